Context: an optimization exercise on an open-source flow, tuned for small area, a short achievable clock period and few clock cycles per item. The choices shown serve that exercise and are no tape-out recipe.
Function was checked by simulation only, so behaviour that the tests miss may differ from the original.
The runs stand in the order in which they began. Some may have run side by side, so a run need not build on the results above it, and the first need not be the original design.
Not every run is shown, and edits may drop behaviour that the tests do not exercise.

## flow/rpr_coef.hex

```
3ff03
3ff06
3ff09
3ff0b
3ff0e
3ff11
3ff13
3ff16
3ff19
3ff1b
3ff1e
3ff20
3ff23
3ff25
3ff28
3ff2a
3ff2d
3ff2f
3ff32
3ff34
3ff37
3ff39
3ff3c
3ff3e
3ff41
3ff44
3ff46
3ff49
3ff4c
3ff4e
3ff51
3ff54
3ff57
3ff59
3ff5c
3ff5f
3ff62
3ff65
3ff68
3ff6c
3ff6f
3ff72
3ff75
3ff79
3ff7c
3ff80
3ff83
3ff87
3ff8b
3ff8f
3ff93
3ff97
3ff9b
3ff9f
3ffa4
3ffa8
3ffad
3ffb1
3ffb6
3ffbb
3ffc0
3ffc5
3ffca
3ffd0
3ffd5
3ffdb
3ffe1
3ffe7
3ffed
3fff3
3fff9
00000
00007
0000e
00015
0001c
00023
0002b
00032
0003a
00042
0004b
00053
0005c
00065
0006e
00077
00081
0008a
00094
0009e
000a9
000b3
000be
000c9
000d4
000e0
000ec
000f8
00104
00110
0011d
0012a
00137
00145
00153
00161
0016f
0017e
0018d
0019c
001ab
001bb
001cb
001db
001ec
001fd
0020e
00220
00232
00244
00257
00269
0027c
00290
002a4
002b8
002cc
002e1
002f6
0030c
00322
00338
0034e
00365
0037d
00394
003ac
003c5
003dd
003f6
00410
0042a
00444
0045f
0047a
00495
004b1
004cd
004e9
00506
00524
00541
0055f
0057e
0059d
005bc
005dc
005fc
0061d
0063e
0065f
00681
006a3
006c6
006e9
0070c
00730
00755
0077a
0079f
007c5
007eb
00811
00838
00860
00887
008b0
008d9
00902
0092b
00955
00980
009ab
009d6
00a02
00a2e
00a5b
00a88
00ab6
00ae4
00b13
00b42
00b71
00ba1
00bd2
00c03
00c34
00c66
00c98
00ccb
00cfe
00d31
00d65
00d9a
00dcf
00e04
00e3a
00e70
00ea7
00ede
00f16
00f4e
00f87
00fc0
00ff9
01033
0106d
010a8
010e3
0111f
0115b
01198
011d5
01212
01250
0128f
012ce
0130d
0134c
0138d
013cd
0140e
0144f
01491
014d3
01516
01559
0159d
015e1
01625
0166a
016af
016f4
0173a
01781
017c7
0180f
01856
0189e
018e6
0192f
01978
019c2
01a0c
01a56
01aa1
01aec
01b37
01b83
01bcf
01c1b
01c68
01cb5
01d03
01d50
01d9f
01ded
01e3c
01e8b
01edb
01f2a
01f7b
01fcb
0201c
0206d
020be
02110
02162
021b4
02207
02259
022ac
02300
02353
023a7
023fc
02450
024a5
024f9
0254f
025a4
025fa
0264f
026a5
026fc
02752
027a9
02800
02857
028ae
02906
0295d
029b5
02a0d
02a65
02abe
02b16
02b6f
02bc8
02c20
02c79
02cd3
02d2c
02d85
02ddf
02e38
02e92
02eec
02f46
02fa0
02ffa
03054
030ae
03108
03163
031bd
03218
03272
032cc
03327
03381
033dc
03436
03491
034eb
03546
035a0
035fb
03655
036af
0370a
03764
037be
03818
03872
038cc
03926
03980
039da
03a33
03a8d
03ae6
03b40
03b99
03bf2
03c4b
03ca3
03cfc
03d54
03dad
03e05
03e5c
03eb4
03f0c
03f63
03fba
04011
04068
040be
04114
0416a
041c0
04215
0426a
042bf
04314
04368
043bd
04410
04464
044b7
0450a
0455d
045af
04601
04652
046a4
046f5
04745
04795
047e5
04835
04884
048d2
04921
0496f
049bc
04a09
04a56
04aa2
04aee
04b39
04b84
04bcf
04c19
04c62
04cab
04cf4
04d3c
04d84
04dcb
04e12
04e58
04e9e
04ee3
04f28
04f6c
04fb0
04ff3
05035
05077
050b9
050fa
0513a
0517a
051b9
051f8
05236
05273
052b0
052ec
05328
05363
0539e
053d8
05411
0544a
05482
054b9
054f0
05526
0555b
05590
055c4
055f8
0562a
0565d
0568e
056bf
056ef
0571e
0574d
0577b
057a8
057d5
05801
0582c
05857
05881
058aa
058d2
058fa
05921
05947
0596c
05991
059b5
059d8
059fb
05a1c
05a3d
05a5d
05a7d
05a9c
05ab9
05ad7
05af3
05b0f
05b29
05b43
05b5d
05b75
05b8d
05ba4
05bba
05bcf
05be4
05bf8
05c0b
05c1d
05c2e
05c3f
05c4f
05c5e
05c6c
05c79
05c86
05c92
05c9d
05ca7
05cb0
05cb9
05cc0
05cc7
05ccd
05cd3
05cd7
05cdb
05cde
05ce0
05ce1
05ce1
05ce1
05ce0
05cde
05cdb
05cd7
05cd3
05ccd
05cc7
05cc0
05cb9
05cb0
05ca7
05c9d
05c92
05c86
05c79
05c6c
05c5e
05c4f
05c3f
05c2e
05c1d
05c0b
05bf8
05be4
05bcf
05bba
05ba4
05b8d
05b75
05b5d
05b43
05b29
05b0f
05af3
05ad7
05ab9
05a9c
05a7d
05a5d
05a3d
05a1c
059fb
059d8
059b5
05991
0596c
05947
05921
058fa
058d2
058aa
05881
05857
0582c
05801
057d5
057a8
0577b
0574d
0571e
056ef
056bf
0568e
0565d
0562a
055f8
055c4
05590
0555b
05526
054f0
054b9
05482
0544a
05411
053d8
0539e
05363
05328
052ec
052b0
05273
05236
051f8
051b9
0517a
0513a
050fa
050b9
05077
05035
04ff3
04fb0
04f6c
04f28
04ee3
04e9e
04e58
04e12
04dcb
04d84
04d3c
04cf4
04cab
04c62
04c19
04bcf
04b84
04b39
04aee
04aa2
04a56
04a09
049bc
0496f
04921
048d2
04884
04835
047e5
04795
04745
046f5
046a4
04652
04601
045af
0455d
0450a
044b7
04464
04410
043bd
04368
04314
042bf
0426a
04215
041c0
0416a
04114
040be
04068
04011
03fba
03f63
03f0c
03eb4
03e5c
03e05
03dad
03d54
03cfc
03ca3
03c4b
03bf2
03b99
03b40
03ae6
03a8d
03a33
039da
03980
03926
038cc
03872
03818
037be
03764
0370a
036af
03655
035fb
035a0
03546
034eb
03491
03436
033dc
03381
03327
032cc
03272
03218
031bd
03163
03108
030ae
03054
02ffa
02fa0
02f46
02eec
02e92
02e38
02ddf
02d85
02d2c
02cd3
02c79
02c20
02bc8
02b6f
02b16
02abe
02a65
02a0d
029b5
0295d
02906
028ae
02857
02800
027a9
02752
026fc
026a5
0264f
025fa
025a4
0254f
024f9
024a5
02450
023fc
023a7
02353
02300
022ac
02259
02207
021b4
02162
02110
020be
0206d
0201c
01fcb
01f7b
01f2a
01edb
01e8b
01e3c
01ded
01d9f
01d50
01d03
01cb5
01c68
01c1b
01bcf
01b83
01b37
01aec
01aa1
01a56
01a0c
019c2
01978
0192f
018e6
0189e
01856
0180f
017c7
01781
0173a
016f4
016af
0166a
01625
015e1
0159d
01559
01516
014d3
01491
0144f
0140e
013cd
0138d
0134c
0130d
012ce
0128f
01250
01212
011d5
01198
0115b
0111f
010e3
010a8
0106d
01033
00ff9
00fc0
00f87
00f4e
00f16
00ede
00ea7
00e70
00e3a
00e04
00dcf
00d9a
00d65
00d31
00cfe
00ccb
00c98
00c66
00c34
00c03
00bd2
00ba1
00b71
00b42
00b13
00ae4
00ab6
00a88
00a5b
00a2e
00a02
009d6
009ab
00980
00955
0092b
00902
008d9
008b0
00887
00860
00838
00811
007eb
007c5
0079f
0077a
00755
00730
0070c
006e9
006c6
006a3
00681
0065f
0063e
0061d
005fc
005dc
005bc
0059d
0057e
0055f
00541
00524
00506
004e9
004cd
004b1
00495
0047a
0045f
00444
0042a
00410
003f6
003dd
003c5
003ac
00394
0037d
00365
0034e
00338
00322
0030c
002f6
002e1
002cc
002b8
002a4
00290
0027c
00269
00257
00244
00232
00220
0020e
001fd
001ec
001db
001cb
001bb
001ab
0019c
0018d
0017e
0016f
00161
00153
00145
00137
0012a
0011d
00110
00104
000f8
000ec
000e0
000d4
000c9
000be
000b3
000a9
0009e
00094
0008a
00081
00077
0006e
00065
0005c
00053
0004b
00042
0003a
00032
0002b
00023
0001c
00015
0000e
00007
00000
3fff9
3fff3
3ffed
3ffe7
3ffe1
3ffdb
3ffd5
3ffd0
3ffca
3ffc5
3ffc0
3ffbb
3ffb6
3ffb1
3ffad
3ffa8
3ffa4
3ff9f
3ff9b
3ff97
3ff93
3ff8f
3ff8b
3ff87
3ff83
3ff80
3ff7c
3ff79
3ff75
3ff72
3ff6f
3ff6c
3ff68
3ff65
3ff62
3ff5f
3ff5c
3ff59
3ff57
3ff54
3ff51
3ff4e
3ff4c
3ff49
3ff46
3ff44
3ff41
3ff3e
3ff3c
3ff39
3ff37
3ff34
3ff32
3ff2f
3ff2d
3ff2a
3ff28
3ff25
3ff23
3ff20
3ff1e
3ff1b
3ff19
3ff16
3ff13
3ff11
3ff0e
3ff0b
3ff09
3ff06
3ff03
```

## flow/run.sh

```bash
#!/bin/bash
# synth_recipe.tcl (not shown) runs the flow's synth.tcl, then flattens the netlist and writes it again
# the make line also repeats each setting of config.mk as NAME=value (left out here)
make -C /OpenROAD-flow-scripts/flow DESIGN_CONFIG=/design/flow/config.mk WORK_HOME=/design/flow/orfs CLKGATE_MAP_FILE= SYNTH_SCRIPT=/design/flow/synth_recipe.tcl finish
```

## flow/config.mk

```make
export PLATFORM = sky130hd
export DESIGN_NAME = rational_polyphase_resampler_unit
export DESIGN_NICKNAME = rational_polyphase_resampler_unit
export VERILOG_FILES = /design/flow/design.v
export SDC_FILE = /design/flow/constraint.sdc
export NUM_CORES = 4
export LEC_CHECK = 0
export CAP_MARGIN = 20
export CORE_MARGIN = 2
export CORE_UTILIZATION = 40
export SLEW_MARGIN = 20
export SYNTH_MEMORY_MAX_BITS = 65536
```

## flow/constraint.sdc

```tcl
create_clock -name core_clock -period 10.0 [get_ports {clk}]
set_input_delay 2.0000 -clock core_clock [delete_from_list [all_inputs] [get_ports {clk}]]
set_output_delay 2.0000 -clock core_clock [all_outputs]
set_load 0.01 [all_outputs]
```

## flow/design.v

```verilog
`default_nettype none
package rpr_pkg;
	localparam int DEF_UP_FACTOR   = 80;
	localparam int DEF_DOWN_FACTOR = 441;
	localparam int DEF_TAPS        = 1025;
	localparam int DEF_COEF_BITS   = 18;
	localparam int SAMPLE_W = 16;
	localparam logic signed [SAMPLE_W-1:0] SAMPLE_MAX = 16'sh7fff;
	localparam logic signed [SAMPLE_W-1:0] SAMPLE_MIN = 16'sh8000;
endpackage
`default_nettype wire
`default_nettype none
module rational_polyphase_resampler_unit #(
	parameter int UP_FACTOR   = rpr_pkg::DEF_UP_FACTOR,
	parameter int DOWN_FACTOR = rpr_pkg::DEF_DOWN_FACTOR,
	parameter int TAPS        = rpr_pkg::DEF_TAPS,
	parameter int COEF_BITS   = rpr_pkg::DEF_COEF_BITS
) (
	input  wire logic                                 clk,
	input  wire logic                                 arst_n,
	input  wire logic                                 in_valid,
	output logic                                      in_ready,
	input  wire logic signed [rpr_pkg::SAMPLE_W-1:0]  left_in,
	input  wire logic signed [rpr_pkg::SAMPLE_W-1:0]  right_in,
	output logic                                      out_valid,
	input  wire logic                                 out_ready,
	output logic signed [rpr_pkg::SAMPLE_W-1:0]       left_out,
	output logic signed [rpr_pkg::SAMPLE_W-1:0]       right_out
);
	localparam int SW         = rpr_pkg::SAMPLE_W;
	localparam int HIST_DEPTH = (TAPS + UP_FACTOR - 1) / UP_FACTOR;
	localparam int HP_W       = (HIST_DEPTH > 1) ? $clog2(HIST_DEPTH) : 1;
	localparam int CNT_W      = $clog2(HIST_DEPTH + 1);
	localparam int TAP_W      = $clog2(TAPS + UP_FACTOR);
	localparam int TAP_IW     = $clog2(TAPS);
	localparam int PH_W       = $clog2(UP_FACTOR + DOWN_FACTOR);
	localparam int FRAC_W     = COEF_BITS - 1;
	localparam int PROD_W     = SW + COEF_BITS;
	localparam int ACC_W      = PROD_W + CNT_W;
	localparam logic signed [ACC_W-1:0] RND_BIAS = ACC_W'((1 << FRAC_W) - 1);
	localparam logic [1:0] ST_IDLE  = 2'd0;
	localparam logic [1:0] ST_MAC   = 2'd1;
	localparam logic [1:0] ST_DRAIN = 2'd2;
	function automatic logic signed [SW-1:0] finish_sample(input logic signed [ACC_W-1:0] acc);
		logic signed [ACC_W-1:0] biased;
		logic signed [ACC_W-1:0] quo;
		biased = acc + (acc[ACC_W-1] ? RND_BIAS : '0);
		quo    = biased >>> FRAC_W;
		if (quo > ACC_W'(rpr_pkg::SAMPLE_MAX)) begin
			finish_sample = rpr_pkg::SAMPLE_MAX;
		end else if (quo < ACC_W'(rpr_pkg::SAMPLE_MIN)) begin
			finish_sample = rpr_pkg::SAMPLE_MIN;
		end else begin
			finish_sample = $signed(quo[SW-1:0]);
		end
	endfunction
	logic signed [COEF_BITS-1:0] coef_rom [TAPS];
	initial begin
		$readmemh("rpr_coef.hex", coef_rom);
	end
	logic [2*SW-1:0] hist_mem [HIST_DEPTH];
	logic [1:0]        state_q;
	logic [HP_W-1:0]   ptr_q;
	logic [HP_W-1:0]   rd_ptr_q;
	logic [CNT_W-1:0]  fill_q;
	logic [CNT_W-1:0]  j_q;
	logic [TAP_W-1:0]  tap_q;
	logic [PH_W-1:0]   phase_q;
	logic              rd_v_s1;
	logic              mul_v_s2;
	logic [2*SW-1:0]   hist_rd_s1;
	logic              hist_ok_s1;
	logic signed [COEF_BITS-1:0] coef_s1;
	logic signed [PROD_W-1:0]    prod_l_s2;
	logic signed [PROD_W-1:0]    prod_r_s2;
	logic signed [ACC_W-1:0]     acc_l_q;
	logic signed [ACC_W-1:0]     acc_r_q;
	logic              out_valid_q;
	logic signed [SW-1:0] left_out_q;
	logic signed [SW-1:0] right_out_q;
	logic              in_fire;
	logic              due;
	logic              issue;
	logic              phase_low;
	logic              done;
	logic signed [SW-1:0] smp_l;
	logic signed [SW-1:0] smp_r;
	assign in_ready  = (state_q == ST_IDLE);
	assign in_fire   = in_valid && in_ready;
	assign phase_low = (phase_q < PH_W'(UP_FACTOR));
	assign due       = phase_low;
	assign issue     = (state_q == ST_MAC) && (tap_q < TAP_W'(TAPS));
	assign done      = (state_q == ST_DRAIN) && !rd_v_s1 && !mul_v_s2 && !phase_low
		&& (!out_valid_q || out_ready);
	assign out_valid = out_valid_q;
	assign left_out  = left_out_q;
	assign right_out = right_out_q;
	assign smp_l = hist_ok_s1 ? $signed(hist_rd_s1[2*SW-1:SW]) : '0;
	assign smp_r = hist_ok_s1 ? $signed(hist_rd_s1[SW-1:0]) : '0;
	always_ff @(posedge clk) begin
		if (in_fire) begin
			hist_mem[ptr_q] <= {left_in, right_in};
		end
		if (issue) begin
			hist_rd_s1 <= hist_mem[rd_ptr_q];
			coef_s1    <= coef_rom[tap_q[TAP_IW-1:0]];
			hist_ok_s1 <= (j_q < fill_q);
		end
	end
	always_ff @(posedge clk) begin
		if (rd_v_s1) begin
			prod_l_s2 <= smp_l * coef_s1;
			prod_r_s2 <= smp_r * coef_s1;
		end
		if (in_fire) begin
			acc_l_q <= '0;
			acc_r_q <= '0;
		end else if (mul_v_s2) begin
			acc_l_q <= acc_l_q + ACC_W'(prod_l_s2);
			acc_r_q <= acc_r_q + ACC_W'(prod_r_s2);
		end
	end
	always_ff @(posedge clk) begin
		if (done) begin
			left_out_q  <= finish_sample(acc_l_q);
			right_out_q <= finish_sample(acc_r_q);
		end
	end
	always_ff @(posedge clk or negedge arst_n) begin
		if (!arst_n) begin
			state_q     <= ST_IDLE;
			ptr_q       <= '0;
			rd_ptr_q    <= '0;
			fill_q      <= '0;
			j_q         <= '0;
			tap_q       <= '0;
			phase_q     <= '0;
			rd_v_s1     <= 1'b0;
			mul_v_s2    <= 1'b0;
			out_valid_q <= 1'b0;
		end else begin
			rd_v_s1  <= issue;
			mul_v_s2 <= rd_v_s1;
			if (out_valid_q && out_ready) begin
				out_valid_q <= 1'b0;
			end
			if (done) begin
				out_valid_q <= 1'b1;
			end
			case (state_q)
				ST_IDLE: begin
					if (in_fire) begin
						ptr_q    <= (ptr_q == HP_W'(HIST_DEPTH - 1)) ? '0 : ptr_q + 1'b1;
						rd_ptr_q <= ptr_q;
						if (fill_q != CNT_W'(HIST_DEPTH)) begin
							fill_q <= fill_q + 1'b1;
						end
						j_q   <= '0;
						tap_q <= TAP_W'(phase_q);
						if (due) begin
							phase_q <= phase_q + PH_W'(DOWN_FACTOR);
							state_q <= ST_MAC;
						end else begin
							phase_q <= phase_q - PH_W'(UP_FACTOR);
						end
					end
				end
				ST_MAC: begin
					if (phase_low) begin
						phase_q <= phase_q + PH_W'(DOWN_FACTOR);
					end
					if (issue) begin
						tap_q    <= tap_q + TAP_W'(UP_FACTOR);
						j_q      <= j_q + 1'b1;
						rd_ptr_q <= (rd_ptr_q == '0) ? HP_W'(HIST_DEPTH - 1) : rd_ptr_q - 1'b1;
					end else begin
						state_q <= ST_DRAIN;
					end
				end
				ST_DRAIN: begin
					if (phase_low) begin
						phase_q <= phase_q + PH_W'(DOWN_FACTOR);
					end
					if (done) begin
						phase_q <= phase_q - PH_W'(UP_FACTOR);
						state_q <= ST_IDLE;
					end
				end
				default: begin
					state_q <= ST_IDLE;
				end
			endcase
		end
	end
endmodule
`default_nettype wire
```

==> metrics.cfg, run 1 <==
[status]
status = no timing/DRC/antenna violations

[clock_network]
cts_tree = built
numCtsBuffers = 78
cts_setup_buffers = 0
cts_max_level = 3
cts_resized = 0
clk_latency_ns = 0.71
cts_hold_buf = 0
cts_num_sinks = 683
cts_root_buffer = clkbuf_16
clockBufferDepth = 3
path_clk_slew_ns = 0.06

[timing]
finalSetupTns_ns = 0
tightest_slew_ns = 1.22
rsz0062_at_grt = no
slew_headroom_pct = 18.5
finalHoldViolations = 0
fin_crit_ns = 7.89
slew_violations = 0
finClkSkew_ns = 0.0520
post-route-period-util_pct = 78.9
setup_viol = 0
setup_ws_ns = 2.11
max_freq_ghz = 0.127

[synthesis]
synth_area_leaders = edfxtp_1 (28%), fa_1 (18%), ha_1 (6.4%), mux4_2 (5.0%), inv_1 (4.0%)
synth_compound_area_share_pct = 15.5
yosys.area_share.simple_pct = 13.9
synth_comb_area_leader = adder cells
syn_inst = 6266
async_flop_share_pct = 6.15
yosysWarnings = 1
yosysTopAreaCell = edfxtp_1
ys_types = 94
synth_fa_ha_area_share_pct = 24.1
synthMuxAreaShare_pct = 5.90
synth.top_cell.area_share_pct = 27.5
synth_common_cells = inv_1 (656), nand2_1 (589), edfxtp_1 (565), fa_1 (544), nor2_1 (417)
syn_area_per_cell_um2 = 9.83
synth_enable_flop_cells = 565
synthXorXnorAreaFrac_pct = 2.10
syn_area_um2 = 61600
synth_seq_cells = 683
yosysMostFrequentCell = inv_1
ys_seq_area_share_pct = 31.7
ys.flop_type = edfxtp_1

[setup_path]
cp-end-kind = register
worstPathArrival_ns = 8.42
cp-start-kind = register
cp_max_fo = 205
critPathRequiredTime_ns = 10.53
critPathKind = register to register

[finish]
syn2layout_area_growth_pct = 8.82
post-route-util_pct = 43.7
layout-drive-gt1-share_pct = 8.21
final_area_um2 = 67000
fill_cells = 14800
final-seq-area_um2 = 19600
multi_input_area_um2 = 38000
finish.net_count = 7033

[floorplan]
die_w_um = 396
die_h_um = 396
die_area_um2 = 157000
rows = 144
initial_core_util_pct = 40.1
boundaryPins = 70
core_region_area_um2 = 154000

[detailed_routing]
drtIter0Drc = 6980
vias_per_cell = 6.22
ant_nets = 0
met3WireLength_um = 24000
met1_length_um = 97100
wl_met2_um = 99400
wl_um = 235000
vias = 51300
routedWlPerCell_um = 28.5
highest_layer = met5
firstDrtPassIters = 12
route.detailed.drc = 0

[grt]
antenna_found_initial = 24
grt_pass1_vias = 50800
grt_usage_pct = 29.6
grt_pass1_wl_um = 346000
grt_overflow_total = 0
grt_max_degree = 206

[placed_design]
io_buffers = 69
routabilityCongestion = 1.06
dpl_worst_slack_ns = 2.20
hpwlAfterDp_um = 167000
dpl_cell_area_um2 = 64500

[worst_hold_path]
hold_path_class = register to register

[run]
drv_cap = 0

==> cell families after synthesis <==
logic type,after synthesis
fa+ha+maj,860
xor+xnor,148
buf+inv,1091
simple gates,1801
mux,190
compound gates,1493
flops,683
==> per-stage QoR <==
| stage | cells | hold slack [ns] |
|---|---|---|
| finish | 8253 | 0.495 |
| global route | 8245 | 0.519 |
| global placement | 8100 | 0.483 |
| CTS | 8243 | 0.496 |
| floorplan | 6266 | 0.462 |
| detailed placement | 8101 | 0.485 |
==> placed cells by master, fill, tap and decap left out, types with 126 or more instances in the layout <==
cell	n
a21oi_1	394
and3_1	270
buf_4	147
edfxtp_1	565
fa_1	544
ha_1	315
inv_1	654
mux4_2	138
nand2_1	586
nor2_1	410
nor3_1	126
o21ai_0	363
==> layer usage <==
metal,GRT usage [%],up-vias
li1,-,22100
met4,15.4,26
met1,40.5,25700
met3,7.45,749
met5,0,-
met2,43.4,2810
==> flip-flops by register name (all words and copies together) (netlist names), 10 cells and up <==
register	count
prod_l_s2	34
acc_r_q	38
phase_q	10
coef_s1	16
tap_q	11
hist_rd_s1	32
acc_l_q	38
hist_mem	416
prod_r_s2	34
left_out_q	16
right_out_q	16
==> final cells by class <==
| class | instances | share of cell area (%) |
|---|---|---|
| sequential | 683 | 29.2 |
| clock inverter | 43 | 0.726 |
| tap | 2044 | 3.81 |
| inverter | 660 | 3.70 |
| clock buffer | 99 | 3.07 |
| timing repair buffer | 222 | 2.83 |
| antenna | 10 | 0.0373 |
| multi-input combinational | 4492 | 56.6 |
==> path summary, 6_finish.rpt <==
kind | from | to | slack [ns] | cells past startpoint
max | hist_ok_s1$_DFFE_PP_ | prod_l_s2[30]$_DFFE_PP_ | 2.11 | 24
min | acc_r_q[10]$_SDFFE_PP0P_ | acc_r_q[10]$_SDFFE_PP0P_ | 0.49 | 2
max reg2reg | hist_ok_s1$_DFFE_PP_ | prod_l_s2[30]$_DFFE_PP_ | 2.11 | 24
min reg2reg | acc_r_q[10]$_SDFFE_PP0P_ | acc_r_q[10]$_SDFFE_PP0P_ | 0.49 | 2
max in group asynchronous | arst_n | rd_ptr_q[1]$_DFFE_PN0P_ | 8.06 | 2
min in group asynchronous | arst_n | tap_q[1]$_DFFE_PN0P_ | 1.41 | 2
==> critical path: stages, from the launching register on <==
cell,delay [ns]
edfxtp_1,0.62
buf_12,0.52
and2_1,0.46
nand2_1,0.18
inv_1,0.16
fa_1,0.43
inv_1,0.10
fa_1,0.43
fa_1,0.53
inv_1,0.06
fa_1,0.49
fa_1,0.49
inv_1,0.05
fa_1,0.48
inv_1,0.05
ha_1,0.35
nand3_1,0.14
nor2_1,0.29
o2111ai_1,0.22
nand4_1,0.23
a2111oi_0,0.14
nor3_1,0.33
a31oi_1,0.22
or4b_2,0.66
nand4_1,0.10
Testbench counts, summed over its fixed seeds: cycles 61,920, frames 16,000.
Power of run 1 is not shown: default switching activity piles up to over one toggle a cycle in this logic, so the estimate is an artifact.
==> run 2: changes to the inputs <==
==> flow/design.v (replaced) <==
`default_nettype none
package rpr_pkg;
	localparam int DEF_UP_FACTOR   = 80;
	localparam int DEF_DOWN_FACTOR = 441;
	localparam int DEF_TAPS        = 1025;
	localparam int DEF_COEF_BITS   = 18;
	localparam int SAMPLE_W = 16;
	localparam logic signed [SAMPLE_W-1:0] SAMPLE_MAX = 16'sh7fff;
	localparam logic signed [SAMPLE_W-1:0] SAMPLE_MIN = 16'sh8000;
endpackage
`default_nettype wire
`default_nettype none
module rpr_mac (
	input  wire logic [15:0] x,
	input  wire logic [23:0] bd,
	input  wire logic [32:0] s_in,
	input  wire logic [32:0] c_in,
	output logic [32:0] s_out,
	output logic [32:0] c_out
);
	logic p0_0, p0_1, p0_2, p0_3, p0_4, p0_5, p0_6, p0_7, p0_8, p0_9, p0_10, p0_11, p0_12, p0_13, p0_14, p0_15, p0_16, p1_0, p1_1, p1_2, p1_3, p1_4, p1_5, p1_6, p1_7, p1_8, p1_9, p1_10, p1_11, p1_12, p1_13, p1_14, p1_15, p1_16, p2_0, p2_1, p2_2, p2_3, p2_4, p2_5, p2_6, p2_7, p2_8, p2_9, p2_10, p2_11, p2_12, p2_13, p2_14, p2_15, p2_16, p3_0, p3_1, p3_2, p3_3, p3_4, p3_5, p3_6, p3_7, p3_8, p3_9, p3_10, p3_11, p3_12, p3_13, p3_14, p3_15, p3_16, p4_0, p4_1, p4_2, p4_3, p4_4, p4_5, p4_6, p4_7, p4_8, p4_9, p4_10, p4_11, p4_12, p4_13, p4_14, p4_15, p4_16, p5_0, p5_1, p5_2, p5_3, p5_4, p5_5, p5_6, p5_7, p5_8, p5_9, p5_10, p5_11, p5_12, p5_13, p5_14, p5_15, p5_16, p6_0, p6_1, p6_2, p6_3, p6_4, p6_5, p6_6, p6_7, p6_8, p6_9, p6_10, p6_11, p6_12, p6_13, p6_14, p6_15, p6_16, p7_0, p7_1, p7_2, p7_3, p7_4, p7_5, p7_6, p7_7, p7_8, p7_9, p7_10, p7_11, p7_12, p7_13, p7_14, p7_15, p7_16, t0, t1, t2, t3, t4, t5, t6, t7, t8, t9, t10, t11, t12, t13, t14, t15, t16, t17, t18, t19, t20, t21, t22, t23, t24, t25, t26, t27, t28, t29, t30, t31, t32, t33, t34, t35, t36, t37, t38, t39, t40, t41, t42, t43, t44, t45, t46, t47, t48, t49, t50, t51, t52, t53, t54, t55, t56, t57, t58, t59, t60, t61, t62, t63, t64, t65, t66, t67, t68, t69, t70, t71, t72, t73, t74, t75, t76, t77, t78, t79, t80, t81, t82, t83, t84, t85, t86, t87, t88, t89, t90, t91, t92, t93, t94, t95, t96, t97, t98, t99, t100, t101, t102, t103, t104, t105, t106, t107, t108, t109, t110, t111, t112, t113, t114, t115, t116, t117, t118, t119, t120, t121, t122, t123, t124, t125, t126, t127, t128, t129, t130, t131, t132, t133, t134, t135, t136, t137, t138, t139, t140, t141, t142, t143, t144, t145, t146, t147, t148, t149, t150, t151, t152, t153, t154, t155, t156, t157, t158, t159, t160, t161, t162, t163, t164, t165, t166, t167, t168, t169, t170, t171, t172, t173, t174, t175, t176, t177, t178, t179, t180, t181, t182, t183, t184, t185, t186, t187, t188, t189, t190, t191, t192, t193, t194, t195, t196, t197, t198, t199, t200, t201, t202, t203, t204, t205, t206, t207, t208, t209, t210, t211, t212, t213, t214, t215, t216, t217, t218, t219, t220, t221, t222, t223, t224, t225, t226, t227, t228, t229, t230, t231, t232, t233, t234, t235, t236, t237, t238, t239, t240, t241, t242, t243, t244, t245, t246, t247, t248, t249, t250, t251, t252, t253, t254, t255, t256, t257, t258, t259, t260, t261, t262, t263, t264, t265, t266, t267, t268, t269, t270, t271, t272, t273, t274, t275, t276, t277, t278, t279, t280, t281, t282, t283, t284, t285, t286, t287, t288, t289, t290, t291, t292, t293, t294, t295, t296, t297, t298, t299, t300, t301, t302, t303, t304, t305, t306, t307, t308, t309, t310, t311, t312, t313, t314, t315, t316, t317, t318, t319, t320, t321, t322, t323;
	assign p0_0 = (bd[0] & x[0]) ^ bd[2];
	assign p0_1 = ((bd[0] & x[1]) | (bd[1] & x[0])) ^ bd[2];
	assign p0_2 = ((bd[0] & x[2]) | (bd[1] & x[1])) ^ bd[2];
	assign p0_3 = ((bd[0] & x[3]) | (bd[1] & x[2])) ^ bd[2];
	assign p0_4 = ((bd[0] & x[4]) | (bd[1] & x[3])) ^ bd[2];
	assign p0_5 = ((bd[0] & x[5]) | (bd[1] & x[4])) ^ bd[2];
	assign p0_6 = ((bd[0] & x[6]) | (bd[1] & x[5])) ^ bd[2];
	assign p0_7 = ((bd[0] & x[7]) | (bd[1] & x[6])) ^ bd[2];
	assign p0_8 = ((bd[0] & x[8]) | (bd[1] & x[7])) ^ bd[2];
	assign p0_9 = ((bd[0] & x[9]) | (bd[1] & x[8])) ^ bd[2];
	assign p0_10 = ((bd[0] & x[10]) | (bd[1] & x[9])) ^ bd[2];
	assign p0_11 = ((bd[0] & x[11]) | (bd[1] & x[10])) ^ bd[2];
	assign p0_12 = ((bd[0] & x[12]) | (bd[1] & x[11])) ^ bd[2];
	assign p0_13 = ((bd[0] & x[13]) | (bd[1] & x[12])) ^ bd[2];
	assign p0_14 = ((bd[0] & x[14]) | (bd[1] & x[13])) ^ bd[2];
	assign p0_15 = ((bd[0] & x[15]) | (bd[1] & x[14])) ^ bd[2];
	assign p0_16 = ~(((bd[0] & x[15]) | (bd[1] & x[15])) ^ bd[2]);
	assign p1_0 = (bd[3] & x[0]) ^ bd[5];
	assign p1_1 = ((bd[3] & x[1]) | (bd[4] & x[0])) ^ bd[5];
	assign p1_2 = ((bd[3] & x[2]) | (bd[4] & x[1])) ^ bd[5];
	assign p1_3 = ((bd[3] & x[3]) | (bd[4] & x[2])) ^ bd[5];
	assign p1_4 = ((bd[3] & x[4]) | (bd[4] & x[3])) ^ bd[5];
	assign p1_5 = ((bd[3] & x[5]) | (bd[4] & x[4])) ^ bd[5];
	assign p1_6 = ((bd[3] & x[6]) | (bd[4] & x[5])) ^ bd[5];
	assign p1_7 = ((bd[3] & x[7]) | (bd[4] & x[6])) ^ bd[5];
	assign p1_8 = ((bd[3] & x[8]) | (bd[4] & x[7])) ^ bd[5];
	assign p1_9 = ((bd[3] & x[9]) | (bd[4] & x[8])) ^ bd[5];
	assign p1_10 = ((bd[3] & x[10]) | (bd[4] & x[9])) ^ bd[5];
	assign p1_11 = ((bd[3] & x[11]) | (bd[4] & x[10])) ^ bd[5];
	assign p1_12 = ((bd[3] & x[12]) | (bd[4] & x[11])) ^ bd[5];
	assign p1_13 = ((bd[3] & x[13]) | (bd[4] & x[12])) ^ bd[5];
	assign p1_14 = ((bd[3] & x[14]) | (bd[4] & x[13])) ^ bd[5];
	assign p1_15 = ((bd[3] & x[15]) | (bd[4] & x[14])) ^ bd[5];
	assign p1_16 = ~(((bd[3] & x[15]) | (bd[4] & x[15])) ^ bd[5]);
	assign p2_0 = (bd[6] & x[0]) ^ bd[8];
	assign p2_1 = ((bd[6] & x[1]) | (bd[7] & x[0])) ^ bd[8];
	assign p2_2 = ((bd[6] & x[2]) | (bd[7] & x[1])) ^ bd[8];
	assign p2_3 = ((bd[6] & x[3]) | (bd[7] & x[2])) ^ bd[8];
	assign p2_4 = ((bd[6] & x[4]) | (bd[7] & x[3])) ^ bd[8];
	assign p2_5 = ((bd[6] & x[5]) | (bd[7] & x[4])) ^ bd[8];
	assign p2_6 = ((bd[6] & x[6]) | (bd[7] & x[5])) ^ bd[8];
	assign p2_7 = ((bd[6] & x[7]) | (bd[7] & x[6])) ^ bd[8];
	assign p2_8 = ((bd[6] & x[8]) | (bd[7] & x[7])) ^ bd[8];
	assign p2_9 = ((bd[6] & x[9]) | (bd[7] & x[8])) ^ bd[8];
	assign p2_10 = ((bd[6] & x[10]) | (bd[7] & x[9])) ^ bd[8];
	assign p2_11 = ((bd[6] & x[11]) | (bd[7] & x[10])) ^ bd[8];
	assign p2_12 = ((bd[6] & x[12]) | (bd[7] & x[11])) ^ bd[8];
	assign p2_13 = ((bd[6] & x[13]) | (bd[7] & x[12])) ^ bd[8];
	assign p2_14 = ((bd[6] & x[14]) | (bd[7] & x[13])) ^ bd[8];
	assign p2_15 = ((bd[6] & x[15]) | (bd[7] & x[14])) ^ bd[8];
	assign p2_16 = ~(((bd[6] & x[15]) | (bd[7] & x[15])) ^ bd[8]);
	assign p3_0 = (bd[9] & x[0]) ^ bd[11];
	assign p3_1 = ((bd[9] & x[1]) | (bd[10] & x[0])) ^ bd[11];
	assign p3_2 = ((bd[9] & x[2]) | (bd[10] & x[1])) ^ bd[11];
	assign p3_3 = ((bd[9] & x[3]) | (bd[10] & x[2])) ^ bd[11];
	assign p3_4 = ((bd[9] & x[4]) | (bd[10] & x[3])) ^ bd[11];
	assign p3_5 = ((bd[9] & x[5]) | (bd[10] & x[4])) ^ bd[11];
	assign p3_6 = ((bd[9] & x[6]) | (bd[10] & x[5])) ^ bd[11];
	assign p3_7 = ((bd[9] & x[7]) | (bd[10] & x[6])) ^ bd[11];
	assign p3_8 = ((bd[9] & x[8]) | (bd[10] & x[7])) ^ bd[11];
	assign p3_9 = ((bd[9] & x[9]) | (bd[10] & x[8])) ^ bd[11];
	assign p3_10 = ((bd[9] & x[10]) | (bd[10] & x[9])) ^ bd[11];
	assign p3_11 = ((bd[9] & x[11]) | (bd[10] & x[10])) ^ bd[11];
	assign p3_12 = ((bd[9] & x[12]) | (bd[10] & x[11])) ^ bd[11];
	assign p3_13 = ((bd[9] & x[13]) | (bd[10] & x[12])) ^ bd[11];
	assign p3_14 = ((bd[9] & x[14]) | (bd[10] & x[13])) ^ bd[11];
	assign p3_15 = ((bd[9] & x[15]) | (bd[10] & x[14])) ^ bd[11];
	assign p3_16 = ~(((bd[9] & x[15]) | (bd[10] & x[15])) ^ bd[11]);
	assign p4_0 = (bd[12] & x[0]) ^ bd[14];
	assign p4_1 = ((bd[12] & x[1]) | (bd[13] & x[0])) ^ bd[14];
	assign p4_2 = ((bd[12] & x[2]) | (bd[13] & x[1])) ^ bd[14];
	assign p4_3 = ((bd[12] & x[3]) | (bd[13] & x[2])) ^ bd[14];
	assign p4_4 = ((bd[12] & x[4]) | (bd[13] & x[3])) ^ bd[14];
	assign p4_5 = ((bd[12] & x[5]) | (bd[13] & x[4])) ^ bd[14];
	assign p4_6 = ((bd[12] & x[6]) | (bd[13] & x[5])) ^ bd[14];
	assign p4_7 = ((bd[12] & x[7]) | (bd[13] & x[6])) ^ bd[14];
	assign p4_8 = ((bd[12] & x[8]) | (bd[13] & x[7])) ^ bd[14];
	assign p4_9 = ((bd[12] & x[9]) | (bd[13] & x[8])) ^ bd[14];
	assign p4_10 = ((bd[12] & x[10]) | (bd[13] & x[9])) ^ bd[14];
	assign p4_11 = ((bd[12] & x[11]) | (bd[13] & x[10])) ^ bd[14];
	assign p4_12 = ((bd[12] & x[12]) | (bd[13] & x[11])) ^ bd[14];
	assign p4_13 = ((bd[12] & x[13]) | (bd[13] & x[12])) ^ bd[14];
	assign p4_14 = ((bd[12] & x[14]) | (bd[13] & x[13])) ^ bd[14];
	assign p4_15 = ((bd[12] & x[15]) | (bd[13] & x[14])) ^ bd[14];
	assign p4_16 = ~(((bd[12] & x[15]) | (bd[13] & x[15])) ^ bd[14]);
	assign p5_0 = (bd[15] & x[0]) ^ bd[17];
	assign p5_1 = ((bd[15] & x[1]) | (bd[16] & x[0])) ^ bd[17];
	assign p5_2 = ((bd[15] & x[2]) | (bd[16] & x[1])) ^ bd[17];
	assign p5_3 = ((bd[15] & x[3]) | (bd[16] & x[2])) ^ bd[17];
	assign p5_4 = ((bd[15] & x[4]) | (bd[16] & x[3])) ^ bd[17];
	assign p5_5 = ((bd[15] & x[5]) | (bd[16] & x[4])) ^ bd[17];
	assign p5_6 = ((bd[15] & x[6]) | (bd[16] & x[5])) ^ bd[17];
	assign p5_7 = ((bd[15] & x[7]) | (bd[16] & x[6])) ^ bd[17];
	assign p5_8 = ((bd[15] & x[8]) | (bd[16] & x[7])) ^ bd[17];
	assign p5_9 = ((bd[15] & x[9]) | (bd[16] & x[8])) ^ bd[17];
	assign p5_10 = ((bd[15] & x[10]) | (bd[16] & x[9])) ^ bd[17];
	assign p5_11 = ((bd[15] & x[11]) | (bd[16] & x[10])) ^ bd[17];
	assign p5_12 = ((bd[15] & x[12]) | (bd[16] & x[11])) ^ bd[17];
	assign p5_13 = ((bd[15] & x[13]) | (bd[16] & x[12])) ^ bd[17];
	assign p5_14 = ((bd[15] & x[14]) | (bd[16] & x[13])) ^ bd[17];
	assign p5_15 = ((bd[15] & x[15]) | (bd[16] & x[14])) ^ bd[17];
	assign p5_16 = ~(((bd[15] & x[15]) | (bd[16] & x[15])) ^ bd[17]);
	assign p6_0 = (bd[18] & x[0]) ^ bd[20];
	assign p6_1 = ((bd[18] & x[1]) | (bd[19] & x[0])) ^ bd[20];
	assign p6_2 = ((bd[18] & x[2]) | (bd[19] & x[1])) ^ bd[20];
	assign p6_3 = ((bd[18] & x[3]) | (bd[19] & x[2])) ^ bd[20];
	assign p6_4 = ((bd[18] & x[4]) | (bd[19] & x[3])) ^ bd[20];
	assign p6_5 = ((bd[18] & x[5]) | (bd[19] & x[4])) ^ bd[20];
	assign p6_6 = ((bd[18] & x[6]) | (bd[19] & x[5])) ^ bd[20];
	assign p6_7 = ((bd[18] & x[7]) | (bd[19] & x[6])) ^ bd[20];
	assign p6_8 = ((bd[18] & x[8]) | (bd[19] & x[7])) ^ bd[20];
	assign p6_9 = ((bd[18] & x[9]) | (bd[19] & x[8])) ^ bd[20];
	assign p6_10 = ((bd[18] & x[10]) | (bd[19] & x[9])) ^ bd[20];
	assign p6_11 = ((bd[18] & x[11]) | (bd[19] & x[10])) ^ bd[20];
	assign p6_12 = ((bd[18] & x[12]) | (bd[19] & x[11])) ^ bd[20];
	assign p6_13 = ((bd[18] & x[13]) | (bd[19] & x[12])) ^ bd[20];
	assign p6_14 = ((bd[18] & x[14]) | (bd[19] & x[13])) ^ bd[20];
	assign p6_15 = ((bd[18] & x[15]) | (bd[19] & x[14])) ^ bd[20];
	assign p6_16 = ~(((bd[18] & x[15]) | (bd[19] & x[15])) ^ bd[20]);
	assign p7_0 = (bd[21] & x[0]) ^ bd[23];
	assign p7_1 = ((bd[21] & x[1]) | (bd[22] & x[0])) ^ bd[23];
	assign p7_2 = ((bd[21] & x[2]) | (bd[22] & x[1])) ^ bd[23];
	assign p7_3 = ((bd[21] & x[3]) | (bd[22] & x[2])) ^ bd[23];
	assign p7_4 = ((bd[21] & x[4]) | (bd[22] & x[3])) ^ bd[23];
	assign p7_5 = ((bd[21] & x[5]) | (bd[22] & x[4])) ^ bd[23];
	assign p7_6 = ((bd[21] & x[6]) | (bd[22] & x[5])) ^ bd[23];
	assign p7_7 = ((bd[21] & x[7]) | (bd[22] & x[6])) ^ bd[23];
	assign p7_8 = ((bd[21] & x[8]) | (bd[22] & x[7])) ^ bd[23];
	assign p7_9 = ((bd[21] & x[9]) | (bd[22] & x[8])) ^ bd[23];
	assign p7_10 = ((bd[21] & x[10]) | (bd[22] & x[9])) ^ bd[23];
	assign p7_11 = ((bd[21] & x[11]) | (bd[22] & x[10])) ^ bd[23];
	assign p7_12 = ((bd[21] & x[12]) | (bd[22] & x[11])) ^ bd[23];
	assign p7_13 = ((bd[21] & x[13]) | (bd[22] & x[12])) ^ bd[23];
	assign p7_14 = ((bd[21] & x[14]) | (bd[22] & x[13])) ^ bd[23];
	assign p7_15 = ((bd[21] & x[15]) | (bd[22] & x[14])) ^ bd[23];
	assign p7_16 = ~(((bd[21] & x[15]) | (bd[22] & x[15])) ^ bd[23]);
	assign t0 = bd[2] ^ s_in[0] ^ c_in[0];
	assign t1 = (bd[2] & s_in[0]) | (bd[2] & c_in[0]) | (s_in[0] & c_in[0]);
	assign t2 = s_in[1] ^ c_in[1] ^ t1;
	assign t3 = (s_in[1] & c_in[1]) | (s_in[1] & t1) | (c_in[1] & t1);
	assign t4 = bd[5] ^ s_in[2] ^ c_in[2];
	assign t5 = (bd[5] & s_in[2]) | (bd[5] & c_in[2]) | (s_in[2] & c_in[2]);
	assign t6 = t4 ^ p0_2 ^ p1_0;
	assign t7 = (t4 & p0_2) | (t4 & p1_0) | (p0_2 & p1_0);
	assign t8 = s_in[3] ^ c_in[3] ^ t5;
	assign t9 = (s_in[3] & c_in[3]) | (s_in[3] & t5) | (c_in[3] & t5);
	assign t10 = p0_3 ^ p1_1 ^ t8;
	assign t11 = (p0_3 & p1_1) | (p0_3 & t8) | (p1_1 & t8);
	assign t12 = bd[8] ^ s_in[4] ^ c_in[4];
	assign t13 = (bd[8] & s_in[4]) | (bd[8] & c_in[4]) | (s_in[4] & c_in[4]);
	assign t14 = t12 ^ p0_4 ^ p1_2;
	assign t15 = (t12 & p0_4) | (t12 & p1_2) | (p0_4 & p1_2);
	assign t16 = p2_0 ^ t9 ^ t14;
	assign t17 = (p2_0 & t9) | (p2_0 & t14) | (t9 & t14);
	assign t18 = s_in[5] ^ c_in[5] ^ t13;
	assign t19 = (s_in[5] & c_in[5]) | (s_in[5] & t13) | (c_in[5] & t13);
	assign t20 = p0_5 ^ p1_3 ^ p2_1;
	assign t21 = (p0_5 & p1_3) | (p0_5 & p2_1) | (p1_3 & p2_1);
	assign t22 = t18 ^ t15 ^ t20;
	assign t23 = (t18 & t15) | (t18 & t20) | (t15 & t20);
	assign t24 = bd[11] ^ s_in[6] ^ c_in[6];
	assign t25 = (bd[11] & s_in[6]) | (bd[11] & c_in[6]) | (s_in[6] & c_in[6]);
	assign t26 = t24 ^ p0_6 ^ p1_4;
	assign t27 = (t24 & p0_6) | (t24 & p1_4) | (p0_6 & p1_4);
	assign t28 = p2_2 ^ p3_0 ^ t19;
	assign t29 = (p2_2 & p3_0) | (p2_2 & t19) | (p3_0 & t19);
	assign t30 = t21 ^ t26 ^ t28;
	assign t31 = (t21 & t26) | (t21 & t28) | (t26 & t28);
	assign t32 = s_in[7] ^ c_in[7] ^ t25;
	assign t33 = (s_in[7] & c_in[7]) | (s_in[7] & t25) | (c_in[7] & t25);
	assign t34 = p0_7 ^ p1_5 ^ p2_3;
	assign t35 = (p0_7 & p1_5) | (p0_7 & p2_3) | (p1_5 & p2_3);
	assign t36 = p3_1 ^ t32 ^ t27;
	assign t37 = (p3_1 & t32) | (p3_1 & t27) | (t32 & t27);
	assign t38 = t34 ^ t29 ^ t36;
	assign t39 = (t34 & t29) | (t34 & t36) | (t29 & t36);
	assign t40 = bd[14] ^ s_in[8] ^ c_in[8];
	assign t41 = (bd[14] & s_in[8]) | (bd[14] & c_in[8]) | (s_in[8] & c_in[8]);
	assign t42 = t40 ^ p0_8 ^ p1_6;
	assign t43 = (t40 & p0_8) | (t40 & p1_6) | (p0_8 & p1_6);
	assign t44 = p2_4 ^ p3_2 ^ p4_0;
	assign t45 = (p2_4 & p3_2) | (p2_4 & p4_0) | (p3_2 & p4_0);
	assign t46 = t33 ^ t35 ^ t42;
	assign t47 = (t33 & t35) | (t33 & t42) | (t35 & t42);
	assign t48 = t44 ^ t37 ^ t46;
	assign t49 = (t44 & t37) | (t44 & t46) | (t37 & t46);
	assign t50 = s_in[9] ^ c_in[9] ^ t41;
	assign t51 = (s_in[9] & c_in[9]) | (s_in[9] & t41) | (c_in[9] & t41);
	assign t52 = p0_9 ^ p1_7 ^ p2_5;
	assign t53 = (p0_9 & p1_7) | (p0_9 & p2_5) | (p1_7 & p2_5);
	assign t54 = p3_3 ^ p4_1 ^ t50;
	assign t55 = (p3_3 & p4_1) | (p3_3 & t50) | (p4_1 & t50);
	assign t56 = t43 ^ t45 ^ t52;
	assign t57 = (t43 & t45) | (t43 & t52) | (t45 & t52);
	assign t58 = t54 ^ t56 ^ t47;
	assign t59 = (t54 & t56) | (t54 & t47) | (t56 & t47);
	assign t60 = bd[17] ^ s_in[10] ^ c_in[10];
	assign t61 = (bd[17] & s_in[10]) | (bd[17] & c_in[10]) | (s_in[10] & c_in[10]);
	assign t62 = t60 ^ p0_10 ^ p1_8;
	assign t63 = (t60 & p0_10) | (t60 & p1_8) | (p0_10 & p1_8);
	assign t64 = p2_6 ^ p3_4 ^ p4_2;
	assign t65 = (p2_6 & p3_4) | (p2_6 & p4_2) | (p3_4 & p4_2);
	assign t66 = p5_0 ^ t51 ^ t53;
	assign t67 = (p5_0 & t51) | (p5_0 & t53) | (t51 & t53);
	assign t68 = t62 ^ t64 ^ t55;
	assign t69 = (t62 & t64) | (t62 & t55) | (t64 & t55);
	assign t70 = t66 ^ t57 ^ t68;
	assign t71 = (t66 & t57) | (t66 & t68) | (t57 & t68);
	assign t72 = s_in[11] ^ c_in[11] ^ t61;
	assign t73 = (s_in[11] & c_in[11]) | (s_in[11] & t61) | (c_in[11] & t61);
	assign t74 = p0_11 ^ p1_9 ^ p2_7;
	assign t75 = (p0_11 & p1_9) | (p0_11 & p2_7) | (p1_9 & p2_7);
	assign t76 = p3_5 ^ p4_3 ^ p5_1;
	assign t77 = (p3_5 & p4_3) | (p3_5 & p5_1) | (p4_3 & p5_1);
	assign t78 = t72 ^ t63 ^ t65;
	assign t79 = (t72 & t63) | (t72 & t65) | (t63 & t65);
	assign t80 = t74 ^ t76 ^ t67;
	assign t81 = (t74 & t76) | (t74 & t67) | (t76 & t67);
	assign t82 = t78 ^ t69 ^ t80;
	assign t83 = (t78 & t69) | (t78 & t80) | (t69 & t80);
	assign t84 = bd[20] ^ s_in[12] ^ c_in[12];
	assign t85 = (bd[20] & s_in[12]) | (bd[20] & c_in[12]) | (s_in[12] & c_in[12]);
	assign t86 = t84 ^ p0_12 ^ p1_10;
	assign t87 = (t84 & p0_12) | (t84 & p1_10) | (p0_12 & p1_10);
	assign t88 = p2_8 ^ p3_6 ^ p4_4;
	assign t89 = (p2_8 & p3_6) | (p2_8 & p4_4) | (p3_6 & p4_4);
	assign t90 = p5_2 ^ p6_0 ^ t73;
	assign t91 = (p5_2 & p6_0) | (p5_2 & t73) | (p6_0 & t73);
	assign t92 = t75 ^ t77 ^ t86;
	assign t93 = (t75 & t77) | (t75 & t86) | (t77 & t86);
	assign t94 = t88 ^ t90 ^ t79;
	assign t95 = (t88 & t90) | (t88 & t79) | (t90 & t79);
	assign t96 = t92 ^ t94 ^ t81;
	assign t97 = (t92 & t94) | (t92 & t81) | (t94 & t81);
	assign t98 = s_in[13] ^ c_in[13] ^ t85;
	assign t99 = (s_in[13] & c_in[13]) | (s_in[13] & t85) | (c_in[13] & t85);
	assign t100 = p0_13 ^ p1_11 ^ p2_9;
	assign t101 = (p0_13 & p1_11) | (p0_13 & p2_9) | (p1_11 & p2_9);
	assign t102 = p3_7 ^ p4_5 ^ p5_3;
	assign t103 = (p3_7 & p4_5) | (p3_7 & p5_3) | (p4_5 & p5_3);
	assign t104 = p6_1 ^ t98 ^ t87;
	assign t105 = (p6_1 & t98) | (p6_1 & t87) | (t98 & t87);
	assign t106 = t89 ^ t100 ^ t102;
	assign t107 = (t89 & t100) | (t89 & t102) | (t100 & t102);
	assign t108 = t91 ^ t104 ^ t93;
	assign t109 = (t91 & t104) | (t91 & t93) | (t104 & t93);
	assign t110 = t106 ^ t95 ^ t108;
	assign t111 = (t106 & t95) | (t106 & t108) | (t95 & t108);
	assign t112 = bd[23] ^ s_in[14] ^ c_in[14];
	assign t113 = (bd[23] & s_in[14]) | (bd[23] & c_in[14]) | (s_in[14] & c_in[14]);
	assign t114 = t112 ^ p0_14 ^ p1_12;
	assign t115 = (t112 & p0_14) | (t112 & p1_12) | (p0_14 & p1_12);
	assign t116 = p2_10 ^ p3_8 ^ p4_6;
	assign t117 = (p2_10 & p3_8) | (p2_10 & p4_6) | (p3_8 & p4_6);
	assign t118 = p5_4 ^ p6_2 ^ p7_0;
	assign t119 = (p5_4 & p6_2) | (p5_4 & p7_0) | (p6_2 & p7_0);
	assign t120 = t99 ^ t101 ^ t103;
	assign t121 = (t99 & t101) | (t99 & t103) | (t101 & t103);
	assign t122 = t114 ^ t116 ^ t118;
	assign t123 = (t114 & t116) | (t114 & t118) | (t116 & t118);
	assign t124 = t105 ^ t120 ^ t107;
	assign t125 = (t105 & t120) | (t105 & t107) | (t120 & t107);
	assign t126 = t122 ^ t109 ^ t124;
	assign t127 = (t122 & t109) | (t122 & t124) | (t109 & t124);
	assign t128 = s_in[15] ^ c_in[15] ^ t113;
	assign t129 = (s_in[15] & c_in[15]) | (s_in[15] & t113) | (c_in[15] & t113);
	assign t130 = p0_15 ^ p1_13 ^ p2_11;
	assign t131 = (p0_15 & p1_13) | (p0_15 & p2_11) | (p1_13 & p2_11);
	assign t132 = p3_9 ^ p4_7 ^ p5_5;
	assign t133 = (p3_9 & p4_7) | (p3_9 & p5_5) | (p4_7 & p5_5);
	assign t134 = p6_3 ^ p7_1 ^ t128;
	assign t135 = (p6_3 & p7_1) | (p6_3 & t128) | (p7_1 & t128);
	assign t136 = t115 ^ t117 ^ t119;
	assign t137 = (t115 & t117) | (t115 & t119) | (t117 & t119);
	assign t138 = t130 ^ t132 ^ t134;
	assign t139 = (t130 & t132) | (t130 & t134) | (t132 & t134);
	assign t140 = t121 ^ t136 ^ t123;
	assign t141 = (t121 & t136) | (t121 & t123) | (t136 & t123);
	assign t142 = t138 ^ t125 ^ t140;
	assign t143 = (t138 & t125) | (t138 & t140) | (t125 & t140);
	assign t144 = 1'b1 ^ s_in[16] ^ c_in[16];
	assign t145 = (1'b1 & s_in[16]) | (1'b1 & c_in[16]) | (s_in[16] & c_in[16]);
	assign t146 = t144 ^ p0_16 ^ p1_14;
	assign t147 = (t144 & p0_16) | (t144 & p1_14) | (p0_16 & p1_14);
	assign t148 = p2_12 ^ p3_10 ^ p4_8;
	assign t149 = (p2_12 & p3_10) | (p2_12 & p4_8) | (p3_10 & p4_8);
	assign t150 = p5_6 ^ p6_4 ^ p7_2;
	assign t151 = (p5_6 & p6_4) | (p5_6 & p7_2) | (p6_4 & p7_2);
	assign t152 = t129 ^ t131 ^ t133;
	assign t153 = (t129 & t131) | (t129 & t133) | (t131 & t133);
	assign t154 = t146 ^ t148 ^ t150;
	assign t155 = (t146 & t148) | (t146 & t150) | (t148 & t150);
	assign t156 = t135 ^ t137 ^ t152;
	assign t157 = (t135 & t137) | (t135 & t152) | (t137 & t152);
	assign t158 = t154 ^ t139 ^ t141;
	assign t159 = (t154 & t139) | (t154 & t141) | (t139 & t141);
	assign t160 = t156 ^ t158 ^ t143;
	assign t161 = (t156 & t158) | (t156 & t143) | (t158 & t143);
	assign t162 = 1'b1 ^ s_in[17] ^ c_in[17];
	assign t163 = (1'b1 & s_in[17]) | (1'b1 & c_in[17]) | (s_in[17] & c_in[17]);
	assign t164 = t145 ^ t162 ^ p1_15;
	assign t165 = (t145 & t162) | (t145 & p1_15) | (t162 & p1_15);
	assign t166 = p2_13 ^ p3_11 ^ p4_9;
	assign t167 = (p2_13 & p3_11) | (p2_13 & p4_9) | (p3_11 & p4_9);
	assign t168 = p5_7 ^ p6_5 ^ p7_3;
	assign t169 = (p5_7 & p6_5) | (p5_7 & p7_3) | (p6_5 & p7_3);
	assign t170 = t164 ^ t147 ^ t149;
	assign t171 = (t164 & t147) | (t164 & t149) | (t147 & t149);
	assign t172 = t151 ^ t166 ^ t168;
	assign t173 = (t151 & t166) | (t151 & t168) | (t166 & t168);
	assign t174 = t153 ^ t170 ^ t155;
	assign t175 = (t153 & t170) | (t153 & t155) | (t170 & t155);
	assign t176 = t172 ^ t157 ^ t174;
	assign t177 = (t172 & t157) | (t172 & t174) | (t157 & t174);
	assign t178 = t159 ^ t176 ^ t161;
	assign t179 = (t159 & t176) | (t159 & t161) | (t176 & t161);
	assign t180 = s_in[18] ^ c_in[18] ^ t163;
	assign t181 = (s_in[18] & c_in[18]) | (s_in[18] & t163) | (c_in[18] & t163);
	assign t182 = p1_16 ^ p2_14 ^ p3_12;
	assign t183 = (p1_16 & p2_14) | (p1_16 & p3_12) | (p2_14 & p3_12);
	assign t184 = p4_10 ^ p5_8 ^ p6_6;
	assign t185 = (p4_10 & p5_8) | (p4_10 & p6_6) | (p5_8 & p6_6);
	assign t186 = p7_4 ^ t180 ^ t165;
	assign t187 = (p7_4 & t180) | (p7_4 & t165) | (t180 & t165);
	assign t188 = t167 ^ t169 ^ t182;
	assign t189 = (t167 & t169) | (t167 & t182) | (t169 & t182);
	assign t190 = t184 ^ t186 ^ t171;
	assign t191 = (t184 & t186) | (t184 & t171) | (t186 & t171);
	assign t192 = t188 ^ t173 ^ t190;
	assign t193 = (t188 & t173) | (t188 & t190) | (t173 & t190);
	assign t194 = t175 ^ t192 ^ t177;
	assign t195 = (t175 & t192) | (t175 & t177) | (t192 & t177);
	assign t196 = 1'b1 ^ s_in[19] ^ c_in[19];
	assign t197 = (1'b1 & s_in[19]) | (1'b1 & c_in[19]) | (s_in[19] & c_in[19]);
	assign t198 = t196 ^ p2_15 ^ p3_13;
	assign t199 = (t196 & p2_15) | (t196 & p3_13) | (p2_15 & p3_13);
	assign t200 = p4_11 ^ p5_9 ^ p6_7;
	assign t201 = (p4_11 & p5_9) | (p4_11 & p6_7) | (p5_9 & p6_7);
	assign t202 = p7_5 ^ t181 ^ t183;
	assign t203 = (p7_5 & t181) | (p7_5 & t183) | (t181 & t183);
	assign t204 = t185 ^ t198 ^ t200;
	assign t205 = (t185 & t198) | (t185 & t200) | (t198 & t200);
	assign t206 = t202 ^ t187 ^ t189;
	assign t207 = (t202 & t187) | (t202 & t189) | (t187 & t189);
	assign t208 = t204 ^ t191 ^ t206;
	assign t209 = (t204 & t191) | (t204 & t206) | (t191 & t206);
	assign t210 = t193 ^ t208 ^ t195;
	assign t211 = (t193 & t208) | (t193 & t195) | (t208 & t195);
	assign t212 = s_in[20] ^ c_in[20] ^ t197;
	assign t213 = (s_in[20] & c_in[20]) | (s_in[20] & t197) | (c_in[20] & t197);
	assign t214 = p2_16 ^ p3_14 ^ p4_12;
	assign t215 = (p2_16 & p3_14) | (p2_16 & p4_12) | (p3_14 & p4_12);
	assign t216 = p5_10 ^ p6_8 ^ p7_6;
	assign t217 = (p5_10 & p6_8) | (p5_10 & p7_6) | (p6_8 & p7_6);
	assign t218 = t212 ^ t199 ^ t201;
	assign t219 = (t212 & t199) | (t212 & t201) | (t199 & t201);
	assign t220 = t214 ^ t216 ^ t203;
	assign t221 = (t214 & t216) | (t214 & t203) | (t216 & t203);
	assign t222 = t218 ^ t205 ^ t220;
	assign t223 = (t218 & t205) | (t218 & t220) | (t205 & t220);
	assign t224 = t207 ^ t222 ^ t209;
	assign t225 = (t207 & t222) | (t207 & t209) | (t222 & t209);
	assign t226 = 1'b1 ^ s_in[21] ^ c_in[21];
	assign t227 = (1'b1 & s_in[21]) | (1'b1 & c_in[21]) | (s_in[21] & c_in[21]);
	assign t228 = t226 ^ p3_15 ^ p4_13;
	assign t229 = (t226 & p3_15) | (t226 & p4_13) | (p3_15 & p4_13);
	assign t230 = p5_11 ^ p6_9 ^ p7_7;
	assign t231 = (p5_11 & p6_9) | (p5_11 & p7_7) | (p6_9 & p7_7);
	assign t232 = t213 ^ t215 ^ t217;
	assign t233 = (t213 & t215) | (t213 & t217) | (t215 & t217);
	assign t234 = t228 ^ t230 ^ t219;
	assign t235 = (t228 & t230) | (t228 & t219) | (t230 & t219);
	assign t236 = t232 ^ t234 ^ t221;
	assign t237 = (t232 & t234) | (t232 & t221) | (t234 & t221);
	assign t238 = t223 ^ t236 ^ t225;
	assign t239 = (t223 & t236) | (t223 & t225) | (t236 & t225);
	assign t240 = s_in[22] ^ c_in[22] ^ t227;
	assign t241 = (s_in[22] & c_in[22]) | (s_in[22] & t227) | (c_in[22] & t227);
	assign t242 = p3_16 ^ p4_14 ^ p5_12;
	assign t243 = (p3_16 & p4_14) | (p3_16 & p5_12) | (p4_14 & p5_12);
	assign t244 = p6_10 ^ p7_8 ^ t240;
	assign t245 = (p6_10 & p7_8) | (p6_10 & t240) | (p7_8 & t240);
	assign t246 = t229 ^ t231 ^ t242;
	assign t247 = (t229 & t231) | (t229 & t242) | (t231 & t242);
	assign t248 = t244 ^ t233 ^ t246;
	assign t249 = (t244 & t233) | (t244 & t246) | (t233 & t246);
	assign t250 = t235 ^ t248 ^ t237;
	assign t251 = (t235 & t248) | (t235 & t237) | (t248 & t237);
	assign t252 = 1'b1 ^ s_in[23] ^ c_in[23];
	assign t253 = (1'b1 & s_in[23]) | (1'b1 & c_in[23]) | (s_in[23] & c_in[23]);
	assign t254 = t252 ^ p4_15 ^ p5_13;
	assign t255 = (t252 & p4_15) | (t252 & p5_13) | (p4_15 & p5_13);
	assign t256 = p6_11 ^ p7_9 ^ t241;
	assign t257 = (p6_11 & p7_9) | (p6_11 & t241) | (p7_9 & t241);
	assign t258 = t243 ^ t254 ^ t245;
	assign t259 = (t243 & t254) | (t243 & t245) | (t254 & t245);
	assign t260 = t256 ^ t247 ^ t258;
	assign t261 = (t256 & t247) | (t256 & t258) | (t247 & t258);
	assign t262 = t249 ^ t260 ^ t251;
	assign t263 = (t249 & t260) | (t249 & t251) | (t260 & t251);
	assign t264 = s_in[24] ^ c_in[24] ^ t253;
	assign t265 = (s_in[24] & c_in[24]) | (s_in[24] & t253) | (c_in[24] & t253);
	assign t266 = p4_16 ^ p5_14 ^ p6_12;
	assign t267 = (p4_16 & p5_14) | (p4_16 & p6_12) | (p5_14 & p6_12);
	assign t268 = p7_10 ^ t264 ^ t255;
	assign t269 = (p7_10 & t264) | (p7_10 & t255) | (t264 & t255);
	assign t270 = t266 ^ t257 ^ t268;
	assign t271 = (t266 & t257) | (t266 & t268) | (t257 & t268);
	assign t272 = t259 ^ t270 ^ t261;
	assign t273 = (t259 & t270) | (t259 & t261) | (t270 & t261);
	assign t274 = 1'b1 ^ s_in[25] ^ c_in[25];
	assign t275 = (1'b1 & s_in[25]) | (1'b1 & c_in[25]) | (s_in[25] & c_in[25]);
	assign t276 = t274 ^ p5_15 ^ p6_13;
	assign t277 = (t274 & p5_15) | (t274 & p6_13) | (p5_15 & p6_13);
	assign t278 = p7_11 ^ t265 ^ t267;
	assign t279 = (p7_11 & t265) | (p7_11 & t267) | (t265 & t267);
	assign t280 = t276 ^ t278 ^ t269;
	assign t281 = (t276 & t278) | (t276 & t269) | (t278 & t269);
	assign t282 = t271 ^ t280 ^ t273;
	assign t283 = (t271 & t280) | (t271 & t273) | (t280 & t273);
	assign t284 = s_in[26] ^ c_in[26] ^ t275;
	assign t285 = (s_in[26] & c_in[26]) | (s_in[26] & t275) | (c_in[26] & t275);
	assign t286 = p5_16 ^ p6_14 ^ p7_12;
	assign t287 = (p5_16 & p6_14) | (p5_16 & p7_12) | (p6_14 & p7_12);
	assign t288 = t284 ^ t277 ^ t286;
	assign t289 = (t284 & t277) | (t284 & t286) | (t277 & t286);
	assign t290 = t279 ^ t288 ^ t281;
	assign t291 = (t279 & t288) | (t279 & t281) | (t288 & t281);
	assign t292 = 1'b1 ^ s_in[27] ^ c_in[27];
	assign t293 = (1'b1 & s_in[27]) | (1'b1 & c_in[27]) | (s_in[27] & c_in[27]);
	assign t294 = t292 ^ p6_15 ^ p7_13;
	assign t295 = (t292 & p6_15) | (t292 & p7_13) | (p6_15 & p7_13);
	assign t296 = t285 ^ t287 ^ t294;
	assign t297 = (t285 & t287) | (t285 & t294) | (t287 & t294);
	assign t298 = t296 ^ t289 ^ t291;
	assign t299 = (t296 & t289) | (t296 & t291) | (t289 & t291);
	assign t300 = s_in[28] ^ c_in[28] ^ t293;
	assign t301 = (s_in[28] & c_in[28]) | (s_in[28] & t293) | (c_in[28] & t293);
	assign t302 = p6_16 ^ p7_14 ^ t300;
	assign t303 = (p6_16 & p7_14) | (p6_16 & t300) | (p7_14 & t300);
	assign t304 = t295 ^ t302 ^ t297;
	assign t305 = (t295 & t302) | (t295 & t297) | (t302 & t297);
	assign t306 = 1'b1 ^ s_in[29] ^ c_in[29];
	assign t307 = (1'b1 & s_in[29]) | (1'b1 & c_in[29]) | (s_in[29] & c_in[29]);
	assign t308 = t306 ^ p7_15 ^ t301;
	assign t309 = (t306 & p7_15) | (t306 & t301) | (p7_15 & t301);
	assign t310 = t303 ^ t308 ^ t305;
	assign t311 = (t303 & t308) | (t303 & t305) | (t308 & t305);
	assign t312 = s_in[30] ^ c_in[30] ^ t307;
	assign t313 = (s_in[30] & c_in[30]) | (s_in[30] & t307) | (c_in[30] & t307);
	assign t314 = p7_16 ^ t312 ^ t309;
	assign t315 = (p7_16 & t312) | (p7_16 & t309) | (t312 & t309);
	assign t316 = 1'b1 ^ s_in[31] ^ c_in[31];
	assign t317 = (1'b1 & s_in[31]) | (1'b1 & c_in[31]) | (s_in[31] & c_in[31]);
	assign t318 = t316 ^ t313 ^ t315;
	assign t319 = (t316 & t313) | (t316 & t315) | (t313 & t315);
	assign t320 = 1'b1 ^ s_in[32] ^ c_in[32];
	assign t321 = (1'b1 & s_in[32]) | (1'b1 & c_in[32]) | (s_in[32] & c_in[32]);
	assign t322 = t317 ^ t320 ^ t319;
	assign t323 = (t317 & t320) | (t317 & t319) | (t320 & t319);
	assign s_out[0] = p0_0;
	assign c_out[0] = t0;
	assign s_out[1] = p0_1;
	assign c_out[1] = t2;
	assign s_out[2] = t3;
	assign c_out[2] = t6;
	assign s_out[3] = t7;
	assign c_out[3] = t10;
	assign s_out[4] = t11;
	assign c_out[4] = t16;
	assign s_out[5] = t17;
	assign c_out[5] = t22;
	assign s_out[6] = t23;
	assign c_out[6] = t30;
	assign s_out[7] = t31;
	assign c_out[7] = t38;
	assign s_out[8] = t39;
	assign c_out[8] = t48;
	assign s_out[9] = t49;
	assign c_out[9] = t58;
	assign s_out[10] = t59;
	assign c_out[10] = t70;
	assign s_out[11] = t71;
	assign c_out[11] = t82;
	assign s_out[12] = t83;
	assign c_out[12] = t96;
	assign s_out[13] = t97;
	assign c_out[13] = t110;
	assign s_out[14] = t111;
	assign c_out[14] = t126;
	assign s_out[15] = t127;
	assign c_out[15] = t142;
	assign s_out[16] = t160;
	assign c_out[16] = 1'b0;
	assign s_out[17] = t178;
	assign c_out[17] = 1'b0;
	assign s_out[18] = t179;
	assign c_out[18] = t194;
	assign s_out[19] = t210;
	assign c_out[19] = 1'b0;
	assign s_out[20] = t211;
	assign c_out[20] = t224;
	assign s_out[21] = t238;
	assign c_out[21] = 1'b0;
	assign s_out[22] = t239;
	assign c_out[22] = t250;
	assign s_out[23] = t262;
	assign c_out[23] = 1'b0;
	assign s_out[24] = t263;
	assign c_out[24] = t272;
	assign s_out[25] = t282;
	assign c_out[25] = 1'b0;
	assign s_out[26] = t283;
	assign c_out[26] = t290;
	assign s_out[27] = t298;
	assign c_out[27] = 1'b0;
	assign s_out[28] = t299;
	assign c_out[28] = t304;
	assign s_out[29] = t310;
	assign c_out[29] = 1'b0;
	assign s_out[30] = t311;
	assign c_out[30] = t314;
	assign s_out[31] = t318;
	assign c_out[31] = 1'b0;
	assign s_out[32] = t322;
	assign c_out[32] = 1'b0;
endmodule
module rational_polyphase_resampler_unit #(
	parameter int UP_FACTOR   = rpr_pkg::DEF_UP_FACTOR,
	parameter int DOWN_FACTOR = rpr_pkg::DEF_DOWN_FACTOR,
	parameter int TAPS        = rpr_pkg::DEF_TAPS,
	parameter int COEF_BITS   = rpr_pkg::DEF_COEF_BITS
) (
	input  wire logic                                 clk,
	input  wire logic                                 arst_n,
	input  wire logic                                 in_valid,
	output logic                                      in_ready,
	input  wire logic signed [rpr_pkg::SAMPLE_W-1:0]  left_in,
	input  wire logic signed [rpr_pkg::SAMPLE_W-1:0]  right_in,
	output logic                                      out_valid,
	input  wire logic                                 out_ready,
	output logic signed [rpr_pkg::SAMPLE_W-1:0]       left_out,
	output logic signed [rpr_pkg::SAMPLE_W-1:0]       right_out
);
	localparam int SW     = rpr_pkg::SAMPLE_W;
	localparam int CW     = 16;           
	localparam int BW     = 24;           
	localparam int ACC_W  = 33;
	localparam int FRAC_W = COEF_BITS - 1;
	function automatic logic signed [15:0] rom_a(input logic [8:0] a);
		case (a)
			9'd0: rom_a = -16'sd253;
			9'd1: rom_a = -16'sd250;
			9'd2: rom_a = -16'sd247;
			9'd3: rom_a = -16'sd245;
			9'd4: rom_a = -16'sd242;
			9'd5: rom_a = -16'sd239;
			9'd6: rom_a = -16'sd237;
			9'd7: rom_a = -16'sd234;
			9'd8: rom_a = -16'sd231;
			9'd9: rom_a = -16'sd229;
			9'd10: rom_a = -16'sd226;
			9'd11: rom_a = -16'sd224;
			9'd12: rom_a = -16'sd221;
			9'd13: rom_a = -16'sd219;
			9'd14: rom_a = -16'sd216;
			9'd15: rom_a = -16'sd214;
			9'd16: rom_a = -16'sd211;
			9'd17: rom_a = -16'sd209;
			9'd18: rom_a = -16'sd206;
			9'd19: rom_a = -16'sd204;
			9'd20: rom_a = -16'sd201;
			9'd21: rom_a = -16'sd199;
			9'd22: rom_a = -16'sd196;
			9'd23: rom_a = -16'sd194;
			9'd24: rom_a = -16'sd191;
			9'd25: rom_a = -16'sd188;
			9'd26: rom_a = -16'sd186;
			9'd27: rom_a = -16'sd183;
			9'd28: rom_a = -16'sd180;
			9'd29: rom_a = -16'sd178;
			9'd30: rom_a = -16'sd175;
			9'd31: rom_a = -16'sd172;
			9'd32: rom_a = -16'sd169;
			9'd33: rom_a = -16'sd167;
			9'd34: rom_a = -16'sd164;
			9'd35: rom_a = -16'sd161;
			9'd36: rom_a = -16'sd158;
			9'd37: rom_a = -16'sd155;
			9'd38: rom_a = -16'sd152;
			9'd39: rom_a = -16'sd148;
			9'd40: rom_a = -16'sd145;
			9'd41: rom_a = -16'sd142;
			9'd42: rom_a = -16'sd139;
			9'd43: rom_a = -16'sd135;
			9'd44: rom_a = -16'sd132;
			9'd45: rom_a = -16'sd128;
			9'd46: rom_a = -16'sd125;
			9'd47: rom_a = -16'sd121;
			9'd48: rom_a = -16'sd117;
			9'd49: rom_a = -16'sd113;
			9'd50: rom_a = -16'sd109;
			9'd51: rom_a = -16'sd105;
			9'd52: rom_a = -16'sd101;
			9'd53: rom_a = -16'sd97;
			9'd54: rom_a = -16'sd92;
			9'd55: rom_a = -16'sd88;
			9'd56: rom_a = -16'sd83;
			9'd57: rom_a = -16'sd79;
			9'd58: rom_a = -16'sd74;
			9'd59: rom_a = -16'sd69;
			9'd60: rom_a = -16'sd64;
			9'd61: rom_a = -16'sd59;
			9'd62: rom_a = -16'sd54;
			9'd63: rom_a = -16'sd48;
			9'd64: rom_a = -16'sd43;
			9'd65: rom_a = -16'sd37;
			9'd66: rom_a = -16'sd31;
			9'd67: rom_a = -16'sd25;
			9'd68: rom_a = -16'sd19;
			9'd69: rom_a = -16'sd13;
			9'd70: rom_a = -16'sd7;
			9'd71: rom_a = 16'sd0;
			9'd72: rom_a = 16'sd7;
			9'd73: rom_a = 16'sd14;
			9'd74: rom_a = 16'sd21;
			9'd75: rom_a = 16'sd28;
			9'd76: rom_a = 16'sd35;
			9'd77: rom_a = 16'sd43;
			9'd78: rom_a = 16'sd50;
			9'd79: rom_a = 16'sd58;
			9'd80: rom_a = 16'sd66;
			9'd81: rom_a = 16'sd75;
			9'd82: rom_a = 16'sd83;
			9'd83: rom_a = 16'sd92;
			9'd84: rom_a = 16'sd101;
			9'd85: rom_a = 16'sd110;
			9'd86: rom_a = 16'sd119;
			9'd87: rom_a = 16'sd129;
			9'd88: rom_a = 16'sd138;
			9'd89: rom_a = 16'sd148;
			9'd90: rom_a = 16'sd158;
			9'd91: rom_a = 16'sd169;
			9'd92: rom_a = 16'sd179;
			9'd93: rom_a = 16'sd190;
			9'd94: rom_a = 16'sd201;
			9'd95: rom_a = 16'sd212;
			9'd96: rom_a = 16'sd224;
			9'd97: rom_a = 16'sd236;
			9'd98: rom_a = 16'sd248;
			9'd99: rom_a = 16'sd260;
			9'd100: rom_a = 16'sd272;
			9'd101: rom_a = 16'sd285;
			9'd102: rom_a = 16'sd298;
			9'd103: rom_a = 16'sd311;
			9'd104: rom_a = 16'sd325;
			9'd105: rom_a = 16'sd339;
			9'd106: rom_a = 16'sd353;
			9'd107: rom_a = 16'sd367;
			9'd108: rom_a = 16'sd382;
			9'd109: rom_a = 16'sd397;
			9'd110: rom_a = 16'sd412;
			9'd111: rom_a = 16'sd427;
			9'd112: rom_a = 16'sd443;
			9'd113: rom_a = 16'sd459;
			9'd114: rom_a = 16'sd475;
			9'd115: rom_a = 16'sd492;
			9'd116: rom_a = 16'sd509;
			9'd117: rom_a = 16'sd526;
			9'd118: rom_a = 16'sd544;
			9'd119: rom_a = 16'sd562;
			9'd120: rom_a = 16'sd580;
			9'd121: rom_a = 16'sd599;
			9'd122: rom_a = 16'sd617;
			9'd123: rom_a = 16'sd636;
			9'd124: rom_a = 16'sd656;
			9'd125: rom_a = 16'sd676;
			9'd126: rom_a = 16'sd696;
			9'd127: rom_a = 16'sd716;
			9'd128: rom_a = 16'sd737;
			9'd129: rom_a = 16'sd758;
			9'd130: rom_a = 16'sd780;
			9'd131: rom_a = 16'sd802;
			9'd132: rom_a = 16'sd824;
			9'd133: rom_a = 16'sd846;
			9'd134: rom_a = 16'sd869;
			9'd135: rom_a = 16'sd893;
			9'd136: rom_a = 16'sd916;
			9'd137: rom_a = 16'sd940;
			9'd138: rom_a = 16'sd965;
			9'd139: rom_a = 16'sd989;
			9'd140: rom_a = 16'sd1014;
			9'd141: rom_a = 16'sd1040;
			9'd142: rom_a = 16'sd1066;
			9'd143: rom_a = 16'sd1092;
			9'd144: rom_a = 16'sd1119;
			9'd145: rom_a = 16'sd1146;
			9'd146: rom_a = 16'sd1173;
			9'd147: rom_a = 16'sd1201;
			9'd148: rom_a = 16'sd1229;
			9'd149: rom_a = 16'sd1257;
			9'd150: rom_a = 16'sd1286;
			9'd151: rom_a = 16'sd1316;
			9'd152: rom_a = 16'sd1345;
			9'd153: rom_a = 16'sd1375;
			9'd154: rom_a = 16'sd1406;
			9'd155: rom_a = 16'sd1437;
			9'd156: rom_a = 16'sd1468;
			9'd157: rom_a = 16'sd1500;
			9'd158: rom_a = 16'sd1532;
			9'd159: rom_a = 16'sd1565;
			9'd160: rom_a = 16'sd1598;
			9'd161: rom_a = 16'sd1631;
			9'd162: rom_a = 16'sd1665;
			9'd163: rom_a = 16'sd1699;
			9'd164: rom_a = 16'sd1734;
			9'd165: rom_a = 16'sd1769;
			9'd166: rom_a = 16'sd1804;
			9'd167: rom_a = 16'sd1840;
			9'd168: rom_a = 16'sd1877;
			9'd169: rom_a = 16'sd1914;
			9'd170: rom_a = 16'sd1951;
			9'd171: rom_a = 16'sd1989;
			9'd172: rom_a = 16'sd2027;
			9'd173: rom_a = 16'sd2065;
			9'd174: rom_a = 16'sd2104;
			9'd175: rom_a = 16'sd2144;
			9'd176: rom_a = 16'sd2183;
			9'd177: rom_a = 16'sd2224;
			9'd178: rom_a = 16'sd2265;
			9'd179: rom_a = 16'sd2306;
			9'd180: rom_a = 16'sd2347;
			9'd181: rom_a = 16'sd2389;
			9'd182: rom_a = 16'sd2432;
			9'd183: rom_a = 16'sd2475;
			9'd184: rom_a = 16'sd2518;
			9'd185: rom_a = 16'sd2562;
			9'd186: rom_a = 16'sd2606;
			9'd187: rom_a = 16'sd2651;
			9'd188: rom_a = 16'sd2696;
			9'd189: rom_a = 16'sd2742;
			9'd190: rom_a = 16'sd2788;
			9'd191: rom_a = 16'sd2835;
			9'd192: rom_a = 16'sd2882;
			9'd193: rom_a = 16'sd2929;
			9'd194: rom_a = 16'sd2977;
			9'd195: rom_a = 16'sd3026;
			9'd196: rom_a = 16'sd3075;
			9'd197: rom_a = 16'sd3124;
			9'd198: rom_a = 16'sd3174;
			9'd199: rom_a = 16'sd3224;
			9'd200: rom_a = 16'sd3275;
			9'd201: rom_a = 16'sd3326;
			9'd202: rom_a = 16'sd3377;
			9'd203: rom_a = 16'sd3429;
			9'd204: rom_a = 16'sd3482;
			9'd205: rom_a = 16'sd3535;
			9'd206: rom_a = 16'sd3588;
			9'd207: rom_a = 16'sd3642;
			9'd208: rom_a = 16'sd3696;
			9'd209: rom_a = 16'sd3751;
			9'd210: rom_a = 16'sd3806;
			9'd211: rom_a = 16'sd3862;
			9'd212: rom_a = 16'sd3918;
			9'd213: rom_a = 16'sd3975;
			9'd214: rom_a = 16'sd4032;
			9'd215: rom_a = 16'sd4089;
			9'd216: rom_a = 16'sd4147;
			9'd217: rom_a = 16'sd4205;
			9'd218: rom_a = 16'sd4264;
			9'd219: rom_a = 16'sd4323;
			9'd220: rom_a = 16'sd4383;
			9'd221: rom_a = 16'sd4443;
			9'd222: rom_a = 16'sd4504;
			9'd223: rom_a = 16'sd4565;
			9'd224: rom_a = 16'sd4626;
			9'd225: rom_a = 16'sd4688;
			9'd226: rom_a = 16'sd4751;
			9'd227: rom_a = 16'sd4814;
			9'd228: rom_a = 16'sd4877;
			9'd229: rom_a = 16'sd4940;
			9'd230: rom_a = 16'sd5005;
			9'd231: rom_a = 16'sd5069;
			9'd232: rom_a = 16'sd5134;
			9'd233: rom_a = 16'sd5199;
			9'd234: rom_a = 16'sd5265;
			9'd235: rom_a = 16'sd5331;
			9'd236: rom_a = 16'sd5398;
			9'd237: rom_a = 16'sd5465;
			9'd238: rom_a = 16'sd5533;
			9'd239: rom_a = 16'sd5601;
			9'd240: rom_a = 16'sd5669;
			9'd241: rom_a = 16'sd5738;
			9'd242: rom_a = 16'sd5807;
			9'd243: rom_a = 16'sd5876;
			9'd244: rom_a = 16'sd5946;
			9'd245: rom_a = 16'sd6017;
			9'd246: rom_a = 16'sd6087;
			9'd247: rom_a = 16'sd6159;
			9'd248: rom_a = 16'sd6230;
			9'd249: rom_a = 16'sd6302;
			9'd250: rom_a = 16'sd6374;
			9'd251: rom_a = 16'sd6447;
			9'd252: rom_a = 16'sd6520;
			9'd253: rom_a = 16'sd6594;
			9'd254: rom_a = 16'sd6668;
			9'd255: rom_a = 16'sd6742;
			9'd256: rom_a = 16'sd6817;
			9'd257: rom_a = 16'sd6892;
			9'd258: rom_a = 16'sd6967;
			9'd259: rom_a = 16'sd7043;
			9'd260: rom_a = 16'sd7119;
			9'd261: rom_a = 16'sd7195;
			9'd262: rom_a = 16'sd7272;
			9'd263: rom_a = 16'sd7349;
			9'd264: rom_a = 16'sd7427;
			9'd265: rom_a = 16'sd7504;
			9'd266: rom_a = 16'sd7583;
			9'd267: rom_a = 16'sd7661;
			9'd268: rom_a = 16'sd7740;
			9'd269: rom_a = 16'sd7819;
			9'd270: rom_a = 16'sd7899;
			9'd271: rom_a = 16'sd7978;
			9'd272: rom_a = 16'sd8059;
			9'd273: rom_a = 16'sd8139;
			9'd274: rom_a = 16'sd8220;
			9'd275: rom_a = 16'sd8301;
			9'd276: rom_a = 16'sd8382;
			9'd277: rom_a = 16'sd8464;
			9'd278: rom_a = 16'sd8546;
			9'd279: rom_a = 16'sd8628;
			9'd280: rom_a = 16'sd8711;
			9'd281: rom_a = 16'sd8793;
			9'd282: rom_a = 16'sd8876;
			9'd283: rom_a = 16'sd8960;
			9'd284: rom_a = 16'sd9043;
			9'd285: rom_a = 16'sd9127;
			9'd286: rom_a = 16'sd9212;
			9'd287: rom_a = 16'sd9296;
			9'd288: rom_a = 16'sd9381;
			9'd289: rom_a = 16'sd9465;
			9'd290: rom_a = 16'sd9551;
			9'd291: rom_a = 16'sd9636;
			9'd292: rom_a = 16'sd9722;
			9'd293: rom_a = 16'sd9807;
			9'd294: rom_a = 16'sd9893;
			9'd295: rom_a = 16'sd9980;
			9'd296: rom_a = 16'sd10066;
			9'd297: rom_a = 16'sd10153;
			9'd298: rom_a = 16'sd10240;
			9'd299: rom_a = 16'sd10327;
			9'd300: rom_a = 16'sd10414;
			9'd301: rom_a = 16'sd10502;
			9'd302: rom_a = 16'sd10589;
			9'd303: rom_a = 16'sd10677;
			9'd304: rom_a = 16'sd10765;
			9'd305: rom_a = 16'sd10853;
			9'd306: rom_a = 16'sd10942;
			9'd307: rom_a = 16'sd11030;
			9'd308: rom_a = 16'sd11119;
			9'd309: rom_a = 16'sd11208;
			9'd310: rom_a = 16'sd11296;
			9'd311: rom_a = 16'sd11385;
			9'd312: rom_a = 16'sd11475;
			9'd313: rom_a = 16'sd11564;
			9'd314: rom_a = 16'sd11653;
			9'd315: rom_a = 16'sd11743;
			9'd316: rom_a = 16'sd11832;
			9'd317: rom_a = 16'sd11922;
			9'd318: rom_a = 16'sd12012;
			9'd319: rom_a = 16'sd12102;
			9'd320: rom_a = 16'sd12192;
			9'd321: rom_a = 16'sd12282;
			9'd322: rom_a = 16'sd12372;
			9'd323: rom_a = 16'sd12462;
			9'd324: rom_a = 16'sd12552;
			9'd325: rom_a = 16'sd12643;
			9'd326: rom_a = 16'sd12733;
			9'd327: rom_a = 16'sd12824;
			9'd328: rom_a = 16'sd12914;
			9'd329: rom_a = 16'sd13004;
			9'd330: rom_a = 16'sd13095;
			9'd331: rom_a = 16'sd13185;
			9'd332: rom_a = 16'sd13276;
			9'd333: rom_a = 16'sd13366;
			9'd334: rom_a = 16'sd13457;
			9'd335: rom_a = 16'sd13547;
			9'd336: rom_a = 16'sd13638;
			9'd337: rom_a = 16'sd13728;
			9'd338: rom_a = 16'sd13819;
			9'd339: rom_a = 16'sd13909;
			9'd340: rom_a = 16'sd13999;
			9'd341: rom_a = 16'sd14090;
			9'd342: rom_a = 16'sd14180;
			9'd343: rom_a = 16'sd14270;
			9'd344: rom_a = 16'sd14360;
			9'd345: rom_a = 16'sd14450;
			9'd346: rom_a = 16'sd14540;
			9'd347: rom_a = 16'sd14630;
			9'd348: rom_a = 16'sd14720;
			9'd349: rom_a = 16'sd14810;
			9'd350: rom_a = 16'sd14899;
			9'd351: rom_a = 16'sd14989;
			9'd352: rom_a = 16'sd15078;
			9'd353: rom_a = 16'sd15168;
			9'd354: rom_a = 16'sd15257;
			9'd355: rom_a = 16'sd15346;
			9'd356: rom_a = 16'sd15435;
			9'd357: rom_a = 16'sd15523;
			9'd358: rom_a = 16'sd15612;
			9'd359: rom_a = 16'sd15700;
			9'd360: rom_a = 16'sd15789;
			9'd361: rom_a = 16'sd15877;
			9'd362: rom_a = 16'sd15964;
			9'd363: rom_a = 16'sd16052;
			9'd364: rom_a = 16'sd16140;
			9'd365: rom_a = 16'sd16227;
			9'd366: rom_a = 16'sd16314;
			9'd367: rom_a = 16'sd16401;
			9'd368: rom_a = 16'sd16488;
			9'd369: rom_a = 16'sd16574;
			9'd370: rom_a = 16'sd16660;
			9'd371: rom_a = 16'sd16746;
			9'd372: rom_a = 16'sd16832;
			9'd373: rom_a = 16'sd16917;
			9'd374: rom_a = 16'sd17002;
			9'd375: rom_a = 16'sd17087;
			9'd376: rom_a = 16'sd17172;
			9'd377: rom_a = 16'sd17256;
			9'd378: rom_a = 16'sd17341;
			9'd379: rom_a = 16'sd17424;
			9'd380: rom_a = 16'sd17508;
			9'd381: rom_a = 16'sd17591;
			9'd382: rom_a = 16'sd17674;
			9'd383: rom_a = 16'sd17757;
			9'd384: rom_a = 16'sd17839;
			9'd385: rom_a = 16'sd17921;
			9'd386: rom_a = 16'sd18002;
			9'd387: rom_a = 16'sd18084;
			9'd388: rom_a = 16'sd18165;
			9'd389: rom_a = 16'sd18245;
			9'd390: rom_a = 16'sd18325;
			9'd391: rom_a = 16'sd18405;
			9'd392: rom_a = 16'sd18485;
			9'd393: rom_a = 16'sd18564;
			9'd394: rom_a = 16'sd18642;
			9'd395: rom_a = 16'sd18721;
			9'd396: rom_a = 16'sd18799;
			9'd397: rom_a = 16'sd18876;
			9'd398: rom_a = 16'sd18953;
			9'd399: rom_a = 16'sd19030;
			9'd400: rom_a = 16'sd19106;
			9'd401: rom_a = 16'sd19182;
			9'd402: rom_a = 16'sd19257;
			9'd403: rom_a = 16'sd19332;
			9'd404: rom_a = 16'sd19407;
			9'd405: rom_a = 16'sd19481;
			9'd406: rom_a = 16'sd19554;
			9'd407: rom_a = 16'sd19627;
			9'd408: rom_a = 16'sd19700;
			9'd409: rom_a = 16'sd19772;
			9'd410: rom_a = 16'sd19844;
			9'd411: rom_a = 16'sd19915;
			9'd412: rom_a = 16'sd19986;
			9'd413: rom_a = 16'sd20056;
			9'd414: rom_a = 16'sd20126;
			9'd415: rom_a = 16'sd20195;
			9'd416: rom_a = 16'sd20264;
			9'd417: rom_a = 16'sd20332;
			9'd418: rom_a = 16'sd20400;
			9'd419: rom_a = 16'sd20467;
			9'd420: rom_a = 16'sd20533;
			9'd421: rom_a = 16'sd20599;
			9'd422: rom_a = 16'sd20665;
			9'd423: rom_a = 16'sd20730;
			9'd424: rom_a = 16'sd20794;
			9'd425: rom_a = 16'sd20858;
			9'd426: rom_a = 16'sd20921;
			9'd427: rom_a = 16'sd20984;
			9'd428: rom_a = 16'sd21046;
			9'd429: rom_a = 16'sd21107;
			9'd430: rom_a = 16'sd21168;
			9'd431: rom_a = 16'sd21228;
			9'd432: rom_a = 16'sd21288;
			9'd433: rom_a = 16'sd21347;
			9'd434: rom_a = 16'sd21406;
			9'd435: rom_a = 16'sd21464;
			9'd436: rom_a = 16'sd21521;
			9'd437: rom_a = 16'sd21578;
			9'd438: rom_a = 16'sd21634;
			9'd439: rom_a = 16'sd21689;
			9'd440: rom_a = 16'sd21744;
			default: rom_a = '0;
		endcase
	endfunction
	function automatic logic signed [15:0] rom_b(input logic [8:0] a);
		case (a)
			9'd0: rom_b = 16'sd21798;
			9'd1: rom_b = 16'sd21851;
			9'd2: rom_b = 16'sd21904;
			9'd3: rom_b = 16'sd21956;
			9'd4: rom_b = 16'sd22008;
			9'd5: rom_b = 16'sd22058;
			9'd6: rom_b = 16'sd22109;
			9'd7: rom_b = 16'sd22158;
			9'd8: rom_b = 16'sd22207;
			9'd9: rom_b = 16'sd22255;
			9'd10: rom_b = 16'sd22302;
			9'd11: rom_b = 16'sd22349;
			9'd12: rom_b = 16'sd22395;
			9'd13: rom_b = 16'sd22440;
			9'd14: rom_b = 16'sd22485;
			9'd15: rom_b = 16'sd22529;
			9'd16: rom_b = 16'sd22572;
			9'd17: rom_b = 16'sd22615;
			9'd18: rom_b = 16'sd22657;
			9'd19: rom_b = 16'sd22698;
			9'd20: rom_b = 16'sd22738;
			9'd21: rom_b = 16'sd22778;
			9'd22: rom_b = 16'sd22817;
			9'd23: rom_b = 16'sd22855;
			9'd24: rom_b = 16'sd22892;
			9'd25: rom_b = 16'sd22929;
			9'd26: rom_b = 16'sd22965;
			9'd27: rom_b = 16'sd23000;
			9'd28: rom_b = 16'sd23035;
			9'd29: rom_b = 16'sd23068;
			9'd30: rom_b = 16'sd23101;
			9'd31: rom_b = 16'sd23133;
			9'd32: rom_b = 16'sd23165;
			9'd33: rom_b = 16'sd23196;
			9'd34: rom_b = 16'sd23225;
			9'd35: rom_b = 16'sd23255;
			9'd36: rom_b = 16'sd23283;
			9'd37: rom_b = 16'sd23311;
			9'd38: rom_b = 16'sd23337;
			9'd39: rom_b = 16'sd23363;
			9'd40: rom_b = 16'sd23389;
			9'd41: rom_b = 16'sd23413;
			9'd42: rom_b = 16'sd23437;
			9'd43: rom_b = 16'sd23460;
			9'd44: rom_b = 16'sd23482;
			9'd45: rom_b = 16'sd23503;
			9'd46: rom_b = 16'sd23524;
			9'd47: rom_b = 16'sd23544;
			9'd48: rom_b = 16'sd23563;
			9'd49: rom_b = 16'sd23581;
			9'd50: rom_b = 16'sd23598;
			9'd51: rom_b = 16'sd23615;
			9'd52: rom_b = 16'sd23631;
			9'd53: rom_b = 16'sd23646;
			9'd54: rom_b = 16'sd23660;
			9'd55: rom_b = 16'sd23673;
			9'd56: rom_b = 16'sd23686;
			9'd57: rom_b = 16'sd23698;
			9'd58: rom_b = 16'sd23709;
			9'd59: rom_b = 16'sd23719;
			9'd60: rom_b = 16'sd23728;
			9'd61: rom_b = 16'sd23737;
			9'd62: rom_b = 16'sd23744;
			9'd63: rom_b = 16'sd23751;
			9'd64: rom_b = 16'sd23757;
			9'd65: rom_b = 16'sd23763;
			9'd66: rom_b = 16'sd23767;
			9'd67: rom_b = 16'sd23771;
			9'd68: rom_b = 16'sd23774;
			9'd69: rom_b = 16'sd23776;
			9'd70: rom_b = 16'sd23777;
			9'd71: rom_b = 16'sd23777;
			9'd72: rom_b = 16'sd23777;
			9'd73: rom_b = 16'sd23776;
			9'd74: rom_b = 16'sd23774;
			9'd75: rom_b = 16'sd23771;
			9'd76: rom_b = 16'sd23767;
			9'd77: rom_b = 16'sd23763;
			9'd78: rom_b = 16'sd23757;
			9'd79: rom_b = 16'sd23751;
			9'd80: rom_b = 16'sd23744;
			9'd81: rom_b = 16'sd23737;
			9'd82: rom_b = 16'sd23728;
			9'd83: rom_b = 16'sd23719;
			9'd84: rom_b = 16'sd23709;
			9'd85: rom_b = 16'sd23698;
			9'd86: rom_b = 16'sd23686;
			9'd87: rom_b = 16'sd23673;
			9'd88: rom_b = 16'sd23660;
			9'd89: rom_b = 16'sd23646;
			9'd90: rom_b = 16'sd23631;
			9'd91: rom_b = 16'sd23615;
			9'd92: rom_b = 16'sd23598;
			9'd93: rom_b = 16'sd23581;
			9'd94: rom_b = 16'sd23563;
			9'd95: rom_b = 16'sd23544;
			9'd96: rom_b = 16'sd23524;
			9'd97: rom_b = 16'sd23503;
			9'd98: rom_b = 16'sd23482;
			9'd99: rom_b = 16'sd23460;
			9'd100: rom_b = 16'sd23437;
			9'd101: rom_b = 16'sd23413;
			9'd102: rom_b = 16'sd23389;
			9'd103: rom_b = 16'sd23363;
			9'd104: rom_b = 16'sd23337;
			9'd105: rom_b = 16'sd23311;
			9'd106: rom_b = 16'sd23283;
			9'd107: rom_b = 16'sd23255;
			9'd108: rom_b = 16'sd23225;
			9'd109: rom_b = 16'sd23196;
			9'd110: rom_b = 16'sd23165;
			9'd111: rom_b = 16'sd23133;
			9'd112: rom_b = 16'sd23101;
			9'd113: rom_b = 16'sd23068;
			9'd114: rom_b = 16'sd23035;
			9'd115: rom_b = 16'sd23000;
			9'd116: rom_b = 16'sd22965;
			9'd117: rom_b = 16'sd22929;
			9'd118: rom_b = 16'sd22892;
			9'd119: rom_b = 16'sd22855;
			9'd120: rom_b = 16'sd22817;
			9'd121: rom_b = 16'sd22778;
			9'd122: rom_b = 16'sd22738;
			9'd123: rom_b = 16'sd22698;
			9'd124: rom_b = 16'sd22657;
			9'd125: rom_b = 16'sd22615;
			9'd126: rom_b = 16'sd22572;
			9'd127: rom_b = 16'sd22529;
			9'd128: rom_b = 16'sd22485;
			9'd129: rom_b = 16'sd22440;
			9'd130: rom_b = 16'sd22395;
			9'd131: rom_b = 16'sd22349;
			9'd132: rom_b = 16'sd22302;
			9'd133: rom_b = 16'sd22255;
			9'd134: rom_b = 16'sd22207;
			9'd135: rom_b = 16'sd22158;
			9'd136: rom_b = 16'sd22109;
			9'd137: rom_b = 16'sd22058;
			9'd138: rom_b = 16'sd22008;
			9'd139: rom_b = 16'sd21956;
			9'd140: rom_b = 16'sd21904;
			9'd141: rom_b = 16'sd21851;
			9'd142: rom_b = 16'sd21798;
			9'd143: rom_b = 16'sd21744;
			9'd144: rom_b = 16'sd21689;
			9'd145: rom_b = 16'sd21634;
			9'd146: rom_b = 16'sd21578;
			9'd147: rom_b = 16'sd21521;
			9'd148: rom_b = 16'sd21464;
			9'd149: rom_b = 16'sd21406;
			9'd150: rom_b = 16'sd21347;
			9'd151: rom_b = 16'sd21288;
			9'd152: rom_b = 16'sd21228;
			9'd153: rom_b = 16'sd21168;
			9'd154: rom_b = 16'sd21107;
			9'd155: rom_b = 16'sd21046;
			9'd156: rom_b = 16'sd20984;
			9'd157: rom_b = 16'sd20921;
			9'd158: rom_b = 16'sd20858;
			9'd159: rom_b = 16'sd20794;
			9'd160: rom_b = 16'sd20730;
			9'd161: rom_b = 16'sd20665;
			9'd162: rom_b = 16'sd20599;
			9'd163: rom_b = 16'sd20533;
			9'd164: rom_b = 16'sd20467;
			9'd165: rom_b = 16'sd20400;
			9'd166: rom_b = 16'sd20332;
			9'd167: rom_b = 16'sd20264;
			9'd168: rom_b = 16'sd20195;
			9'd169: rom_b = 16'sd20126;
			9'd170: rom_b = 16'sd20056;
			9'd171: rom_b = 16'sd19986;
			9'd172: rom_b = 16'sd19915;
			9'd173: rom_b = 16'sd19844;
			9'd174: rom_b = 16'sd19772;
			9'd175: rom_b = 16'sd19700;
			9'd176: rom_b = 16'sd19627;
			9'd177: rom_b = 16'sd19554;
			9'd178: rom_b = 16'sd19481;
			9'd179: rom_b = 16'sd19407;
			9'd180: rom_b = 16'sd19332;
			9'd181: rom_b = 16'sd19257;
			9'd182: rom_b = 16'sd19182;
			9'd183: rom_b = 16'sd19106;
			9'd184: rom_b = 16'sd19030;
			9'd185: rom_b = 16'sd18953;
			9'd186: rom_b = 16'sd18876;
			9'd187: rom_b = 16'sd18799;
			9'd188: rom_b = 16'sd18721;
			9'd189: rom_b = 16'sd18642;
			9'd190: rom_b = 16'sd18564;
			9'd191: rom_b = 16'sd18485;
			9'd192: rom_b = 16'sd18405;
			9'd193: rom_b = 16'sd18325;
			9'd194: rom_b = 16'sd18245;
			9'd195: rom_b = 16'sd18165;
			9'd196: rom_b = 16'sd18084;
			9'd197: rom_b = 16'sd18002;
			9'd198: rom_b = 16'sd17921;
			9'd199: rom_b = 16'sd17839;
			9'd200: rom_b = 16'sd17757;
			9'd201: rom_b = 16'sd17674;
			9'd202: rom_b = 16'sd17591;
			9'd203: rom_b = 16'sd17508;
			9'd204: rom_b = 16'sd17424;
			9'd205: rom_b = 16'sd17341;
			9'd206: rom_b = 16'sd17256;
			9'd207: rom_b = 16'sd17172;
			9'd208: rom_b = 16'sd17087;
			9'd209: rom_b = 16'sd17002;
			9'd210: rom_b = 16'sd16917;
			9'd211: rom_b = 16'sd16832;
			9'd212: rom_b = 16'sd16746;
			9'd213: rom_b = 16'sd16660;
			9'd214: rom_b = 16'sd16574;
			9'd215: rom_b = 16'sd16488;
			9'd216: rom_b = 16'sd16401;
			9'd217: rom_b = 16'sd16314;
			9'd218: rom_b = 16'sd16227;
			9'd219: rom_b = 16'sd16140;
			9'd220: rom_b = 16'sd16052;
			9'd221: rom_b = 16'sd15964;
			9'd222: rom_b = 16'sd15877;
			9'd223: rom_b = 16'sd15789;
			9'd224: rom_b = 16'sd15700;
			9'd225: rom_b = 16'sd15612;
			9'd226: rom_b = 16'sd15523;
			9'd227: rom_b = 16'sd15435;
			9'd228: rom_b = 16'sd15346;
			9'd229: rom_b = 16'sd15257;
			9'd230: rom_b = 16'sd15168;
			9'd231: rom_b = 16'sd15078;
			9'd232: rom_b = 16'sd14989;
			9'd233: rom_b = 16'sd14899;
			9'd234: rom_b = 16'sd14810;
			9'd235: rom_b = 16'sd14720;
			9'd236: rom_b = 16'sd14630;
			9'd237: rom_b = 16'sd14540;
			9'd238: rom_b = 16'sd14450;
			9'd239: rom_b = 16'sd14360;
			9'd240: rom_b = 16'sd14270;
			9'd241: rom_b = 16'sd14180;
			9'd242: rom_b = 16'sd14090;
			9'd243: rom_b = 16'sd13999;
			9'd244: rom_b = 16'sd13909;
			9'd245: rom_b = 16'sd13819;
			9'd246: rom_b = 16'sd13728;
			9'd247: rom_b = 16'sd13638;
			9'd248: rom_b = 16'sd13547;
			9'd249: rom_b = 16'sd13457;
			9'd250: rom_b = 16'sd13366;
			9'd251: rom_b = 16'sd13276;
			9'd252: rom_b = 16'sd13185;
			9'd253: rom_b = 16'sd13095;
			9'd254: rom_b = 16'sd13004;
			9'd255: rom_b = 16'sd12914;
			9'd256: rom_b = 16'sd12824;
			9'd257: rom_b = 16'sd12733;
			9'd258: rom_b = 16'sd12643;
			9'd259: rom_b = 16'sd12552;
			9'd260: rom_b = 16'sd12462;
			9'd261: rom_b = 16'sd12372;
			9'd262: rom_b = 16'sd12282;
			9'd263: rom_b = 16'sd12192;
			9'd264: rom_b = 16'sd12102;
			9'd265: rom_b = 16'sd12012;
			9'd266: rom_b = 16'sd11922;
			9'd267: rom_b = 16'sd11832;
			9'd268: rom_b = 16'sd11743;
			9'd269: rom_b = 16'sd11653;
			9'd270: rom_b = 16'sd11564;
			9'd271: rom_b = 16'sd11475;
			9'd272: rom_b = 16'sd11385;
			9'd273: rom_b = 16'sd11296;
			9'd274: rom_b = 16'sd11208;
			9'd275: rom_b = 16'sd11119;
			9'd276: rom_b = 16'sd11030;
			9'd277: rom_b = 16'sd10942;
			9'd278: rom_b = 16'sd10853;
			9'd279: rom_b = 16'sd10765;
			9'd280: rom_b = 16'sd10677;
			9'd281: rom_b = 16'sd10589;
			9'd282: rom_b = 16'sd10502;
			9'd283: rom_b = 16'sd10414;
			9'd284: rom_b = 16'sd10327;
			9'd285: rom_b = 16'sd10240;
			9'd286: rom_b = 16'sd10153;
			9'd287: rom_b = 16'sd10066;
			9'd288: rom_b = 16'sd9980;
			9'd289: rom_b = 16'sd9893;
			9'd290: rom_b = 16'sd9807;
			9'd291: rom_b = 16'sd9722;
			9'd292: rom_b = 16'sd9636;
			9'd293: rom_b = 16'sd9551;
			9'd294: rom_b = 16'sd9465;
			9'd295: rom_b = 16'sd9381;
			9'd296: rom_b = 16'sd9296;
			9'd297: rom_b = 16'sd9212;
			9'd298: rom_b = 16'sd9127;
			9'd299: rom_b = 16'sd9043;
			9'd300: rom_b = 16'sd8960;
			9'd301: rom_b = 16'sd8876;
			9'd302: rom_b = 16'sd8793;
			9'd303: rom_b = 16'sd8711;
			9'd304: rom_b = 16'sd8628;
			9'd305: rom_b = 16'sd8546;
			9'd306: rom_b = 16'sd8464;
			9'd307: rom_b = 16'sd8382;
			9'd308: rom_b = 16'sd8301;
			9'd309: rom_b = 16'sd8220;
			9'd310: rom_b = 16'sd8139;
			9'd311: rom_b = 16'sd8059;
			9'd312: rom_b = 16'sd7978;
			9'd313: rom_b = 16'sd7899;
			9'd314: rom_b = 16'sd7819;
			9'd315: rom_b = 16'sd7740;
			9'd316: rom_b = 16'sd7661;
			9'd317: rom_b = 16'sd7583;
			9'd318: rom_b = 16'sd7504;
			9'd319: rom_b = 16'sd7427;
			9'd320: rom_b = 16'sd7349;
			9'd321: rom_b = 16'sd7272;
			9'd322: rom_b = 16'sd7195;
			9'd323: rom_b = 16'sd7119;
			9'd324: rom_b = 16'sd7043;
			9'd325: rom_b = 16'sd6967;
			9'd326: rom_b = 16'sd6892;
			9'd327: rom_b = 16'sd6817;
			9'd328: rom_b = 16'sd6742;
			9'd329: rom_b = 16'sd6668;
			9'd330: rom_b = 16'sd6594;
			9'd331: rom_b = 16'sd6520;
			9'd332: rom_b = 16'sd6447;
			9'd333: rom_b = 16'sd6374;
			9'd334: rom_b = 16'sd6302;
			9'd335: rom_b = 16'sd6230;
			9'd336: rom_b = 16'sd6159;
			9'd337: rom_b = 16'sd6087;
			9'd338: rom_b = 16'sd6017;
			9'd339: rom_b = 16'sd5946;
			9'd340: rom_b = 16'sd5876;
			9'd341: rom_b = 16'sd5807;
			9'd342: rom_b = 16'sd5738;
			9'd343: rom_b = 16'sd5669;
			9'd344: rom_b = 16'sd5601;
			9'd345: rom_b = 16'sd5533;
			9'd346: rom_b = 16'sd5465;
			9'd347: rom_b = 16'sd5398;
			9'd348: rom_b = 16'sd5331;
			9'd349: rom_b = 16'sd5265;
			9'd350: rom_b = 16'sd5199;
			9'd351: rom_b = 16'sd5134;
			9'd352: rom_b = 16'sd5069;
			9'd353: rom_b = 16'sd5005;
			9'd354: rom_b = 16'sd4940;
			9'd355: rom_b = 16'sd4877;
			9'd356: rom_b = 16'sd4814;
			9'd357: rom_b = 16'sd4751;
			9'd358: rom_b = 16'sd4688;
			9'd359: rom_b = 16'sd4626;
			9'd360: rom_b = 16'sd4565;
			9'd361: rom_b = 16'sd4504;
			9'd362: rom_b = 16'sd4443;
			9'd363: rom_b = 16'sd4383;
			9'd364: rom_b = 16'sd4323;
			9'd365: rom_b = 16'sd4264;
			9'd366: rom_b = 16'sd4205;
			9'd367: rom_b = 16'sd4147;
			9'd368: rom_b = 16'sd4089;
			9'd369: rom_b = 16'sd4032;
			9'd370: rom_b = 16'sd3975;
			9'd371: rom_b = 16'sd3918;
			9'd372: rom_b = 16'sd3862;
			9'd373: rom_b = 16'sd3806;
			9'd374: rom_b = 16'sd3751;
			9'd375: rom_b = 16'sd3696;
			9'd376: rom_b = 16'sd3642;
			9'd377: rom_b = 16'sd3588;
			9'd378: rom_b = 16'sd3535;
			9'd379: rom_b = 16'sd3482;
			9'd380: rom_b = 16'sd3429;
			9'd381: rom_b = 16'sd3377;
			9'd382: rom_b = 16'sd3326;
			9'd383: rom_b = 16'sd3275;
			9'd384: rom_b = 16'sd3224;
			9'd385: rom_b = 16'sd3174;
			9'd386: rom_b = 16'sd3124;
			9'd387: rom_b = 16'sd3075;
			9'd388: rom_b = 16'sd3026;
			9'd389: rom_b = 16'sd2977;
			9'd390: rom_b = 16'sd2929;
			9'd391: rom_b = 16'sd2882;
			9'd392: rom_b = 16'sd2835;
			9'd393: rom_b = 16'sd2788;
			9'd394: rom_b = 16'sd2742;
			9'd395: rom_b = 16'sd2696;
			9'd396: rom_b = 16'sd2651;
			9'd397: rom_b = 16'sd2606;
			9'd398: rom_b = 16'sd2562;
			9'd399: rom_b = 16'sd2518;
			9'd400: rom_b = 16'sd2475;
			9'd401: rom_b = 16'sd2432;
			9'd402: rom_b = 16'sd2389;
			9'd403: rom_b = 16'sd2347;
			9'd404: rom_b = 16'sd2306;
			9'd405: rom_b = 16'sd2265;
			9'd406: rom_b = 16'sd2224;
			9'd407: rom_b = 16'sd2183;
			9'd408: rom_b = 16'sd2144;
			9'd409: rom_b = 16'sd2104;
			9'd410: rom_b = 16'sd2065;
			9'd411: rom_b = 16'sd2027;
			9'd412: rom_b = 16'sd1989;
			9'd413: rom_b = 16'sd1951;
			9'd414: rom_b = 16'sd1914;
			9'd415: rom_b = 16'sd1877;
			9'd416: rom_b = 16'sd1840;
			9'd417: rom_b = 16'sd1804;
			9'd418: rom_b = 16'sd1769;
			9'd419: rom_b = 16'sd1734;
			9'd420: rom_b = 16'sd1699;
			9'd421: rom_b = 16'sd1665;
			9'd422: rom_b = 16'sd1631;
			9'd423: rom_b = 16'sd1598;
			9'd424: rom_b = 16'sd1565;
			9'd425: rom_b = 16'sd1532;
			9'd426: rom_b = 16'sd1500;
			9'd427: rom_b = 16'sd1468;
			9'd428: rom_b = 16'sd1437;
			9'd429: rom_b = 16'sd1406;
			9'd430: rom_b = 16'sd1375;
			9'd431: rom_b = 16'sd1345;
			9'd432: rom_b = 16'sd1316;
			9'd433: rom_b = 16'sd1286;
			9'd434: rom_b = 16'sd1257;
			9'd435: rom_b = 16'sd1229;
			9'd436: rom_b = 16'sd1201;
			9'd437: rom_b = 16'sd1173;
			9'd438: rom_b = 16'sd1146;
			9'd439: rom_b = 16'sd1119;
			9'd440: rom_b = 16'sd1092;
			default: rom_b = '0;
		endcase
	endfunction
	function automatic logic signed [15:0] rom_c(input logic [8:0] a);
		case (a)
			9'd0: rom_c = 16'sd1066;
			9'd1: rom_c = 16'sd1040;
			9'd2: rom_c = 16'sd1014;
			9'd3: rom_c = 16'sd989;
			9'd4: rom_c = 16'sd965;
			9'd5: rom_c = 16'sd940;
			9'd6: rom_c = 16'sd916;
			9'd7: rom_c = 16'sd893;
			9'd8: rom_c = 16'sd869;
			9'd9: rom_c = 16'sd846;
			9'd10: rom_c = 16'sd824;
			9'd11: rom_c = 16'sd802;
			9'd12: rom_c = 16'sd780;
			9'd13: rom_c = 16'sd758;
			9'd14: rom_c = 16'sd737;
			9'd15: rom_c = 16'sd716;
			9'd16: rom_c = 16'sd696;
			9'd17: rom_c = 16'sd676;
			9'd18: rom_c = 16'sd656;
			9'd19: rom_c = 16'sd636;
			9'd20: rom_c = 16'sd617;
			9'd21: rom_c = 16'sd599;
			9'd22: rom_c = 16'sd580;
			9'd23: rom_c = 16'sd562;
			9'd24: rom_c = 16'sd544;
			9'd25: rom_c = 16'sd526;
			9'd26: rom_c = 16'sd509;
			9'd27: rom_c = 16'sd492;
			9'd28: rom_c = 16'sd475;
			9'd29: rom_c = 16'sd459;
			9'd30: rom_c = 16'sd443;
			9'd31: rom_c = 16'sd427;
			9'd32: rom_c = 16'sd412;
			9'd33: rom_c = 16'sd397;
			9'd34: rom_c = 16'sd382;
			9'd35: rom_c = 16'sd367;
			9'd36: rom_c = 16'sd353;
			9'd37: rom_c = 16'sd339;
			9'd38: rom_c = 16'sd325;
			9'd39: rom_c = 16'sd311;
			9'd40: rom_c = 16'sd298;
			9'd41: rom_c = 16'sd285;
			9'd42: rom_c = 16'sd272;
			9'd43: rom_c = 16'sd260;
			9'd44: rom_c = 16'sd248;
			9'd45: rom_c = 16'sd236;
			9'd46: rom_c = 16'sd224;
			9'd47: rom_c = 16'sd212;
			9'd48: rom_c = 16'sd201;
			9'd49: rom_c = 16'sd190;
			9'd50: rom_c = 16'sd179;
			9'd51: rom_c = 16'sd169;
			9'd52: rom_c = 16'sd158;
			9'd53: rom_c = 16'sd148;
			9'd54: rom_c = 16'sd138;
			9'd55: rom_c = 16'sd129;
			9'd56: rom_c = 16'sd119;
			9'd57: rom_c = 16'sd110;
			9'd58: rom_c = 16'sd101;
			9'd59: rom_c = 16'sd92;
			9'd60: rom_c = 16'sd83;
			9'd61: rom_c = 16'sd75;
			9'd62: rom_c = 16'sd66;
			9'd63: rom_c = 16'sd58;
			9'd64: rom_c = 16'sd50;
			9'd65: rom_c = 16'sd43;
			9'd66: rom_c = 16'sd35;
			9'd67: rom_c = 16'sd28;
			9'd68: rom_c = 16'sd21;
			9'd69: rom_c = 16'sd14;
			9'd70: rom_c = 16'sd7;
			9'd71: rom_c = 16'sd0;
			9'd72: rom_c = -16'sd7;
			9'd73: rom_c = -16'sd13;
			9'd74: rom_c = -16'sd19;
			9'd75: rom_c = -16'sd25;
			9'd76: rom_c = -16'sd31;
			9'd77: rom_c = -16'sd37;
			9'd78: rom_c = -16'sd43;
			9'd79: rom_c = -16'sd48;
			9'd80: rom_c = -16'sd54;
			9'd81: rom_c = -16'sd59;
			9'd82: rom_c = -16'sd64;
			9'd83: rom_c = -16'sd69;
			9'd84: rom_c = -16'sd74;
			9'd85: rom_c = -16'sd79;
			9'd86: rom_c = -16'sd83;
			9'd87: rom_c = -16'sd88;
			9'd88: rom_c = -16'sd92;
			9'd89: rom_c = -16'sd97;
			9'd90: rom_c = -16'sd101;
			9'd91: rom_c = -16'sd105;
			9'd92: rom_c = -16'sd109;
			9'd93: rom_c = -16'sd113;
			9'd94: rom_c = -16'sd117;
			9'd95: rom_c = -16'sd121;
			9'd96: rom_c = -16'sd125;
			9'd97: rom_c = -16'sd128;
			9'd98: rom_c = -16'sd132;
			9'd99: rom_c = -16'sd135;
			9'd100: rom_c = -16'sd139;
			9'd101: rom_c = -16'sd142;
			9'd102: rom_c = -16'sd145;
			9'd103: rom_c = -16'sd148;
			9'd104: rom_c = -16'sd152;
			9'd105: rom_c = -16'sd155;
			9'd106: rom_c = -16'sd158;
			9'd107: rom_c = -16'sd161;
			9'd108: rom_c = -16'sd164;
			9'd109: rom_c = -16'sd167;
			9'd110: rom_c = -16'sd169;
			9'd111: rom_c = -16'sd172;
			9'd112: rom_c = -16'sd175;
			9'd113: rom_c = -16'sd178;
			9'd114: rom_c = -16'sd180;
			9'd115: rom_c = -16'sd183;
			9'd116: rom_c = -16'sd186;
			9'd117: rom_c = -16'sd188;
			9'd118: rom_c = -16'sd191;
			9'd119: rom_c = -16'sd194;
			9'd120: rom_c = -16'sd196;
			9'd121: rom_c = -16'sd199;
			9'd122: rom_c = -16'sd201;
			9'd123: rom_c = -16'sd204;
			9'd124: rom_c = -16'sd206;
			9'd125: rom_c = -16'sd209;
			9'd126: rom_c = -16'sd211;
			9'd127: rom_c = -16'sd214;
			9'd128: rom_c = -16'sd216;
			9'd129: rom_c = -16'sd219;
			9'd130: rom_c = -16'sd221;
			9'd131: rom_c = -16'sd224;
			9'd132: rom_c = -16'sd226;
			9'd133: rom_c = -16'sd229;
			9'd134: rom_c = -16'sd231;
			9'd135: rom_c = -16'sd234;
			9'd136: rom_c = -16'sd237;
			9'd137: rom_c = -16'sd239;
			9'd138: rom_c = -16'sd242;
			9'd139: rom_c = -16'sd245;
			9'd140: rom_c = -16'sd247;
			9'd141: rom_c = -16'sd250;
			9'd142: rom_c = -16'sd253;
			default: rom_c = '0;
		endcase
	endfunction
	function automatic logic [BW-1:0] booth(input logic [CW-1:0] cf);
		logic [CW:0] e;
		e = {cf, 1'b0};
		for (int i = 0; i < 8; i++) begin
			booth[3*i]   = e[2*i+1] ^ e[2*i];
			booth[3*i+1] = (e[2*i+2] && !e[2*i+1] && !e[2*i]) || (!e[2*i+2] && e[2*i+1] && e[2*i]);
			booth[3*i+2] = e[2*i+2] && !(e[2*i+1] && e[2*i]);
		end
	endfunction
	logic [8:0]  r_q;
	logic        due_q;       
	logic        rdy_q;       
	logic [1:0]  bp_q;
	logic [SW-1:0] xl_q, xr_q;
	logic [BW-1:0] bq [3];
	logic [2:0]  en_q;        
	logic        cmp_q;       
	logic [1:0]  cs_q;
	logic [ACC_W-1:0] sl_q [3];
	logic [ACC_W-1:0] cl_q [3];
	logic [ACC_W-1:0] sr_q [3];
	logic [ACC_W-1:0] cr_q [3];
	logic [2:0]  vld_q;       
	logic        f1_q, f2_q;
	logic [1:0]  fs_q;
	logic        out_valid_q;
	logic signed [SW-1:0] left_out_q, right_out_q;
	logic        in_fire;
	logic [BW-1:0] ba, bb, bc;
	logic        cc_ok;
	assign in_ready = rdy_q;
	assign in_fire  = in_valid && rdy_q;
	assign ba    = booth(rom_a(r_q));
	assign bb    = booth(rom_b(r_q));
	assign bc    = booth(rom_c(r_q));
	assign cc_ok = (r_q < 9'd143);
	assign out_valid = out_valid_q;
	assign left_out  = left_out_q;
	assign right_out = right_out_q;
	always_ff @(posedge clk) begin
		xl_q <= in_fire ? left_in : '0;
		xr_q <= in_fire ? right_in : '0;
		case (bp_q)
			2'd1: begin bq[0] <= bc; bq[1] <= ba; bq[2] <= bb; end
			2'd2: begin bq[0] <= bb; bq[1] <= bc; bq[2] <= ba; end
			default: begin bq[0] <= ba; bq[1] <= bb; bq[2] <= bc; end
		endcase
		cs_q <= bp_q;
	end
	for (genvar i = 0; i < 3; i++) begin : g_slot
		logic [ACC_W-1:0] sl_n, cl_n, sr_n, cr_n;
		rpr_mac u_l (.x(xl_q), .bd(bq[i]), .s_in(vld_q[i] ? sl_q[i] : '0), .c_in(vld_q[i] ? cl_q[i] : '0),
			.s_out(sl_n), .c_out(cl_n));
		rpr_mac u_r (.x(xr_q), .bd(bq[i]), .s_in(vld_q[i] ? sr_q[i] : '0), .c_in(vld_q[i] ? cr_q[i] : '0),
			.s_out(sr_n), .c_out(cr_n));
		always_ff @(posedge clk) begin
			sl_q[i] <= sl_n;
			cl_q[i] <= cl_n;
			sr_q[i] <= sr_n;
			cr_q[i] <= cr_n;
		end
	end
	logic [ACC_W-1:0] suml, sumr;
	logic [SW-1:0] hil_q, hir_q;
	logic          rul_q, rur_q;      
	assign suml = sl_q[fs_q] + cl_q[fs_q];
	assign sumr = sr_q[fs_q] + cr_q[fs_q];
	always_ff @(posedge clk) begin
		if (f1_q) begin
			hil_q <= suml[ACC_W-1:FRAC_W];
			hir_q <= sumr[ACC_W-1:FRAC_W];
			rul_q <= suml[ACC_W-1] && (suml[FRAC_W-1:0] != '0);
			rur_q <= sumr[ACC_W-1] && (sumr[FRAC_W-1:0] != '0);
		end
		if (f2_q) begin
			left_out_q  <= hil_q + SW'(rul_q);
			right_out_q <= hir_q + SW'(rur_q);
		end
	end
	logic [8:0] r_n;
	logic       due_n, cmp_n, f1_n, f2_n, ov_n;
	always_comb begin
		r_n = r_q;
		if (in_fire) r_n = due_q ? r_q + 9'd361 : r_q - 9'd80;
		due_n = (r_n < 9'd80);
		cmp_n = in_fire && due_q;
		f1_n  = cmp_q;
		f2_n  = f1_q;
		ov_n  = (out_valid_q && !out_ready) || f2_q;
	end
	always_ff @(posedge clk or negedge arst_n) begin
		if (!arst_n) begin
			r_q         <= '0;
			due_q       <= 1'b1;
			rdy_q       <= 1'b1;
			bp_q        <= '0;
			en_q        <= '0;
			cmp_q       <= 1'b0;
			vld_q       <= '0;
			f1_q        <= 1'b0;
			f2_q        <= 1'b0;
			fs_q        <= '0;
			out_valid_q <= 1'b0;
		end else begin
			r_q   <= r_n;
			due_q <= due_n;
			rdy_q <= !due_n || !(cmp_n || f1_n || f2_n || ov_n);
			cmp_q <= cmp_n;
			en_q  <= '0;
			if (in_fire) begin
				case (bp_q)
					2'd1: en_q <= {1'b1, 1'b1, cc_ok};
					2'd2: en_q <= {1'b1, cc_ok, 1'b1};
					default: en_q <= {cc_ok, 1'b1, 1'b1};
				endcase
				if (due_q) bp_q <= (bp_q == 2'd2) ? 2'd0 : bp_q + 2'd1;
			end
			for (int i = 0; i < 3; i++) begin
				if (en_q[i]) vld_q[i] <= 1'b1;
			end
			if (cmp_q) vld_q[cs_q] <= 1'b0;
			if (cmp_q) fs_q <= cs_q;
			f1_q <= f1_n;
			f2_q <= f2_n;
			out_valid_q <= ov_n;
		end
	end
endmodule
`default_nettype wire
removed: flow/rpr_coef.hex
==> run 2 against run 1 <==
Net effect:
- still clean on timing, DRC and antenna
- synthesized cell count grew 25%
- critical path depth shrank 10
- first-iteration DRC count grew 31%
- cell area grew 9.1%
- via count grew 25%
- count of clock-buffer cells in the layout shrank 5
- synthesized area grew 11%
- routed wire length grew 49%
- non-clock buffer count grew 98
- maximum frequency grew 35%
- critical path type unchanged
==> metrics.cfg, run 2 <==
[status]
status = no timing/DRC/antenna violations

[synthesis]
syn_area_um2 = 68300  ; +11%
syn_inst = 7831  ; +25%
ys_seq_area_share_pct = 16.8  ; -15 points
synth_seq_cells = 533  ; -22%
async_flop_share_pct = 4.69  ; -1.5 points
ys.flop_type = dfxtp_1
synth_enable_flop_cells = 66  ; -88%
synth.top_cell.area_share_pct = 26.6  ; -0.93 points
syn_area_per_cell_um2 = 8.73  ; -11%
yosysWarnings = 11  ; +10
yosysTopAreaCell = fa_1
synth_common_cells = inv_1 (912), fa_1 (908), a22oi_1 (857), nand2_1 (545), clkbuf_1 (501)
synth_area_leaders = fa_1 (27%), dfxtp_1 (13%), a22oi_1 (9.4%), xnor2_1 (6.0%), xor2_1 (5.7%)
yosysMostFrequentCell = inv_1
ys_types = 110  ; +17%

[worst_hold_path]
hp-start = bp_q[1]$_DFFE_PN0P_
hold_path_depth = 0  ; -2
hold_path_class = register to register
min_to = cs_q[1]$_DFF_P_

[grt]
grt_pass1_wl_um = 498000  ; +44%
grt_max_degree = 150  ; -27%
antenna_found_initial = 46  ; +92%
grt_pass1_vias = 65600  ; +29%
grt_usage_pct = 40.1  ; +10 points
grt_overflow_total = 0  ; unchanged

[floorplan]
boundaryPins = 70  ; unchanged
die_area_um2 = 174000  ; +11%
initial_core_util_pct = 40.3  ; +0.18 points
core_region_area_um2 = 169000  ; +10%
die_w_um = 417  ; +5.3%
rows = 151  ; +4.9%
die_h_um = 417  ; +5.3%

[timing]
post-route-period-util_pct = 58.2  ; -21 points
finalHoldViolations = 0  ; unchanged
setup_viol = 0  ; unchanged
max_freq_ghz = 0.172  ; +35%
slew_headroom_pct = 9.54  ; -8.9 points
rsz0062_at_grt = no
finClkSkew_ns = 0.0364  ; -0.0156 ns
fin_crit_ns = 5.82  ; -2.07 ns
slew_violations = 0  ; unchanged
tightest_slew_ns = 1.35  ; +0.133 ns
finalSetupTns_ns = 0  ; unchanged

[setup_path]
reg2reg_depth = 14  ; -42%
slowest_stage = dfrtp_4
critPathBufInv = 4  ; -2
critPathRequiredTime_ns = 10.62  ; +0.09 ns
crit_path_cell_trace = buf_4 > buf_4 > nor2b_1 > buf_4 > nand2_1 > o221ai_1 > a21oi_1 > a31oi_1 > a311o_1 > inv_1 > ha_1 > nor3_1 > a221oi_1 > nor2_1
r2r_slack_ns = 4.18  ; +2.07 ns
worstPathArrival_ns = 6.45  ; -1.97 ns
r2r-end = bq[1][11]$_DFF_P_
cp_top_family = compound AO/OA/AOI/OAI gates
cp-start-kind = register
cp-end-kind = register
critPathKind = register to register
path_depth = 14  ; -42%
crit_path_frequent_cell = buf_4
reg2reg_from = r_q[4]$_DFF_PN0_
slowest_delay_ns = 0.73  ; +0.07 ns
cp_max_fo = 51  ; -75%

[detailed_routing]
drtIter0Drc = 9135  ; +31%
routedWlPerCell_um = 36.0  ; +26%
firstDrtPassIters = 6  ; -6
vias = 64400  ; +25%
wl_um = 350000  ; +49%
ant_nets = 0  ; unchanged
route.detailed.drc = 0  ; unchanged
vias_per_cell = 6.61  ; +6.3%

[clock_network]
cts_root_buffer = clkbuf_16
numCtsBuffers = 68  ; -13%
cts_hold_buf = 0  ; unchanged
cts_resized = 0  ; unchanged
cts_tree = built
clk_latency_ns = 0.71  ; about the same
path_clk_slew_ns = 0.06  ; about the same
cts_setup_buffers = 0  ; unchanged
cts_num_sinks = 533  ; -22%
clockBufferDepth = 3  ; unchanged
cts_max_level = 3  ; unchanged

[finish]
layout-drive-gt1-share_pct = 7.33  ; -0.88 points
layout_commonest_cell = inv_1
final_cell_mix = inv_1 (910), fa_1 (908), a22oi_1 (857), nand2_1 (544), xnor2_1 (471)
reg_top3 = sl_q x99, sr_q x99, bq x72
fill_cells = 16700  ; +13%
post-route-util_pct = 43.1  ; -0.53 points
syn2layout_area_growth_pct = 7.02
finish.net_count = 8494  ; +21%

[run]
drv_cap = 0  ; unchanged

[placed_design]
io_buffers = 69  ; unchanged
routabilityCongestion = 1.10  ; +3.5%
hpwlAfterDp_um = 237000  ; +42%

run 2: logic make-up after synthesis:
logic type               Yosys count  synth area share, %
flip-flops                       533                 16.8
adder cells (fa/ha/maj)         1028                 28.8
AO/OA/AOI/OAI                   2090                 21.3
buffers and inverters           1713                 9.93
AND/OR/NAND/NOR                 1509                 10.6
other                              1              0.00549
XOR/XNOR                         915                 11.7
multiplexers                      42                0.830
run 2: per-stage QoR:
step                      std cells  hold slack, ns  setup WS, ns  instance area (µm²)
final                          9739           0.421          4.18                73100
after global routing           9714           0.431          3.70                73100
after CTS                      9701           0.413          4.22                73000
after detailed placement       9577           0.399          4.24                70600
after floorplan                7833           0.371          5.46                68300
after global placement         9576           0.385          4.19                70600
run 2: per-layer routing:
layer / GRT usage (%) / wire (µm) / share of wire (%)
met4: 33.1 / 34200 / 9.8
met1: 46.8 / 124000 / 35
met5: 0 / 197 / 0.056
met3: 12.3 / 39000 / 11
met2: 60.5 / 153000 / 44
run 2: how the worst max path moves through the flow:
stage	start	to	slack, ns
floorplan	fs_q[0]$_DFFE_PN0P_	rur_q$_DFFE_PP_	5.46
finish	r_q[4]$_DFF_PN0_	bq[1][11]$_DFF_P_	4.18
global placement	fs_q[0]$_DFFE_PN0P_	hir_q[14]$_DFFE_PP_	4.19
CTS	fs_q[0]$_DFFE_PN0P_	hir_q[14]$_DFFE_PP_	4.22
global route	fs_q[0]$_DFFE_PN0P_	hir_q[14]$_DFFE_PP_	3.70
detailed placement	fs_q[0]$_DFFE_PN0P_	hir_q[14]$_DFFE_PP_	4.24
run 2: final cells by class:
| cell class | instances | area, µm² | area share [%] |
|---|---|---|---|
| Antenna cell | 36 | 90.1 | 0.123 |
| Timing Repair Buffer | 320 | 2630 | 3.60 |
| Clock buffer | 94 | 2000 | 2.74 |
| Sequential cell | 533 | 11600 | 15.8 |
| Multi-Input combinational cell | 5587 | 50300 | 68.7 |
| Tap cell | 2218 | 2780 | 3.80 |
| Inverter | 921 | 3460 | 4.73 |
| Clock inverter | 30 | 340 | 0.465 |
Testbench counts for the RTL of run 2, summed over its fixed seeds: cycles 16,000, frames 16,000.
Power of run 2 is left out for the same reason.
==> run 3: changes to the inputs <==
==> flow/flow/run.sh (new file) <==
#!/bin/bash
# Standard layout, with one extra step between synthesis and floorplan:
# flow/polfix.py removes inverters between full adders (and xor gates) of the
# synthesized netlist by reassigning their output polarity (a full adder is
# self-dual; an xor absorbs input inversions as xor<->xnor). Registers and the
# function at every register and port are unchanged.
set -euo pipefail
R=orfs/results/${FLOW_PLATFORM}/rational_polyphase_resampler_unit/base
bash standard.sh synth > synth.log 2>&1
cp $R/1_2_yosys.v 1_2_yosys.orig.v
python3 flow/polfix.py 1_2_yosys.orig.v $R/1_2_yosys.v > polfix.log 2>&1
rm -f $R/1_synth.odb $R/1_synth.sdc
bash standard.sh > layout.log 2>&1
==> flow/flow/polfix.py (new file) <==
#!/usr/bin/env python3
"""Inverter removal by polarity reassignment in a flat sky130hd gate netlist.

A full adder is self-dual: FA(~a,~b,~c) = (~sum, ~cout). An xor2/xnor2 absorbs
an inversion on any input by swapping to its complement. So each full adder
and each xor2/xnor2 may produce its output(s) in either polarity; inverter
chains between cells are collapsed, and an inverter is put back only where a
consumer needs the complement of what its net physically carries (at most one
inverter per net). The result computes exactly the same function at every
port and register.

usage: polfix.py IN.v OUT.v
"""
import re
import sys
import random
from collections import defaultdict

INV_RE = re.compile(r'^sky130_fd_sc_hd__(inv|clkinv)_\d+$')
BUF_RE = re.compile(r'^sky130_fd_sc_hd__(buf|clkbuf)_\d+$')
FA_RE = re.compile(r'^sky130_fd_sc_hd__fa_\d+$')
XOR_RE = re.compile(r'^sky130_fd_sc_hd__(xor2|xnor2)_(\d+)$')
OUT_PINS = {'X', 'Y', 'Q', 'Q_N', 'SUM', 'COUT', 'HI', 'LO'}


def parse(text):
    # split module header/decls from instances
    inst_re = re.compile(r'^  (\S+) (\S+(?: )?) \(\n((?:    \..*\n)+?)  \);\n', re.M)
    insts = []
    spans = []
    for m in inst_re.finditer(text):
        typ, name, body = m.group(1), m.group(2), m.group(3)
        pins = []
        for pm in re.finditer(r'\.(\w+)\((.*)\)', body):
            pins.append([pm.group(1), pm.group(2).strip()])
        insts.append({'type': typ, 'name': name, 'pins': pins})
        spans.append((m.start(), m.end()))
    return insts, spans


def main():
    src, dst = sys.argv[1], sys.argv[2]
    text = open(src).read()
    insts, spans = parse(text)
    head = text[:spans[0][0]]
    tail = text[spans[-1][1]:]
    between = ''.join(text[spans[i][1]:spans[i + 1][0]] for i in range(len(spans) - 1))
    assert between.strip() == '', 'unexpected text between instances'
    assert 'assign' not in head and 'assign' not in tail, 'assigns not supported'

    ports = set()
    for m in re.finditer(r'^\s*(input|output)\s+(\[(\d+):(\d+)\]\s+)?(\S+);', head, re.M):
        nm = m.group(5)
        if m.group(2):
            hi, lo = int(m.group(3)), int(m.group(4))
            for i in range(min(hi, lo), max(hi, lo) + 1):
                ports.add('%s[%d]' % (nm, i))
        ports.add(nm)

    driver = {}
    loads = defaultdict(list)
    for k, inst in enumerate(insts):
        for pi, (pin, net) in enumerate(inst['pins']):
            if pin in OUT_PINS:
                driver[net] = (k, pin)
            else:
                loads[net].append((k, pi))

    def is_port(net):
        return net in ports or net.split('[')[0] in ports

    # collapsible inverters: internal input and output nets
    inv_in = {}
    for k, inst in enumerate(insts):
        if INV_RE.match(inst['type']) or BUF_RE.match(inst['type']):
            p = dict(inst['pins'])
            a, y = p['A'], p.get('Y', p.get('X'))
            if not is_port(a) and not is_port(y) and not a.startswith("1'"):
                inv_in[y] = (k, a, 1 if INV_RE.match(inst['type']) else 0)
    removed = set(v[0] for v in inv_in.values())

    def base(net):
        q = 0
        while net in inv_in:
            q ^= inv_in[net][2]
            net = inv_in[net][1]
        return net, q

    # flippable cells: FA and xor2/xnor2
    flip = {}
    for k, inst in enumerate(insts):
        if FA_RE.match(inst['type']) or XOR_RE.match(inst['type']):
            flip[k] = 0

    # consumers: every input pin of a non-removed cell
    # each consumer -> (base net, parity)
    cons = []  # (k, pi, basenet, q)
    for k, inst in enumerate(insts):
        if k in removed:
            continue
        for pi, (pin, net) in enumerate(inst['pins']):
            if pin in OUT_PINS:
                continue
            b, q = base(net)
            cons.append((k, pi, b, q))
    # output ports driven through a removed inverter chain are not possible (port nets excluded)

    cons_by_base = defaultdict(list)
    for c in cons:
        cons_by_base[c[2]].append(c)

    def pol(b):
        d = driver.get(b)
        if d is None:
            return 0
        return flip.get(d[0], 0)

    def need_inv(c):
        k, pi, b, q = c
        inst = insts[k]
        if XOR_RE.match(inst['type']):
            return 0
        need = q ^ pol(b)
        if FA_RE.match(inst['type']):
            need ^= flip[k]
        return need

    def base_cost(b):
        return 1 if any(need_inv(c) for c in cons_by_base[b]) else 0

    # nets touched by a flip of cell k
    def touched(k):
        inst = insts[k]
        s = set()
        for pin, net in inst['pins']:
            if pin in OUT_PINS:
                s.add(net)
            else:
                s.add(base(net)[0])
        return s

    touch = {k: touched(k) for k in flip}
    initial = sum(base_cost(b) for b in cons_by_base)

    # hard parity edges between flippable cells: consumer FA pin fed (through parity q)
    # by a flippable driver wants flip[cons] = flip[drv] ^ q
    adj = defaultdict(list)
    for c in cons:
        k, pi, b, q = c
        if not FA_RE.match(insts[k]['type']):
            continue
        d = driver.get(b)
        if d is None or d[0] not in flip:
            continue
        adj[k].append((d[0], q))
        adj[d[0]].append((k, q))
    seen = {}
    comps = []
    for k0 in flip:
        if k0 in seen:
            continue
        comp = [k0]
        seen[k0] = 0
        stack = [k0]
        while stack:
            u = stack.pop()
            for v, q in adj[u]:
                if v not in seen:
                    seen[v] = seen[u] ^ q
                    comp.append(v)
                    stack.append(v)
        comps.append(comp)
    for comp in comps:
        for k in comp:
            flip[k] = seen[k]
        nets = set()
        for k in comp:
            nets |= touch[k]
        c0 = sum(base_cost(b) for b in nets)
        for k in comp:
            flip[k] ^= 1
        c1 = sum(base_cost(b) for b in nets)
        if c0 <= c1:
            for k in comp:
                flip[k] ^= 1
    mid = sum(base_cost(b) for b in cons_by_base)
    print('components %d, after coloring %d' % (len(comps), mid))

    ks = list(flip)
    rnd = random.Random(1)
    for it in range(20):
        changed = 0
        rnd.shuffle(ks)
        for k in ks:
            nets = touch[k]
            before = sum(base_cost(b) for b in nets)
            flip[k] ^= 1
            after = sum(base_cost(b) for b in nets)
            if after < before:
                changed += 1
            else:
                flip[k] ^= 1
        if changed == 0:
            break
    final = sum(base_cost(b) for b in cons_by_base)

    # rewrite
    newinv = {}
    new_insts = []
    n = 0

    def inv_of(b):
        nonlocal n
        if b not in newinv:
            y = '_pinv%d_' % n
            newinv[b] = y
            new_insts.append({'type': 'sky130_fd_sc_hd__inv_1', 'name': '_pinvc%d_' % n,
                              'pins': [['A', b], ['Y', y]]})
            n += 1
        return newinv[b]

    for c in cons:
        k, pi, b, q = c
        inst = insts[k]
        if XOR_RE.match(inst['type']):
            inst['pins'][pi][1] = b
            inst.setdefault('err', 0)
            inst['err'] ^= q ^ pol(b)
        else:
            inst['pins'][pi][1] = inv_of(b) if need_inv(c) else b
    out_insts = []
    for k, inst in enumerate(insts):
        if k in removed:
            continue
        m = XOR_RE.match(inst['type'])
        if m:
            kind = 1 if m.group(1) == 'xnor2' else 0
            kind ^= inst.get('err', 0) ^ flip[k]
            inst['type'] = 'sky130_fd_sc_hd__%s_%s' % ('xnor2' if kind else 'xor2', m.group(2))
            for pp in inst['pins']:
                if pp[0] in ('X', 'Y'):
                    pp[0] = 'Y' if kind else 'X'
        out_insts.append(inst)
    out_insts += new_insts

    decl = ''.join('  wire %s;\n' % y for y in newinv.values())
    body = []
    for inst in out_insts:
        body.append('  %s %s (\n' % (inst['type'], inst['name']))
        body.append(',\n'.join('    .%s(%s)' % (p, net + ' ' if net.startswith('\\') else net)
                                for p, net in inst['pins']) + '\n  );\n')
    # insert new wire declarations before first instance
    open(dst, 'w').write(head + decl + ''.join(body) + tail)
    ninv_before = sum(1 for i in insts if INV_RE.match(i['type']))
    print('inverters: %d collapsed, %d added; nets needing inversion %d -> %d; flipped %d of %d' % (
        len(removed), len(new_insts), initial, final, sum(flip.values()), len(flip)))


if __name__ == '__main__':
    main()
==> flow/standard.sh (new file) <==
#!/bin/bash
# synth_recipe.tcl (not shown) runs the flow's synth.tcl, then flattens the netlist and writes it again
# the make line also repeats each setting of config.mk as NAME=value (left out here)
make -C /OpenROAD-flow-scripts/flow DESIGN_CONFIG=/design/flow/config.mk WORK_HOME=/design/flow/orfs CLKGATE_MAP_FILE= SYNTH_SCRIPT=/design/flow/synth_recipe.tcl "${@:-finish}"
removed: flow/run.sh
==> run 3 against run 2 <==
Net effect:
- clock skew increased by 0.012 ns
- sequential share of layout area increased by 0.63 points
- via count decreased by 4.1%
- die area decreased by 8.5%
- highest routed layer unchanged
==> metrics.cfg, run 3 <==
[floorplan]
rows = 144  ; -4.6%
die_area_um2 = 159000  ; -8.5%
die_w_um = 399  ; -4.4%
core_region_area_um2 = 155000  ; -8.8%
die_h_um = 399  ; -4.4%
initial_core_util_pct = 40.4  ; +0.068 points
boundaryPins = 70  ; unchanged

[synthesis]
syn_area_um2 = 62400  ; -8.6%
syn_area_per_cell_um2 = 9.82  ; +13%
syn_inst = 6355  ; -19%
yosysWarnings = 11  ; unchanged

[detailed_routing]
met3WireLength_um = 35900  ; -8.0%
route.detailed.drc = 0  ; unchanged
firstDrtPassIters = 7  ; +1
drtIter0Drc = 7945  ; -13%
routedWlPerCell_um = 37.2  ; +3.4%
ant_nets = 0  ; unchanged
wl_um = 330000  ; -5.7%
vias_per_cell = 6.95  ; +5.2%
met1_length_um = 115000  ; -7.3%
highest_layer = met5
vias = 61700  ; -4.1%
wl_met2_um = 146000  ; -4.2%

[setup_path]
cp-start-kind = register
r2r_slack_ns = 4.25  ; +0.07 ns
slowest_delay_ns = 0.64  ; -0.09 ns
r2r-end = hir_q[14]$_DFFE_PP_
critPathRequiredTime_ns = 10.42  ; -0.20 ns
slowest_stage = ha_4
critPathBufInv = 2  ; -2
cp-end-kind = register
reg2reg_depth = 15  ; +1
cp_max_fo = 57  ; +12%
critPathKind = register to register
crit_path_frequent_cell = o21ai_0
worstPathArrival_ns = 6.17  ; -0.28 ns
cp_top_family = compound AO/OA/AOI/OAI gates
crit_path_cell_trace = inv_1 > ha_4 > buf_4 > a22oi_1 > o21ai_0 > ha_1 > a21oi_1 > o21ai_0 > a21oi_1 > o21ai_0 > a41oi_1 > o21ai_0 > a21oi_1 > o21ai_0 > xnor2_1
reg2reg_from = fs_q[1]$_DFFE_PN0P_

[worst_hold_path]
hold_path_depth = 0  ; unchanged
hold_path_class = register to register
hp-start = bp_q[0]$_DFFE_PN0P_
min_to = cs_q[0]$_DFF_P_

[placed_design]
routabilityCongestion = 1.13  ; +2.1%
io_buffers = 69  ; unchanged
hpwlAfterDp_um = 217000  ; -8.6%

[status]
status = no timing/DRC/antenna violations

[timing]
slew_violations = 0  ; unchanged
fin_crit_ns = 5.75  ; -0.0687 ns
finClkSkew_ns = 0.0486  ; +0.0122 ns
slew_headroom_pct = 12.6  ; +3.1 points
rsz0062_at_grt = no
setup_viol = 0  ; unchanged
finalSetupTns_ns = 0  ; unchanged
finalHoldViolations = 0  ; unchanged
tightest_slew_ns = 1.30  ; -0.0552 ns
post-route-period-util_pct = 57.5  ; -0.69 points
max_freq_ghz = 0.174  ; +1.2%

[clock_network]
cts_root_buffer = clkbuf_16
cts_resized = 0  ; unchanged
cts_num_sinks = 533  ; unchanged
numCtsBuffers = 71  ; +4.4%
path_clk_slew_ns = 0.06  ; about the same
cts_hold_buf = 0  ; unchanged
cts_setup_buffers = 0  ; unchanged
cts_max_level = 3  ; unchanged
clockBufferDepth = 3  ; unchanged
clk_latency_ns = 0.71  ; about the same
cts_tree = built

[finish]
syn2layout_area_growth_pct = 12.6
layout-drive-gt1-share_pct = 8.25  ; +0.91 points
reg_top3 = sl_q x99, sr_q x99, bq x72
finish.net_count = 7812  ; -8.0%
final_cell_mix = fa_1 (908), a22oi_1 (857), xnor2_1 (818), nand2_1 (545), dfxtp_1 (386)
layout_commonest_cell = fa_1

[grt]
grt_pass1_wl_um = 472000  ; -5.2%
grt_overflow_total = 0  ; unchanged
grt_max_degree = 148  ; -1.3%
antenna_found_initial = 50  ; +8.7%
grt_usage_pct = 41.5  ; +1.4 points
grt_pass1_vias = 63200  ; -3.7%

[run]
drv_cap = 0  ; unchanged

==> run 3: how the worst max path moves through the flow <==
stage                                to  cells past startpoint  slack, ns           startpoint
detailed placement  hir_q[14]$_DFFE_PP_                     15       4.33  fs_q[0]$_DFFE_PN0P_
floorplan             bq[2][20]$_DFF_P_                     12       0.45   r_q[3]$_DFFE_PN0P_
CTS                 hir_q[14]$_DFFE_PP_                     15       4.31  fs_q[1]$_DFFE_PN0P_
global route        hir_q[14]$_DFFE_PP_                     15       3.86  fs_q[1]$_DFFE_PN0P_
global placement       bq[0][1]$_DFF_P_                     15       4.05   r_q[0]$_DFFE_PN0P_
finish              hir_q[14]$_DFFE_PP_                     15       4.25  fs_q[1]$_DFFE_PN0P_
==> run 3: metal layers <==
| metal | up-vias | global-route usage [%] |
|---|---|---|
| li1 | 24300 | - |
| met1 | 30900 | 47.2 |
| met2 | 4740 | 63.5 |
| met3 | 1739 | 12.8 |
| met4 | 28 | 35.4 |
| met5 | - | 0.575 |
==> run 3: area by class of cell <==
cell class | instances | area (µm²)
multi-input combinational | 5587 | 50300
sequential | 533 | 11600
clock inverter | 37 | 357
fill | 14900 | 84300
timing repair buffer | 325 | 2660
tap | 2044 | 2560
clock buffer | 91 | 1920
antenna | 29 | 72.6
inverter | 231 | 868
==> run 3: through the flow <==
stage / setup slack (ns) / instances / utilization [%] / cell area, µm² / hold slack (ns)
global route: 3.86 / 8848 / 45.4 / 70200 / 0.421
global placement: 4.05 / 8713 / 43.8 / 67800 / 0.391
finish: 4.25 / 8877 / 45.5 / 70300 / 0.420
floorplan: 0.453 / 6357 / - / 62400 / 0.371
detailed placement: 4.33 / 8714 / 43.9 / 67800 / 0.399
CTS: 4.31 / 8842 / 45.3 / 70100 / 0.412
Power of run 3 is left out for the same reason.
==> run 4: changes to the inputs <==
--- a/flow/design.v
+++ b/flow/design.v
@@ -157,8 +157,8 @@
 	assign p7_16 = ~(((bd[21] & x[15]) | (bd[22] & x[15])) ^ bd[23]);
-	assign t0 = bd[2] ^ s_in[0] ^ c_in[0];
-	assign t1 = (bd[2] & s_in[0]) | (bd[2] & c_in[0]) | (s_in[0] & c_in[0]);
+	assign t0 = s_in[0] ^ c_in[0] ^ bd[2];
+	assign t1 = (s_in[0] & c_in[0]) | (s_in[0] & bd[2]) | (c_in[0] & bd[2]);
 	assign t2 = s_in[1] ^ c_in[1] ^ t1;
 	assign t3 = (s_in[1] & c_in[1]) | (s_in[1] & t1) | (c_in[1] & t1);
-	assign t4 = bd[5] ^ s_in[2] ^ c_in[2];
-	assign t5 = (bd[5] & s_in[2]) | (bd[5] & c_in[2]) | (s_in[2] & c_in[2]);
+	assign t4 = s_in[2] ^ c_in[2] ^ bd[5];
+	assign t5 = (s_in[2] & c_in[2]) | (s_in[2] & bd[5]) | (c_in[2] & bd[5]);
 	assign t6 = t4 ^ p0_2 ^ p1_0;
@@ -169,4 +169,4 @@
 	assign t11 = (p0_3 & p1_1) | (p0_3 & t8) | (p1_1 & t8);
-	assign t12 = bd[8] ^ s_in[4] ^ c_in[4];
-	assign t13 = (bd[8] & s_in[4]) | (bd[8] & c_in[4]) | (s_in[4] & c_in[4]);
+	assign t12 = s_in[4] ^ c_in[4] ^ bd[8];
+	assign t13 = (s_in[4] & c_in[4]) | (s_in[4] & bd[8]) | (c_in[4] & bd[8]);
 	assign t14 = t12 ^ p0_4 ^ p1_2;
@@ -181,4 +181,4 @@
 	assign t23 = (t18 & t15) | (t18 & t20) | (t15 & t20);
-	assign t24 = bd[11] ^ s_in[6] ^ c_in[6];
-	assign t25 = (bd[11] & s_in[6]) | (bd[11] & c_in[6]) | (s_in[6] & c_in[6]);
+	assign t24 = s_in[6] ^ c_in[6] ^ bd[11];
+	assign t25 = (s_in[6] & c_in[6]) | (s_in[6] & bd[11]) | (c_in[6] & bd[11]);
 	assign t26 = t24 ^ p0_6 ^ p1_4;
@@ -197,4 +197,4 @@
 	assign t39 = (t34 & t29) | (t34 & t36) | (t29 & t36);
-	assign t40 = bd[14] ^ s_in[8] ^ c_in[8];
-	assign t41 = (bd[14] & s_in[8]) | (bd[14] & c_in[8]) | (s_in[8] & c_in[8]);
+	assign t40 = s_in[8] ^ c_in[8] ^ bd[14];
+	assign t41 = (s_in[8] & c_in[8]) | (s_in[8] & bd[14]) | (c_in[8] & bd[14]);
 	assign t42 = t40 ^ p0_8 ^ p1_6;
@@ -217,4 +217,4 @@
 	assign t59 = (t54 & t56) | (t54 & t47) | (t56 & t47);
-	assign t60 = bd[17] ^ s_in[10] ^ c_in[10];
-	assign t61 = (bd[17] & s_in[10]) | (bd[17] & c_in[10]) | (s_in[10] & c_in[10]);
+	assign t60 = s_in[10] ^ c_in[10] ^ bd[17];
+	assign t61 = (s_in[10] & c_in[10]) | (s_in[10] & bd[17]) | (c_in[10] & bd[17]);
 	assign t62 = t60 ^ p0_10 ^ p1_8;
@@ -241,4 +241,4 @@
 	assign t83 = (t78 & t69) | (t78 & t80) | (t69 & t80);
-	assign t84 = bd[20] ^ s_in[12] ^ c_in[12];
-	assign t85 = (bd[20] & s_in[12]) | (bd[20] & c_in[12]) | (s_in[12] & c_in[12]);
+	assign t84 = s_in[12] ^ c_in[12] ^ bd[20];
+	assign t85 = (s_in[12] & c_in[12]) | (s_in[12] & bd[20]) | (c_in[12] & bd[20]);
 	assign t86 = t84 ^ p0_12 ^ p1_10;
@@ -269,4 +269,4 @@
 	assign t111 = (t106 & t95) | (t106 & t108) | (t95 & t108);
-	assign t112 = bd[23] ^ s_in[14] ^ c_in[14];
-	assign t113 = (bd[23] & s_in[14]) | (bd[23] & c_in[14]) | (s_in[14] & c_in[14]);
+	assign t112 = s_in[14] ^ c_in[14] ^ bd[23];
+	assign t113 = (s_in[14] & c_in[14]) | (s_in[14] & bd[23]) | (c_in[14] & bd[23]);
 	assign t114 = t112 ^ p0_14 ^ p1_12;
@@ -315,4 +315,4 @@
 	assign t157 = (t135 & t137) | (t135 & t152) | (t137 & t152);
-	assign t158 = t154 ^ t139 ^ t141;
-	assign t159 = (t154 & t139) | (t154 & t141) | (t139 & t141);
+	assign t158 = t139 ^ t154 ^ t141;
+	assign t159 = (t139 & t154) | (t139 & t141) | (t154 & t141);
 	assign t160 = t156 ^ t158 ^ t143;
@@ -570,2 +570,3 @@
 	localparam int FRAC_W = COEF_BITS - 1;
+	localparam int HI_W   = ACC_W - FRAC_W;
 	function automatic logic signed [15:0] rom_a(input logic [8:0] a);
@@ -1619,5 +1620,10 @@
 	endfunction
-	logic [8:0]  r_q;
+	function automatic logic [8:0] next_r(input logic [8:0] r);
+		next_r = (r < 9'd80) ? r + 9'd361 : r - 9'd80;
+	endfunction
+	logic [8:0]  r_q, rn_q;
 	logic        due_q;       
 	logic        rdy_q;       
+	logic        init_q;      
+	logic [BW-1:0] cfa_q, cfb_q, cfc_q;
 	logic [1:0]  bp_q;
@@ -1625,3 +1631,2 @@
 	logic [BW-1:0] bq [3];
-	logic [2:0]  en_q;        
 	logic        cmp_q;       
@@ -1632,3 +1637,3 @@
 	logic [ACC_W-1:0] cr_q [3];
-	logic [2:0]  vld_q;       
+	logic [2:0]  clr_q;       
 	logic        f1_q, f2_q;
@@ -1638,10 +1643,4 @@
 	logic        in_fire;
-	logic [BW-1:0] ba, bb, bc;
-	logic        cc_ok;
 	assign in_ready = rdy_q;
 	assign in_fire  = in_valid && rdy_q;
-	assign ba    = booth(rom_a(r_q));
-	assign bb    = booth(rom_b(r_q));
-	assign bc    = booth(rom_c(r_q));
-	assign cc_ok = (r_q < 9'd143);
 	assign out_valid = out_valid_q;
@@ -1650,2 +1649,13 @@
 	always_ff @(posedge clk) begin
+		if (in_fire) begin
+			cfa_q <= booth(rom_a(rn_q));
+			cfb_q <= booth(rom_b(rn_q));
+			cfc_q <= booth(rom_c(rn_q));
+		end else if (init_q) begin
+			cfa_q <= booth(rom_a(9'd0));
+			cfb_q <= booth(rom_b(9'd0));
+			cfc_q <= booth(rom_c(9'd0));
+		end
+	end
+	always_ff @(posedge clk) begin
 		xl_q <= in_fire ? left_in : '0;
@@ -1653,5 +1663,5 @@
 		case (bp_q)
-			2'd1: begin bq[0] <= bc; bq[1] <= ba; bq[2] <= bb; end
-			2'd2: begin bq[0] <= bb; bq[1] <= bc; bq[2] <= ba; end
-			default: begin bq[0] <= ba; bq[1] <= bb; bq[2] <= bc; end
+			2'd1: begin bq[0] <= cfc_q; bq[1] <= cfa_q; bq[2] <= cfb_q; end
+			2'd2: begin bq[0] <= cfb_q; bq[1] <= cfc_q; bq[2] <= cfa_q; end
+			default: begin bq[0] <= cfa_q; bq[1] <= cfb_q; bq[2] <= cfc_q; end
 		endcase
@@ -1661,36 +1671,40 @@
 		logic [ACC_W-1:0] sl_n, cl_n, sr_n, cr_n;
-		rpr_mac u_l (.x(xl_q), .bd(bq[i]), .s_in(vld_q[i] ? sl_q[i] : '0), .c_in(vld_q[i] ? cl_q[i] : '0),
-			.s_out(sl_n), .c_out(cl_n));
-		rpr_mac u_r (.x(xr_q), .bd(bq[i]), .s_in(vld_q[i] ? sr_q[i] : '0), .c_in(vld_q[i] ? cr_q[i] : '0),
-			.s_out(sr_n), .c_out(cr_n));
+		rpr_mac u_l (.x(xl_q), .bd(bq[i]), .s_in(sl_q[i]), .c_in(cl_q[i]), .s_out(sl_n), .c_out(cl_n));
+		rpr_mac u_r (.x(xr_q), .bd(bq[i]), .s_in(sr_q[i]), .c_in(cr_q[i]), .s_out(sr_n), .c_out(cr_n));
 		always_ff @(posedge clk) begin
-			sl_q[i] <= sl_n;
-			cl_q[i] <= cl_n;
-			sr_q[i] <= sr_n;
-			cr_q[i] <= cr_n;
+			sl_q[i] <= clr_q[i] ? '0 : sl_n;
+			cl_q[i] <= clr_q[i] ? '0 : cl_n;
+			sr_q[i] <= clr_q[i] ? '0 : sr_n;
+			cr_q[i] <= clr_q[i] ? '0 : cr_n;
 		end
 	end
-	logic [ACC_W-1:0] suml, sumr;
-	logic [SW-1:0] hil_q, hir_q;
-	logic          rul_q, rur_q;      
-	assign suml = sl_q[fs_q] + cl_q[fs_q];
-	assign sumr = sr_q[fs_q] + cr_q[fs_q];
+	logic [FRAC_W:0] lol, lor;
+	logic [HI_W-1:0] hil, hir;
+	logic [HI_W-1:0] hil_q, hir_q;
+	logic            cyl_q, cyr_q;    
+	logic            nzl_q, nzr_q;    
+	logic [HI_W-1:0] fll, flr;        
+	assign lol = {1'b0, sl_q[fs_q][FRAC_W-1:0]} + {1'b0, cl_q[fs_q][FRAC_W-1:0]};
+	assign lor = {1'b0, sr_q[fs_q][FRAC_W-1:0]} + {1'b0, cr_q[fs_q][FRAC_W-1:0]};
+	assign hil = sl_q[fs_q][ACC_W-1:FRAC_W] + cl_q[fs_q][ACC_W-1:FRAC_W];
+	assign hir = sr_q[fs_q][ACC_W-1:FRAC_W] + cr_q[fs_q][ACC_W-1:FRAC_W];
+	assign fll = hil_q + HI_W'(cyl_q);
+	assign flr = hir_q + HI_W'(cyr_q);
 	always_ff @(posedge clk) begin
 		if (f1_q) begin
-			hil_q <= suml[ACC_W-1:FRAC_W];
-			hir_q <= sumr[ACC_W-1:FRAC_W];
-			rul_q <= suml[ACC_W-1] && (suml[FRAC_W-1:0] != '0);
-			rur_q <= sumr[ACC_W-1] && (sumr[FRAC_W-1:0] != '0);
+			hil_q <= hil;
+			hir_q <= hir;
+			cyl_q <= lol[FRAC_W];
+			cyr_q <= lor[FRAC_W];
+			nzl_q <= (lol[FRAC_W-1:0] != '0);
+			nzr_q <= (lor[FRAC_W-1:0] != '0);
 		end
 		if (f2_q) begin
-			left_out_q  <= hil_q + SW'(rul_q);
-			right_out_q <= hir_q + SW'(rur_q);
+			left_out_q  <= fll + HI_W'(fll[HI_W-1] && nzl_q);
+			right_out_q <= flr + HI_W'(flr[HI_W-1] && nzr_q);
 		end
 	end
-	logic [8:0] r_n;
 	logic       due_n, cmp_n, f1_n, f2_n, ov_n;
 	always_comb begin
-		r_n = r_q;
-		if (in_fire) r_n = due_q ? r_q + 9'd361 : r_q - 9'd80;
-		due_n = (r_n < 9'd80);
+		due_n = in_fire ? (rn_q < 9'd80) : due_q;
 		cmp_n = in_fire && due_q;
@@ -1703,8 +1717,9 @@
 			r_q         <= '0;
+			rn_q        <= 9'd361;
 			due_q       <= 1'b1;
 			rdy_q       <= 1'b1;
+			init_q      <= 1'b1;
 			bp_q        <= '0;
-			en_q        <= '0;
 			cmp_q       <= 1'b0;
-			vld_q       <= '0;
+			clr_q       <= '1;
 			f1_q        <= 1'b0;
@@ -1714,19 +1729,14 @@
 		end else begin
-			r_q   <= r_n;
-			due_q <= due_n;
-			rdy_q <= !due_n || !(cmp_n || f1_n || f2_n || ov_n);
-			cmp_q <= cmp_n;
-			en_q  <= '0;
+			init_q <= 1'b0;
 			if (in_fire) begin
-				case (bp_q)
-					2'd1: en_q <= {1'b1, 1'b1, cc_ok};
-					2'd2: en_q <= {1'b1, cc_ok, 1'b1};
-					default: en_q <= {cc_ok, 1'b1, 1'b1};
-				endcase
+				r_q  <= rn_q;
+				rn_q <= next_r(rn_q);
 				if (due_q) bp_q <= (bp_q == 2'd2) ? 2'd0 : bp_q + 2'd1;
 			end
+			due_q <= due_n;
+			rdy_q <= !due_n || !(cmp_n || f1_n || f2_n || ov_n);
+			cmp_q <= cmp_n;
 			for (int i = 0; i < 3; i++) begin
-				if (en_q[i]) vld_q[i] <= 1'b1;
+				clr_q[i] <= cmp_q && (cs_q == 2'(i));
 			end
-			if (cmp_q) vld_q[cs_q] <= 1'b0;
 			if (cmp_q) fs_q <= cs_q;
==> run 4 against run 3 <==
Net effect:
- global-route usage decreased by 2.1 points
- via count decreased by 1.3%
- cell area grew 3.7%
- count of clock-buffer cells in the layout increased by 27
- synthesized cell count about the same
- flip-flop and latch count increased by 65
- worst setup slack got worse by 0.48 ns
- critical path type unchanged
- cell count rose by 1.3%
==> metrics.cfg, run 4 <==
[status]
status = no timing/DRC/antenna violations

[clock_network]
cts_hold_buf = 0  ; unchanged
cts_num_sinks = 598  ; +12%
path_clk_slew_ns = 0.06  ; about the same
cts_max_level = 3  ; unchanged
cts_root_buffer = clkbuf_16
clk_latency_ns = 0.74  ; +0.03 ns
cts_resized = 0  ; unchanged
numCtsBuffers = 79  ; +11%
cts_setup_buffers = 0  ; unchanged
clockBufferDepth = 3  ; unchanged
cts_tree = built

[finish]
reg_top3 = sl_q x99, sr_q x99, bq x72
layout_commonest_cell = fa_1
finish.net_count = 7817  ; +0.064%
fill_cells = 15300  ; +2.7%
multi_input_area_um2 = 50600  ; +0.65%
final-seq-area_um2 = 13500  ; +17%
layout-drive-gt1-share_pct = 8.15  ; -0.094 points
syn2layout_area_growth_pct = 12.8
final_cell_mix = fa_1 (912), a22oi_1 (860), xnor2_1 (810), dfxtp_1 (380), nor2b_1 (321)

[timing]
max_freq_ghz = 0.160  ; -7.7%
rsz0062_at_grt = no
post-route-period-util_pct = 62.3  ; +4.8 points
finalHoldViolations = 0  ; unchanged
finClkSkew_ns = 0.0709  ; +0.0223 ns
fin_crit_ns = 6.23  ; +0.478 ns
tightest_slew_ns = 1.23  ; -0.0697 ns
slew_headroom_pct = 18.0  ; +5.4 points
slew_violations = 0  ; unchanged
setup_viol = 0  ; unchanged
finalSetupTns_ns = 0  ; unchanged

[setup_path]
reg2reg_from = rn_q[0]$_DFFE_PN1P_
critPathRequiredTime_ns = 10.48  ; +0.06 ns
critPathKind = register to register
cp-start-kind = register
worstPathArrival_ns = 6.71  ; +0.54 ns
r2r-end = cfa_q[9]$_SDFFCE_PN0P_
r2r_slack_ns = 3.77  ; -0.48 ns
startpoint = rn_q[0]$_DFFE_PN1P_
cp_max_fo = 35  ; -39%
critPathCapture = cfa_q[9]$_SDFFCE_PN0P_
reg2reg_depth = 13  ; -2
cp-end-kind = register

[grt]
antenna_found_initial = 36  ; -28%
grt_usage_pct = 39.3  ; -2.1 points
grt_overflow_total = 0  ; unchanged
grt_max_degree = 118  ; -20%
grt_pass1_vias = 62800  ; -0.55%
grt_pass1_wl_um = 464000  ; -1.7%

[synthesis]
yosysWarnings = 11  ; unchanged
syn_area_um2 = 64600  ; +3.5%
syn_inst = 6356  ; +0.016%
syn_area_per_cell_um2 = 10.2  ; +3.5%

[placed_design]
io_buffers = 69  ; unchanged
routabilityCongestion = 1.16  ; +2.8%
hpwlAfterDp_um = 214000  ; -1.2%

[detailed_routing]
drtIter0Drc = 7543  ; -5.1%
ant_nets = 0  ; unchanged
firstDrtPassIters = 8  ; +1
route.detailed.drc = 0  ; unchanged
wl_um = 324000  ; -1.7%
routedWlPerCell_um = 36.1  ; -3.0%
vias_per_cell = 6.77  ; -2.6%
vias = 60900  ; -1.3%

[floorplan]
die_h_um = 406  ; +1.7%
die_w_um = 406  ; +1.7%
boundaryPins = 70  ; unchanged
core_region_area_um2 = 161000  ; +3.9%
initial_core_util_pct = 40.3  ; -0.13 points
rows = 147  ; +2.1%
die_area_um2 = 165000  ; +3.5%

[worst_hold_path]
hp-start = bp_q[1]$_DFFE_PN0P_
hold_path_depth = 0  ; unchanged
hold_path_class = register to register

[run]
drv_cap = 0  ; unchanged

==> run 4: per-stage QoR <==
step | hold slack [ns] | util (%) | area (µm²) | worst slack [ns] | instances
final | 0.414 | 45.4 | 72900 | 3.77 | 8994
after global routing | 0.436 | 45.4 | 72900 | 3.79 | 8977
after CTS | 0.413 | 45.3 | 72800 | 4.12 | 8967
after detailed placement | 0.405 | 43.7 | 70100 | 4.12 | 8821
after global placement | 0.397 | 43.7 | 70100 | 4.19 | 8820
after floorplan | 0.371 | - | 64700 | 1.04 | 6359
==> run 4: critical path: stages, from the launching register on <==
cell       delay [ns]
dfstp_2          0.51
buf_4            0.46
inv_1            0.44
ha_1             0.42
buf_4            0.27
nor2b_1          0.19
buf_4            0.30
o21ai_0          0.80
a21boi_0         0.19
a2111oi_0        0.54
o211ai_1         0.20
a311oi_1         0.99
ha_1             0.39
and3_1           0.18
==> run 4: worst min path at each step <==
stage,to,slack (ns)
final,cs_q[1]$_DFF_P_,0.41
after global routing,cs_q[1]$_DFF_P_,0.44
after CTS,cs_q[1]$_DFF_P_,0.41
after detailed placement,cs_q[1]$_DFF_P_,0.41
after global placement,cs_q[0]$_DFF_P_,0.40
after floorplan,cs_q[1]$_DFF_P_,0.37
==> run 4: layer usage <==
layer	GRT usage (%)	wire length, µm	vias up
li1	-	-	24300
met1	44.6	114000	30700
met2	61.7	146000	4228
met3	11.8	33300	1552
met4	31.2	30700	20
met5	0	136	-
==> run 4: layout make-up <==
class,instances,share of cell area (%)
sequential,598,18.6
timing repair buffer,312,3.54
inverter,198,1.02
antenna,25,0.0858
clock inverter,28,0.446
multi-input combinational,5555,69.4
tap,2160,3.71
clock buffer,118,3.21
Testbench counts for the RTL of run 4, summed over its fixed seeds: cycles 16,000, frames 16,000.
Power of run 4 is left out for the same reason.
==> run 5: changes to the inputs <==
--- a/flow/config.mk
+++ b/flow/config.mk
@@ -9,3 +9,3 @@
 export CORE_MARGIN = 2
-export CORE_UTILIZATION = 40
+export CORE_UTILIZATION = 55
 export SLEW_MARGIN = 20
==> run 5 against run 4 <==
Net effect:
- first-iteration DRC count rose by 42%
- via count rose by 3.1%
- count of clock-buffer cells in the layout fell by 14
- highest routed layer unchanged
- non-clock buffer count fell by 9
- global-route usage rose by 11 points
- cell count fell by 7.4%
- worst setup slack improved by 0.42 ns
- hold slack got worse by 0.011 ns
- sequential share of layout area rose by 0.29 points
- register-to-register slack improved by 0.42 ns
- flip-flop and latch count did not move
==> metrics.cfg, run 5 <==
[setup_path]
slowest_stage = nor3_1
critPathRequiredTime_ns = 10.44  ; -0.04 ns
crit_path_frequent_cell = buf_4
critPathBufInv = 5  ; +1
cp-end-kind = register
r2r-end = cfa_q[6]$_SDFFCE_PN0P_
reg2reg_from = rn_q[1]$_DFFE_PN0P_
critPathKind = register to register
critPathCapture = cfa_q[6]$_SDFFCE_PN0P_
reg2reg_depth = 14  ; +1
worstPathArrival_ns = 6.25  ; -0.46 ns
path_depth = 14  ; +1
crit_path_cell_trace = buf_4 > buf_4 > inv_1 > ha_1 > buf_4 > nor2b_1 > buf_4 > o21ai_0 > a32oi_1 > nand2_1 > a31oi_1 > nor3_1 > ha_1 > and3_1
r2r_slack_ns = 4.19  ; +0.42 ns
cp_max_fo = 27  ; -23%
startpoint = rn_q[1]$_DFFE_PN0P_
cp_top_family = buffers and inverters
slowest_delay_ns = 0.84  ; -0.15 ns
cp-start-kind = register

[detailed_routing]
wl_um = 305000  ; -6.0%
vias_per_cell = 7.53  ; +11%
drtIter0Drc = 10700  ; +42%
route.detailed.drc = 0  ; unchanged
ant_nets = 0  ; unchanged
vias = 62800  ; +3.1%
routedWlPerCell_um = 36.6  ; +1.5%
firstDrtPassIters = 11  ; +3

[clock_network]
cts_num_sinks = 598  ; unchanged
clockBufferDepth = 3  ; unchanged
cts_hold_buf = 0  ; unchanged
cts_resized = 0  ; unchanged
path_clk_slew_ns = 0.07  ; about the same
cts_setup_buffers = 0  ; unchanged
clk_latency_ns = 0.71  ; -0.03 ns
cts_root_buffer = clkbuf_16
cts_tree = built
cts_max_level = 3  ; unchanged
numCtsBuffers = 74  ; -6.3%

[finish]
syn2layout_area_growth_pct = 11.0
reg_top3 = sl_q x99, sr_q x99, bq x72
layout_commonest_cell = fa_1
final_area_um2 = 71800  ; -1.6%
finish.net_count = 7803  ; -0.18%
layout-drive-gt1-share_pct = 7.85  ; -0.30 points
final_cell_mix = fa_1 (912), a22oi_1 (860), xnor2_1 (809), dfxtp_1 (386), nor2b_1 (322)

[floorplan]
die_area_um2 = 120000  ; -27%
core_region_area_um2 = 116000  ; -28%
die_h_um = 347  ; -15%
die_w_um = 347  ; -15%
boundaryPins = 70  ; unchanged
initial_core_util_pct = 55.6  ; +15 points
rows = 125  ; -15%

[timing]
max_freq_ghz = 0.172  ; +7.2%
finClkSkew_ns = 0.0422  ; -0.0287 ns
post-route-period-util_pct = 58.1  ; -4.2 points
setup_viol = 0  ; unchanged
fin_crit_ns = 5.81  ; -0.417 ns
rsz0062_at_grt = no
finalHoldViolations = 0  ; unchanged
finalSetupTns_ns = 0  ; unchanged
worst_hold_slack_ns = 0.403  ; -0.0111 ns
slew_headroom_pct = 19.3  ; +1.3 points
slew_violations = 0  ; unchanged
tightest_slew_ns = 1.20  ; -0.0251 ns

[grt]
grt_usage_pct = 50.6  ; +11 points
grt_max_degree = 129  ; +9.3%
grt_pass1_wl_um = 445000  ; -4.0%
antenna_found_initial = 21  ; -42%
grt_pass1_vias = 64600  ; +2.8%
grt_overflow_total = 0  ; unchanged

[placed_design]
io_buffers = 69  ; unchanged
dpl_cell_area_um2 = 69200  ; -1.3%
hpwlAfterDp_um = 207000  ; -3.5%
routabilityCongestion = 1.13  ; -2.2%

[worst_hold_path]
hp-start = bp_q[0]$_DFFE_PN0P_
hold_path_depth = 0  ; unchanged
hold_path_class = register to register

[status]
status = no timing/DRC/antenna violations

[synthesis]
yosysWarnings = 11  ; unchanged
syn_inst = 6356  ; unchanged
syn_area_um2 = 64600  ; unchanged
syn_area_per_cell_um2 = 10.2  ; unchanged

[run]
drv_cap = 0  ; unchanged

==> run 5: stage by stage <==
| stage | utilization (%) | worst slack, ns | std cells |
|---|---|---|---|
| detailed placement | 59.5 | 4.52 | 8178 |
| global placement | 59.5 | 4.46 | 8178 |
| finish | 61.7 | 4.19 | 8332 |
| floorplan | - | 1.04 | 6359 |
| CTS | 61.6 | 4.47 | 8314 |
| global route | 61.6 | 4.31 | 8314 |
==> run 5: worst min-delay path by stage <==
stage                            endpoint
after global routing      cs_q[0]$_DFF_P_
after global placement    cs_q[1]$_DFF_P_
after detailed placement  cs_q[1]$_DFF_P_
final                     cs_q[0]$_DFF_P_
after CTS                 cs_q[0]$_DFF_P_
after floorplan           cs_q[1]$_DFF_P_
==> run 5: final cells by class <==
class	count	area (µm²)
fillers	9251	44600
clock buffers	104	2130
diodes	18	45.0
inverters	198	746
flip-flops and latches	598	13500
multi-input cells	5555	50600
well taps	1524	1910
clock inverters	32	332
repair buffers	303	2470
==> run 5: layer usage <==
layer / part of all wire, % / GRT usage, %
met4: 8.3 / 32.1
met1: 35 / 63.2
met5: 0.060 / 0
met2: 41 / 72.5
met3: 15 / 20.9
Power of run 5 is left out for the same reason.
==> run 6: changes to the inputs <==
--- a/flow/config.mk
+++ b/flow/config.mk
@@ -9,3 +9,4 @@
 export CORE_MARGIN = 2
-export CORE_UTILIZATION = 55
+export CORE_UTILIZATION = 40
+export SETUP_SLACK_MARGIN = 5
 export SLEW_MARGIN = 20
==> run 6 against run 5 <==
Net effect:
- first-iteration DRC count fell by 26%
- synthesized cell count stayed put
- register-to-register slack gained 0.60 ns
- hold slack about the same
- routed wire length increased by 4.9%
- cell area up 1.8%
- global-route usage is 12 points lower
- via count shrank 2.9%
- flip-flop and latch count stayed put
- critical path type unchanged
- count of clock-buffer cells in the layout grew 1
- die area grew 37%
==> metrics.cfg, run 6 <==
[status]
status = no timing/DRC/antenna violations

[finish]
reg_top3 = sl_q x99, sr_q x99, bq x72
syn2layout_area_growth_pct = 13.0
final_area_um2 = 73100  ; +1.8%
layout-drive-gt1-share_pct = 8.59  ; +0.74 points
layout_commonest_cell = fa_1
final_cell_mix = fa_1 (912), a22oi_1 (860), xnor2_1 (809), dfxtp_1 (377), nor2b_1 (320)
fin_cells = 8986  ; +7.8%
post-route-util_pct = 45.5  ; -16 points
finish.net_count = 7810  ; +0.090%
fill_cells = 15300  ; +65%

[synthesis]
syn_inst = 6356  ; unchanged
syn_area_um2 = 64600  ; unchanged
yosysWarnings = 11  ; unchanged
syn_area_per_cell_um2 = 10.2  ; unchanged

[detailed_routing]
drtIter0Drc = 7961  ; -26%
route.detailed.drc = 0  ; unchanged
ant_nets = 0  ; unchanged
met1_length_um = 112000  ; +5.5%
highest_layer = met5
vias_per_cell = 6.78  ; -10%
vias = 60900  ; -2.9%
met3WireLength_um = 34800  ; -26%
wl_um = 320000  ; +4.9%
routedWlPerCell_um = 35.6  ; -2.7%
wl_met2_um = 144000  ; +14%
firstDrtPassIters = 7  ; -4

[grt]
grt_max_degree = 164  ; +27%
grt_overflow_total = 0  ; unchanged
grt_pass1_wl_um = 458000  ; +2.8%
grt_usage_pct = 38.6  ; -12 points
antenna_found_initial = 30  ; +43%
grt_pass1_vias = 62600  ; -3.1%

[placed_design]
hpwlAfterDp_um = 210000  ; +1.7%
post-place-cells = 8812  ; +7.8%
dpl_cell_area_um2 = 70100  ; +1.2%
routabilityCongestion = 1.12  ; -0.57%
io_buffers = 69  ; unchanged

[setup_path]
cp-end-kind = register
critPathCapture = cfa_q[9]$_SDFFCE_PN0P_
reg2reg_from = rn_q[4]$_DFFE_PN0P_
worstPathArrival_ns = 5.67  ; -0.58 ns
startpoint = rn_q[4]$_DFFE_PN0P_
r2r-end = cfa_q[9]$_SDFFCE_PN0P_
critPathRequiredTime_ns = 10.45  ; about the same
cp-start-kind = register
critPathKind = register to register
reg2reg_depth = 12  ; -2
r2r_slack_ns = 4.78  ; +0.60 ns
cp_max_fo = 71  ; +160%

[clock_network]
path_clk_slew_ns = 0.07  ; about the same
numCtsBuffers = 78  ; +5.4%
cts_max_level = 3  ; unchanged
clk_latency_ns = 0.73  ; +0.02 ns
clockBufferDepth = 3  ; unchanged
cts_hold_buf = 0  ; unchanged
cts_tree = built
cts_num_sinks = 598  ; unchanged
cts_root_buffer = clkbuf_16

[timing]
post-route-period-util_pct = 52.2  ; -6.0 points
fin_crit_ns = 5.22  ; -0.598 ns
rsz0062_at_grt = no
finalHoldViolations = 0  ; unchanged
setup_viol = 0  ; unchanged
tightest_slew_ns = 1.38  ; +0.179 ns
finalSetupTns_ns = 0  ; unchanged
slew_headroom_pct = 7.50  ; -12 points
finClkSkew_ns = 0.0854  ; +0.0433 ns
max_freq_ghz = 0.192  ; +11%
slew_violations = 0  ; unchanged

[worst_hold_path]
hold_path_class = register to register

[floorplan]
initial_core_util_pct = 40.3  ; -15 points
core_region_area_um2 = 161000  ; +38%
die_w_um = 406  ; +17%
die_area_um2 = 165000  ; +37%
die_h_um = 406  ; +17%
rows = 147  ; +18%
boundaryPins = 70  ; unchanged

[run]
drv_cap = 0  ; unchanged

-- run 6: changes by cell type in the layout (fill, tap and decap cells not counted), sizes merged --
cell / previous run / this run
buf: 235 / 238
clkinv: 18 / 29
clkbuf: 104 / 105
bufinv: 4 / 7
diode: 18 / 27
clkinvlp: 4 / 2
inv: 204 / 197
-- run 6: what timing repair did --
| item | in CTS | in global routing |
|---|---|---|
| endpoints found under the setup margin | 11 | 32 |
| setup buffers | 0 | 1 |
| resized for setup | 6 | 28 |
| gates cloned | 0 | 0 |
| pin swaps | 0 | 1 |
-- run 6: layer usage --
layer	GRT usage (%)	vias to the layer above
met5	0	-
met4	28.8	22
met3	11.9	1559
met2	60.4	4324
met1	44.5	30700
li1	-	24300
-- run 6: how the worst min path moves through the flow --
stage	start	endpoint	slack, ns	depth (start not counted)
floorplan	bp_q[1]$_DFFE_PN0P_	cs_q[1]$_DFF_P_	0.37	0
global route	bp_q[0]$_DFFE_PN0P_	cs_q[0]$_DFF_P_	0.42	0
finish	bp_q[1]$_DFFE_PN0P_	cs_q[1]$_DFF_P_	0.40	0
global placement	bp_q[1]$_DFFE_PN0P_	cs_q[1]$_DFF_P_	0.39	0
detailed placement	bp_q[0]$_DFFE_PN0P_	cs_q[0]$_DFF_P_	0.39	0
CTS	bp_q[0]$_DFFE_PN0P_	cs_q[0]$_DFF_P_	0.41	0
-- run 6: layout make-up --
cell class              instances  area, µm²  area share (%)
clock buffers                 105       2170            2.96
repair buffers                306       2530            3.46
inverters                     198        747            1.02
well taps                    2160       2700            3.70
clock inverters                37        529           0.725
diodes                         27       67.6          0.0925
flip-flops and latches        598      13500            18.5
multi-input cells            5555      50800            69.5
-- run 6: worst max-delay path, stage by stage, from the launching register on --
cell	delay, ns
dfrtp_4	0.73
buf_4	0.52
buf_8	0.48
inv_2	0.05
buf_4	0.31
buf_4	0.43
a211oi_1	0.59
nor3_1	0.14
o31ai_2	0.55
o31ai_1	0.21
a311oi_2	0.39
ha_1	0.30
and3_1	0.14
-- run 6: per-stage QoR --
| stage | hold slack (ns) | worst slack, ns |
|---|---|---|
| after floorplan | 0.371 | 4.32 |
| after global placement | 0.389 | 4.53 |
| after detailed placement | 0.390 | 4.74 |
| after CTS | 0.406 | 4.99 |
| after global routing | 0.415 | 5.00 |
| final | 0.403 | 4.78 |
Power of run 6 is left out for the same reason.
==> run 7: changes to the inputs <==
--- a/flow/flow/run.sh
+++ b/flow/flow/run.sh
@@ -5,3 +5,4 @@
 # self-dual; an xor absorbs input inversions as xor<->xnor). Registers and the
-# function at every register and port are unchanged.
+# function at every register and port are unchanged. Timing repair aims
+# at a setup slack of 6 ns on the 10 ns clock.
 set -euo pipefail
@@ -12,2 +13,2 @@
 rm -f $R/1_synth.odb $R/1_synth.sdc
-bash standard.sh > layout.log 2>&1
+bash standard.sh SETUP_SLACK_MARGIN=6 finish > layout.log 2>&1
--- a/flow/config.mk
+++ b/flow/config.mk
@@ -10,3 +10,2 @@
 export CORE_UTILIZATION = 40
-export SETUP_SLACK_MARGIN = 5
 export SLEW_MARGIN = 20
==> run 7 against run 6 <==
Net effect:
- still clean on timing, DRC and antenna
- maximum frequency rose by 25%
- sequential share of layout area fell by 2.2 points
- via count rose by 9.9%
- flip-flop and latch count did not move
- critical path type unchanged
- largest cell class unchanged
==> metrics.cfg, run 7 <==
[status]
status = no timing/DRC/antenna violations

[finish]
finish.net_count = 8313  ; +6.4%
post-route-util_pct = 52.7  ; +7.2 points
layout-drive-gt1-share_pct = 23.5  ; +15 points
reg_top3 = sl_q x99, sr_q x99, bq x72
final_cell_mix = xnor2_1 (769), a22oi_1 (749), fa_1 (727), buf_4 (405), dfxtp_1 (338)
final_area_um2 = 84600  ; +16%
syn2layout_area_growth_pct = 30.9
layout_commonest_cell = xnor2_1

[detailed_routing]
firstDrtPassIters = 10  ; +3
vias = 67000  ; +9.9%
ant_nets = 0  ; unchanged
vias_per_cell = 7.05  ; +4.0%
drtIter0Drc = 10200  ; +28%
wl_um = 388000  ; +21%
route.detailed.drc = 0  ; unchanged
routedWlPerCell_um = 40.9  ; +15%

[worst_hold_path]
hold_path_class = register to register
hp-start = bp_q[1]$_DFFE_PN0P_
min_to = cs_q[1]$_DFF_P_
hold_path_depth = 0  ; unchanged

[clock_network]
cts_root_buffer = clkbuf_16
cts_tree = built
cts_max_level = 3  ; unchanged
numCtsBuffers = 78  ; unchanged
clk_latency_ns = 0.73  ; about the same
cts_num_sinks = 598  ; unchanged
clockBufferDepth = 3  ; unchanged
path_clk_slew_ns = 0.06  ; about the same

[grt]
grt_pass1_vias = 66800  ; +6.7%
grt_overflow_total = 0  ; unchanged
grt_max_degree = 99  ; -40%
antenna_found_initial = 27  ; -10%
grt_pass1_wl_um = 529000  ; +16%
grt_usage_pct = 45.8  ; +7.2 points

[setup_path]
critPathRequiredTime_ns = 10.44  ; about the same
critPathKind = register to register
r2r_slack_ns = 5.83  ; +1.05 ns
reg2reg_depth = 11  ; -1
cp_max_fo = 16  ; -77%
cp-end-kind = register
r2r-end = cfb_q[9]$_SDFFCE_PN1P_
reg2reg_from = rn_q[0]$_DFFE_PN1P_
cp-start-kind = register
worstPathArrival_ns = 4.60  ; -1.07 ns

[synthesis]
syn_area_per_cell_um2 = 10.2  ; unchanged
syn_inst = 6356  ; unchanged
yosysWarnings = 11  ; unchanged
syn_area_um2 = 64600  ; unchanged

[placed_design]
dpl_cell_area_um2 = 70300  ; +0.27%
hpwlAfterDp_um = 220000  ; +4.6%
routabilityCongestion = 1.02  ; -9.0%
io_buffers = 69  ; unchanged

[timing]
post-route-period-util_pct = 41.7  ; -11 points
slew_headroom_pct = 24.7  ; +17 points
finalHoldViolations = 0  ; unchanged
rsz0062_at_grt = yes
max_freq_ghz = 0.240  ; +25%
setup_viol = 0  ; unchanged
finalSetupTns_ns = 0  ; unchanged
slew_violations = 0  ; unchanged
fin_crit_ns = 4.17  ; -1.05 ns
finClkSkew_ns = 0.0733  ; -0.0121 ns
tightest_slew_ns = 1.13  ; -0.255 ns

[floorplan]
die_h_um = 406  ; unchanged
rows = 147  ; unchanged
die_area_um2 = 165000  ; unchanged
die_w_um = 406  ; unchanged
boundaryPins = 70  ; unchanged
initial_core_util_pct = 40.3  ; unchanged
core_region_area_um2 = 161000  ; unchanged

[run]
drv_cap = 0  ; unchanged

-- run 7: layout make-up --
| type | instances | area [µm²] |
|---|---|---|
| fill | 14100 | 75900 |
| tap | 2160 | 2700 |
| clock buffer | 111 | 2320 |
| sequential | 598 | 13800 |
| multi-input combinational | 5556 | 53800 |
| timing repair buffer | 808 | 10700 |
| clock inverter | 32 | 449 |
| antenna | 29 | 72.6 |
| inverter | 198 | 759 |
-- run 7: metal layers --
| metal | vias up | global-route usage (%) | share of wire, % |
|---|---|---|---|
| met5 | - | 0.149 | 0.062 |
| met1 | 33600 | 54.7 | 35 |
| li1 | 25400 | - | - |
| met2 | 5910 | 64.9 | 40 |
| met4 | 16 | 35.5 | 10 |
| met3 | 2029 | 19.1 | 15 |
-- run 7: critical path: stages (launching register included) --
cell        delay, ns
dfstp_2          0.59
clkinvlp_4       0.30
ha_4             0.42
buf_12           0.21
nand2b_4         0.24
nand3_1          0.31
a31oi_1          0.46
o311ai_1         0.18
a211oi_2         0.49
or4_4            0.25
ha_2             0.26
nand2b_1         0.13
-- run 7: through the flow --
step	setup WS, ns	hold slack, ns	std cells
2_1_floorplan	4.32	0.371	6359
3_3_place_gp	4.63	0.396	8762
3_5_place_dp	4.63	0.403	8762
4_1_cts	5.86	0.417	9341
5_1_grt	5.82	0.431	9463
6_report	5.83	0.413	9492
-- run 7: worst max-delay path by stage --
| stage | from | endpoint |
|---|---|---|
| global route | fs_q[1]$_DFFE_PN0P_ | nzl_q$_DFFE_PP_ |
| floorplan | rn_q[3]$_DFFE_PN1P_ | cfa_q[15]$_SDFFCE_PN0P_ |
| global placement | rn_q[3]$_DFFE_PN1P_ | cfc_q[3]$_SDFFCE_PN1P_ |
| CTS | rn_q[0]$_DFFE_PN1P_ | cfa_q[3]$_SDFFCE_PN1P_ |
| finish | rn_q[0]$_DFFE_PN1P_ | cfb_q[9]$_SDFFCE_PN1P_ |
| detailed placement | rn_q[3]$_DFFE_PN1P_ | cfc_q[3]$_SDFFCE_PN1P_ |
-- run 7: repair_timing --
| action | CTS | global route |
|---|---|---|
| hold buffers | 0 | 0 |
| gates resized for setup | 551 | 432 |
| gates cloned | 31 | 16 |
| pin swaps | 143 | 241 |
| setup buffers | 405 | 106 |
| endpoints found under the setup margin | 175 | 126 |
Power of run 7 is left out for the same reason.
==> run 8: changes to the inputs <==
--- a/flow/flow/run.sh
+++ b/flow/flow/run.sh
@@ -5,4 +5,3 @@
 # self-dual; an xor absorbs input inversions as xor<->xnor). Registers and the
-# function at every register and port are unchanged. Timing repair aims
-# at a setup slack of 6 ns on the 10 ns clock.
+# function at every register and port are unchanged.
 set -euo pipefail
@@ -13,2 +12,2 @@
 rm -f $R/1_synth.odb $R/1_synth.sdc
-bash standard.sh SETUP_SLACK_MARGIN=6 finish > layout.log 2>&1
+bash standard.sh > layout.log 2>&1
--- a/flow/config.mk
+++ b/flow/config.mk
@@ -9,3 +9,4 @@
 export CORE_MARGIN = 2
-export CORE_UTILIZATION = 40
+export CORE_UTILIZATION = 50
+export SETUP_SLACK_MARGIN = 5
 export SLEW_MARGIN = 20
==> run 8 against run 7 <==
Net effect:
- still clean on timing, DRC and antenna
- worst setup slack got worse by 0.98 ns
- flip-flop and latch count unchanged
- sequential share of layout area increased by 2.4 points
- cell area decreased by 14%
==> metrics.cfg, run 8 <==
[setup_path]
critPathKind = register to register
worstPathArrival_ns = 5.55  ; +0.95 ns
reg2reg_from = rn_q[5]$_DFFE_PN1P_
critPathRequiredTime_ns = 10.41  ; -0.03 ns
r2r_slack_ns = 4.86  ; -0.98 ns
cp_max_fo = 57  ; +41
r2r-end = cfb_q[6]$_SDFFCE_PN0P_
cp-end-kind = register
reg2reg_depth = 10  ; -1
cp-start-kind = register

[finish]
fill_cells = 11200  ; -20%
reg_top3 = sl_q x99, sr_q x99, bq x72
layout_commonest_cell = fa_1
post-route-util_pct = 56.6  ; +3.9 points
finish.net_count = 7805  ; -6.1%
final_area_um2 = 72400  ; -14%
final_cell_mix = fa_1 (912), a22oi_1 (860), xnor2_1 (810), dfxtp_1 (381), nor2b_1 (322)
layout-drive-gt1-share_pct = 8.53  ; -15 points
syn2layout_area_growth_pct = 12.0

[grt]
antenna_found_initial = 17  ; -37%
grt_usage_pct = 46.4  ; +0.64 points
grt_pass1_wl_um = 445000  ; -16%
grt_pass1_vias = 62400  ; -6.6%
grt_overflow_total = 0  ; unchanged
grt_max_degree = 120  ; +21%

[floorplan]
die_h_um = 364  ; -10%
boundaryPins = 70  ; unchanged
core_region_area_um2 = 128000  ; -20%
initial_core_util_pct = 50.5  ; +10 points
die_area_um2 = 132000  ; -20%
die_w_um = 364  ; -10%
rows = 131  ; -11%

[run]
drv_cap = 0  ; unchanged

[worst_hold_path]
hold_path_class = register to register
hold_path_depth = 0  ; unchanged
min_to = cs_q[0]$_DFF_P_
hp-start = bp_q[0]$_DFFE_PN0P_

[clock_network]
cts_root_buffer = clkbuf_16
cts_hold_buf = 0  ; unchanged
cts_tree = built
clockBufferDepth = 3  ; unchanged
clk_latency_ns = 0.74  ; about the same
cts_max_level = 3  ; unchanged
cts_num_sinks = 598  ; unchanged
path_clk_slew_ns = 0.06  ; about the same
numCtsBuffers = 76  ; -2.6%

[synthesis]
syn_area_per_cell_um2 = 10.2  ; unchanged
yosysWarnings = 11  ; unchanged
syn_area_um2 = 64600  ; unchanged
syn_inst = 6356  ; unchanged

[placed_design]
routabilityCongestion = 1.13  ; +10%
io_buffers = 69  ; unchanged
hpwlAfterDp_um = 212000  ; -3.6%
dpl_cell_area_um2 = 69500  ; -1.0%

[timing]
finalSetupTns_ns = 0  ; unchanged
fin_crit_ns = 5.14  ; +0.975 ns
rsz0062_at_grt = yes
max_freq_ghz = 0.194  ; -19%
setup_viol = 0  ; unchanged
finClkSkew_ns = 0.0929  ; +0.0196 ns
slew_headroom_pct = 19.8  ; -4.9 points
finalHoldViolations = 0  ; unchanged
tightest_slew_ns = 1.20  ; +0.0709 ns
post-route-period-util_pct = 51.4  ; +9.8 points
slew_violations = 0  ; unchanged
worst_hold_slack_ns = 0.425  ; +0.0120 ns

[detailed_routing]
ant_nets = 0  ; unchanged
firstDrtPassIters = 7  ; -3
vias_per_cell = 7.20  ; +2.1%
route.detailed.drc = 0  ; unchanged
vias = 61500  ; -8.1%
routedWlPerCell_um = 36.1  ; -12%
drtIter0Drc = 8919  ; -12%
wl_um = 309000  ; -20%

[status]
status = no timing/DRC/antenna violations

==> run 8: how the worst max path moves through the flow <==
| stage | startpoint | end | slack, ns | cells past startpoint |
|---|---|---|---|---|
| detailed placement | rn_q[3]$_DFFE_PN1P_ | cfb_q[6]$_SDFFCE_PN0P_ | 4.94 | 11 |
| global route | rn_q[0]$_DFFE_PN1P_ | cfa_q[4]$_SDFFCE_PN0P_ | 4.99 | 12 |
| finish | rn_q[5]$_DFFE_PN1P_ | cfb_q[6]$_SDFFCE_PN0P_ | 4.86 | 10 |
| CTS | rn_q[0]$_DFFE_PN1P_ | cfa_q[12]$_SDFFCE_PN1P_ | 5.01 | 11 |
| floorplan | rn_q[3]$_DFFE_PN1P_ | cfa_q[15]$_SDFFCE_PN0P_ | 4.32 | 11 |
| global placement | rn_q[0]$_DFFE_PN1P_ | cfa_q[3]$_SDFFCE_PN1P_ | 4.66 | 11 |
==> run 8: layer usage <==
| metal | vias up | share of wire, % | GRT usage [%] |
|---|---|---|---|
| li1 | 24300 | - | - |
| met1 | 30700 | 36 | 58.8 |
| met2 | 5002 | 43 | 68.6 |
| met3 | 1485 | 13 | 14.0 |
| met4 | 6 | 8.3 | 30.8 |
| met5 | - | 0.018 | 0 |
==> run 8: critical path: stages (launching register included) <==
cell      delay [ns]
dfstp_4         1.13
buf_4           0.65
or3b_2          0.58
a211oi_1        0.28
a211oi_1        0.52
o221ai_1        0.22
o211ai_1        0.21
nand3_1         0.47
inv_1           0.31
ha_4            0.24
and3_1          0.17
==> run 8: area by class of cell <==
class                      count  area [µm²]  share of cell area, %
multi-input combinational   5555       50700                   70.0
antenna                       19        47.5                 0.0657
clock inverter                44         455                  0.629
sequential                   598       13500                   18.7
timing repair buffer         303        2580                   3.56
clock buffer                  98        2170                   3.00
inverter                     198         747                   1.03
tap                         1729        2160                   2.99
==> run 8: what timing repair did <==
item / 4_1_cts / 5_1_grt
setup buffers: 0 / 3
hold endpoints to repair: 0 / 0
pin swaps: 0 / 2
endpoints found under the setup margin: 4 / 45
gates resized for setup: 4 / 21
gates cloned: 0 / 1
==> run 8: per-stage QoR <==
step           std cells  worst slack [ns]
6_report            8544              4.86
5_1_grt             8526              4.99
4_1_cts             8520              5.01
3_5_place_dp        8378              4.94
3_3_place_gp        8377              4.66
2_1_floorplan       6359              4.32
Power of run 8 is left out for the same reason.
==> run 9: changes to the inputs <==
--- a/flow/flow/run.sh
+++ b/flow/flow/run.sh
@@ -5,3 +5,4 @@
 # self-dual; an xor absorbs input inversions as xor<->xnor). Registers and the
-# function at every register and port are unchanged.
+# function at every register and port are unchanged. Timing repair aims
+# at a setup slack of 5.5 ns on the 10 ns clock.
 set -euo pipefail
@@ -12,2 +13,2 @@
 rm -f $R/1_synth.odb $R/1_synth.sdc
-bash standard.sh > layout.log 2>&1
+bash standard.sh SETUP_SLACK_MARGIN=5.5 finish > layout.log 2>&1
--- a/flow/config.mk
+++ b/flow/config.mk
@@ -10,3 +10,2 @@
 export CORE_UTILIZATION = 50
-export SETUP_SLACK_MARGIN = 5
 export SLEW_MARGIN = 20
==> run 9 against run 8 <==
Net effect:
- highest routed layer unchanged
- die area is the same
- cell count grew 0.46%
- core utilization up 1.1 points
- clock skew decreased by 0.054 ns
- still clean on timing, DRC and antenna
- global-route usage down 0.055 points
- sequential share of layout area shrank 0.30 points
==> metrics.cfg, run 9 <==
[setup_path]
critPathKind = register to register
slowest_stage = dfstp_4
cp_top_family = simple AND/OR/NAND/NOR gates
cp-end-kind = register
worstPathArrival_ns = 5.11  ; -0.44 ns
crit_path_cell_trace = buf_12 > nand2b_1 > nor2_1 > o21ai_0 > and4_1 > nor4_1 > or3_1 > inv_1 > ha_1 > and3_1
critPathRequiredTime_ns = 10.45  ; +0.04 ns
critPathBufInv = 2  ; unchanged
cp-start-kind = register
slowest_delay_ns = 0.95  ; -0.18 ns
cp_max_fo = 134  ; +140%

[clock_network]
cts_root_buffer = clkbuf_16
clk_latency_ns = 0.71  ; -0.03 ns
cts_hold_buf = 0  ; unchanged
numCtsBuffers = 76  ; unchanged
path_clk_slew_ns = 0.06  ; about the same
cts_max_level = 3  ; unchanged
clockBufferDepth = 3  ; unchanged
cts_tree = built
cts_num_sinks = 598  ; unchanged

[finish]
syn2layout_area_growth_pct = 14.3
layout_commonest_cell = fa_1
finish.net_count = 7855  ; +0.64%
reg_top3 = sl_q x99, sr_q x99, bq x72
layout-drive-gt1-share_pct = 10.2  ; +1.6 points
final_cell_mix = fa_1 (911), a22oi_1 (860), xnor2_1 (810), dfxtp_1 (376), nand2_1 (316)

[timing]
rsz0062_at_grt = yes
setup_viol = 0  ; unchanged
slew_violations = 0  ; unchanged
tightest_slew_ns = 1.25  ; +0.0559 ns
finalSetupTns_ns = 0  ; unchanged
max_freq_ghz = 0.215  ; +10%
slew_headroom_pct = 16.1  ; -3.7 points
fin_crit_ns = 4.66  ; -0.486 ns
finalHoldViolations = 0  ; unchanged
post-route-period-util_pct = 46.6  ; -4.9 points
finClkSkew_ns = 0.0392  ; -0.0537 ns

[floorplan]
die_w_um = 364  ; unchanged
rows = 131  ; unchanged
core_region_area_um2 = 128000  ; unchanged
die_h_um = 364  ; unchanged
boundaryPins = 70  ; unchanged
die_area_um2 = 132000  ; unchanged
initial_core_util_pct = 50.5  ; unchanged

[detailed_routing]
route.detailed.drc = 0  ; unchanged
vias_per_cell = 7.20  ; about the same
firstDrtPassIters = 13  ; +6
wl_um = 307000  ; -0.56%
vias = 61800  ; +0.40%
ant_nets = 0  ; unchanged
routedWlPerCell_um = 35.8  ; -1.0%
drtIter0Drc = 8737  ; -2.0%

[grt]
grt_overflow_total = 0  ; unchanged
grt_max_degree = 135  ; +13%
grt_usage_pct = 46.4  ; -0.055 points
grt_pass1_vias = 62900  ; +0.77%
antenna_found_initial = 29  ; +12
grt_pass1_wl_um = 445000  ; about the same

[placed_design]
routabilityCongestion = 1.14  ; +1.5%
io_buffers = 69  ; unchanged
hpwlAfterDp_um = 209000  ; -1.3%

[synthesis]
syn_inst = 6356  ; unchanged
syn_area_per_cell_um2 = 10.2  ; unchanged
syn_area_um2 = 64600  ; unchanged
yosysWarnings = 11  ; unchanged

[run]
drv_cap = 0  ; unchanged

[status]
status = no timing/DRC/antenna violations

[worst_hold_path]
hold_path_class = register to register

[run 9: area by class of cell]
type	instances	area [µm²]
fillers	11000	54100
inverters	198	751
diodes	12	30.0
well taps	1729	2160
repair buffers	353	3600
flip-flops and latches	598	13600
clock buffers	97	2100
clock inverters	41	549
multi-input cells	5555	51100
[run 9: worst paths after layout]
check                                    endpoint           startpoint  slack (ns)  cells after the start
setup / recovery           cfb_q[3]$_SDFFCE_PN0P_  rn_q[3]$_DFFE_PN1P_        5.34                     10
hold / removal                    cs_q[0]$_DFF_P_  bp_q[0]$_DFFE_PN0P_        0.44                      0
setup reg to reg           cfb_q[3]$_SDFFCE_PN0P_  rn_q[3]$_DFFE_PN1P_        5.34                     10
hold reg to reg                   cs_q[0]$_DFF_P_  bp_q[0]$_DFFE_PN0P_        0.44                      0
max in group asynchronous     rn_q[4]$_DFFE_PN0P_               arst_n        8.18                      1
min in group asynchronous     fs_q[0]$_DFFE_PN0P_               arst_n        1.32                      1
[run 9: worst register-to-register path: cells and delay by family, from the launching register on]
kind / cells / cell delay [ns]
flops: 1 / 0.95
compound gates: 1 / 0.24
fa+ha+maj: 1 / 0.29
simple gates: 6 / 2.31
buf+inv: 2 / 0.64
[run 9: metrics by stage]
| stage | worst slack, ns | area, µm² | instances | hold WS [ns] | util [%] |
|---|---|---|---|---|---|
| after global placement | 4.57 | 69500 | 8376 | 0.427 | 54.3 |
| after floorplan | 4.32 | 64800 | 6359 | 0.371 | - |
| after global routing | 5.43 | 73900 | 8572 | 0.458 | 57.7 |
| after detailed placement | 4.56 | 69500 | 8376 | 0.423 | 54.3 |
| after CTS | 5.41 | 72700 | 8523 | 0.442 | 56.8 |
| final | 5.34 | 73900 | 8583 | 0.437 | 57.7 |
[run 9: repair_timing]
item / in CTS / in global routing
setup buffers: 8 / 48
endpoints found under the setup margin: 121 / 90
resized for setup: 129 / 215
pin swaps: 5 / 12
cloned: 1 / 0
[run 9: layer usage]
layer | wire [µm] | GRT usage, % | part of all wire [%]
met1 | 111000 | 57.6 | 36
met2 | 130000 | 67.8 | 42
met3 | 39900 | 16.7 | 13
met4 | 25600 | 30.7 | 8.3
met5 | 420 | 0.617 | 0.14
Power of run 9 is left out for the same reason.

port drivers added, routing unchanged:
The flow's constraints put no driver on any port. The routed layouts listed below were extracted and timed again, unchanged, in two steps. Step 1 assumes that a clkbuf_16 drives the clock port and a buf_2 every other input. Step 2 moves the port delays by t, midway between the first and last clock arrival at a register: inputs arrive t later, outputs are due t later. That takes back most of the time a late clock gives input paths. Three values: ideal, step 1, step 2; two values: the first two.
| run | shift t [ns] | slack for setup (ns) | worst setup path at the end |
|---|---|---|---|
| run 1 | 0.763 | 2.112 / 2.112 / 2.112 | register to register |
| run 2 | 0.774 | 4.177 / 4.177 / 4.177 | register to register |
| run 3 | 0.760 | 4.246 / 4.246 / 4.246 | register to register |
| run 4 | 0.797 | 3.768 / 3.768 / 3.768 | register to register |
| run 5 | 0.766 | 4.185 / 4.185 / 4.185 | register to register |
| run 6 | 0.775 | 4.783 / 4.783 / 4.783 | register to register |
| run 7 | 0.781 | 5.833 / 5.833 / 5.711 | input to register |
| run 8 | 0.776 | 4.858 / 4.858 / 4.858 | register to register |
| run 9 | 0.776 | 5.344 / 5.344 / 5.221 | input to register |
After both steps setup and hold are still met in every run listed. For run 9, which loses most, drivers alone change the setup slack by 0.000 ns; drivers and shift together by -0.123 ns.
